From an optimization exercise on the open Yosys and OpenROAD flow, aimed at small area and few clock cycles; shortcuts taken in it are not production practice.
The RTL was checked by simulation tests, not by an equivalence proof against the original design.
Runs are listed by start time; runs that overlapped did not see each other's results, and the first one shown may already differ from the original design.
Not every run is shown, and edits may drop behaviour that the tests do not exercise.
Power is estimated from default activity; no workload was simulated.

==> flow/design.v <==
package ycbcr_pkg;
    typedef union packed {
        logic [(8 * 8)-1:0]                 raw;
        logic [0:8-1][8-1:0]  lanes;
    } pixelWord_u;
endpackage
`timescale 1ns/1ps
module planeFetcher (
    input  logic                   clk,
    input  logic                   rst_n,
    input  logic                   enable,
    input  logic                   runDone,
    output logic [11-1:0] rdAddr,
    output logic                   fetchValid
);
    localparam int RunLen = 3 * 16;
    localparam logic [11-1:0] LastAddr = 11'(RunLen - 1);
    localparam logic [1:0] StIdle  = 2'd0;
    localparam logic [1:0] StFetch = 2'd1;
    localparam logic [1:0] StDrain = 2'd2;
    logic [1:0] state;
    always_ff @(posedge clk) begin
        if (!rst_n) begin
            state      <= StIdle;
            rdAddr     <= '0;
            fetchValid <= 1'b0;
        end else begin
            fetchValid <= (state == StFetch);
            case (state)
                StIdle: begin
                    if (enable) begin
                        state  <= StFetch;
                        rdAddr <= '0;
                    end
                end
                StFetch: begin
                    if (rdAddr == LastAddr) begin
                        state <= StDrain;
                    end else begin
                        rdAddr <= rdAddr + 1'b1;
                    end
                end
                StDrain: begin
                    if (runDone) begin
                        state <= StIdle;
                    end
                end
                default: begin
                    state <= StIdle;
                end
            endcase
        end
    end
endmodule
`timescale 1ns/1ps
module planeAligner (
    input  logic                 clk,
    input  logic                 rst_n,
    input  logic                 fetchValid,
    input  ycbcr_pkg::pixelWord_u rdData,
    output ycbcr_pkg::pixelWord_u rIn,
    output ycbcr_pkg::pixelWord_u gIn,
    output ycbcr_pkg::pixelWord_u bIn,
    output logic                 rgbValid
);
    logic [1:0] plane;
    always_ff @(posedge clk) begin
        if (!rst_n) begin
            plane    <= 2'd0;
            rgbValid <= 1'b0;
        end else begin
            rgbValid <= fetchValid && (plane == 2'd2);
            if (fetchValid) begin
                plane <= (plane == 2'd2) ? 2'd0 : plane + 2'd1;
            end
        end
    end
    always_ff @(posedge clk) begin
        if (fetchValid) begin
            case (plane)
                2'd0:    rIn <= rdData;
                2'd1:    gIn <= rdData;
                default: bIn <= rdData;
            endcase
        end
    end
endmodule
`timescale 1ns/1ps
module colorConverter (
    input  logic                   clk,
    input  logic                   rst_n,
    input  logic                   rgbValid,
    input  ycbcr_pkg::pixelWord_u  rIn,
    input  ycbcr_pkg::pixelWord_u  gIn,
    input  ycbcr_pkg::pixelWord_u  bIn,
    output logic [11-1:0] wrAddr,
    output ycbcr_pkg::pixelWord_u  wrData,
    output logic                   wen,
    output logic                   runDone,
    output logic                   valid
);
    localparam int AccW   = 8 + 10;
    localparam int Frac   = 8;
    localparam int PixMax = (1 << 8) - 1;
    localparam int RunLen = 3 * 16;
    localparam int GrpW   = $clog2(16 + 1);
    localparam logic [11-1:0] LastAddr  = 11'(RunLen - 1);
    localparam logic [GrpW-1:0]        LastGroup = GrpW'(16 - 1);
    localparam logic [1:0] PhIdle = 2'd0;
    localparam logic [1:0] PhCb   = 2'd1;
    localparam logic [1:0] PhCr   = 2'd2;
    function automatic logic [8-1:0] clampPix(input logic signed [AccW-1:0] v);
        logic [8-1:0] res;
        if (v < 0) begin
            res = '0;
        end else if (v > PixMax) begin
            res = '1;
        end else begin
            res = v[8-1:0];
        end
        clampPix = res;
    endfunction
    wire ycbcr_pkg::pixelWord_u yNext;
    wire ycbcr_pkg::pixelWord_u cbNext;
    wire ycbcr_pkg::pixelWord_u crNext;
    ycbcr_pkg::pixelWord_u yReg;
    ycbcr_pkg::pixelWord_u cbReg;
    ycbcr_pkg::pixelWord_u crReg;
    logic            cvtValid;
    logic [1:0]      wrPhase;
    logic [GrpW-1:0] groupCnt;
    for (genvar i = 0; i < 8; i++) begin : gLane
        logic signed [AccW-1:0] rS, gS, bS;
        logic signed [AccW-1:0] ySum, cbSum, crSum;
        assign rS = {{(AccW - 8){1'b0}}, rIn.lanes[i]};
        assign gS = {{(AccW - 8){1'b0}}, gIn.lanes[i]};
        assign bS = {{(AccW - 8){1'b0}}, bIn.lanes[i]};
        assign ySum  = AccW'(77 * rS + 150 * gS + 29 * bS + 128);
        assign cbSum = AccW'((-43) * rS + (-85) * gS + 128 * bS + 128);
        assign crSum = AccW'(128 * rS + (-107) * gS + (-21) * bS + 128);
        assign yNext.lanes[i]  = clampPix(ySum >>> Frac);
        assign cbNext.lanes[i] = clampPix(AccW'((cbSum >>> Frac) + 128));
        assign crNext.lanes[i] = clampPix(AccW'((crSum >>> Frac) + 128));
    end
    always_ff @(posedge clk) begin
        if (rgbValid) begin
            yReg  <= yNext;
            cbReg <= cbNext;
            crReg <= crNext;
        end
    end
    always_ff @(posedge clk) begin
        if (cvtValid) begin
            wrData <= yReg;
        end else if (wrPhase == PhCb) begin
            wrData <= cbReg;
        end else if (wrPhase == PhCr) begin
            wrData <= crReg;
        end
    end
    always_ff @(posedge clk) begin
        if (!rst_n) begin
            cvtValid <= 1'b0;
            wrPhase  <= PhIdle;
            wrAddr   <= '0;
            wen      <= 1'b1;
            groupCnt <= '0;
            runDone  <= 1'b0;
            valid    <= 1'b0;
        end else begin
            cvtValid <= rgbValid;
            valid    <= runDone;
            runDone  <= 1'b0;
            wen      <= 1'b1;
            if (!wen) begin
                wrAddr <= (wrAddr == LastAddr) ? '0 : wrAddr + 1'b1;
            end
            if (cvtValid) begin
                wen     <= 1'b0;
                wrPhase <= PhCb;
            end else if (wrPhase == PhCb) begin
                wen     <= 1'b0;
                wrPhase <= PhCr;
            end else if (wrPhase == PhCr) begin
                wen     <= 1'b0;
                wrPhase <= PhIdle;
                if (groupCnt == LastGroup) begin
                    groupCnt <= '0;
                    runDone  <= 1'b1;
                end else begin
                    groupCnt <= groupCnt + 1'b1;
                end
            end
        end
    end
endmodule
`timescale 1ns/1ps
module ycbcrBlockTop (
    input  logic                   clk,
    input  logic                   rst_n,
    input  logic                   enable,
    input  ycbcr_pkg::pixelWord_u  rdData,
    output logic [11-1:0] rdAddr,
    output logic [11-1:0] wrAddr,
    output ycbcr_pkg::pixelWord_u  wrData,
    output logic                   wen,
    output logic                   valid
);
    logic       fetchValid;
    logic       rgbValid;
    logic       runDone;
    ycbcr_pkg::pixelWord_u rIn;
    ycbcr_pkg::pixelWord_u gIn;
    ycbcr_pkg::pixelWord_u bIn;
    planeFetcher uFetcher (
        .clk        (clk),
        .rst_n      (rst_n),
        .enable     (enable),
        .runDone    (runDone),
        .rdAddr     (rdAddr),
        .fetchValid (fetchValid)
    );
    planeAligner uAligner (
        .clk        (clk),
        .rst_n      (rst_n),
        .fetchValid (fetchValid),
        .rdData     (rdData),
        .rIn        (rIn),
        .gIn        (gIn),
        .bIn        (bIn),
        .rgbValid   (rgbValid)
    );
    colorConverter uConverter (
        .clk      (clk),
        .rst_n    (rst_n),
        .rgbValid (rgbValid),
        .rIn      (rIn),
        .gIn      (gIn),
        .bIn      (bIn),
        .wrAddr   (wrAddr),
        .wrData   (wrData),
        .wen      (wen),
        .runDone  (runDone),
        .valid    (valid)
    );
endmodule
==> flow/run.sh <==
#!/bin/bash
# synth_recipe.tcl (not shown) runs the flow's synth.tcl, then flattens the netlist and writes it again
# the make line also repeats each setting of config.mk as NAME=value (left out here)
make -C /OpenROAD-flow-scripts/flow DESIGN_CONFIG=/design/flow/config.mk WORK_HOME=/design/flow/orfs CLKGATE_MAP_FILE= SYNTH_SCRIPT=/design/flow/synth_recipe.tcl finish
==> flow/config.mk <==
export PLATFORM = sky130hd
export DESIGN_NAME = ycbcrBlockTop
export DESIGN_NICKNAME = ycbcrBlockTop
export VERILOG_FILES = /design/flow/design.v
export SDC_FILE = /design/flow/constraint.sdc
export NUM_CORES = 4
export LEC_CHECK = 0
export CAP_MARGIN = 20
export CORE_MARGIN = 2
export CORE_UTILIZATION = 40
export SLEW_MARGIN = 20
==> flow/constraint.sdc <==
create_clock -name core_clock -period 8.0 [get_ports {clk}]
set_input_delay 1.6000 -clock core_clock [delete_from_list [all_inputs] [get_ports {clk}]]
set_output_delay 1.6000 -clock core_clock [all_outputs]
set_load 0.01 [all_outputs]
==> results of run 1 <==
[report_power, final]
part | leakage (nW) | internal [mW] | switching [mW]
logic | 47.6 | 5.50 | 7.25
clock network | 1.23 | 2.09 | 1.40
registers | 4.36 | 3.28 | 0.0574
[worst max-delay path, stage by stage, from the launching register on]
cell and delay [ps]:
edfxtp_1 600, ha_1 420, inv_1 50, ha_1 290, fa_1 500, fa_1 450
ha_1 290, a21o_1 170, a21oi_1 230, o21bai_1 90, a21oi_1 230, o21bai_1 90
a21oi_1 230, o21bai_1 90, a21oi_1 180, xnor2_1 190, fa_1 470, ha_1 290
ha_1 320, a21o_1 190, a2111oi_0 500, a21oi_1 260, or3_1 390, a31oi_1 500
nor2_1 130
[worst max path at each step]
stage,slack (ps),endpoint,startpoint,cells after the start
global route,10,uConverter.crReg[56]$_SDFFCE_PN0P_,uAligner.bIn[60]$_DFFE_PP_,24
detailed placement,610,uConverter.crReg[2]$_SDFFCE_PN0P_,uAligner.bIn[2]$_DFFE_PP_,27
floorplan,1120,uConverter.crReg[16]$_SDFFCE_PN0P_,uAligner.bIn[18]$_DFFE_PP_,25
finish,590,uConverter.crReg[57]$_SDFFCE_PN0P_,uAligner.bIn[60]$_DFFE_PP_,24
CTS,600,uConverter.crReg[2]$_SDFFCE_PN0P_,uAligner.bIn[2]$_DFFE_PP_,27
global placement,660,uConverter.crReg[16]$_SDFFCE_PN0P_,uAligner.bIn[17]$_DFFE_PP_,23
[cells in the final DEF (no fill, tap or decap), drive strengths merged, types with 202 or more instances in the layout]
cell,count
fa,784
o21ai,377
nand2,242
edfxtp,448
o21a,202
a21oi,471
nor2,484
ha,2853
xnor2,529
inv,1944
[through the flow]
step / area [µm²] / hold WS, ps / cells / util (%) / power [mW]
3_5_place_dp: 103300 / 455.3 / 13270 / 42.54 / 16.08
4_1_cts: 105800 / 463.6 / 13400 / 43.59 / 19.78
3_3_place_gp: 103300 / 423.8 / 13270 / 42.54 / 15.80
2_1_floorplan: 97390 / 415.8 / 9897 / - / 12.70
6_report: 105800 / 458.8 / 13406 / 43.60 / 19.58
5_1_grt: 105800 / 499.0 / 13404 / 43.59 / 21.36
[kinds of logic (layout without fill, tap and decap cells)]
| logic type | count (synthesis) | after routing | synth area share [%] |
|---|---|---|---|
| AO/OA/AOI/OAI | 1692 | 1692 | 11.35 |
| XOR/XNOR | 662 | 662 | 5.954 |
| adder cells (fa/ha/maj) | 3637 | 3637 | 52.77 |
| buffers and inverters | 1978 | 2279 | 7.625 |
| flip-flops | 487 | 487 | 14.62 |
| multiplexers | 87 | 87 | 0.8981 |
| other | 0 | 6 | 0 |
| AND/OR/NAND/NOR | 1354 | 1354 | 6.785 |
[routing by layer]
metal / wire length [µm] / share of wire [%] / global-route usage (%) / vias to the layer above
li1: - / - / - / 34378
met2: 113000 / 48 / 33.60 / 898
met4: 5320 / 2.2 / 4.354 / 4
met1: 111200 / 47 / 25.82 / 33250
met3: 7203 / 3.0 / 1.987 / 234
met5: 25 / 0.011 / 0 / -
[area by class of cell]
| type | count | area [µm²] |
|---|---|---|
| timing repair buffer | 215 | 1999 |
| antenna | 6 | 15.01 |
| clock buffer | 84 | 1942 |
| multi-input combinational | 7432 | 75760 |
| tap | 3202 | 4006 |
| sequential | 487 | 14240 |
| fill | 23185 | 136900 |
| inverter | 1934 | 7259 |
| clock inverter | 46 | 614.3 |
[sequential cells by signal, summed over array words and instances (netlist names), 2 cells and up]
name,cells
uConverter.wrPhase,2
uConverter.wrAddr,11
uFetcher.state,2
uAligner.gIn,64
uAligner.rIn,64
uConverter.groupCnt,5
uConverter.crReg,64
uConverter.cbReg,64
uAligner.bIn,64
uFetcher.rdAddr,11
uConverter.yReg,64
uAligner.plane,2
uConverter.wrData,64
==> flow_metrics.py, run 1 <==
metrics = {
    "run_status": {
        "outcome": "no timing/DRC/antenna violations",
    },
    "min_path": {
        "whs_path_depth": 2,
        "hp-class": "reg -> reg",
        "worstHoldEndpoint": "uConverter.groupCnt[4]$_SDFFE_PN0P_",
        "holdCritStartpoint": "uConverter.groupCnt[4]$_SDFFE_PN0P_",
    },
    "power_and_ir_drop": {
        "p_leak_nw": 53.22,
        "ir_drop_uv": 257.5,
        "power.density_nw_per_um2": 185.0,
    },
    "cells_and_area": {
        "syn_to_final_growth_pct": 8.681,
        "drive_gt1_share_pct": 2.785,
        "nets": 13845,
    },
    "global_route": {
        "grt_max_degree": 84,
        "antenna_found_initial": 16,
        "grt-ovfl-total": 0,
        "grt_pass1_vias": 71584,
        "grt_pass1_wl_mm": 382.3,
        "gr-usage-all-layers_pct": 19.35,
    },
    "timing": {
        "fmax_ghz": 0.1349,
        "slew_headroom_pct": 32.26,
        "worst-slew-pin-transition_ps": 1016,
        "clock_skew_ps": 58.37,
        "grt_setup_unrepaired": "false",
        "hold_viol": 0,
        "timing.setup.tns_ps": 0,
        "post-route-min-period_ps": 7412,
        "slew_violations": 0,
        "finalCritPeriodShare_pct": 92.65,
        "setup_viol": 0,
        "setup_ws_ps": 588.3,
    },
    "synth": {
        "avgSynthCellArea_um2": 9.840,
        "synth_top_area_share_pct": 36.65,
        "yosys-top-cells-area": "ha_1 37%, fa_1 16%, edfxtp_1 14%, inv_1 7.5%, xnor2_1 4.8%",
        "synthTopCellsByCount": "2853 x ha_1, 1933 x inv_1, 784 x fa_1",
        "synth_cell_types": 94,
        "yosysWarnings": 3,
        "synth_edf_count": 448,
        "syn_area_um2": 97390,
        "syn_inst": 9897,
        "synth_ff_type": "edfxtp_1",
        "async_flop_share_pct": 0,
        "yosysMostFrequentCell": "ha_1",
        "ys_ff_latch": 487,
        "synth_area_leader_cell": "ha_1",
        "seq_area_frac_synth_pct": 14.62,
    },
    "worst_setup_path": {
        "cp.required_ps": 8440,
        "rr_worst_depth": 24,
        "cp.arrival_ps": 7850,
        "critPathMaxFanout": 9,
        "r2r-end": "uConverter.crReg[57]$_SDFFCE_PN0P_",
        "reg2reg_from": "uAligner.bIn[60]$_DFFE_PP_",
        "rrSetupSlack_ps": 590,
        "end_kind": "flop",
        "crit_type": "reg -> reg",
        "start_kind": "flop",
    },
    "die": {
        "io_pins": 155,
        "fp.dieH_um": 497.4,
        "dieArea_um2": 247400,
        "fp.coreArea_um2": 242800,
        "die_x_um": 497.4,
        "start_util_pct": 40.11,
        "core.rowCount": 181,
    },
    "job": {
        "maxCapViolCount": 0,
    },
    "clocking": {
        "postCtsSetupRepairBufs": 0,
        "post_cts_resized": 0,
        "cts_tree": "done",
        "htreeDepth": 3,
        "cts_num_sinks": 487,
        "holdBufCountCts": 0,
        "cts_inserted_buffers": 71,
        "clock-root-buffer": "clkbuf_16",
        "clk_latency_ps": 730,
        "path_clk_slew_ps": 60,
        "cts_max_path_buffers": 3,
    },
    "routing": {
        "drt_first_pass_iters": 7,
        "drtAntennaViolNets": 0,
        "vias": 68764,
        "vias_per_cell": 5.129,
        "drt_wl_total_mm": 236.8,
        "drcViolationCount": 0,
        "wl_per_cell_um": 17.66,
        "drtIter0Drc": 2847,
    },
    "placed_design": {
        "port_buffers": 154,
        "gp_congestion": 0.9163,
        "dp_hpwl_mm": 203.2,
        "preCtsSetupSlack_ps": 610.8,
    },
}
Testbench counts, summed over its fixed seeds: cycles 3,528.
==> run 2, diff against run 1 <==
==> flow/design.v (replaced) <==
package ycbcr_pkg;
    typedef union packed {
        logic [(8 * 8)-1:0]                 raw;
        logic [0:8-1][8-1:0]  lanes;
    } pixelWord_u;
endpackage
module ycc_stA (
    input  logic [7:0] r,
    input  logic [7:0] g,
    input  logic [7:0] b,
    output logic [8:0] d,
    output logic [8:0] e
);
    wire a1;
    wire a2;
    assign a1 = ~(r[0] ^ ~g[0]);
    assign a2 = r[0] | ~g[0];
    wire a3;
    wire a4;
    assign a3 = r[1] ^ ~g[1] ^ a2;
    assign a4 = (r[1] & ~g[1]) | (r[1] & a2) | (~g[1] & a2);
    wire a5;
    wire a6;
    assign a5 = r[2] ^ ~g[2] ^ a4;
    assign a6 = (r[2] & ~g[2]) | (r[2] & a4) | (~g[2] & a4);
    wire a7;
    wire a8;
    assign a7 = r[3] ^ ~g[3] ^ a6;
    assign a8 = (r[3] & ~g[3]) | (r[3] & a6) | (~g[3] & a6);
    wire a9;
    wire a10;
    assign a9 = r[4] ^ ~g[4] ^ a8;
    assign a10 = (r[4] & ~g[4]) | (r[4] & a8) | (~g[4] & a8);
    wire a11;
    wire a12;
    assign a11 = r[5] ^ ~g[5] ^ a10;
    assign a12 = (r[5] & ~g[5]) | (r[5] & a10) | (~g[5] & a10);
    wire a13;
    wire a14;
    assign a13 = r[6] ^ ~g[6] ^ a12;
    assign a14 = (r[6] & ~g[6]) | (r[6] & a12) | (~g[6] & a12);
    wire a15;
    wire a16;
    assign a15 = r[7] ^ ~g[7] ^ a14;
    assign a16 = (r[7] & ~g[7]) | (r[7] & a14) | (~g[7] & a14);
    wire a17;
    wire a18;
    assign a17 = ~a16;
    assign a18 = a16;
    wire a19;
    wire a20;
    assign a19 = ~(g[0] ^ ~b[0]);
    assign a20 = g[0] | ~b[0];
    wire a21;
    wire a22;
    assign a21 = g[1] ^ ~b[1] ^ a20;
    assign a22 = (g[1] & ~b[1]) | (g[1] & a20) | (~b[1] & a20);
    wire a23;
    wire a24;
    assign a23 = g[2] ^ ~b[2] ^ a22;
    assign a24 = (g[2] & ~b[2]) | (g[2] & a22) | (~b[2] & a22);
    wire a25;
    wire a26;
    assign a25 = g[3] ^ ~b[3] ^ a24;
    assign a26 = (g[3] & ~b[3]) | (g[3] & a24) | (~b[3] & a24);
    wire a27;
    wire a28;
    assign a27 = g[4] ^ ~b[4] ^ a26;
    assign a28 = (g[4] & ~b[4]) | (g[4] & a26) | (~b[4] & a26);
    wire a29;
    wire a30;
    assign a29 = g[5] ^ ~b[5] ^ a28;
    assign a30 = (g[5] & ~b[5]) | (g[5] & a28) | (~b[5] & a28);
    wire a31;
    wire a32;
    assign a31 = g[6] ^ ~b[6] ^ a30;
    assign a32 = (g[6] & ~b[6]) | (g[6] & a30) | (~b[6] & a30);
    wire a33;
    wire a34;
    assign a33 = g[7] ^ ~b[7] ^ a32;
    assign a34 = (g[7] & ~b[7]) | (g[7] & a32) | (~b[7] & a32);
    wire a35;
    wire a36;
    assign a35 = ~a34;
    assign a36 = a34;
    assign d[0] = a1;
    assign d[1] = a3;
    assign d[2] = a5;
    assign d[3] = a7;
    assign d[4] = a9;
    assign d[5] = a11;
    assign d[6] = a13;
    assign d[7] = a15;
    assign d[8] = a17;
    assign e[0] = a19;
    assign e[1] = a21;
    assign e[2] = a23;
    assign e[3] = a25;
    assign e[4] = a27;
    assign e[5] = a29;
    assign e[6] = a31;
    assign e[7] = a33;
    assign e[8] = a35;
endmodule
module ycc_stB (
    input  logic [8:0] d,
    input  logic [8:0] e,
    input  logic [7:0] g,
    output logic [7:0] y,
    output logic [8:0] cb,
    output logic [8:0] cr
);
    wire b1;
    wire b2;
    assign b1 = ~(d[0] ^ ~e[0]);
    assign b2 = d[0] | ~e[0];
    wire b3;
    wire b4;
    assign b3 = d[1] ^ ~e[1] ^ b2;
    assign b4 = (d[1] & ~e[1]) | (d[1] & b2) | (~e[1] & b2);
    wire b5;
    wire b6;
    assign b5 = ~d[0] ^ d[2] ^ e[0];
    assign b6 = (~d[0] & d[2]) | (~d[0] & e[0]) | (d[2] & e[0]);
    wire b7;
    wire b8;
    assign b7 = ~e[2] ^ b5 ^ b4;
    assign b8 = (~e[2] & b5) | (~e[2] & b4) | (b5 & b4);
    wire b9;
    wire b10;
    assign b9 = ~d[1] ^ d[3] ^ e[1];
    assign b10 = (~d[1] & d[3]) | (~d[1] & e[1]) | (d[3] & e[1]);
    wire b11;
    wire b12;
    assign b11 = ~e[3] ^ b6 ^ b9;
    assign b12 = (~e[3] & b6) | (~e[3] & b9) | (b6 & b9);
    wire b13;
    wire b14;
    assign b13 = d[0] ^ ~d[2] ^ d[4];
    assign b14 = (d[0] & ~d[2]) | (d[0] & d[4]) | (~d[2] & d[4]);
    wire b15;
    wire b16;
    assign b15 = e[2] ^ ~e[4] ^ b10;
    assign b16 = (e[2] & ~e[4]) | (e[2] & b10) | (~e[4] & b10);
    wire b17;
    wire b18;
    assign b17 = b13 ^ b12 ^ b15;
    assign b18 = (b13 & b12) | (b13 & b15) | (b12 & b15);
    wire b19;
    wire b20;
    assign b19 = d[1] ^ ~d[3] ^ d[5];
    assign b20 = (d[1] & ~d[3]) | (d[1] & d[5]) | (~d[3] & d[5]);
    wire b21;
    wire b22;
    assign b21 = ~e[0] ^ e[3] ^ ~e[5];
    assign b22 = (~e[0] & e[3]) | (~e[0] & ~e[5]) | (e[3] & ~e[5]);
    wire b23;
    wire b24;
    assign b23 = b14 ^ b19 ^ b21;
    assign b24 = (b14 & b19) | (b14 & b21) | (b19 & b21);
    wire b25;
    wire b26;
    assign b25 = b16 ^ b23 ^ b18;
    assign b26 = (b16 & b23) | (b16 & b18) | (b23 & b18);
    wire b27;
    wire b28;
    assign b27 = d[0] ^ d[2] ^ ~d[4];
    assign b28 = (d[0] & d[2]) | (d[0] & ~d[4]) | (d[2] & ~d[4]);
    wire b29;
    wire b30;
    assign b29 = d[6] ^ ~e[1] ^ e[4];
    assign b30 = (d[6] & ~e[1]) | (d[6] & e[4]) | (~e[1] & e[4]);
    wire b31;
    wire b32;
    assign b31 = ~e[6] ^ b20 ^ b22;
    assign b32 = (~e[6] & b20) | (~e[6] & b22) | (b20 & b22);
    wire b33;
    wire b34;
    assign b33 = b27 ^ b29 ^ b24;
    assign b34 = (b27 & b29) | (b27 & b24) | (b29 & b24);
    wire b35;
    wire b36;
    assign b35 = b31 ^ b33 ^ b26;
    assign b36 = (b31 & b33) | (b31 & b26) | (b33 & b26);
    wire b37;
    wire b38;
    assign b37 = d[1] ^ d[3] ^ ~d[5];
    assign b38 = (d[1] & d[3]) | (d[1] & ~d[5]) | (d[3] & ~d[5]);
    wire b39;
    wire b40;
    assign b39 = d[7] ^ ~e[2] ^ e[5];
    assign b40 = (d[7] & ~e[2]) | (d[7] & e[5]) | (~e[2] & e[5]);
    wire b41;
    wire b42;
    assign b41 = ~e[7] ^ b28 ^ b30;
    assign b42 = (~e[7] & b28) | (~e[7] & b30) | (b28 & b30);
    wire b43;
    wire b44;
    assign b43 = b37 ^ b39 ^ b32;
    assign b44 = (b37 & b39) | (b37 & b32) | (b39 & b32);
    wire b45;
    wire b46;
    assign b45 = b41 ^ b34 ^ b43;
    assign b46 = (b41 & b34) | (b41 & b43) | (b34 & b43);
    wire b47;
    wire b48;
    assign b47 = ~(b45 ^ b36);
    assign b48 = b45 | b36;
    wire b49;
    wire b50;
    assign b49 = g[0] ^ d[2] ^ d[4];
    assign b50 = (g[0] & d[2]) | (g[0] & d[4]) | (d[2] & d[4]);
    wire b51;
    wire b52;
    assign b51 = ~d[6] ^ ~d[8] ^ ~e[3];
    assign b52 = (~d[6] & ~d[8]) | (~d[6] & ~e[3]) | (~d[8] & ~e[3]);
    wire b53;
    wire b54;
    assign b53 = e[6] ^ e[8] ^ b38;
    assign b54 = (e[6] & e[8]) | (e[6] & b38) | (e[8] & b38);
    wire b55;
    wire b56;
    assign b55 = b40 ^ b49 ^ b51;
    assign b56 = (b40 & b49) | (b40 & b51) | (b49 & b51);
    wire b57;
    wire b58;
    assign b57 = b42 ^ b53 ^ b55;
    assign b58 = (b42 & b53) | (b42 & b55) | (b53 & b55);
    wire b59;
    wire b60;
    assign b59 = b44 ^ b57 ^ b46;
    assign b60 = (b44 & b57) | (b44 & b46) | (b57 & b46);
    wire b61;
    wire b62;
    assign b61 = g[1] ^ d[3] ^ d[5];
    assign b62 = (g[1] & d[3]) | (g[1] & d[5]) | (d[3] & d[5]);
    wire b63;
    wire b64;
    assign b63 = ~d[7] ^ ~e[4] ^ e[7];
    assign b64 = (~d[7] & ~e[4]) | (~d[7] & e[7]) | (~e[4] & e[7]);
    wire b65;
    wire b66;
    assign b65 = b50 ^ b52 ^ b61;
    assign b66 = (b50 & b52) | (b50 & b61) | (b52 & b61);
    wire b67;
    wire b68;
    assign b67 = b63 ^ b54 ^ b56;
    assign b68 = (b63 & b54) | (b63 & b56) | (b54 & b56);
    wire b69;
    wire b70;
    assign b69 = b65 ^ b58 ^ b67;
    assign b70 = (b65 & b58) | (b65 & b67) | (b58 & b67);
    wire b71;
    wire b72;
    assign b71 = ~(b69 ^ b60);
    assign b72 = b69 | b60;
    wire b73;
    wire b74;
    assign b73 = g[2] ^ d[4] ^ d[6];
    assign b74 = (g[2] & d[4]) | (g[2] & d[6]) | (d[4] & d[6]);
    wire b75;
    wire b76;
    assign b75 = d[8] ^ ~e[5] ^ ~e[8];
    assign b76 = (d[8] & ~e[5]) | (d[8] & ~e[8]) | (~e[5] & ~e[8]);
    wire b77;
    wire b78;
    assign b77 = b62 ^ b64 ^ b73;
    assign b78 = (b62 & b64) | (b62 & b73) | (b64 & b73);
    wire b79;
    wire b80;
    assign b79 = b75 ^ b66 ^ b77;
    assign b80 = (b75 & b66) | (b75 & b77) | (b66 & b77);
    wire b81;
    wire b82;
    assign b81 = b68 ^ b79 ^ b70;
    assign b82 = (b68 & b79) | (b68 & b70) | (b79 & b70);
    wire b83;
    wire b84;
    assign b83 = ~(b81 ^ b72);
    assign b84 = b81 | b72;
    wire b85;
    wire b86;
    assign b85 = g[3] ^ d[5] ^ d[7];
    assign b86 = (g[3] & d[5]) | (g[3] & d[7]) | (d[5] & d[7]);
    wire b87;
    wire b88;
    assign b87 = ~e[6] ^ b74 ^ b76;
    assign b88 = (~e[6] & b74) | (~e[6] & b76) | (b74 & b76);
    wire b89;
    wire b90;
    assign b89 = b85 ^ b78 ^ b87;
    assign b90 = (b85 & b78) | (b85 & b87) | (b78 & b87);
    wire b91;
    wire b92;
    assign b91 = b80 ^ b89 ^ b82;
    assign b92 = (b80 & b89) | (b80 & b82) | (b89 & b82);
    wire b93;
    wire b94;
    assign b93 = g[4] ^ d[6] ^ ~d[8];
    assign b94 = (g[4] & d[6]) | (g[4] & ~d[8]) | (d[6] & ~d[8]);
    wire b95;
    wire b96;
    assign b95 = ~e[7] ^ b86 ^ b93;
    assign b96 = (~e[7] & b86) | (~e[7] & b93) | (b86 & b93);
    wire b97;
    wire b98;
    assign b97 = b88 ^ b95 ^ b90;
    assign b98 = (b88 & b95) | (b88 & b90) | (b95 & b90);
    wire b99;
    wire b100;
    assign b99 = g[5] ^ d[7] ^ e[8];
    assign b100 = (g[5] & d[7]) | (g[5] & e[8]) | (d[7] & e[8]);
    wire b101;
    wire b102;
    assign b101 = b94 ^ b99 ^ b96;
    assign b102 = (b94 & b99) | (b94 & b96) | (b99 & b96);
    wire b103;
    wire b104;
    assign b103 = g[6] ^ ~d[8] ^ b100;
    assign b104 = (g[6] & ~d[8]) | (g[6] & b100) | (~d[8] & b100);
    wire b105;
    wire b106;
    assign b105 = ~(g[7] ^ b104);
    assign b106 = g[7] | b104;
    wire [15:0] b107 = {b105, b103, b101, b97, b91, b83, b71, b59, b47, b35, b25, b17, b11, b7, b3, b1};
    wire [15:0] b108 = {1'b0, b102, b98, b92, b84, 1'b0, 1'b0, b48, 1'b0, 1'b0, 1'b1, 1'b0, b8, 1'b1, 1'b0, 1'b0};
    wire [15:0] b109 = b107 + b108;
    wire b110;
    wire b111;
    assign b110 = ~~d[0];
    assign b111 = ~d[0];
    wire b112;
    wire b113;
    assign b112 = ~d[0] ^ ~d[1] ^ b111;
    assign b113 = (~d[0] & ~d[1]) | (~d[0] & b111) | (~d[1] & b111);
    wire b114;
    wire b115;
    assign b114 = ~b112;
    assign b115 = b112;
    wire b116;
    wire b117;
    assign b116 = ~d[1] ^ ~d[2] ^ b113;
    assign b117 = (~d[1] & ~d[2]) | (~d[1] & b113) | (~d[2] & b113);
    wire b118;
    wire b119;
    assign b118 = b115 ^ b116;
    assign b119 = b115 & b116;
    wire b120;
    wire b121;
    assign b120 = ~d[0] ^ ~d[2] ^ ~d[3];
    assign b121 = (~d[0] & ~d[2]) | (~d[0] & ~d[3]) | (~d[2] & ~d[3]);
    wire b122;
    wire b123;
    assign b122 = b120 ^ b117 ^ b119;
    assign b123 = (b120 & b117) | (b120 & b119) | (b117 & b119);
    wire b124;
    wire b125;
    assign b124 = ~b122;
    assign b125 = b122;
    wire b126;
    wire b127;
    assign b126 = ~d[1] ^ ~d[3] ^ ~d[4];
    assign b127 = (~d[1] & ~d[3]) | (~d[1] & ~d[4]) | (~d[3] & ~d[4]);
    wire b128;
    wire b129;
    assign b128 = b121 ^ b126 ^ b123;
    assign b129 = (b121 & b126) | (b121 & b123) | (b126 & b123);
    wire b130;
    wire b131;
    assign b130 = b125 ^ b128;
    assign b131 = b125 & b128;
    wire b132;
    wire b133;
    assign b132 = ~d[0] ^ ~d[2] ^ ~d[4];
    assign b133 = (~d[0] & ~d[2]) | (~d[0] & ~d[4]) | (~d[2] & ~d[4]);
    wire b134;
    wire b135;
    assign b134 = ~d[5] ^ b127 ^ b132;
    assign b135 = (~d[5] & b127) | (~d[5] & b132) | (b127 & b132);
    wire b136;
    wire b137;
    assign b136 = b134 ^ b129 ^ b131;
    assign b137 = (b134 & b129) | (b134 & b131) | (b129 & b131);
    wire b138;
    wire b139;
    assign b138 = ~b136;
    assign b139 = b136;
    wire b140;
    wire b141;
    assign b140 = ~d[1] ^ ~d[3] ^ ~d[5];
    assign b141 = (~d[1] & ~d[3]) | (~d[1] & ~d[5]) | (~d[3] & ~d[5]);
    wire b142;
    wire b143;
    assign b142 = ~d[6] ^ b133 ^ b140;
    assign b143 = (~d[6] & b133) | (~d[6] & b140) | (b133 & b140);
    wire b144;
    wire b145;
    assign b144 = b135 ^ b142 ^ b137;
    assign b145 = (b135 & b142) | (b135 & b137) | (b142 & b137);
    wire b146;
    wire b147;
    assign b146 = b139 ^ b144;
    assign b147 = b139 & b144;
    wire b148;
    wire b149;
    assign b148 = ~d[2] ^ ~d[4] ^ ~d[6];
    assign b149 = (~d[2] & ~d[4]) | (~d[2] & ~d[6]) | (~d[4] & ~d[6]);
    wire b150;
    wire b151;
    assign b150 = ~d[7] ^ ~e[0] ^ b141;
    assign b151 = (~d[7] & ~e[0]) | (~d[7] & b141) | (~e[0] & b141);
    wire b152;
    wire b153;
    assign b152 = b148 ^ b143 ^ b150;
    assign b153 = (b148 & b143) | (b148 & b150) | (b143 & b150);
    wire b154;
    wire b155;
    assign b154 = b152 ^ b145 ^ b147;
    assign b155 = (b152 & b145) | (b152 & b147) | (b145 & b147);
    wire b156;
    wire b157;
    assign b156 = ~d[3] ^ ~d[5] ^ ~d[7];
    assign b157 = (~d[3] & ~d[5]) | (~d[3] & ~d[7]) | (~d[5] & ~d[7]);
    wire b158;
    wire b159;
    assign b158 = d[8] ^ ~e[1] ^ b149;
    assign b159 = (d[8] & ~e[1]) | (d[8] & b149) | (~e[1] & b149);
    wire b160;
    wire b161;
    assign b160 = b156 ^ b151 ^ b158;
    assign b161 = (b156 & b151) | (b156 & b158) | (b151 & b158);
    wire b162;
    wire b163;
    assign b162 = b153 ^ b160 ^ b155;
    assign b163 = (b153 & b160) | (b153 & b155) | (b160 & b155);
    wire b164;
    wire b165;
    assign b164 = ~d[4] ^ ~d[6] ^ d[8];
    assign b165 = (~d[4] & ~d[6]) | (~d[4] & d[8]) | (~d[6] & d[8]);
    wire b166;
    wire b167;
    assign b166 = ~e[2] ^ b157 ^ b164;
    assign b167 = (~e[2] & b157) | (~e[2] & b164) | (b157 & b164);
    wire b168;
    wire b169;
    assign b168 = b159 ^ b166 ^ b161;
    assign b169 = (b159 & b166) | (b159 & b161) | (b166 & b161);
    wire b170;
    wire b171;
    assign b170 = ~(b168 ^ b163);
    assign b171 = b168 | b163;
    wire b172;
    wire b173;
    assign b172 = ~d[5] ^ ~d[7] ^ ~e[3];
    assign b173 = (~d[5] & ~d[7]) | (~d[5] & ~e[3]) | (~d[7] & ~e[3]);
    wire b174;
    wire b175;
    assign b174 = b165 ^ b172 ^ b167;
    assign b175 = (b165 & b172) | (b165 & b167) | (b172 & b167);
    wire b176;
    wire b177;
    assign b176 = b174 ^ b169 ^ b171;
    assign b177 = (b174 & b169) | (b174 & b171) | (b169 & b171);
    wire b178;
    wire b179;
    assign b178 = ~b176;
    assign b179 = b176;
    wire b180;
    wire b181;
    assign b180 = ~d[6] ^ d[8] ^ ~e[4];
    assign b181 = (~d[6] & d[8]) | (~d[6] & ~e[4]) | (d[8] & ~e[4]);
    wire b182;
    wire b183;
    assign b182 = b173 ^ b180 ^ b175;
    assign b183 = (b173 & b180) | (b173 & b175) | (b180 & b175);
    wire b184;
    wire b185;
    assign b184 = b182 ^ b177 ^ b179;
    assign b185 = (b182 & b177) | (b182 & b179) | (b177 & b179);
    wire b186;
    wire b187;
    assign b186 = ~d[7] ^ ~e[5] ^ b181;
    assign b187 = (~d[7] & ~e[5]) | (~d[7] & b181) | (~e[5] & b181);
    wire b188;
    wire b189;
    assign b188 = b186 ^ b183 ^ b185;
    assign b189 = (b186 & b183) | (b186 & b185) | (b183 & b185);
    wire b190;
    wire b191;
    assign b190 = ~b188;
    assign b191 = b188;
    wire b192;
    wire b193;
    assign b192 = d[8] ^ ~e[6] ^ b187;
    assign b193 = (d[8] & ~e[6]) | (d[8] & b187) | (~e[6] & b187);
    wire b194;
    wire b195;
    assign b194 = b192 ^ b189 ^ b191;
    assign b195 = (b192 & b189) | (b192 & b191) | (b189 & b191);
    wire b196;
    wire b197;
    assign b196 = ~e[7] ^ b193 ^ b195;
    assign b197 = (~e[7] & b193) | (~e[7] & b195) | (b193 & b195);
    wire b198;
    wire b199;
    assign b198 = ~b196;
    assign b199 = b196;
    wire b200;
    wire b201;
    assign b200 = e[8] ^ b197 ^ b199;
    assign b201 = (e[8] & b197) | (e[8] & b199) | (b197 & b199);
    wire b202;
    wire b203;
    assign b202 = ~b200;
    assign b203 = b200;
    wire b204;
    wire b205;
    assign b204 = ~(b201 ^ b203);
    assign b205 = b201 | b203;
    wire b206;
    wire b207;
    assign b206 = e[0] ^ e[2];
    assign b207 = e[0] & e[2];
    wire b208;
    wire b209;
    assign b208 = e[1] ^ e[3] ^ b207;
    assign b209 = (e[1] & e[3]) | (e[1] & b207) | (e[3] & b207);
    wire b210;
    wire b211;
    assign b210 = e[0] ^ e[2] ^ e[4];
    assign b211 = (e[0] & e[2]) | (e[0] & e[4]) | (e[2] & e[4]);
    wire b212;
    wire b213;
    assign b212 = b210 ^ b209;
    assign b213 = b210 & b209;
    wire b214;
    wire b215;
    assign b214 = e[1] ^ e[3] ^ e[5];
    assign b215 = (e[1] & e[3]) | (e[1] & e[5]) | (e[3] & e[5]);
    wire b216;
    wire b217;
    assign b216 = b211 ^ b214 ^ b213;
    assign b217 = (b211 & b214) | (b211 & b213) | (b214 & b213);
    wire b218;
    wire b219;
    assign b218 = e[2] ^ e[4] ^ e[6];
    assign b219 = (e[2] & e[4]) | (e[2] & e[6]) | (e[4] & e[6]);
    wire b220;
    wire b221;
    assign b220 = b215 ^ b218 ^ b217;
    assign b221 = (b215 & b218) | (b215 & b217) | (b218 & b217);
    wire b222;
    wire b223;
    assign b222 = d[0] ^ e[3] ^ e[5];
    assign b223 = (d[0] & e[3]) | (d[0] & e[5]) | (e[3] & e[5]);
    wire b224;
    wire b225;
    assign b224 = e[7] ^ b219 ^ b222;
    assign b225 = (e[7] & b219) | (e[7] & b222) | (b219 & b222);
    wire b226;
    wire b227;
    assign b226 = ~(b224 ^ b221);
    assign b227 = b224 | b221;
    wire b228;
    wire b229;
    assign b228 = d[1] ^ e[4] ^ e[6];
    assign b229 = (d[1] & e[4]) | (d[1] & e[6]) | (e[4] & e[6]);
    wire b230;
    wire b231;
    assign b230 = ~e[8] ^ b223 ^ b228;
    assign b231 = (~e[8] & b223) | (~e[8] & b228) | (b223 & b228);
    wire b232;
    wire b233;
    assign b232 = b225 ^ b230 ^ b227;
    assign b233 = (b225 & b230) | (b225 & b227) | (b230 & b227);
    wire b234;
    wire b235;
    assign b234 = ~b232;
    assign b235 = b232;
    wire b236;
    wire b237;
    assign b236 = d[2] ^ e[5] ^ e[7];
    assign b237 = (d[2] & e[5]) | (d[2] & e[7]) | (e[5] & e[7]);
    wire b238;
    wire b239;
    assign b238 = b229 ^ b236 ^ b231;
    assign b239 = (b229 & b236) | (b229 & b231) | (b236 & b231);
    wire b240;
    wire b241;
    assign b240 = b238 ^ b233 ^ b235;
    assign b241 = (b238 & b233) | (b238 & b235) | (b233 & b235);
    wire b242;
    wire b243;
    assign b242 = ~b240;
    assign b243 = b240;
    wire b244;
    wire b245;
    assign b244 = d[3] ^ e[6] ^ ~e[8];
    assign b245 = (d[3] & e[6]) | (d[3] & ~e[8]) | (e[6] & ~e[8]);
    wire b246;
    wire b247;
    assign b246 = b237 ^ b244 ^ b239;
    assign b247 = (b237 & b244) | (b237 & b239) | (b244 & b239);
    wire b248;
    wire b249;
    assign b248 = b246 ^ b241 ^ b243;
    assign b249 = (b246 & b241) | (b246 & b243) | (b241 & b243);
    wire b250;
    wire b251;
    assign b250 = d[4] ^ e[7] ^ b245;
    assign b251 = (d[4] & e[7]) | (d[4] & b245) | (e[7] & b245);
    wire b252;
    wire b253;
    assign b252 = b250 ^ b247 ^ b249;
    assign b253 = (b250 & b247) | (b250 & b249) | (b247 & b249);
    wire b254;
    wire b255;
    assign b254 = ~b252;
    assign b255 = b252;
    wire b256;
    wire b257;
    assign b256 = d[5] ^ ~e[8] ^ b251;
    assign b257 = (d[5] & ~e[8]) | (d[5] & b251) | (~e[8] & b251);
    wire b258;
    wire b259;
    assign b258 = b256 ^ b253 ^ b255;
    assign b259 = (b256 & b253) | (b256 & b255) | (b253 & b255);
    wire b260;
    wire b261;
    assign b260 = d[6] ^ b257 ^ b259;
    assign b261 = (d[6] & b257) | (d[6] & b259) | (b257 & b259);
    wire b262;
    wire b263;
    assign b262 = ~b260;
    assign b263 = b260;
    wire b264;
    wire b265;
    assign b264 = d[7] ^ b261 ^ b263;
    assign b265 = (d[7] & b261) | (d[7] & b263) | (b261 & b263);
    wire b266;
    wire b267;
    assign b266 = ~b264;
    assign b267 = b264;
    wire b268;
    wire b269;
    assign b268 = ~d[8] ^ b265 ^ b267;
    assign b269 = (~d[8] & b265) | (~d[8] & b267) | (b265 & b267);
    wire b270;
    wire b271;
    assign b270 = ~b268;
    assign b271 = b268;
    wire b272;
    wire b273;
    assign b272 = ~(b269 ^ b271);
    assign b273 = b269 | b271;
    assign y[0] = b109[8];
    assign y[1] = b109[9];
    assign y[2] = b109[10];
    assign y[3] = b109[11];
    assign y[4] = b109[12];
    assign y[5] = b109[13];
    assign y[6] = b109[14];
    assign y[7] = b109[15];
    assign cb[0] = b162;
    assign cb[1] = b170;
    assign cb[2] = b178;
    assign cb[3] = b184;
    assign cb[4] = b190;
    assign cb[5] = b194;
    assign cb[6] = b198;
    assign cb[7] = b202;
    assign cb[8] = b204;
    assign cr[0] = b234;
    assign cr[1] = b242;
    assign cr[2] = b248;
    assign cr[3] = b254;
    assign cr[4] = b258;
    assign cr[5] = b262;
    assign cr[6] = b266;
    assign cr[7] = b270;
    assign cr[8] = b272;
endmodule
module ycbcrBlockTop (
    input  logic        clk,
    input  logic        rst_n,
    input  logic        enable,
    input  logic [63:0] rdData,
    output logic [10:0] rdAddr,
    output logic [10:0] wrAddr,
    output logic [63:0] wrData,
    output logic        wen,
    output logic        valid
);
    localparam logic [5:0] LastT = 6'd52;
    logic [5:0] t;
    logic [1:0] ph;      
    wire idle  = (t == 6'd0) | (t == LastT);
    wire start = enable & idle;
    always_ff @(posedge clk) begin
        if (!rst_n) begin
            t  <= 6'd0;
            ph <= 2'd0;
        end else if (start) begin
            t  <= 6'd1;
            ph <= 2'd1;
        end else if (idle) begin
            t  <= 6'd0;
            ph <= 2'd0;
        end else begin
            t  <= t + 6'd1;
            ph <= (ph == 2'd2) ? 2'd0 : ph + 2'd1;
        end
    end
    assign rdAddr = {5'd0, (t[5] & t[4]) ? 6'd0 : t};
    assign wrAddr = {5'd0, t - 6'd5};
    assign wen    = (t < 6'd5);
    assign valid  = (t == LastT);
    logic [63:0] s0, s1;
    logic [31:0] s2h;
    always_ff @(posedge clk) begin
        s0  <= rdData;
        s1  <= s0;
        s2h <= s1[31:0];
    end
    wire selLo = (ph == 2'd0);
    logic [31:0] yU, cbU, crU;
    for (genvar j = 0; j < 4; j++) begin : gU
        logic [7:0] r, g, b;
        logic [8:0] d, e, dP, eP, cb9, cr9;
        logic [7:0] gP, y;
        assign r = selLo ? s1[63 - 8 * j -: 8]     : s2h[31 - 8 * j -: 8];
        assign g = selLo ? s0[63 - 8 * j -: 8]     : s1[31 - 8 * j -: 8];
        assign b = selLo ? rdData[63 - 8 * j -: 8] : s0[31 - 8 * j -: 8];
        ycc_stA uA (.r(r), .g(g), .b(b), .d(d), .e(e));
        always_ff @(posedge clk) begin
            dP <= d;
            eP <= e;
            gP <= g;
        end
        ycc_stB uB (.d(dP), .e(eP), .g(gP), .y(y), .cb(cb9), .cr(cr9));
        assign yU[31 - 8 * j -: 8]  = y;
        assign cbU[31 - 8 * j -: 8] = cb9[7:0] | {8{cb9[8]}};
        assign crU[31 - 8 * j -: 8] = cr9[7:0] | {8{cr9[8]}};
    end
    logic [31:0] l1, l2, l3, h1, h2;
    always_ff @(posedge clk) begin
        if (ph == 2'd1) begin
            l1 <= yU;
            l2 <= cbU;
        end else begin
            l1 <= l2;
            l2 <= l3;
        end
        l3 <= crU;
        h1 <= (ph == 2'd2) ? cbU : h2;
        h2 <= crU;
    end
    assign wrData = {l1, (ph == 2'd2) ? yU : h1};
endmodule
==> run 2 against run 1 <==
  * Hold slack worse by 120 ps
  * Critical path type is now reg -> out
  * Wire length down 79%
  * Utilization grew 3.8 points
  * Die area down 74%
  * Cell count decreased by 77%
  * Sequential cell count shrank 87
  * Clock-buffer cell count fell by 24
  * Global-route usage decreased by 3.1 points
==> flow_metrics.py, run 2 <==
metrics = {
    "clocking": {
        "cts_inserted_buffers": 43,
        "cts_num_sinks": 400,
        "cts_tree": "done",
        "path_clk_slew_ps": 60,
        "htreeDepth": 2,
        "clk_latency_ps": 560,
        "clock-root-buffer": "clkbuf_16",
        "cts_max_path_buffers": 3,
    },
    "die": {
        "fp.coreArea_um2": 60580,
        "core.rowCount": 90,
        "fp.dieH_um": 252.1,
        "start_util_pct": 40.63,
        "die_x_um": 252.1,
        "io_pins": 155,
        "dieArea_um2": 63540,
    },
    "cells_and_area": {
        "drive_gt1_share_pct": 9.018,
        "final_cell_mix": "548 x inv_1, 460 x fa_1, 382 x dfxtp_1, 144 x clkdlybuf4s50_1, 130 x nor2_1",
        "nets": 2934,
        "largest_registers": "s0: 64 flops, s1: 64 flops",
        "finalNonFillerCells": 3144,
        "diodes": 0,
        "layout_commonest_cell": "inv_1",
        "nFillCells": 5551,
        "syn_to_final_growth_pct": 16.54,
        "register_area_um2": 8035,
        "multi_input_area_um2": 14420,
    },
    "timing": {
        "slew_violations": 0,
        "hold_viol": 0,
        "post-route-min-period_ps": 7789,
        "setup_ws_ps": 210.7,
        "fmax_ghz": 0.1284,
        "worst-slew-pin-transition_ps": 680.5,
        "slew_headroom_pct": 54.63,
        "clock_skew_ps": 19.28,
        "setup_viol": 0,
        "finalCritPeriodShare_pct": 97.37,
    },
    "placed_design": {
        "gp_congestion": 0.8838,
        "port_buffers": 144,
        "dp.cells": 3058,
        "preCtsSetupSlack_ps": 225.8,
        "dp_hpwl_mm": 39.82,
    },
    "synth": {
        "syn_inst": 2146,
        "async_flop_share_pct": 0,
        "yosysMostFrequentCell": "inv_1",
        "yosys-top-cells-area": "fa_1 37%, dfxtp_1 33%, inv_1 8.4%, ha_1 3.8%, mux2i_1 2.9%",
        "syn_area_um2": 24620,
        "avgSynthCellArea_um2": 11.47,
        "seq_area_frac_synth_pct": 32.53,
        "ys_ff_latch": 400,
        "synth_edf_count": 0,
        "synthTopCellsByCount": "553 x inv_1, 460 x fa_1, 400 x dfxtp_1",
        "synth_top_area_share_pct": 37.41,
        "yosysWarnings": 1,
        "synth_area_leader_cell": "fa_1",
        "synth_cell_types": 53,
        "synth_ff_type": "dfxtp_1",
    },
    "routing": {
        "vias": 14177,
        "drtAntennaViolNets": 0,
        "drt_wl_total_mm": 48.70,
        "drcViolationCount": 0,
        "drt_first_pass_iters": 4,
        "vias_per_cell": 4.509,
        "wl_per_cell_um": 15.49,
        "drtIter0Drc": 572,
    },
    "worst_setup_path": {
        "cp.required_ps": 6400,
        "critPathMaxFanout": 5,
        "crit_type": "reg -> out",
        "rrSetupSlack_ps": 460,
        "cp.arrival_ps": 6190,
        "start_kind": "flop",
        "end_kind": "output pin",
    },
    "global_route": {
        "antenna_found_initial": 0,
        "gr-usage-all-layers_pct": 16.26,
        "grt_pass1_wl_mm": 81.14,
        "grt_max_degree": 61,
        "grt-ovfl-total": 0,
        "grt_pass1_vias": 15859,
    },
    "job": {
        "maxCapViolCount": 0,
    },
    "run_status": {
        "outcome": "no timing/DRC/antenna violations",
    },
    "min_path": {
        "hp-class": "reg -> reg",
    },
}
[run 2: changes by cell type after synthesis, sizes merged, moves of 361 or more]
cell	previous run	this run
edfxtp	448	0
inv	1934	555
dfxtp	39	400
ha	2853	74
a21oi	471	100
xnor2	529	25
[run 2: kinds of logic after synthesis]
logic type | count (synthesis) | share of synthesized area [%]
compound gates | 171 | 4.524
xor+xnor | 40 | 1.423
fa+ha+maj | 549 | 41.78
buf+inv | 605 | 9.403
flops | 400 | 32.53
mux | 125 | 5.357
other cells | 1 | 0.01523
simple gates | 255 | 4.966
[run 2: critical path, cell delays in order, from the launching register on]
cell and delay [ps]:
dfxtp_2 470, clkinvlp_4 220, fa_1 480, fa_1 550, inv_1 50, fa_1 380
fa_1 410, fa_1 390, fa_1 470, ha_1 330, inv_1 70, a2111oi_4 480
o21ai_2 160, nor2b_1 190, o311ai_2 340, clkdlybuf4s50_1 630
[run 2: final cells by class]
class	count	area share, %
inverter	555	7.327
clock inverter	14	0.5888
clock buffer	60	4.357
sequential	400	28.01
multi-input combinational	1150	50.26
timing repair buffer	183	6.045
tap	782	3.411
[run 2: metrics by stage]
stage               util [%]  area (µm²)  hold slack, ps  setup TNS, ps
finish                 47.35       28690           343.5              0
global route           47.35       28690           350.5         -47.62
CTS                    47.08       28520           347.9         -6.567
detailed placement     44.70       27080           334.4              0
global placement       44.70       27080           329.8              0
floorplan                  -       24650           327.2              0
[run 2: metal layers]
metal | global-route usage, % | vias to the layer above | wire [µm]
met5 | 0 | - | 0
met4 | 4.311 | 0 | 1095
met3 | 3.291 | 69 | 2114
met2 | 27.65 | 231 | 23970
met1 | 21.20 | 7165 | 21520
li1 | - | 6712 | -
[run 2: worst paths after layout]
path | startpoint | cells past startpoint | end
worst max-delay path | gU[3].dP[7]$_DFF_P_ | 15 | wrData[5]
worst min register to register | s0[12]$_DFF_P_ | 0 | s1[12]$_DFF_P_
worst min-delay path | s0[12]$_DFF_P_ | 0 | s1[12]$_DFF_P_
worst max register to register | gU[3].dP[0]$_DFF_P_ | 30 | h1[0]$_DFF_P_
[run 2: timing repair]
action / in CTS / in global routing
setup buffers: 1 / 11
endpoints found under the setup margin: 8 / 70
gates resized for setup: 9 / 24
pin swaps: 0 / 2
hold buffers: 0 / 0
Testbench counts for the RTL of run 2, summed over its fixed seeds: cycles 3,336.
Power of run 2 is not shown: default switching activity piles up to over one toggle a cycle in this logic, so the estimate is an artifact.
==> run 3, diff against run 2 <==
==> flow/design.v (replaced) <==
package ycbcr_pkg;
    typedef union packed {
        logic [(8 * 8)-1:0]                 raw;
        logic [0:8-1][8-1:0]  lanes;
    } pixelWord_u;
endpackage
module ycc_fa (input logic a, b, c, output logic s, co);
    assign s  = a ^ b ^ c;
    assign co = (a & b) | (a & c) | (b & c);
endmodule
module ycc_ha (input logic a, b, output logic s, co);
    assign s  = a ^ b;
    assign co = a & b;
endmodule
module ycc_stA (
    input  logic [7:0] r,
    input  logic [7:0] g,
    input  logic [7:0] b,
    output logic [8:0] d,
    output logic [8:0] e
);
    wire a1;
    wire a2;
    wire i_g_0;
    assign i_g_0 = ~g[0];
    assign a1 = ~(r[0] ^ i_g_0);
    assign a2 = r[0] | i_g_0;
    wire a3;
    wire a4;
    wire i_g_1;
    assign i_g_1 = ~g[1];
    ycc_fa ua3 (.a(r[1]), .b(i_g_1), .c(a2), .s(a3), .co(a4));
    wire a5;
    wire a6;
    wire i_g_2;
    assign i_g_2 = ~g[2];
    ycc_fa ua5 (.a(r[2]), .b(i_g_2), .c(a4), .s(a5), .co(a6));
    wire a7;
    wire a8;
    wire i_g_3;
    assign i_g_3 = ~g[3];
    ycc_fa ua7 (.a(r[3]), .b(i_g_3), .c(a6), .s(a7), .co(a8));
    wire a9;
    wire a10;
    wire i_g_4;
    assign i_g_4 = ~g[4];
    ycc_fa ua9 (.a(r[4]), .b(i_g_4), .c(a8), .s(a9), .co(a10));
    wire a11;
    wire a12;
    wire i_g_5;
    assign i_g_5 = ~g[5];
    ycc_fa ua11 (.a(r[5]), .b(i_g_5), .c(a10), .s(a11), .co(a12));
    wire a13;
    wire a14;
    wire i_g_6;
    assign i_g_6 = ~g[6];
    ycc_fa ua13 (.a(r[6]), .b(i_g_6), .c(a12), .s(a13), .co(a14));
    wire a15;
    wire a16;
    wire i_g_7;
    assign i_g_7 = ~g[7];
    ycc_fa ua15 (.a(r[7]), .b(i_g_7), .c(a14), .s(a15), .co(a16));
    wire a17;
    wire a18;
    wire i_b_0;
    assign i_b_0 = ~b[0];
    assign a17 = ~(g[0] ^ i_b_0);
    assign a18 = g[0] | i_b_0;
    wire a19;
    wire a20;
    wire i_b_1;
    assign i_b_1 = ~b[1];
    ycc_fa ua19 (.a(g[1]), .b(i_b_1), .c(a18), .s(a19), .co(a20));
    wire a21;
    wire a22;
    wire i_b_2;
    assign i_b_2 = ~b[2];
    ycc_fa ua21 (.a(g[2]), .b(i_b_2), .c(a20), .s(a21), .co(a22));
    wire a23;
    wire a24;
    wire i_b_3;
    assign i_b_3 = ~b[3];
    ycc_fa ua23 (.a(g[3]), .b(i_b_3), .c(a22), .s(a23), .co(a24));
    wire a25;
    wire a26;
    wire i_b_4;
    assign i_b_4 = ~b[4];
    ycc_fa ua25 (.a(g[4]), .b(i_b_4), .c(a24), .s(a25), .co(a26));
    wire a27;
    wire a28;
    wire i_b_5;
    assign i_b_5 = ~b[5];
    ycc_fa ua27 (.a(g[5]), .b(i_b_5), .c(a26), .s(a27), .co(a28));
    wire a29;
    wire a30;
    wire i_b_6;
    assign i_b_6 = ~b[6];
    ycc_fa ua29 (.a(g[6]), .b(i_b_6), .c(a28), .s(a29), .co(a30));
    wire a31;
    wire a32;
    wire i_b_7;
    assign i_b_7 = ~b[7];
    ycc_fa ua31 (.a(g[7]), .b(i_b_7), .c(a30), .s(a31), .co(a32));
    wire i_a16;
    assign i_a16 = ~a16;
    wire i_a32;
    assign i_a32 = ~a32;
    assign d[0] = a1;
    assign d[1] = a3;
    assign d[2] = a5;
    assign d[3] = a7;
    assign d[4] = a9;
    assign d[5] = a11;
    assign d[6] = a13;
    assign d[7] = a15;
    assign d[8] = i_a16;
    assign e[0] = a17;
    assign e[1] = a19;
    assign e[2] = a21;
    assign e[3] = a23;
    assign e[4] = a25;
    assign e[5] = a27;
    assign e[6] = a29;
    assign e[7] = a31;
    assign e[8] = i_a32;
endmodule
module ycc_stB (
    input  logic [8:0] d,
    input  logic [8:0] e,
    input  logic [7:0] g,
    output logic [7:0] y,
    output logic [8:0] cb,
    output logic [8:0] cr
);
    wire b1;
    wire b2;
    wire i_e_0;
    assign i_e_0 = ~e[0];
    assign b1 = ~(d[0] ^ i_e_0);
    assign b2 = d[0] | i_e_0;
    wire b3;
    wire b4;
    wire i_e_1;
    assign i_e_1 = ~e[1];
    ycc_fa ub3 (.a(d[1]), .b(i_e_1), .c(b2), .s(b3), .co(b4));
    wire b5;
    wire b6;
    wire i_d_0;
    assign i_d_0 = ~d[0];
    ycc_fa ub5 (.a(i_d_0), .b(d[2]), .c(e[0]), .s(b5), .co(b6));
    wire b7;
    wire b8;
    wire i_e_2;
    assign i_e_2 = ~e[2];
    ycc_fa ub7 (.a(i_e_2), .b(b5), .c(b4), .s(b7), .co(b8));
    wire b9;
    wire b10;
    ycc_fa ub9 (.a(d[3]), .b(e[1]), .c(b6), .s(b9), .co(b10));
    wire b11;
    wire b12;
    wire i_b9;
    assign i_b9 = ~b9;
    ycc_fa ub11 (.a(d[1]), .b(e[3]), .c(i_b9), .s(b11), .co(b12));
    wire b13;
    wire b14;
    ycc_fa ub13 (.a(d[0]), .b(d[4]), .c(e[2]), .s(b13), .co(b14));
    wire b15;
    wire b16;
    wire i_b13;
    assign i_b13 = ~b13;
    ycc_fa ub15 (.a(d[2]), .b(e[4]), .c(i_b13), .s(b15), .co(b16));
    wire b17;
    wire b18;
    wire i_b10;
    assign i_b10 = ~b10;
    ycc_fa ub17 (.a(i_b10), .b(b15), .c(b12), .s(b17), .co(b18));
    wire b19;
    wire b20;
    ycc_fa ub19 (.a(d[1]), .b(d[5]), .c(e[3]), .s(b19), .co(b20));
    wire b21;
    wire b22;
    ycc_fa ub21 (.a(d[3]), .b(e[0]), .c(e[5]), .s(b21), .co(b22));
    wire b23;
    wire b24;
    wire i_b21;
    assign i_b21 = ~b21;
    ycc_fa ub23 (.a(b14), .b(b19), .c(i_b21), .s(b23), .co(b24));
    wire b25;
    wire b26;
    wire i_b23;
    assign i_b23 = ~b23;
    ycc_fa ub25 (.a(b16), .b(i_b23), .c(b18), .s(b25), .co(b26));
    wire b27;
    wire b28;
    ycc_fa ub27 (.a(d[0]), .b(d[2]), .c(d[6]), .s(b27), .co(b28));
    wire b29;
    wire b30;
    ycc_fa ub29 (.a(d[4]), .b(e[1]), .c(e[6]), .s(b29), .co(b30));
    wire b31;
    wire b32;
    ycc_fa ub31 (.a(e[4]), .b(b20), .c(b27), .s(b31), .co(b32));
    wire b33;
    wire b34;
    wire i_b24;
    assign i_b24 = ~b24;
    ycc_fa ub33 (.a(b22), .b(b29), .c(i_b24), .s(b33), .co(b34));
    wire b35;
    wire b36;
    wire i_b31;
    assign i_b31 = ~b31;
    ycc_fa ub35 (.a(i_b31), .b(b33), .c(b26), .s(b35), .co(b36));
    wire b37;
    wire b38;
    ycc_fa ub37 (.a(d[1]), .b(d[3]), .c(d[7]), .s(b37), .co(b38));
    wire b39;
    wire b40;
    ycc_fa ub39 (.a(d[5]), .b(e[2]), .c(e[7]), .s(b39), .co(b40));
    wire b41;
    wire b42;
    ycc_fa ub41 (.a(e[5]), .b(b28), .c(b37), .s(b41), .co(b42));
    wire b43;
    wire b44;
    ycc_fa ub43 (.a(b30), .b(b39), .c(b34), .s(b43), .co(b44));
    wire b45;
    wire b46;
    wire i_b43;
    assign i_b43 = ~b43;
    ycc_fa ub45 (.a(b32), .b(b41), .c(i_b43), .s(b45), .co(b46));
    wire b47;
    wire b48;
    wire i_b36;
    assign i_b36 = ~b36;
    assign b47 = ~(b45 ^ i_b36);
    assign b48 = b45 | i_b36;
    wire b49;
    wire b50;
    ycc_fa ub49 (.a(g[0]), .b(d[2]), .c(d[4]), .s(b49), .co(b50));
    wire b51;
    wire b52;
    ycc_fa ub51 (.a(d[6]), .b(d[8]), .c(e[3]), .s(b51), .co(b52));
    wire b53;
    wire b54;
    ycc_fa ub53 (.a(e[6]), .b(e[8]), .c(b38), .s(b53), .co(b54));
    wire b55;
    wire b56;
    ycc_fa ub55 (.a(b49), .b(b42), .c(b53), .s(b55), .co(b56));
    wire b57;
    wire b58;
    ycc_fa ub57 (.a(b40), .b(b51), .c(b44), .s(b57), .co(b58));
    wire b59;
    wire b60;
    wire i_b57;
    assign i_b57 = ~b57;
    ycc_fa ub59 (.a(b55), .b(b46), .c(i_b57), .s(b59), .co(b60));
    wire b61;
    wire b62;
    ycc_fa ub61 (.a(g[1]), .b(d[3]), .c(d[5]), .s(b61), .co(b62));
    wire b63;
    wire b64;
    ycc_fa ub63 (.a(d[7]), .b(e[4]), .c(b52), .s(b63), .co(b64));
    wire b65;
    wire b66;
    ycc_fa ub65 (.a(e[7]), .b(b50), .c(b61), .s(b65), .co(b66));
    wire b67;
    wire b68;
    ycc_fa ub67 (.a(b54), .b(b65), .c(b56), .s(b67), .co(b68));
    wire b69;
    wire b70;
    wire i_b67;
    assign i_b67 = ~b67;
    ycc_fa ub69 (.a(b63), .b(i_b67), .c(b58), .s(b69), .co(b70));
    wire b71;
    wire b72;
    wire i_b69;
    assign i_b69 = ~b69;
    assign b71 = ~(b60 ^ i_b69);
    assign b72 = b60 | i_b69;
    wire b73;
    wire b74;
    ycc_fa ub73 (.a(g[2]), .b(d[4]), .c(d[6]), .s(b73), .co(b74));
    wire b75;
    wire b76;
    ycc_fa ub75 (.a(d[8]), .b(b62), .c(b73), .s(b75), .co(b76));
    wire b77;
    wire b78;
    ycc_fa ub77 (.a(e[5]), .b(e[8]), .c(b64), .s(b77), .co(b78));
    wire b79;
    wire b80;
    ycc_fa ub79 (.a(b66), .b(b75), .c(b68), .s(b79), .co(b80));
    wire b81;
    wire b82;
    wire i_b79;
    assign i_b79 = ~b79;
    ycc_fa ub81 (.a(b77), .b(i_b79), .c(b70), .s(b81), .co(b82));
    wire b83;
    wire b84;
    wire i_b81;
    assign i_b81 = ~b81;
    assign b83 = ~(b72 ^ i_b81);
    assign b84 = b72 | i_b81;
    wire b85;
    wire b86;
    ycc_fa ub85 (.a(g[3]), .b(d[5]), .c(d[7]), .s(b85), .co(b86));
    wire b87;
    wire b88;
    ycc_fa ub87 (.a(b74), .b(b85), .c(b76), .s(b87), .co(b88));
    wire b89;
    wire b90;
    wire i_b87;
    assign i_b87 = ~b87;
    ycc_fa ub89 (.a(e[6]), .b(b78), .c(i_b87), .s(b89), .co(b90));
    wire b91;
    wire b92;
    wire i_b80;
    assign i_b80 = ~b80;
    ycc_fa ub91 (.a(b89), .b(i_b80), .c(b82), .s(b91), .co(b92));
    wire b93;
    wire b94;
    ycc_fa ub93 (.a(g[4]), .b(d[6]), .c(b86), .s(b93), .co(b94));
    wire b95;
    wire b96;
    wire i_b93;
    assign i_b93 = ~b93;
    ycc_fa ub95 (.a(d[8]), .b(e[7]), .c(i_b93), .s(b95), .co(b96));
    wire b97;
    wire b98;
    wire i_b88;
    assign i_b88 = ~b88;
    ycc_fa ub97 (.a(i_b88), .b(b95), .c(b90), .s(b97), .co(b98));
    wire b99;
    wire b100;
    ycc_fa ub99 (.a(g[5]), .b(d[7]), .c(e[8]), .s(b99), .co(b100));
    wire b101;
    wire b102;
    wire i_b96;
    assign i_b96 = ~b96;
    ycc_fa ub101 (.a(b99), .b(b94), .c(i_b96), .s(b101), .co(b102));
    wire b103;
    wire b104;
    wire i_d_8;
    assign i_d_8 = ~d[8];
    ycc_fa ub103 (.a(g[6]), .b(i_d_8), .c(b100), .s(b103), .co(b104));
    wire b105;
    wire b106;
    assign b105 = ~(g[7] ^ b104);
    assign b106 = g[7] | b104;
    wire i_b97;
    assign i_b97 = ~b97;
    wire i_b35;
    assign i_b35 = ~b35;
    wire i_b25;
    assign i_b25 = ~b25;
    wire i_b17;
    assign i_b17 = ~b17;
    wire [15:0] b107 = {b105, b103, b101, i_b97, b84, b83, b71, b59, b47, i_b35, i_b25, i_b17, b8, b7, b3, b1};
    wire i_b98;
    assign i_b98 = ~b98;
    wire i_b92;
    assign i_b92 = ~b92;
    wire i_b91;
    assign i_b91 = ~b91;
    wire i_b11;
    assign i_b11 = ~b11;
    wire [15:0] b108 = {1'b0, b102, i_b98, i_b92, i_b91, 1'b0, 1'b0, b48, 1'b0, 1'b0, 1'b1, 1'b0, i_b11, 1'b1, 1'b0, 1'b0};
    wire [15:0] b109 = b107 + b108;
    wire b110;
    wire b111;
    assign b110 = d[2] ^ d[0];
    assign b111 = ~(d[2] | d[0]);
    wire b112;
    wire b113;
    ycc_fa ub112 (.a(d[0]), .b(d[2]), .c(d[3]), .s(b112), .co(b113));
    wire b114;
    wire b115;
    wire i_b111;
    assign i_b111 = ~b111;
    ycc_fa ub114 (.a(d[1]), .b(i_b111), .c(b112), .s(b114), .co(b115));
    wire b116;
    wire b117;
    ycc_fa ub116 (.a(d[1]), .b(d[3]), .c(d[4]), .s(b116), .co(b117));
    wire b118;
    wire b119;
    ycc_fa ub118 (.a(b113), .b(b116), .c(b115), .s(b118), .co(b119));
    wire b120;
    wire b121;
    assign b120 = b114 ^ b118;
    assign b121 = ~(b114 | b118);
    wire b122;
    wire b123;
    ycc_fa ub122 (.a(d[0]), .b(d[2]), .c(d[4]), .s(b122), .co(b123));
    wire b124;
    wire b125;
    ycc_fa ub124 (.a(d[5]), .b(b117), .c(b122), .s(b124), .co(b125));
    wire b126;
    wire b127;
    wire i_b121;
    assign i_b121 = ~b121;
    ycc_fa ub126 (.a(b124), .b(b119), .c(i_b121), .s(b126), .co(b127));
    wire b128;
    wire b129;
    ycc_fa ub128 (.a(d[1]), .b(d[3]), .c(d[5]), .s(b128), .co(b129));
    wire b130;
    wire b131;
    ycc_fa ub130 (.a(d[6]), .b(b123), .c(b128), .s(b130), .co(b131));
    wire b132;
    wire b133;
    ycc_fa ub132 (.a(b125), .b(b130), .c(b127), .s(b132), .co(b133));
    wire b134;
    wire b135;
    assign b134 = b126 ^ b132;
    assign b135 = ~(b126 | b132);
    wire b136;
    wire b137;
    ycc_fa ub136 (.a(d[2]), .b(d[4]), .c(d[6]), .s(b136), .co(b137));
    wire b138;
    wire b139;
    ycc_fa ub138 (.a(d[7]), .b(e[0]), .c(b129), .s(b138), .co(b139));
    wire b140;
    wire b141;
    ycc_fa ub140 (.a(b136), .b(b131), .c(b138), .s(b140), .co(b141));
    wire b142;
    wire b143;
    wire i_b135;
    assign i_b135 = ~b135;
    ycc_fa ub142 (.a(b140), .b(b133), .c(i_b135), .s(b142), .co(b143));
    wire b144;
    wire b145;
    ycc_fa ub144 (.a(d[3]), .b(d[5]), .c(d[7]), .s(b144), .co(b145));
    wire b146;
    wire b147;
    ycc_fa ub146 (.a(e[1]), .b(b137), .c(b144), .s(b146), .co(b147));
    wire b148;
    wire b149;
    ycc_fa ub148 (.a(b139), .b(b146), .c(b141), .s(b148), .co(b149));
    wire b150;
    wire b151;
    ycc_fa ub150 (.a(i_d_8), .b(b148), .c(b143), .s(b150), .co(b151));
    wire b152;
    wire b153;
    ycc_fa ub152 (.a(d[4]), .b(d[6]), .c(e[2]), .s(b152), .co(b153));
    wire b154;
    wire b155;
    ycc_fa ub154 (.a(b145), .b(b152), .c(b147), .s(b154), .co(b155));
    wire b156;
    wire b157;
    ycc_fa ub156 (.a(i_d_8), .b(b154), .c(b149), .s(b156), .co(b157));
    wire b158;
    wire b159;
    wire i_b156;
    assign i_b156 = ~b156;
    wire i_b151;
    assign i_b151 = ~b151;
    assign b158 = ~(i_b156 ^ i_b151);
    assign b159 = i_b156 | i_b151;
    wire b160;
    wire b161;
    ycc_fa ub160 (.a(d[5]), .b(d[7]), .c(e[3]), .s(b160), .co(b161));
    wire b162;
    wire b163;
    ycc_fa ub162 (.a(b153), .b(b160), .c(b155), .s(b162), .co(b163));
    wire b164;
    wire b165;
    wire i_b159;
    assign i_b159 = ~b159;
    ycc_fa ub164 (.a(b162), .b(b157), .c(i_b159), .s(b164), .co(b165));
    wire b166;
    wire b167;
    ycc_fa ub166 (.a(d[6]), .b(e[4]), .c(b161), .s(b166), .co(b167));
    wire b168;
    wire b169;
    ycc_fa ub168 (.a(i_d_8), .b(b166), .c(b163), .s(b168), .co(b169));
    wire b170;
    wire b171;
    ycc_fa ub170 (.a(b168), .b(b165), .c(b164), .s(b170), .co(b171));
    wire b172;
    wire b173;
    ycc_fa ub172 (.a(d[7]), .b(e[5]), .c(b167), .s(b172), .co(b173));
    wire b174;
    wire b175;
    ycc_fa ub174 (.a(b172), .b(b169), .c(b171), .s(b174), .co(b175));
    wire b176;
    wire b177;
    ycc_fa ub176 (.a(i_d_8), .b(e[6]), .c(b173), .s(b176), .co(b177));
    wire b178;
    wire b179;
    ycc_fa ub178 (.a(b176), .b(b175), .c(b174), .s(b178), .co(b179));
    wire b180;
    wire b181;
    ycc_fa ub180 (.a(e[7]), .b(b177), .c(b179), .s(b180), .co(b181));
    wire b182;
    wire b183;
    wire i_e_8;
    assign i_e_8 = ~e[8];
    ycc_fa ub182 (.a(i_e_8), .b(b181), .c(b180), .s(b182), .co(b183));
    wire b184;
    wire b185;
    wire i_b183;
    assign i_b183 = ~b183;
    wire i_b182;
    assign i_b182 = ~b182;
    assign b184 = ~(i_b183 ^ i_b182);
    assign b185 = i_b183 | i_b182;
    wire b186;
    wire b187;
    ycc_ha ub186 (.a(e[0]), .b(e[2]), .s(b186), .co(b187));
    wire b188;
    wire b189;
    ycc_fa ub188 (.a(e[1]), .b(e[3]), .c(b187), .s(b188), .co(b189));
    wire b190;
    wire b191;
    ycc_fa ub190 (.a(e[0]), .b(e[2]), .c(e[4]), .s(b190), .co(b191));
    wire b192;
    wire b193;
    ycc_ha ub192 (.a(b190), .b(b189), .s(b192), .co(b193));
    wire b194;
    wire b195;
    ycc_fa ub194 (.a(e[1]), .b(e[3]), .c(e[5]), .s(b194), .co(b195));
    wire b196;
    wire b197;
    ycc_fa ub196 (.a(b191), .b(b194), .c(b193), .s(b196), .co(b197));
    wire b198;
    wire b199;
    ycc_fa ub198 (.a(e[2]), .b(e[4]), .c(e[6]), .s(b198), .co(b199));
    wire b200;
    wire b201;
    ycc_fa ub200 (.a(b195), .b(b198), .c(b197), .s(b200), .co(b201));
    wire b202;
    wire b203;
    ycc_fa ub202 (.a(d[0]), .b(e[3]), .c(e[5]), .s(b202), .co(b203));
    wire b204;
    wire b205;
    ycc_fa ub204 (.a(e[7]), .b(b199), .c(b202), .s(b204), .co(b205));
    wire b206;
    wire b207;
    assign b206 = ~(b204 ^ b201);
    assign b207 = b204 | b201;
    wire b208;
    wire b209;
    ycc_fa ub208 (.a(d[1]), .b(e[4]), .c(e[6]), .s(b208), .co(b209));
    wire b210;
    wire b211;
    ycc_fa ub210 (.a(b203), .b(b208), .c(b205), .s(b210), .co(b211));
    wire b212;
    wire b213;
    ycc_fa ub212 (.a(i_e_8), .b(b210), .c(b207), .s(b212), .co(b213));
    wire b214;
    wire b215;
    ycc_fa ub214 (.a(d[2]), .b(e[5]), .c(e[7]), .s(b214), .co(b215));
    wire b216;
    wire b217;
    ycc_fa ub216 (.a(b209), .b(b214), .c(b211), .s(b216), .co(b217));
    wire b218;
    wire b219;
    ycc_fa ub218 (.a(b216), .b(b213), .c(b212), .s(b218), .co(b219));
    wire b220;
    wire b221;
    ycc_fa ub220 (.a(d[3]), .b(e[6]), .c(b215), .s(b220), .co(b221));
    wire b222;
    wire b223;
    ycc_fa ub222 (.a(i_e_8), .b(b220), .c(b217), .s(b222), .co(b223));
    wire b224;
    wire b225;
    ycc_fa ub224 (.a(b222), .b(b219), .c(b218), .s(b224), .co(b225));
    wire b226;
    wire b227;
    ycc_fa ub226 (.a(d[4]), .b(e[7]), .c(b221), .s(b226), .co(b227));
    wire b228;
    wire b229;
    ycc_fa ub228 (.a(b226), .b(b223), .c(b225), .s(b228), .co(b229));
    wire b230;
    wire b231;
    ycc_fa ub230 (.a(d[5]), .b(i_e_8), .c(b227), .s(b230), .co(b231));
    wire b232;
    wire b233;
    ycc_fa ub232 (.a(b230), .b(b229), .c(b228), .s(b232), .co(b233));
    wire b234;
    wire b235;
    ycc_fa ub234 (.a(d[6]), .b(b231), .c(b233), .s(b234), .co(b235));
    wire b236;
    wire b237;
    ycc_fa ub236 (.a(d[7]), .b(b235), .c(b234), .s(b236), .co(b237));
    wire b238;
    wire b239;
    ycc_fa ub238 (.a(i_d_8), .b(b237), .c(b236), .s(b238), .co(b239));
    wire b240;
    wire b241;
    assign b240 = ~(b239 ^ b238);
    assign b241 = b239 | b238;
    wire i_b150;
    assign i_b150 = ~b150;
    wire i_b170;
    assign i_b170 = ~b170;
    wire i_b178;
    assign i_b178 = ~b178;
    wire i_b212;
    assign i_b212 = ~b212;
    wire i_b218;
    assign i_b218 = ~b218;
    wire i_b228;
    assign i_b228 = ~b228;
    wire i_b234;
    assign i_b234 = ~b234;
    wire i_b236;
    assign i_b236 = ~b236;
    wire i_b238;
    assign i_b238 = ~b238;
    assign y[0] = b109[8];
    assign y[1] = b109[9];
    assign y[2] = b109[10];
    assign y[3] = b109[11];
    assign y[4] = b109[12];
    assign y[5] = b109[13];
    assign y[6] = b109[14];
    assign y[7] = b109[15];
    assign cb[0] = i_b150;
    assign cb[1] = b158;
    assign cb[2] = b164;
    assign cb[3] = i_b170;
    assign cb[4] = b174;
    assign cb[5] = i_b178;
    assign cb[6] = b180;
    assign cb[7] = b182;
    assign cb[8] = b184;
    assign cr[0] = i_b212;
    assign cr[1] = i_b218;
    assign cr[2] = b224;
    assign cr[3] = i_b228;
    assign cr[4] = b232;
    assign cr[5] = i_b234;
    assign cr[6] = i_b236;
    assign cr[7] = i_b238;
    assign cr[8] = b240;
endmodule
module ycbcrBlockTop (
    input  logic        clk,
    input  logic        rst_n,
    input  logic        enable,
    input  logic [63:0] rdData,
    output logic [10:0] rdAddr,
    output logic [10:0] wrAddr,
    output logic [63:0] wrData,
    output logic        wen,
    output logic        valid
);
    localparam logic [5:0] LastT = 6'd52;
    logic [5:0] t;
    logic [1:0] ph;      
    wire idle  = (t == 6'd0) | (t == LastT);
    wire start = enable & idle;
    always_ff @(posedge clk) begin
        if (!rst_n) begin
            t  <= 6'd0;
            ph <= 2'd0;
        end else if (start) begin
            t  <= 6'd1;
            ph <= 2'd1;
        end else if (idle) begin
            t  <= 6'd0;
            ph <= 2'd0;
        end else begin
            t  <= t + 6'd1;
            ph <= (ph == 2'd2) ? 2'd0 : ph + 2'd1;
        end
    end
    assign rdAddr = {5'd0, (t[5] & t[4]) ? 6'd0 : t};
    assign wrAddr = {5'd0, t - 6'd5};
    assign wen    = (t < 6'd5);
    assign valid  = (t == LastT);
    logic [63:0] s0, s1;
    logic [31:0] s2h;
    always_ff @(posedge clk) begin
        s0  <= rdData;
        s1  <= s0;
        s2h <= s1[31:0];
    end
    wire selLo = (ph == 2'd0);
    logic [31:0] yU, cbU, crU;
    for (genvar j = 0; j < 4; j++) begin : gU
        logic [7:0] r, g, b;
        logic [8:0] d, e, dP, eP, cb9, cr9;
        logic [7:0] gP, y;
        assign r = selLo ? s1[63 - 8 * j -: 8]     : s2h[31 - 8 * j -: 8];
        assign g = selLo ? s0[63 - 8 * j -: 8]     : s1[31 - 8 * j -: 8];
        assign b = selLo ? rdData[63 - 8 * j -: 8] : s0[31 - 8 * j -: 8];
        ycc_stA uA (.r(r), .g(g), .b(b), .d(d), .e(e));
        always_ff @(posedge clk) begin
            dP <= d;
            eP <= e;
            gP <= g;
        end
        ycc_stB uB (.d(dP), .e(eP), .g(gP), .y(y), .cb(cb9), .cr(cr9));
        assign yU[31 - 8 * j -: 8]  = y;
        assign cbU[31 - 8 * j -: 8] = cb9[7:0] | {8{cb9[8]}};
        assign crU[31 - 8 * j -: 8] = cr9[7:0] | {8{cr9[8]}};
    end
    logic [31:0] l1, l2, l3, h1, h2;
    always_ff @(posedge clk) begin
        if (ph == 2'd1) begin
            l1 <= yU;
            l2 <= cbU;
        end else begin
            l1 <= l2;
            l2 <= l3;
        end
        l3 <= crU;
        h1 <= (ph == 2'd2) ? cbU : h2;
        h2 <= crU;
    end
    assign wrData = {l1, (ph == 2'd2) ? yU : h1};
endmodule
--- a/flow/config.mk
+++ b/flow/config.mk
@@ -9,3 +9,5 @@
 export CORE_MARGIN = 2
 export CORE_UTILIZATION = 40
 export SLEW_MARGIN = 20
+export SYNTH_HIERARCHICAL = 1
+export SYNTH_MINIMUM_KEEP_SIZE = 0
==> run 3 against run 2 <==
  * Area after synthesis rose by 1.1%
  * Global-route usage rose by 0.29 points
  * Critical path type unchanged
  * Critical path depth up 4
  * Still clean on timing, DRC and antenna
  * Setup slack got worse by 50 ps
  * Die area rose by 1.1%
  * Utilization fell by 1.3 points
  * Register-to-register slack got worse by 120 ps
  * Critical endpoint is now wrData[13]
  * Cell count shrank 8.1%
  * Clock skew rose by 9.5 ps
  * Hold slack got worse by 11 ps
  * Cell area is 1.1% lower
  * Non-clock buffer count up 21
==> flow_metrics.py, run 3 <==
metrics = {
    "cells_and_area": {
        "nets": 2622,
        "syn_to_final_growth_pct": 13.99,
        "stdcell_area_um2": 28360,
        "utilization_pct": 46.04,
        "layout_commonest_cell": "fa_1",
        "final_cell_mix": "473 x fa_1, 394 x dfxtp_1, 255 x inv_1, 153 x mux2_2, 133 x clkdlybuf4s50_1",
        "drive_gt1_share_pct": 19.30,
        "nFillCells": 5537,
        "largest_registers": "s0: 64 flops, s1: 64 flops",
        "diodes": 0,
    },
    "worst_setup_path": {
        "start_kind": "flop",
        "cp.arrival_ps": 6240,
        "end_kind": "output pin",
        "critPathMaxFanout": 5,
        "crit_chain": "buf_8 -> fa_1 -> inv_1 -> fa_1 -> inv_1 -> fa_1 -> fa_1 -> fa_1 -> fa_1 -> fa_1 -> fa_1 -> inv_1 -> ha_1 -> and2b_2 -> a31oi_1 -> o21ai_1 -> xor2_1 -> mux2_4 -> clkdlybuf4s50_1",
        "crit_type": "reg -> out",
        "cp_slowest_stage_delay_ps": 530,
        "cp.required_ps": 6400,
        "crit_top_cell": "fa_1",
        "crit_slowest_cell": "clkdlybuf4s50_1",
    },
    "routing": {
        "drcViolationCount": 0,
        "vias": 13137,
        "wl_per_cell_um": 17.25,
        "drtAntennaViolNets": 0,
        "drtIter0Drc": 577,
        "drt_wl_total_mm": 49.82,
        "drt_first_pass_iters": 5,
        "vias_per_cell": 4.547,
    },
    "clocking": {
        "cts_inserted_buffers": 45,
        "cts_num_sinks": 400,
        "path_clk_slew_ps": 60,
        "clk_latency_ps": 580,
        "clock-root-buffer": "clkbuf_16",
        "cts_max_path_buffers": 3,
        "cts_tree": "done",
        "htreeDepth": 2,
    },
    "synth": {
        "synth_area_leader_cell": "fa_1",
        "syn_area_um2": 24880,
        "yosysWarnings": 7,
        "synthTopCellsByCount": "476 x fa_1, 400 x dfxtp_1, 255 x inv_1",
        "syn_inst": 1953,
        "seq_area_frac_synth_pct": 32.19,
        "yosysMostFrequentCell": "fa_1",
        "synth_cell_types": 44,
        "avgSynthCellArea_um2": 12.74,
        "synth_ff_type": "dfxtp_1",
        "yosys-top-cells-area": "fa_1 38%, dfxtp_1 32%, mux2_2 7.2%, buf_4 4.6%, inv_1 3.8%",
        "async_flop_share_pct": 0,
        "ys_ff_latch": 400,
        "synth_edf_count": 0,
        "synth_top_area_share_pct": 38.30,
    },
    "die": {
        "fp.dieH_um": 253.4,
        "dieArea_um2": 64210,
        "start_util_pct": 40.39,
        "io_pins": 155,
        "die_x_um": 253.4,
        "fp.coreArea_um2": 61600,
        "core.rowCount": 91,
    },
    "timing": {
        "slew_violations": 0,
        "worst-slew-pin-transition_ps": 857.1,
        "grt_setup_unrepaired": "true",
        "holdWs_ps": 332.7,
        "slew_headroom_pct": 42.86,
        "setup_ws_ps": 161.2,
        "post-route-min-period_ps": 7839,
        "hold_viol": 0,
        "finalCritPeriodShare_pct": 97.99,
        "fmax_ghz": 0.1276,
        "setup_viol": 0,
        "clock_skew_ps": 28.83,
    },
    "placed_design": {
        "preCtsSetupSlack_ps": 103.4,
        "placed_area_um2": 26500,
        "port_buffers": 144,
        "gp_congestion": 0.8983,
        "dp_hpwl_mm": 40.15,
    },
    "global_route": {
        "grt_pass1_vias": 15141,
        "grt-ovfl-total": 0,
        "gr-usage-all-layers_pct": 16.55,
        "grt_max_degree": 73,
        "antenna_found_initial": 0,
        "grt_pass1_wl_mm": 81.85,
    },
    "run_status": {
        "outcome": "no timing/DRC/antenna violations",
    },
    "job": {
        "maxCapViolCount": 0,
    },
    "min_path": {
        "hp-class": "reg -> reg",
    },
}
[run 3: worst paths after layout]
kind	depth (start not counted)	end	startpoint	slack (ps)
max	19	wrData[13]	gU[2].dP[3]$_DFF_P_	160
min	0	s2h[25]$_DFF_P_	s1[25]$_DFF_P_	330
max reg2reg	19	l2[9]$_DFF_P_	gU[2].dP[3]$_DFF_P_	340
min reg2reg	0	s2h[25]$_DFF_P_	s1[25]$_DFF_P_	330
[run 3: Yosys stat by module, one instance, submodules excluded]
| module | cells | flip-flops and latches | times used |
|---|---|---|---|
| ycbcrBlockTop | 857 | 400 | 1 |
| ycc_ha | 1 | 0 | 8 |
| ycc_fa | 1 | 0 | 476 |
| ycc_stA | 42 | 0 | 4 |
| ycc_stB | 111 | 0 | 4 |
[run 3: critical path: cells and delay by family (launching register included)]
kind | cells | cell delay, ps
simple gates | 1 | 240
flops | 1 | 350
xor+xnor | 1 | 270
buf+inv | 5 | 840
fa+ha+maj | 9 | 3410
mux | 1 | 220
compound gates | 2 | 330
[run 3: layer usage]
metal,vias to the layer above,GRT usage (%),wire length (µm)
met5,-,0,0
met4,0,4.007,965
met3,68,2.590,1788
met2,220,28.99,25360
met1,6843,21.43,21710
li1,6006,-,-
[run 3: cell type report]
cell class	count	area (µm²)	share of cell area, %
Clock buffer	57	1241	4.377
Clock inverter	24	359.1	1.266
Inverter	255	957.2	3.375
Multi-Input combinational cell	1112	14830	52.30
Sequential cell	400	8020	28.28
Tap cell	837	1047	3.693
Timing Repair Buffer	204	1903	6.711
[run 3: per-stage QoR]
stage	TNS [ps]	std cells
6_report	0	2889
3_5_place_dp	0	2803
5_1_grt	-24.35	2889
3_3_place_gp	0	2803
4_1_cts	-15.14	2885
2_1_floorplan	0	1962
[run 3: cell families (layout without fill, tap and decap cells)]
logic type | Yosys count | after routing | synth area share, %
fa+ha+maj | 537 | 537 | 41.37
buf+inv | 450 | 540 | 9.264
flops | 400 | 400 | 32.19
xor+xnor | 47 | 47 | 1.655
mux | 160 | 160 | 7.242
other cells | 1 | 10 | 0.01507
compound gates | 138 | 138 | 3.822
simple gates | 220 | 220 | 4.446
[run 3: repair_timing]
| action | in CTS | in global routing |
|---|---|---|
| gates cloned | 0 | 0 |
| pin swaps | 2 | 8 |
| hold buffers | 0 | 0 |
| setup endpoints to repair | 10 | 78 |
| resized for setup | 26 | 28 |
| endpoints found under the hold margin | 0 | 0 |
| setup buffers | 1 | 4 |
Testbench counts for the RTL of run 3, summed over its fixed seeds: cycles 3,336.
Power of run 3 is left out for the same reason.
==> run 4, diff against run 3 <==
--- a/flow/config.mk
+++ b/flow/config.mk
@@ -8,6 +8,7 @@
 export CAP_MARGIN = 20
 export CORE_MARGIN = 2
 export CORE_UTILIZATION = 40
+export CTS_BUF_LIST = sky130_fd_sc_hd__clkbuf_8
 export SLEW_MARGIN = 20
 export SYNTH_HIERARCHICAL = 1
 export SYNTH_MINIMUM_KEEP_SIZE = 0
==> run 4 against run 3 <==
  * Via count up 1.2%
  * Cell count up 2.1%
  * Sequential share of layout area about the same
  * Utilization about the same
  * Register-to-register slack about the same
  * Sequential cell count unchanged
  * Setup slack better by 13 ps
  * Cell area about the same
  * Hold slack better by 3.5 ps
  * Critical path type unchanged
  * Highest routed layer unchanged
==> flow_metrics.py, run 4 <==
metrics = {
    "run_status": {
        "outcome": "no timing/DRC/antenna violations",
    },
    "global_route": {
        "use_met1_pct": 21.45,
        "gr-usage-all-layers_pct": 16.81,
        "grt-ovfl-total": 0,
        "grt_max_degree": 73,
        "use_met2_pct": 28.85,
        "grt_pass1_wl_mm": 82.58,
        "grt_pass1_vias": 15431,
        "grt-busiest-layer": "met2",
        "use_met3_pct": 2.930,
        "antenna_found_initial": 1,
    },
    "worst_setup_path": {
        "crit_slowest_cell": "clkdlybuf4s50_1",
        "crit_chain": "buf_4 -> fa_1 -> fa_1 -> fa_1 -> fa_1 -> inv_1 -> fa_1 -> fa_1 -> fa_1 -> inv_1 -> ha_1 -> and2b_2 -> a31oi_1 -> o21ai_1 -> xor2_1 -> mux2_4 -> clkdlybuf4s50_1",
        "start_kind": "flop",
        "crit_type": "reg -> out",
        "cp.arrival_ps": 6230,
        "worst-path-buf-inv": 4,
        "end_kind": "output pin",
        "cp.required_ps": 6400,
        "critPathMaxFanout": 6,
        "cpLargestDelayFamily": "adder cells",
        "cp_slowest_stage_delay_ps": 530,
        "crit_top_cell": "fa_1",
    },
    "clocking": {
        "path_clk_slew_ps": 60,
        "htreeDepth": 3,
        "cts_tree": "done",
        "clock-root-buffer": "clkbuf_8",
        "clk_latency_ps": 640,
        "holdBufCountCts": 0,
        "cts_num_sinks": 400,
        "cts_inserted_buffers": 73,
        "cts_max_path_buffers": 3,
    },
    "timing": {
        "setup_viol": 0,
        "slew_headroom_pct": 42.31,
        "slew_violations": 0,
        "hold_viol": 0,
        "fmax_ghz": 0.1278,
        "clock_skew_ps": 40.41,
        "post-route-min-period_ps": 7825,
        "finalCritPeriodShare_pct": 97.82,
        "worst-slew-pin-transition_ps": 865.3,
    },
    "die": {
        "start_util_pct": 40.39,
        "io_pins": 155,
        "dieArea_um2": 64210,
        "die_x_um": 253.4,
        "fp.dieH_um": 253.4,
        "core.rowCount": 91,
        "fp.coreArea_um2": 61600,
    },
    "job": {
        "maxCapViolCount": 0,
    },
    "cells_and_area": {
        "layout_commonest_cell": "fa_1",
        "finalNonFillerCells": 2950,
        "stdcell_area_um2": 28340,
        "largest_registers": "s0: 64 flops, s1: 64 flops",
        "nets": 2657,
        "drive_gt1_share_pct": 21.23,
        "final_cell_mix": "468 x fa_1, 392 x dfxtp_1, 275 x inv_1, 153 x mux2_2, 134 x clkdlybuf4s50_1",
        "syn_to_final_growth_pct": 13.90,
        "utilization_pct": 46.00,
    },
    "synth": {
        "avgSynthCellArea_um2": 12.74,
        "synth_cell_types": 44,
        "synth_ff_type": "dfxtp_1",
        "async_flop_share_pct": 0,
        "yosys-top-cells-area": "fa_1 38%, dfxtp_1 32%, mux2_2 7.2%, buf_4 4.6%, inv_1 3.8%",
        "synth_top_area_share_pct": 38.30,
        "synth_area_leader_cell": "fa_1",
        "syn_area_um2": 24880,
        "syn_inst": 1953,
        "ys_ff_latch": 400,
        "synth_edf_count": 0,
        "seq_area_frac_synth_pct": 32.19,
        "synthTopCellsByCount": "476 x fa_1, 400 x dfxtp_1, 255 x inv_1",
        "yosysMostFrequentCell": "fa_1",
        "yosysWarnings": 7,
    },
    "placed_design": {
        "placed_area_um2": 26500,
        "gp_congestion": 0.8983,
        "port_buffers": 144,
        "dp_hpwl_mm": 40.15,
        "dp.cells": 2803,
    },
    "routing": {
        "vias": 13289,
        "drt_wl_total_mm": 50.44,
        "drcViolationCount": 0,
        "vias_per_cell": 4.505,
        "drt_first_pass_iters": 4,
        "wl_per_cell_um": 17.10,
        "drtAntennaViolNets": 0,
        "drtIter0Drc": 601,
    },
    "min_path": {
        "hp-class": "reg -> reg",
    },
}
## run 4: cell types whose count changed in the layout (fill, tap and decap cells not counted), sizes merged, moves of 2 or more
cell          delta
clkbuf          +30
dlymetal6s2s     -2
diode            +3
clkinv           +7
bufinv           -4
buf              +8
inv             +17
## run 4: final cells by class
type | count | area (µm²)
clock inverter | 45 | 307.8
timing repair buffer | 211 | 1962
tap | 837 | 1047
inverter | 255 | 957.2
sequential | 400 | 8028
multi-input combinational | 1112 | 14830
clock buffer | 87 | 1197
antenna | 3 | 7.507
fill | 5587 | 33260
## run 4: cell families after synthesis
| family | after synthesis | synth area share [%] |
|---|---|---|
| mux | 160 | 7.242 |
| xor+xnor | 47 | 1.655 |
| other cells | 1 | 0.01507 |
| compound gates | 138 | 3.822 |
| simple gates | 220 | 4.446 |
| buf+inv | 450 | 9.264 |
| fa+ha+maj | 537 | 41.37 |
| flops | 400 | 32.19 |
## run 4: worst register-to-register path: cells and delay by family (launching register included)
family          cells  cell delay (ps)
compound gates      1              190
xor+xnor            1              410
fa+ha+maj          13             5390
flops               1              330
buf+inv             1              180
simple gates        4             1070
## run 4: metrics by stage
stage	hold slack, ps	worst slack [ps]	TNS [ps]
floorplan	325.7	278.1	0
global placement	328.1	197.4	0
detailed placement	333.2	103.4	0
CTS	338.8	-28.60	-52.89
global route	341.5	-0.3246	-0.3246
finish	336.2	174.7	0
## run 4: metal layers
layer / share of wire [%] / up-vias / routed length, µm
met1: 43 / 6860 / 21810
met3: 3.9 / 85 / 1987
met2: 50 / 249 / 25450
met5: 0 / - / 0
li1: - / 6095 / -
met4: 2.4 / 0 / 1191
## run 4: path summary, 6_finish.rpt
kind                       start  cells after the start        endpoint  slack (ps)
min               s0[61]$_DFF_P_                      0  s1[61]$_DFF_P_         340
min reg2reg       s0[61]$_DFF_P_                      0  s1[61]$_DFF_P_         340
max reg2reg  gU[1].dP[0]$_DFF_P_                     20  l2[18]$_DFF_P_         330
max          gU[2].dP[0]$_DFF_P_                     17      wrData[13]         170
## run 4: per-module statistics from Yosys (local to each module, per instance)
module / area [µm²] / cells
ycbcrBlockTop: 11310 / 857
ycc_stB: 742.0 / 111
ycc_stA: 242.7 / 42
ycc_fa: 20.02 / 1
ycc_ha: 12.51 / 1
## run 4: what timing repair did
item | 4_1_cts | 5_1_grt
setup buffers | 4 | 8
gates resized for setup | 39 | 30
setup endpoints to repair | 14 | 77
pin swaps | 3 | 7
Power of run 4 is left out for the same reason.
==> run 5, diff against run 4 <==
--- a/flow/config.mk
+++ b/flow/config.mk
@@ -8,7 +8,7 @@
 export CAP_MARGIN = 20
 export CORE_MARGIN = 2
 export CORE_UTILIZATION = 40
-export CTS_BUF_LIST = sky130_fd_sc_hd__clkbuf_8
+export CTS_BUF_LIST = sky130_fd_sc_hd__clkbuf_4
 export SLEW_MARGIN = 20
 export SYNTH_HIERARCHICAL = 1
 export SYNTH_MINIMUM_KEEP_SIZE = 0
==> run 5 against run 4 <==
  * Cell area is 0.27% lower
  * Via count is 2.0% higher
  * Sequential share of layout area grew 0.084 points
  * Critical path type unchanged
  * Largest cell class unchanged
  * First-iteration DRC count decreased by 5.3%
  * Fmax is 1.1% higher
  * Cell count rose by 1.6%
  * Synthesized cell count unchanged
  * Critical path depth unchanged
==> flow_metrics.py, run 5 <==
metrics = {
    "run_status": {
        "outcome": "no timing/DRC/antenna violations",
    },
    "cells_and_area": {
        "syn_to_final_growth_pct": 13.60,
        "utilization_pct": 45.88,
        "nets": 2698,
        "layout_commonest_cell": "fa_1",
        "largest_registers": "s0: 64 flops, s1: 64 flops",
        "final_cell_mix": "446 x fa_1, 390 x dfxtp_1, 253 x inv_1, 150 x mux2_2, 150 x clkbuf_4",
        "drive_gt1_share_pct": 25.27,
    },
    "worst_setup_path": {
        "cp.required_ps": 6400,
        "end_kind": "output pin",
        "crit_start": "gU[0].dP[1]$_DFF_P_",
        "start_kind": "flop",
        "critPathMaxFanout": 4,
        "reg2reg_from": "gU[1].dP[0]$_DFF_P_",
        "crit_type": "reg -> out",
        "rr_worst_depth": 20,
        "cp.arrival_ps": 6140,
    },
    "synth": {
        "synth_cell_types": 44,
        "synth_top_area_share_pct": 38.30,
        "synth_edf_count": 0,
        "synth-adder-area-share_pct": 41.37,
        "yosysWarnings": 7,
        "yosysMostFrequentCell": "fa_1",
        "synth_xor_area_share_pct": 1.655,
        "syn_area_um2": 24880,
        "synth-compound-area-share_pct": 3.822,
        "synth_area_leader_cell": "fa_1",
        "synth_ff_type": "dfxtp_1",
        "synth_mux_area_share_pct": 7.242,
        "yosys-top-cells-area": "fa_1 38%, dfxtp_1 32%, mux2_2 7.2%, buf_4 4.6%, inv_1 3.8%",
        "synth_comb_area_leader": "adder cells",
        "seq_area_frac_synth_pct": 32.19,
        "synth-simple-area-share_pct": 4.446,
        "syn_inst": 1953,
        "synthTopCellsByCount": "476 x fa_1, 400 x dfxtp_1, 255 x inv_1",
        "async_flop_share_pct": 0,
        "ys_ff_latch": 400,
        "avgSynthCellArea_um2": 12.74,
    },
    "routing": {
        "drt_first_pass_iters": 5,
        "drtAntennaViolNets": 0,
        "drtIter0Drc": 569,
        "drt_wl_total_mm": 50.80,
        "drcViolationCount": 0,
        "vias_per_cell": 4.523,
        "wl_per_cell_um": 16.95,
        "vias": 13555,
    },
    "die": {
        "start_util_pct": 40.39,
        "io_pins": 155,
        "core.rowCount": 91,
        "dieArea_um2": 64210,
        "die_x_um": 253.4,
        "fp.coreArea_um2": 61600,
        "fp.dieH_um": 253.4,
    },
    "clocking": {
        "cts_tree": "done",
        "path_clk_slew_ps": 60,
        "holdBufCountCts": 0,
        "htreeDepth": 3,
        "cts_inserted_buffers": 106,
        "clk_latency_ps": 850,
        "cts_num_sinks": 400,
        "cts_max_path_buffers": 3,
        "clock-root-buffer": "clkbuf_4",
    },
    "global_route": {
        "antenna_found_initial": 1,
        "grt-ovfl-total": 0,
        "grt_pass1_vias": 15739,
        "grt_max_degree": 73,
        "grt_pass1_wl_mm": 83.05,
        "gr-usage-all-layers_pct": 16.90,
    },
    "timing": {
        "holdWs_ps": 313.2,
        "hold_viol": 0,
        "finalCritPeriodShare_pct": 96.80,
        "fmax_ghz": 0.1291,
        "timing.setup.tns_ps": 0,
        "clock_skew_ps": 56.53,
        "setup_viol": 0,
        "slew_headroom_pct": 40.95,
        "slew_violations": 0,
        "post-route-min-period_ps": 7744,
        "grt_setup_unrepaired": "true",
        "worst-slew-pin-transition_ps": 885.7,
    },
    "min_path": {
        "hp-class": "reg -> reg",
        "whs_path_depth": 0,
        "holdCritStartpoint": "s0[14]$_DFF_P_",
    },
    "placed_design": {
        "dp_hpwl_mm": 40.15,
        "port_buffers": 144,
        "gp_congestion": 0.8983,
    },
    "job": {
        "maxCapViolCount": 0,
    },
}
## run 5: cells by family (layout without fill, tap and decap cells)
| kind of cell | Yosys count | count (layout) |
|---|---|---|
| buf+inv | 450 | 645 |
| other cells | 1 | 13 |
| flops | 400 | 400 |
| compound gates | 138 | 138 |
| fa+ha+maj | 537 | 537 |
| simple gates | 220 | 220 |
| mux | 160 | 160 |
| xor+xnor | 47 | 47 |
## run 5: worst paths after layout
path                          to  slack [ps]
setup / recovery      wrData[30]         260
hold / removal    s1[14]$_DFF_P_         310
setup reg to reg  h1[23]$_DFF_P_         340
hold reg to reg   s1[14]$_DFF_P_         310
## run 5: area by class of cell
type	instances	area, µm²
Multi-Input combinational cell	1112	14960
Sequential cell	400	8030
Fill cell	5618	33340
Inverter	255	957.2
Clock inverter	21	108.9
Tap cell	837	1047
Antenna cell	3	7.507
Clock buffer	150	1126
Timing Repair Buffer	219	2029
## run 5: metrics by stage
| stage | cells | area, µm² | setup WS (ps) |
|---|---|---|---|
| 2_1_floorplan | 1962 | 24910 | 278.1 |
| 3_3_place_gp | 2803 | 26500 | 197.4 |
| 3_5_place_dp | 2803 | 26500 | 103.4 |
| 4_1_cts | 2985 | 28030 | 1.923 |
| 5_1_grt | 2997 | 28260 | -22.57 |
| 6_report | 2997 | 28260 | 256.1 |
## run 5: timing repair
item / CTS / global route
pin swaps: 8 / 21
setup buffers: 11 / 10
resized for setup: 72 / 51
setup endpoints to repair: 16 / 84
gates cloned: 0 / 0
## run 5: modules after synthesis (local to each module, per instance)
module	copies in the design	flip-flops and latches	cell area, µm²
ycc_ha	8	0	12.51
ycc_fa	476	0	20.02
ycbcrBlockTop	1	400	11310
ycc_stB	4	0	742.0
ycc_stA	4	0	242.7
## run 5: metal layers
metal / share of wire, % / global-route usage [%]
met5: 0 / 0
met4: 2.5 / 5.630
met3: 4.2 / 3.423
met2: 50 / 28.95
met1: 43 / 21.33
## run 5: critical path, cell delays in order, from the launching register on
cell and delay (ps):
dfxtp_4 360, buf_12 130, fa_1 430, fa_1 460, fa_1 410, fa_1 400
fa_1 510, inv_1 60, fa_2 350, fa_1 490, inv_1 80, ha_4 250
and4b_4 200, a221oi_4 340, nand2_2 130, xor2_1 170, mux2_4 280, dlygate4sd2_1 290
Power of run 5 is left out for the same reason.
==> run 6, diff against run 5 <==
--- a/flow/design.v
+++ b/flow/design.v
@@ -15,7 +15,7 @@
 module ycc_stA (
     input  logic [7:0] r,
     input  logic [7:0] g,
-    input  logic [7:0] b,
+    input  logic [7:0] nb,
     output logic [8:0] d,
     output logic [8:0] e
 );
@@ -62,45 +62,29 @@
     ycc_fa ua15 (.a(r[7]), .b(i_g_7), .c(a14), .s(a15), .co(a16));
     wire a17;
     wire a18;
-    wire i_b_0;
-    assign i_b_0 = ~b[0];
-    assign a17 = ~(g[0] ^ i_b_0);
-    assign a18 = g[0] | i_b_0;
+    assign a17 = ~(g[0] ^ nb[0]);
+    assign a18 = g[0] | nb[0];
     wire a19;
     wire a20;
-    wire i_b_1;
-    assign i_b_1 = ~b[1];
-    ycc_fa ua19 (.a(g[1]), .b(i_b_1), .c(a18), .s(a19), .co(a20));
+    ycc_fa ua19 (.a(g[1]), .b(nb[1]), .c(a18), .s(a19), .co(a20));
     wire a21;
     wire a22;
-    wire i_b_2;
-    assign i_b_2 = ~b[2];
-    ycc_fa ua21 (.a(g[2]), .b(i_b_2), .c(a20), .s(a21), .co(a22));
+    ycc_fa ua21 (.a(g[2]), .b(nb[2]), .c(a20), .s(a21), .co(a22));
     wire a23;
     wire a24;
-    wire i_b_3;
-    assign i_b_3 = ~b[3];
-    ycc_fa ua23 (.a(g[3]), .b(i_b_3), .c(a22), .s(a23), .co(a24));
+    ycc_fa ua23 (.a(g[3]), .b(nb[3]), .c(a22), .s(a23), .co(a24));
     wire a25;
     wire a26;
-    wire i_b_4;
-    assign i_b_4 = ~b[4];
-    ycc_fa ua25 (.a(g[4]), .b(i_b_4), .c(a24), .s(a25), .co(a26));
+    ycc_fa ua25 (.a(g[4]), .b(nb[4]), .c(a24), .s(a25), .co(a26));
     wire a27;
     wire a28;
-    wire i_b_5;
-    assign i_b_5 = ~b[5];
-    ycc_fa ua27 (.a(g[5]), .b(i_b_5), .c(a26), .s(a27), .co(a28));
+    ycc_fa ua27 (.a(g[5]), .b(nb[5]), .c(a26), .s(a27), .co(a28));
     wire a29;
     wire a30;
-    wire i_b_6;
-    assign i_b_6 = ~b[6];
-    ycc_fa ua29 (.a(g[6]), .b(i_b_6), .c(a28), .s(a29), .co(a30));
+    ycc_fa ua29 (.a(g[6]), .b(nb[6]), .c(a28), .s(a29), .co(a30));
     wire a31;
     wire a32;
-    wire i_b_7;
-    assign i_b_7 = ~b[7];
-    ycc_fa ua31 (.a(g[7]), .b(i_b_7), .c(a30), .s(a31), .co(a32));
+    ycc_fa ua31 (.a(g[7]), .b(nb[7]), .c(a30), .s(a31), .co(a32));
     wire i_a16;
     assign i_a16 = ~a16;
     wire i_a32;
@@ -676,13 +660,13 @@
     wire selLo = (ph == 2'd0);
     logic [31:0] yU, cbU, crU;
     for (genvar j = 0; j < 4; j++) begin : gU
-        logic [7:0] r, g, b;
+        logic [7:0] r, g, nb;
         logic [8:0] d, e, dP, eP, cb9, cr9;
         logic [7:0] gP, y;
         assign r = selLo ? s1[63 - 8 * j -: 8]     : s2h[31 - 8 * j -: 8];
         assign g = selLo ? s0[63 - 8 * j -: 8]     : s1[31 - 8 * j -: 8];
-        assign b = selLo ? rdData[63 - 8 * j -: 8] : s0[31 - 8 * j -: 8];
-        ycc_stA uA (.r(r), .g(g), .b(b), .d(d), .e(e));
+        assign nb = ~(selLo ? rdData[63 - 8 * j -: 8] : s0[31 - 8 * j -: 8]);
+        ycc_stA uA (.r(r), .g(g), .nb(nb), .d(d), .e(e));
         always_ff @(posedge clk) begin
             dP <= d;
             eP <= e;
@@ -693,18 +677,17 @@
         assign cbU[31 - 8 * j -: 8] = cb9[7:0] | {8{cb9[8]}};
         assign crU[31 - 8 * j -: 8] = cr9[7:0] | {8{cr9[8]}};
     end
-    logic [31:0] l1, l2, l3, h1, h2;
+    logic [31:0] l1, l2, c3, h1;
     always_ff @(posedge clk) begin
         if (ph == 2'd1) begin
             l1 <= yU;
             l2 <= cbU;
         end else begin
             l1 <= l2;
-            l2 <= l3;
+            l2 <= c3;
         end
-        l3 <= crU;
-        h1 <= (ph == 2'd2) ? cbU : h2;
-        h2 <= crU;
+        c3 <= crU;
+        h1 <= (ph == 2'd2) ? cbU : c3;
     end
     assign wrData = {l1, (ph == 2'd2) ? yU : h1};
 endmodule
==> run 6 against run 5 <==
  * Still clean
  * Critical path depth up 1
  * Sequential cell count stayed put
  * Cell area down 0.99%
  * Critical endpoint is now wrData[15]
==> flow_metrics.py, run 6 <==
metrics = {
    "synth": {
        "avgSynthCellArea_um2": 12.83,
        "synth_top_area_share_pct": 38.50,
        "synth_ff_type": "dfxtp_1",
        "synth_area_leader_cell": "fa_1",
        "yosys-top-cells-area": "fa_1 39%, dfxtp_1 32%, mux2_2 5.8%, buf_4 4.7%, inv_1 3.5%",
        "syn_inst": 1929,
        "async_flop_share_pct": 0,
        "synth_edf_count": 0,
        "yosysMostFrequentCell": "fa_1",
        "ys_ff_latch": 400,
        "synth_cell_types": 45,
        "syn_area_um2": 24750,
        "synthTopCellsByCount": "476 x fa_1, 400 x dfxtp_1, 231 x inv_1",
        "seq_area_frac_synth_pct": 32.36,
        "yosysWarnings": 7,
    },
    "worst_setup_path": {
        "rr_worst_depth": 19,
        "rrSetupSlack_ps": 320,
        "cp.required_ps": 6400,
        "crit_type": "reg -> out",
        "r2r-end": "h1[6]$_DFF_P_",
        "reg2reg_from": "gU[3].dP[2]$_DFF_P_",
        "cp.arrival_ps": 6150,
        "cp_slowest_stage_delay_ps": 540,
        "crit_slowest_cell": "fa_1",
        "end_kind": "output pin",
        "crit_top_cell": "fa_2",
        "critPathMaxFanout": 5,
        "crit_chain": "buf_4 -> fa_1 -> fa_2 -> fa_2 -> fa_2 -> inv_1 -> fa_1 -> fa_2 -> fa_1 -> inv_2 -> ha_4 -> and4b_4 -> a221oi_4 -> nand2_2 -> buf_4 -> o311ai_4 -> mux2_4 -> clkdlybuf4s15_2",
        "start_kind": "flop",
    },
    "die": {
        "fp.coreArea_um2": 61480,
        "dieArea_um2": 63880,
        "core.rowCount": 91,
        "die_x_um": 252.7,
        "io_pins": 155,
        "fp.dieH_um": 252.7,
        "start_util_pct": 40.25,
    },
    "timing": {
        "clock_skew_ps": 44.70,
        "fmax_ghz": 0.1291,
        "finalCritPeriodShare_pct": 96.85,
        "worst-slew-pin-transition_ps": 867.8,
        "hold_viol": 0,
        "post-route-min-period_ps": 7748,
        "setup_viol": 0,
        "slew_headroom_pct": 42.15,
        "slew_violations": 0,
    },
    "routing": {
        "vias_per_cell": 4.547,
        "dr_wl_met2_mm": 23.53,
        "drcViolationCount": 0,
        "drtAntennaViolNets": 0,
        "wl_per_cell_um": 16.10,
        "wl_met3_mm": 2.451,
        "drt_wl_total_mm": 47.07,
        "drtIter0Drc": 429,
        "wirelength_met1_mm": 19.83,
        "drt_first_pass_iters": 5,
        "routed.top_layer": "met4",
        "vias": 13296,
    },
    "global_route": {
        "grt_pass1_vias": 15528,
        "antenna_found_initial": 1,
        "gr-usage-all-layers_pct": 15.73,
        "grt-ovfl-total": 0,
        "grt_pass1_wl_mm": 78.41,
        "grt_max_degree": 73,
    },
    "cells_and_area": {
        "syn_to_final_growth_pct": 13.07,
        "nets": 2670,
        "drive_gt1_share_pct": 23.25,
        "utilization_pct": 45.51,
        "layout_commonest_cell": "fa_1",
        "final_cell_mix": "452 x fa_1, 391 x dfxtp_1, 229 x inv_1, 150 x clkbuf_4, 129 x clkdlybuf4s50_1",
        "largest_registers": "s0: 64 flops, s1: 64 flops",
    },
    "clocking": {
        "clk_latency_ps": 820,
        "cts_tree": "done",
        "holdBufCountCts": 0,
        "htreeDepth": 3,
        "clock-root-buffer": "clkbuf_4",
        "cts_inserted_buffers": 104,
        "path_clk_slew_ps": 60,
        "cts_num_sinks": 400,
        "cts_max_path_buffers": 3,
    },
    "placed_design": {
        "dp_hpwl_mm": 37.46,
        "gp_congestion": 0.8665,
        "port_buffers": 144,
    },
    "min_path": {
        "whs_path_depth": 0,
        "worstHoldEndpoint": "s1[62]$_DFF_P_",
        "hp-class": "reg -> reg",
        "holdCritStartpoint": "s0[62]$_DFF_P_",
    },
    "run_status": {
        "outcome": "no timing/DRC/antenna violations",
    },
    "job": {
        "maxCapViolCount": 0,
    },
}
==> run 6: layout make-up <==
type,instances,area (µm²)
fill,5604,33500
timing repair buffer,217,2007
inverter,231,867.1
tap,790,988.4
clock buffer,150,1126
clock inverter,23,106.4
antenna,1,2.502
multi-input combinational,1112,14860
sequential,400,8029
==> run 6: worst max path at each step <==
stage / cells after the start / start / to / slack [ps]
after CTS: 18 / gU[0].dP[1]$_DFF_P_ / wrData[31] / 8
final: 18 / gU[2].dP[0]$_DFF_P_ / wrData[15] / 250
after detailed placement: 20 / gU[3].dP[0]$_DFF_P_ / l2[6]$_DFF_P_ / 120
after global routing: 18 / gU[3].dP[1]$_DFF_P_ / wrData[7] / -6
after global placement: 20 / gU[3].dP[0]$_DFF_P_ / l2[6]$_DFF_P_ / 210
after floorplan: 21 / gU[2].dP[3]$_DFF_P_ / h1[10]$_DFF_P_ / 280
==> run 6: kinds of logic after synthesis <==
family,Yosys count,synth area share (%)
muxes,160,7.118
AOI/OAI and AO/OA,138,3.842
buffers and inverters,426,8.948
adders and majority gates,537,41.59
and+or+nand+nor,220,4.469
xor gates and xnor gates,47,1.663
other,1,0.01515
DFF,400,32.36
==> run 6: timing repair <==
| item | in CTS | in global routing |
|---|---|---|
| resized for setup | 61 | 44 |
| pin swaps | 8 | 8 |
| endpoints found under the setup margin | 16 | 83 |
| setup buffers | 7 | 7 |
| cloned | 0 | 0 |
==> run 6: Yosys stat by module, one instance, submodules excluded <==
module | cell area, µm² | cells inside
ycbcrBlockTop | 11270 | 857
ycc_fa | 20.02 | 1
ycc_ha | 12.51 | 1
ycc_stA | 220.2 | 36
ycc_stB | 742.0 | 111
==> run 6: through the flow <==
| step | hold WS [ps] | TNS [ps] | instances | cell area, µm² | worst slack (ps) |
|---|---|---|---|---|---|
| 2_1_floorplan | 325.7 | 0 | 1938 | 24780 | 278.1 |
| 3_3_place_gp | 329.3 | 0 | 2736 | 26350 | 211.4 |
| 3_5_place_dp | 332.0 | 0 | 2736 | 26350 | 123.5 |
| 4_1_cts | 305.7 | 0 | 2916 | 27820 | 8.157 |
| 5_1_grt | 342.6 | -6.393 | 2924 | 27980 | -6.393 |
| 6_report | 339.8 | 0 | 2924 | 27980 | 251.8 |
==> run 6: metal layers <==
layer  global-route usage, %  vias to the layer above
met3                   3.728                       92
met1                   19.27                     6750
li1                        -                     6152
met5                       0                        -
met2                   26.62                      302
met4                   6.577                        0
==> run 6: worst max-delay path, delay by kind of cell (launching register included) <==
family / cells / cell delay (ps)
AOI/OAI and AO/OA: 2 / 600
adders and majority gates: 8 / 3290
buffers and inverters: 5 / 640
DFF: 1 / 350
muxes: 1 / 200
and+or+nand+nor: 2 / 270
Testbench counts for the RTL of run 6, summed over its fixed seeds: cycles 3,336.
Power of run 6 is left out for the same reason.
==> run 7, diff against run 6 <==
==> flow/design.v (replaced) <==
package ycbcr_pkg;
    typedef union packed {
        logic [(8 * 8)-1:0]                 raw;
        logic [0:8-1][8-1:0]  lanes;
    } pixelWord_u;
endpackage
module ycc_fa (input logic a, b, c, output logic s, co);
    assign s  = a ^ b ^ c;
    assign co = (a & b) | (a & c) | (b & c);
endmodule
module ycc_ha (input logic a, b, output logic s, co);
    assign s  = a ^ b;
    assign co = a & b;
endmodule
module ycc_stA (
    input  logic [7:0] r,
    input  logic [7:0] g,
    input  logic [7:0] nb,
    output logic [8:0] d,
    output logic [8:0] e
);
    wire a1;
    wire a2;
    wire i_g_0;
    assign i_g_0 = ~g[0];
    assign a1 = ~(r[0] ^ i_g_0);
    assign a2 = r[0] | i_g_0;
    wire a3;
    wire a4;
    wire i_g_1;
    assign i_g_1 = ~g[1];
    ycc_fa ua3 (.a(r[1]), .b(i_g_1), .c(a2), .s(a3), .co(a4));
    wire a5;
    wire a6;
    wire i_g_2;
    assign i_g_2 = ~g[2];
    ycc_fa ua5 (.a(r[2]), .b(i_g_2), .c(a4), .s(a5), .co(a6));
    wire a7;
    wire a8;
    wire i_g_3;
    assign i_g_3 = ~g[3];
    ycc_fa ua7 (.a(r[3]), .b(i_g_3), .c(a6), .s(a7), .co(a8));
    wire a9;
    wire a10;
    wire i_g_4;
    assign i_g_4 = ~g[4];
    ycc_fa ua9 (.a(r[4]), .b(i_g_4), .c(a8), .s(a9), .co(a10));
    wire a11;
    wire a12;
    wire i_g_5;
    assign i_g_5 = ~g[5];
    ycc_fa ua11 (.a(r[5]), .b(i_g_5), .c(a10), .s(a11), .co(a12));
    wire a13;
    wire a14;
    wire i_g_6;
    assign i_g_6 = ~g[6];
    ycc_fa ua13 (.a(r[6]), .b(i_g_6), .c(a12), .s(a13), .co(a14));
    wire a15;
    wire a16;
    wire i_g_7;
    assign i_g_7 = ~g[7];
    ycc_fa ua15 (.a(r[7]), .b(i_g_7), .c(a14), .s(a15), .co(a16));
    wire a17;
    wire a18;
    assign a17 = ~(g[0] ^ nb[0]);
    assign a18 = g[0] | nb[0];
    wire a19;
    wire a20;
    ycc_fa ua19 (.a(g[1]), .b(nb[1]), .c(a18), .s(a19), .co(a20));
    wire a21;
    wire a22;
    ycc_fa ua21 (.a(g[2]), .b(nb[2]), .c(a20), .s(a21), .co(a22));
    wire a23;
    wire a24;
    ycc_fa ua23 (.a(g[3]), .b(nb[3]), .c(a22), .s(a23), .co(a24));
    wire a25;
    wire a26;
    ycc_fa ua25 (.a(g[4]), .b(nb[4]), .c(a24), .s(a25), .co(a26));
    wire a27;
    wire a28;
    ycc_fa ua27 (.a(g[5]), .b(nb[5]), .c(a26), .s(a27), .co(a28));
    wire a29;
    wire a30;
    ycc_fa ua29 (.a(g[6]), .b(nb[6]), .c(a28), .s(a29), .co(a30));
    wire a31;
    wire a32;
    ycc_fa ua31 (.a(g[7]), .b(nb[7]), .c(a30), .s(a31), .co(a32));
    wire i_a16;
    assign i_a16 = ~a16;
    wire i_a32;
    assign i_a32 = ~a32;
    assign d[0] = a1;
    assign d[1] = a3;
    assign d[2] = a5;
    assign d[3] = a7;
    assign d[4] = a9;
    assign d[5] = a11;
    assign d[6] = a13;
    assign d[7] = a15;
    assign d[8] = i_a16;
    assign e[0] = a17;
    assign e[1] = a19;
    assign e[2] = a21;
    assign e[3] = a23;
    assign e[4] = a25;
    assign e[5] = a27;
    assign e[6] = a29;
    assign e[7] = a31;
    assign e[8] = i_a32;
endmodule
module ycc_stB (
    input  logic [8:0] d,
    input  logic [8:0] e,
    input  logic [7:0] g,
    output logic [7:0] y,
    output logic [8:0] cb,
    output logic [8:0] cr
);
    wire b1;
    wire b2;
    wire i_e_0;
    assign i_e_0 = ~e[0];
    assign b1 = ~(d[0] ^ i_e_0);
    assign b2 = d[0] | i_e_0;
    wire b3;
    wire b4;
    wire i_e_1;
    assign i_e_1 = ~e[1];
    ycc_fa ub3 (.a(d[1]), .b(i_e_1), .c(b2), .s(b3), .co(b4));
    wire b5;
    wire b6;
    wire i_d_0;
    assign i_d_0 = ~d[0];
    ycc_fa ub5 (.a(i_d_0), .b(d[2]), .c(e[0]), .s(b5), .co(b6));
    wire b7;
    wire b8;
    wire i_e_2;
    assign i_e_2 = ~e[2];
    ycc_fa ub7 (.a(i_e_2), .b(b5), .c(b4), .s(b7), .co(b8));
    wire b9;
    wire b10;
    ycc_fa ub9 (.a(d[3]), .b(e[1]), .c(b6), .s(b9), .co(b10));
    wire b11;
    wire b12;
    ycc_fa ub11 (.a(b9), .b(b8), .c(b7), .s(b11), .co(b12));
    wire b13;
    wire b14;
    wire i_b11;
    assign i_b11 = ~b11;
    ycc_fa ub13 (.a(d[1]), .b(e[3]), .c(i_b11), .s(b13), .co(b14));
    wire b15;
    wire b16;
    ycc_fa ub15 (.a(d[0]), .b(d[4]), .c(e[2]), .s(b15), .co(b16));
    wire b17;
    wire b18;
    wire i_b15;
    assign i_b15 = ~b15;
    ycc_fa ub17 (.a(d[2]), .b(e[4]), .c(i_b15), .s(b17), .co(b18));
    wire b19;
    wire b20;
    wire i_b17;
    assign i_b17 = ~b17;
    ycc_fa ub19 (.a(b10), .b(i_b17), .c(b12), .s(b19), .co(b20));
    wire b21;
    wire b22;
    wire i_b14;
    assign i_b14 = ~b14;
    ycc_ha ub21 (.a(i_b14), .b(b19), .s(b21), .co(b22));
    wire b23;
    wire b24;
    ycc_fa ub23 (.a(d[1]), .b(d[5]), .c(e[3]), .s(b23), .co(b24));
    wire b25;
    wire b26;
    ycc_fa ub25 (.a(d[3]), .b(e[0]), .c(e[5]), .s(b25), .co(b26));
    wire b27;
    wire b28;
    wire i_b25;
    assign i_b25 = ~b25;
    ycc_fa ub27 (.a(b16), .b(b23), .c(i_b25), .s(b27), .co(b28));
    wire b29;
    wire b30;
    ycc_fa ub29 (.a(b27), .b(b20), .c(b22), .s(b29), .co(b30));
    wire b31;
    wire b32;
    wire i_b18;
    assign i_b18 = ~b18;
    assign b31 = ~(i_b18 ^ b29);
    assign b32 = i_b18 | b29;
    wire b33;
    wire b34;
    ycc_fa ub33 (.a(d[0]), .b(d[2]), .c(d[6]), .s(b33), .co(b34));
    wire b35;
    wire b36;
    ycc_fa ub35 (.a(d[4]), .b(e[1]), .c(e[6]), .s(b35), .co(b36));
    wire b37;
    wire b38;
    ycc_fa ub37 (.a(e[4]), .b(b24), .c(b33), .s(b37), .co(b38));
    wire b39;
    wire b40;
    wire i_b28;
    assign i_b28 = ~b28;
    ycc_fa ub39 (.a(b26), .b(b35), .c(i_b28), .s(b39), .co(b40));
    wire b41;
    wire b42;
    ycc_fa ub41 (.a(b37), .b(b30), .c(b32), .s(b41), .co(b42));
    wire b43;
    wire b44;
    wire i_b39;
    assign i_b39 = ~b39;
    ycc_ha ub43 (.a(i_b39), .b(b41), .s(b43), .co(b44));
    wire b45;
    wire b46;
    ycc_fa ub45 (.a(d[1]), .b(d[3]), .c(d[7]), .s(b45), .co(b46));
    wire b47;
    wire b48;
    ycc_fa ub47 (.a(d[5]), .b(e[2]), .c(e[7]), .s(b47), .co(b48));
    wire b49;
    wire b50;
    ycc_fa ub49 (.a(e[5]), .b(b34), .c(b45), .s(b49), .co(b50));
    wire b51;
    wire b52;
    ycc_fa ub51 (.a(b36), .b(b47), .c(b40), .s(b51), .co(b52));
    wire b53;
    wire b54;
    wire i_b51;
    assign i_b51 = ~b51;
    ycc_fa ub53 (.a(b38), .b(b49), .c(i_b51), .s(b53), .co(b54));
    wire b55;
    wire b56;
    ycc_fa ub55 (.a(b53), .b(b42), .c(b44), .s(b55), .co(b56));
    wire b57;
    wire b58;
    ycc_fa ub57 (.a(g[0]), .b(d[2]), .c(d[4]), .s(b57), .co(b58));
    wire b59;
    wire b60;
    ycc_fa ub59 (.a(d[6]), .b(d[8]), .c(e[3]), .s(b59), .co(b60));
    wire b61;
    wire b62;
    ycc_fa ub61 (.a(e[6]), .b(e[8]), .c(b46), .s(b61), .co(b62));
    wire b63;
    wire b64;
    ycc_fa ub63 (.a(b57), .b(b50), .c(b61), .s(b63), .co(b64));
    wire b65;
    wire b66;
    ycc_fa ub65 (.a(b48), .b(b59), .c(b52), .s(b65), .co(b66));
    wire b67;
    wire b68;
    wire i_b65;
    assign i_b65 = ~b65;
    ycc_fa ub67 (.a(b63), .b(b54), .c(i_b65), .s(b67), .co(b68));
    wire b69;
    wire b70;
    ycc_fa ub69 (.a(b67), .b(b56), .c(b55), .s(b69), .co(b70));
    wire b71;
    wire b72;
    ycc_fa ub71 (.a(g[1]), .b(d[3]), .c(d[5]), .s(b71), .co(b72));
    wire b73;
    wire b74;
    ycc_fa ub73 (.a(d[7]), .b(e[4]), .c(b60), .s(b73), .co(b74));
    wire b75;
    wire b76;
    ycc_fa ub75 (.a(e[7]), .b(b58), .c(b71), .s(b75), .co(b76));
    wire b77;
    wire b78;
    ycc_fa ub77 (.a(b62), .b(b75), .c(b64), .s(b77), .co(b78));
    wire b79;
    wire b80;
    wire i_b77;
    assign i_b77 = ~b77;
    ycc_fa ub79 (.a(b73), .b(i_b77), .c(b66), .s(b79), .co(b80));
    wire b81;
    wire b82;
    wire i_b79;
    assign i_b79 = ~b79;
    ycc_fa ub81 (.a(b68), .b(i_b79), .c(b70), .s(b81), .co(b82));
    wire b83;
    wire b84;
    ycc_fa ub83 (.a(g[2]), .b(d[4]), .c(d[6]), .s(b83), .co(b84));
    wire b85;
    wire b86;
    ycc_fa ub85 (.a(d[8]), .b(b72), .c(b83), .s(b85), .co(b86));
    wire b87;
    wire b88;
    ycc_fa ub87 (.a(e[5]), .b(e[8]), .c(b74), .s(b87), .co(b88));
    wire b89;
    wire b90;
    ycc_fa ub89 (.a(b76), .b(b85), .c(b78), .s(b89), .co(b90));
    wire b91;
    wire b92;
    wire i_b89;
    assign i_b89 = ~b89;
    ycc_fa ub91 (.a(b87), .b(i_b89), .c(b80), .s(b91), .co(b92));
    wire b93;
    wire b94;
    wire i_b91;
    assign i_b91 = ~b91;
    ycc_fa ub93 (.a(i_b91), .b(b82), .c(b81), .s(b93), .co(b94));
    wire b95;
    wire b96;
    ycc_fa ub95 (.a(g[3]), .b(d[5]), .c(d[7]), .s(b95), .co(b96));
    wire b97;
    wire b98;
    ycc_fa ub97 (.a(b84), .b(b95), .c(b86), .s(b97), .co(b98));
    wire b99;
    wire b100;
    wire i_b97;
    assign i_b97 = ~b97;
    ycc_fa ub99 (.a(e[6]), .b(b88), .c(i_b97), .s(b99), .co(b100));
    wire b101;
    wire b102;
    wire i_b90;
    assign i_b90 = ~b90;
    ycc_fa ub101 (.a(b99), .b(i_b90), .c(b92), .s(b101), .co(b102));
    wire b103;
    wire b104;
    wire i_b101;
    assign i_b101 = ~b101;
    ycc_fa ub103 (.a(i_b101), .b(b94), .c(b93), .s(b103), .co(b104));
    wire b105;
    wire b106;
    ycc_fa ub105 (.a(g[4]), .b(d[6]), .c(b96), .s(b105), .co(b106));
    wire b107;
    wire b108;
    wire i_b105;
    assign i_b105 = ~b105;
    ycc_fa ub107 (.a(d[8]), .b(e[7]), .c(i_b105), .s(b107), .co(b108));
    wire b109;
    wire b110;
    wire i_b98;
    assign i_b98 = ~b98;
    ycc_fa ub109 (.a(i_b98), .b(b107), .c(b100), .s(b109), .co(b110));
    wire b111;
    wire b112;
    wire i_b104;
    assign i_b104 = ~b104;
    ycc_fa ub111 (.a(b109), .b(b102), .c(i_b104), .s(b111), .co(b112));
    wire b113;
    wire b114;
    ycc_fa ub113 (.a(g[5]), .b(d[7]), .c(e[8]), .s(b113), .co(b114));
    wire b115;
    wire b116;
    wire i_b108;
    assign i_b108 = ~b108;
    ycc_fa ub115 (.a(b113), .b(b106), .c(i_b108), .s(b115), .co(b116));
    wire b117;
    wire b118;
    wire i_b115;
    assign i_b115 = ~b115;
    ycc_fa ub117 (.a(i_b115), .b(b110), .c(b112), .s(b117), .co(b118));
    wire b119;
    wire b120;
    wire i_d_8;
    assign i_d_8 = ~d[8];
    ycc_fa ub119 (.a(g[6]), .b(i_d_8), .c(b114), .s(b119), .co(b120));
    wire b121;
    wire b122;
    wire i_b118;
    assign i_b118 = ~b118;
    ycc_fa ub121 (.a(b119), .b(b116), .c(i_b118), .s(b121), .co(b122));
    wire b123;
    wire b124;
    ycc_fa ub123 (.a(g[7]), .b(b120), .c(b122), .s(b123), .co(b124));
    wire b125;
    wire b126;
    assign b125 = d[2] ^ d[0];
    assign b126 = ~(d[2] | d[0]);
    wire b127;
    wire b128;
    ycc_fa ub127 (.a(d[0]), .b(d[2]), .c(d[3]), .s(b127), .co(b128));
    wire b129;
    wire b130;
    wire i_b126;
    assign i_b126 = ~b126;
    ycc_fa ub129 (.a(d[1]), .b(i_b126), .c(b127), .s(b129), .co(b130));
    wire b131;
    wire b132;
    ycc_fa ub131 (.a(d[1]), .b(d[3]), .c(d[4]), .s(b131), .co(b132));
    wire b133;
    wire b134;
    ycc_fa ub133 (.a(b128), .b(b131), .c(b130), .s(b133), .co(b134));
    wire b135;
    wire b136;
    assign b135 = b129 ^ b133;
    assign b136 = ~(b129 | b133);
    wire b137;
    wire b138;
    ycc_fa ub137 (.a(d[0]), .b(d[2]), .c(d[4]), .s(b137), .co(b138));
    wire b139;
    wire b140;
    ycc_fa ub139 (.a(d[5]), .b(b132), .c(b137), .s(b139), .co(b140));
    wire b141;
    wire b142;
    wire i_b136;
    assign i_b136 = ~b136;
    ycc_fa ub141 (.a(b139), .b(b134), .c(i_b136), .s(b141), .co(b142));
    wire b143;
    wire b144;
    ycc_fa ub143 (.a(d[1]), .b(d[3]), .c(d[5]), .s(b143), .co(b144));
    wire b145;
    wire b146;
    ycc_fa ub145 (.a(d[6]), .b(b138), .c(b143), .s(b145), .co(b146));
    wire b147;
    wire b148;
    ycc_fa ub147 (.a(b140), .b(b145), .c(b142), .s(b147), .co(b148));
    wire b149;
    wire b150;
    assign b149 = b141 ^ b147;
    assign b150 = ~(b141 | b147);
    wire b151;
    wire b152;
    ycc_fa ub151 (.a(d[2]), .b(d[4]), .c(d[6]), .s(b151), .co(b152));
    wire b153;
    wire b154;
    ycc_fa ub153 (.a(d[7]), .b(e[0]), .c(b144), .s(b153), .co(b154));
    wire b155;
    wire b156;
    ycc_fa ub155 (.a(b151), .b(b146), .c(b153), .s(b155), .co(b156));
    wire b157;
    wire b158;
    wire i_b150;
    assign i_b150 = ~b150;
    ycc_fa ub157 (.a(b155), .b(b148), .c(i_b150), .s(b157), .co(b158));
    wire b159;
    wire b160;
    ycc_fa ub159 (.a(d[3]), .b(d[5]), .c(d[7]), .s(b159), .co(b160));
    wire b161;
    wire b162;
    ycc_fa ub161 (.a(e[1]), .b(b152), .c(b159), .s(b161), .co(b162));
    wire b163;
    wire b164;
    ycc_fa ub163 (.a(b154), .b(b161), .c(b156), .s(b163), .co(b164));
    wire b165;
    wire b166;
    ycc_fa ub165 (.a(i_d_8), .b(b163), .c(b158), .s(b165), .co(b166));
    wire b167;
    wire b168;
    ycc_fa ub167 (.a(d[4]), .b(d[6]), .c(e[2]), .s(b167), .co(b168));
    wire b169;
    wire b170;
    ycc_fa ub169 (.a(b160), .b(b167), .c(b162), .s(b169), .co(b170));
    wire b171;
    wire b172;
    ycc_fa ub171 (.a(i_d_8), .b(b169), .c(b164), .s(b171), .co(b172));
    wire b173;
    wire b174;
    wire i_b171;
    assign i_b171 = ~b171;
    wire i_b166;
    assign i_b166 = ~b166;
    assign b173 = ~(i_b171 ^ i_b166);
    assign b174 = i_b171 | i_b166;
    wire b175;
    wire b176;
    ycc_fa ub175 (.a(d[5]), .b(d[7]), .c(e[3]), .s(b175), .co(b176));
    wire b177;
    wire b178;
    ycc_fa ub177 (.a(b168), .b(b175), .c(b170), .s(b177), .co(b178));
    wire b179;
    wire b180;
    wire i_b174;
    assign i_b174 = ~b174;
    ycc_fa ub179 (.a(b177), .b(b172), .c(i_b174), .s(b179), .co(b180));
    wire b181;
    wire b182;
    ycc_fa ub181 (.a(d[6]), .b(e[4]), .c(b176), .s(b181), .co(b182));
    wire b183;
    wire b184;
    ycc_fa ub183 (.a(i_d_8), .b(b181), .c(b178), .s(b183), .co(b184));
    wire b185;
    wire b186;
    ycc_fa ub185 (.a(b183), .b(b180), .c(b179), .s(b185), .co(b186));
    wire b187;
    wire b188;
    ycc_fa ub187 (.a(d[7]), .b(e[5]), .c(b182), .s(b187), .co(b188));
    wire b189;
    wire b190;
    ycc_fa ub189 (.a(b187), .b(b184), .c(b186), .s(b189), .co(b190));
    wire b191;
    wire b192;
    ycc_fa ub191 (.a(i_d_8), .b(e[6]), .c(b188), .s(b191), .co(b192));
    wire b193;
    wire b194;
    ycc_fa ub193 (.a(b191), .b(b190), .c(b189), .s(b193), .co(b194));
    wire b195;
    wire b196;
    ycc_fa ub195 (.a(e[7]), .b(b192), .c(b194), .s(b195), .co(b196));
    wire b197;
    wire b198;
    wire i_e_8;
    assign i_e_8 = ~e[8];
    ycc_fa ub197 (.a(i_e_8), .b(b196), .c(b195), .s(b197), .co(b198));
    wire b199;
    wire b200;
    wire i_b198;
    assign i_b198 = ~b198;
    wire i_b197;
    assign i_b197 = ~b197;
    assign b199 = ~(i_b198 ^ i_b197);
    assign b200 = i_b198 | i_b197;
    wire b201;
    wire b202;
    ycc_fa ub201 (.a(e[0]), .b(e[2]), .c(e[4]), .s(b201), .co(b202));
    wire b203;
    wire b204;
    ycc_fa ub203 (.a(e[1]), .b(e[3]), .c(e[5]), .s(b203), .co(b204));
    wire b205;
    wire b206;
    ycc_fa ub205 (.a(e[2]), .b(e[4]), .c(e[6]), .s(b205), .co(b206));
    wire b207;
    wire b208;
    ycc_fa ub207 (.a(d[0]), .b(e[3]), .c(e[5]), .s(b207), .co(b208));
    wire b209;
    wire b210;
    ycc_fa ub209 (.a(e[7]), .b(b206), .c(b207), .s(b209), .co(b210));
    wire b211;
    wire b212;
    ycc_fa ub211 (.a(d[1]), .b(e[4]), .c(e[6]), .s(b211), .co(b212));
    wire b213;
    wire b214;
    ycc_fa ub213 (.a(b208), .b(b211), .c(b210), .s(b213), .co(b214));
    wire b215;
    wire b216;
    assign b215 = ~(i_e_8 ^ b213);
    assign b216 = i_e_8 | b213;
    wire b217;
    wire b218;
    ycc_fa ub217 (.a(d[2]), .b(e[5]), .c(e[7]), .s(b217), .co(b218));
    wire b219;
    wire b220;
    ycc_fa ub219 (.a(b212), .b(b217), .c(b214), .s(b219), .co(b220));
    wire b221;
    wire b222;
    assign b221 = ~(b216 ^ b219);
    assign b222 = b216 | b219;
    wire b223;
    wire b224;
    ycc_fa ub223 (.a(d[3]), .b(e[6]), .c(b218), .s(b223), .co(b224));
    wire b225;
    wire b226;
    ycc_fa ub225 (.a(b223), .b(b220), .c(b222), .s(b225), .co(b226));
    wire b227;
    wire b228;
    ycc_fa ub227 (.a(d[4]), .b(e[7]), .c(b224), .s(b227), .co(b228));
    wire b229;
    wire b230;
    assign b229 = ~(b227 ^ b226);
    assign b230 = b227 | b226;
    wire b231;
    wire b232;
    ycc_fa ub231 (.a(d[5]), .b(i_e_8), .c(b228), .s(b231), .co(b232));
    wire b233;
    wire b234;
    assign b233 = ~(d[6] ^ b232);
    assign b234 = d[6] | b232;
    wire b235;
    wire b236;
    assign b235 = ~(d[7] ^ b234);
    assign b236 = d[7] | b234;
    wire b237;
    wire b238;
    assign b237 = ~(i_d_8 ^ b236);
    assign b238 = i_d_8 | b236;
    wire [16:0] b239 = {b238, b237, b235, b233, b231, b229, i_e_8, b221, b215, b209, b204, b202, b201, e[1], e[0], e[1], e[0]};
    wire [16:0] b240 = {1'b1, 1'b0, 1'b0, 1'b0, b230, 1'b0, b225, 1'b0, 1'b0, 1'b1, b205, b203, 1'b0, e[3], e[2], 1'b0, 1'b0};
    wire [16:0] b241 = b239 + b240;
    wire i_b81;
    assign i_b81 = ~b81;
    wire i_b93;
    assign i_b93 = ~b93;
    wire i_b111;
    assign i_b111 = ~b111;
    wire i_b117;
    assign i_b117 = ~b117;
    wire i_b123;
    assign i_b123 = ~b123;
    wire i_b165;
    assign i_b165 = ~b165;
    wire i_b185;
    assign i_b185 = ~b185;
    wire i_b193;
    assign i_b193 = ~b193;
    assign y[0] = b69;
    assign y[1] = i_b81;
    assign y[2] = i_b93;
    assign y[3] = b103;
    assign y[4] = i_b111;
    assign y[5] = i_b117;
    assign y[6] = b121;
    assign y[7] = i_b123;
    assign cb[0] = i_b165;
    assign cb[1] = b173;
    assign cb[2] = b179;
    assign cb[3] = i_b185;
    assign cb[4] = b189;
    assign cb[5] = i_b193;
    assign cb[6] = b195;
    assign cb[7] = b197;
    assign cb[8] = b199;
    assign cr[0] = b241[8];
    assign cr[1] = b241[9];
    assign cr[2] = b241[10];
    assign cr[3] = b241[11];
    assign cr[4] = b241[12];
    assign cr[5] = b241[13];
    assign cr[6] = b241[14];
    assign cr[7] = b241[15];
    assign cr[8] = b241[16];
endmodule
module ycbcrBlockTop (
    input  logic        clk,
    input  logic        rst_n,
    input  logic        enable,
    input  logic [63:0] rdData,
    output logic [10:0] rdAddr,
    output logic [10:0] wrAddr,
    output logic [63:0] wrData,
    output logic        wen,
    output logic        valid
);
    localparam logic [5:0] LastT = 6'd52;
    logic [5:0] t;
    logic [1:0] ph;      
    wire idle  = (t == 6'd0) | (t == LastT);
    wire start = enable & idle;
    always_ff @(posedge clk) begin
        if (!rst_n) begin
            t  <= 6'd0;
            ph <= 2'd0;
        end else if (start) begin
            t  <= 6'd1;
            ph <= 2'd1;
        end else if (idle) begin
            t  <= 6'd0;
            ph <= 2'd0;
        end else begin
            t  <= t + 6'd1;
            ph <= (ph == 2'd2) ? 2'd0 : ph + 2'd1;
        end
    end
    assign rdAddr = {5'd0, (t[5] & t[4]) ? 6'd0 : t};
    assign wrAddr = {5'd0, t - ((ph == 2'd2) ? 6'd3 : 6'd6)};
    assign wen    = (t < 6'd5);
    assign valid  = (t == LastT);
    logic [63:0] s0, s1;
    logic [31:0] s2h;
    always_ff @(posedge clk) begin
        s0  <= rdData;
        s1  <= s0;
        s2h <= s1[31:0];
    end
    wire selLo = (ph == 2'd0);
    logic [31:0] yU, cbU, crU;
    for (genvar j = 0; j < 4; j++) begin : gU
        logic [7:0] r, g, nb;
        logic [8:0] d, e, dP, eP, cb9, cr9;
        logic [7:0] gP, y;
        assign r = selLo ? s1[63 - 8 * j -: 8]     : s2h[31 - 8 * j -: 8];
        assign g = selLo ? s0[63 - 8 * j -: 8]     : s1[31 - 8 * j -: 8];
        assign nb = ~(selLo ? rdData[63 - 8 * j -: 8] : s0[31 - 8 * j -: 8]);
        ycc_stA uA (.r(r), .g(g), .nb(nb), .d(d), .e(e));
        always_ff @(posedge clk) begin
            dP <= d;
            eP <= e;
            gP <= g;
        end
        ycc_stB uB (.d(dP), .e(eP), .g(gP), .y(y), .cb(cb9), .cr(cr9));
        assign yU[31 - 8 * j -: 8]  = y;
        assign cbU[31 - 8 * j -: 8] = cb9[7:0] | {8{cb9[8]}};
        assign crU[31 - 8 * j -: 8] = cr9[7:0] | {8{cr9[8]}};
    end
    logic [31:0] l1, l2, c3, h1;
    always_ff @(posedge clk) begin
        if (ph == 2'd1) begin
            l1 <= crU;
            l2 <= yU;
        end else begin
            l1 <= l2;
            l2 <= c3;
        end
        c3 <= cbU;
        h1 <= (ph == 2'd2) ? yU : c3;
    end
    assign wrData = {l1, (ph == 2'd2) ? crU : h1};
endmodule
--- a/flow/config.mk
+++ b/flow/config.mk
@@ -8,7 +8,9 @@
 export CAP_MARGIN = 20
 export CORE_MARGIN = 2
 export CORE_UTILIZATION = 40
-export CTS_BUF_LIST = sky130_fd_sc_hd__clkbuf_4
+export CTS_BUF_LIST = sky130_fd_sc_hd__clkbuf_8
+export CTS_CLUSTER_DIAMETER = 60
+export CTS_CLUSTER_SIZE = 20
 export SLEW_MARGIN = 20
 export SYNTH_HIERARCHICAL = 1
 export SYNTH_MINIMUM_KEEP_SIZE = 0
==> run 7 against run 6 <==
  * Still clean
  * Fmax grew 0.16%
  * Global-route usage increased by 0.27 points
  * Sequential cell count unchanged
  * Synthesized cell count increased by 2.0%
  * Register-to-register slack worse by 60 ps
  * Non-clock buffer count is 21 lower
  * Clock skew decreased by 1.5 ps
  * First-iteration DRC count increased by 33%
  * Cell count down 1.4%
  * Setup slack improved by 12 ps
  * Utilization fell by 1.0 points
  * Largest cell class unchanged
==> flow_metrics.py, run 7 <==
metrics = {
    "global_route": {
        "grt_max_degree": 69,
        "grt-ovfl-total": 0,
        "grt_pass1_vias": 15080,
        "antenna_found_initial": 1,
        "gr-usage-all-layers_pct": 16.00,
        "grt_pass1_wl_mm": 79.69,
    },
    "timing": {
        "finalCritPeriodShare_pct": 96.70,
        "setup_ws_ps": 264.1,
        "post-route-min-period_ps": 7736,
        "worst-slew-pin-transition_ps": 896.8,
        "slew_headroom_pct": 40.22,
        "timing.setup.tns_ps": 0,
        "fmax_ghz": 0.1293,
        "hold_viol": 0,
        "clock_skew_ps": 43.19,
        "grt_setup_unrepaired": "false",
        "slew_violations": 0,
        "setup_viol": 0,
    },
    "synth": {
        "synth_ff_type": "dfxtp_1",
        "yosys-top-cells-area": "fa_1 38%, dfxtp_1 32%, mux2_2 5.8%, buf_4 4.8%, inv_1 3.8%",
        "avgSynthCellArea_um2": 12.68,
        "synth_edf_count": 0,
        "yosysMostFrequentCell": "fa_1",
        "seq_area_frac_synth_pct": 32.08,
        "async_flop_share_pct": 0,
        "synth_area_leader_cell": "fa_1",
        "yosysWarnings": 7,
        "ys_ff_latch": 400,
        "synth_cell_types": 45,
        "synthTopCellsByCount": "472 x fa_1, 400 x dfxtp_1, 254 x inv_1",
        "syn_area_um2": 24960,
        "synth_top_area_share_pct": 37.86,
        "syn_inst": 1968,
    },
    "worst_setup_path": {
        "crit_top_cell": "fa_1",
        "crit_type": "reg -> reg",
        "cp_slowest_stage_delay_ps": 520,
        "cpLargestDelayFamily": "adder cells",
        "end_kind": "flop",
        "cp.arrival_ps": 8250,
        "crit_slowest_cell": "fa_1",
        "worst-path-buf-inv": 1,
        "critPathMaxFanout": 8,
        "start_kind": "flop",
        "crit_chain": "buf_4 -> fa_1 -> fa_1 -> fa_1 -> or2_2 -> fa_1 -> fa_1 -> or2_2 -> fa_1 -> fa_1 -> ha_1 -> fa_1 -> fa_1 -> fa_1 -> fa_1 -> fa_1 -> fa_1 -> xnor2_2 -> or2_2",
        "cp.required_ps": 8520,
    },
    "clocking": {
        "holdBufCountCts": 0,
        "cts_inserted_buffers": 35,
        "clk_latency_ps": 630,
        "cts_tree": "done",
        "cts_max_path_buffers": 3,
        "clock-root-buffer": "clkbuf_8",
        "path_clk_slew_ps": 110,
        "htreeDepth": 2,
        "cts_num_sinks": 400,
    },
    "die": {
        "fp.coreArea_um2": 61710,
        "io_pins": 155,
        "die_x_um": 253.8,
        "core.rowCount": 91,
        "fp.dieH_um": 253.8,
        "start_util_pct": 40.44,
        "dieArea_um2": 64410,
    },
    "routing": {
        "drtAntennaViolNets": 0,
        "drtIter0Drc": 570,
        "drt_wl_total_mm": 48.67,
        "vias": 13279,
        "wl_per_cell_um": 16.89,
        "drt_first_pass_iters": 5,
        "vias_per_cell": 4.608,
        "drcViolationCount": 0,
    },
    "job": {
        "maxCapViolCount": 0,
    },
    "cells_and_area": {
        "utilization_pct": 44.50,
        "drive_gt1_share_pct": 17.38,
        "nets": 2630,
        "syn_to_final_growth_pct": 10.04,
        "final_cell_mix": "468 x fa_1, 390 x dfxtp_1, 254 x inv_1, 143 x clkdlybuf4s50_1, 128 x mux2_2",
        "largest_registers": "s0: 64 flops, s1: 64 flops",
        "layout_commonest_cell": "fa_1",
        "finalNonFillerCells": 2882,
    },
    "placed_design": {
        "preCtsSetupSlack_ps": 54.13,
        "dp_hpwl_mm": 39.17,
        "dp.cells": 2811,
        "gp_congestion": 0.8828,
        "port_buffers": 144,
    },
    "run_status": {
        "outcome": "no timing/DRC/antenna violations",
    },
    "min_path": {
        "hp-class": "reg -> reg",
    },
}
run 7: cell types whose count changed in the layout (fill, tap and decap cells not counted), moves of 11 or more:
cell,delta
clkinv_1,-13
clkdlybuf4s50_1,+14
fa_2,-20
xor2_1,-12
clkbuf_4,-150
buf_4,-15
nand2_1,-11
inv_1,+25
a21oi_1,-13
fa_1,+16
ha_1,+15
clkbuf_8,+37
nor2_1,+16
run 7: through the flow:
| stage | hold slack [ps] | cell area (µm²) |
|---|---|---|
| after global routing | 315.9 | 27460 |
| final | 329.2 | 27460 |
| after global placement | 328.4 | 26500 |
| after floorplan | 325.7 | 24990 |
| after detailed placement | 331.2 | 26500 |
| after CTS | 329.7 | 27330 |
run 7: cell type report:
cell class / instances / area, µm²
Fill cell: 5711 / 34250
Multi-Input combinational cell: 1132 / 14770
Sequential cell: 400 / 8030
Timing Repair Buffer: 196 / 1834
Tap cell: 837 / 1047
Inverter: 254 / 953.4
Clock buffer: 37 / 509.2
Clock inverter: 24 / 311.5
Antenna cell: 2 / 5.005
run 7: kinds of logic (layout without fill, tap and decap cells):
kind of cell | Yosys count | in the layout | synth area share, %
adders and majority gates | 544 | 544 | 41.47
buffers and inverters | 445 | 511 | 9.239
DFF | 400 | 400 | 32.08
and+or+nand+nor | 247 | 247 | 5.244
muxes | 160 | 160 | 7.058
AOI/OAI and AO/OA | 137 | 137 | 3.700
xor gates and xnor gates | 34 | 34 | 1.193
other | 1 | 12 | 0.01502
run 7: worst paths after layout:
path | from | endpoint | slack, ps | cells after the start
setup / recovery | gU[1].dP[2]$_DFF_P_ | c3[22]$_DFF_P_ | 260 | 19
hold / removal | s0[51]$_DFF_P_ | s1[51]$_DFF_P_ | 330 | 0
setup reg to reg | gU[1].dP[2]$_DFF_P_ | c3[22]$_DFF_P_ | 260 | 19
hold reg to reg | s0[51]$_DFF_P_ | s1[51]$_DFF_P_ | 330 | 0
run 7: modules after synthesis, one instance, submodules excluded:
module         copies in the design  cell area (µm²)  flops+latches
ycbcrBlockTop                     1            11430            400
ycc_stB                           4            775.7              0
ycc_stA                           4            220.2              0
ycc_fa                          472            20.02              0
ycc_ha                            8            12.51              0
run 7: per-layer routing:
metal	share of wire, %	global-route usage, %	wire length [µm]	up-vias
met1	43	20.70	20940	6891
met2	49	26.81	23830	249
met4	2.5	4.538	1223	0
li1	-	-	-	6074
met5	0	0	0	-
met3	5.5	3.800	2670	65
run 7: what timing repair did:
item	CTS	global route
hold endpoints to repair	0	0
pin swaps	0	9
setup endpoints to repair	3	50
resized for setup	2	26
setup buffers	0	8
Testbench counts for the RTL of run 7, summed over its fixed seeds: cycles 3,336.
Power of run 7 is left out for the same reason.
==> run 8, diff against run 7 <==
--- a/flow/config.mk
+++ b/flow/config.mk
@@ -8,9 +8,7 @@
 export CAP_MARGIN = 20
 export CORE_MARGIN = 2
 export CORE_UTILIZATION = 40
-export CTS_BUF_LIST = sky130_fd_sc_hd__clkbuf_8
-export CTS_CLUSTER_DIAMETER = 60
-export CTS_CLUSTER_SIZE = 20
+export CTS_BUF_LIST = sky130_fd_sc_hd__clkbuf_4
 export SLEW_MARGIN = 20
 export SYNTH_HIERARCHICAL = 1
 export SYNTH_MINIMUM_KEEP_SIZE = 0
==> run 8 against run 7 <==
  * Sequential cell count unchanged
  * Synthesized cell count stayed put
  * Fmax is essentially flat
  * Hold slack better by 3.2 ps
  * Sequential share of layout area shrank 0.67 points
  * Critical path type unchanged
  * Still clean on timing, DRC and antenna
  * Critical path depth did not move
==> flow_metrics.py, run 8 <==
metrics = {
    "run_status": {
        "outcome": "no timing/DRC/antenna violations",
    },
    "synth": {
        "yosysWarnings": 7,
        "syn_inst": 1968,
        "seq_area_frac_synth_pct": 32.08,
        "async_flop_share_pct": 0,
        "synth_ff_type": "dfxtp_1",
        "yosys-top-cells-area": "fa_1 38%, dfxtp_1 32%, mux2_2 5.8%, buf_4 4.8%, inv_1 3.8%",
        "avgSynthCellArea_um2": 12.68,
        "synth_top_area_share_pct": 37.86,
        "synth_area_leader_cell": "fa_1",
        "synthTopCellsByCount": "472 x fa_1, 400 x dfxtp_1, 254 x inv_1",
        "yosysMostFrequentCell": "fa_1",
        "ys_ff_latch": 400,
        "syn_area_um2": 24960,
        "synth_edf_count": 0,
        "synth_cell_types": 45,
    },
    "cells_and_area": {
        "stdcell_area_um2": 28130,
        "largest_registers": "s0: 64 flops, s1: 64 flops",
        "layout_commonest_cell": "fa_1",
        "drive_gt1_share_pct": 22.24,
        "syn_to_final_growth_pct": 12.72,
        "final_cell_mix": "468 x fa_1, 384 x dfxtp_1, 253 x inv_1, 156 x clkbuf_4, 134 x clkdlybuf4s50_1",
        "nets": 2706,
    },
    "global_route": {
        "grt-ovfl-total": 0,
        "grt_pass1_vias": 15953,
        "antenna_found_initial": 2,
        "grt_max_degree": 69,
        "gr-usage-all-layers_pct": 16.54,
        "grt_pass1_wl_mm": 81.85,
    },
    "routing": {
        "drcViolationCount": 0,
        "vias_per_cell": 4.579,
        "drt_first_pass_iters": 5,
        "drtAntennaViolNets": 0,
        "vias": 13782,
        "drt_wl_total_mm": 49.81,
        "wl_per_cell_um": 16.55,
        "drtIter0Drc": 546,
    },
    "min_path": {
        "holdCritStartpoint": "s1[21]$_DFF_P_",
        "whs_path_depth": 0,
        "worstHoldEndpoint": "s2h[21]$_DFF_P_",
        "hp-class": "reg -> reg",
    },
    "worst_setup_path": {
        "r2r-end": "c3[22]$_DFF_P_",
        "critPathMaxFanout": 8,
        "rr_worst_depth": 19,
        "rrSetupSlack_ps": 270,
        "reg2reg_from": "gU[1].dP[2]$_DFF_P_",
        "end_kind": "flop",
        "crit_start": "gU[1].dP[2]$_DFF_P_",
        "crit_type": "reg -> reg",
        "start_kind": "flop",
        "cp.arrival_ps": 8440,
        "cp.required_ps": 8710,
    },
    "clocking": {
        "clk_latency_ps": 860,
        "holdBufCountCts": 0,
        "path_clk_slew_ps": 60,
        "cts_max_path_buffers": 3,
        "clock-root-buffer": "clkbuf_4",
        "cts_inserted_buffers": 107,
        "cts_tree": "done",
        "cts_num_sinks": 400,
        "htreeDepth": 3,
    },
    "placed_design": {
        "port_buffers": 144,
        "gp_congestion": 0.8828,
        "placed_area_um2": 26500,
        "dp_hpwl_mm": 39.17,
    },
    "timing": {
        "slew_violations": 0,
        "clock_skew_ps": 54.27,
        "worst-slew-pin-transition_ps": 933.0,
        "slew_headroom_pct": 37.80,
        "fmax_ghz": 0.1294,
        "setup_viol": 0,
        "post-route-min-period_ps": 7730,
        "finalCritPeriodShare_pct": 96.62,
        "hold_viol": 0,
    },
    "die": {
        "start_util_pct": 40.44,
        "io_pins": 155,
        "fp.coreArea_um2": 61710,
        "dieArea_um2": 64410,
        "core.rowCount": 91,
        "fp.dieH_um": 253.8,
        "die_x_um": 253.8,
    },
    "job": {
        "maxCapViolCount": 0,
    },
}
==> run 8: routing by layer <==
layer  routed length (µm)  vias to the layer above  track usage [%]
met4                 1257                        0            6.588
met5                    0                        -                0
met3                 2791                       78            4.189
li1                     -                     6291                -
met2                24750                      298            27.78
met1                21010                     7115            20.41
==> run 8: timing repair <==
action                                  in CTS  in global routing
resized for setup                            8                 44
setup buffers                                3                  9
pin swaps                                    1                 13
endpoints found under the hold margin        0                  0
endpoints found under the setup margin      29                 48
==> run 8: stage by stage <==
| stage | util, % | setup TNS (ps) | hold WS (ps) | setup WS [ps] | cells |
|---|---|---|---|---|---|
| 3_5_place_dp | 42.94 | 0 | 331.2 | 54.13 | 2811 |
| 4_1_cts | 45.28 | 0 | 324.7 | 46.98 | 3000 |
| 2_1_floorplan | - | 0 | 325.7 | 185.9 | 1977 |
| 5_1_grt | 45.59 | -114.4 | 335.2 | -39.10 | 3010 |
| 6_report | 45.59 | 0 | 332.4 | 270.2 | 3010 |
| 3_3_place_gp | 42.94 | 0 | 328.4 | 169.5 | 2811 |
==> run 8: cell families after synthesis <==
group / after synthesis / share of synthesized area (%)
AND/OR/NAND/NOR: 247 / 5.244
multiplexers: 160 / 7.058
other: 1 / 0.01502
buffers and inverters: 445 / 9.239
flip-flops: 400 / 32.08
adder cells (fa/ha/maj): 544 / 41.47
XOR/XNOR: 34 / 1.193
AO/OA/AOI/OAI: 137 / 3.700
==> run 8: worst max path at each step <==
stage / end / depth (start not counted)
floorplan: l2[15]$_DFF_P_ / 26
global placement: l2[7]$_DFF_P_ / 25
detailed placement: h1[31]$_DFF_P_ / 24
CTS: wrData[15] / 21
global route: wrData[23] / 21
finish: c3[22]$_DFF_P_ / 19
==> run 8: cell type report <==
cell class | instances | area [µm²]
fillers | 5750 | 33580
multi-input cells | 1132 | 14820
flip-flops and latches | 400 | 8038
repair buffers | 200 | 1887
clock buffers | 156 | 1171
well taps | 837 | 1047
inverters | 254 | 953.4
clock inverters | 30 | 216.5
diodes | 1 | 2.502
==> run 8: modules after synthesis (local to each module, per instance) <==
module         flops+latches  times used
ycc_ha                     0           8
ycc_stA                    0           4
ycbcrBlockTop            400           1
ycc_fa                     0         472
ycc_stB                    0           4
==> run 8: critical path: stages (launching register included) <==
cell and delay (ps):
dfxtp_1 400, buf_4 200, fa_1 440, fa_1 400, fa_1 430, or2_2 310
fa_1 390, fa_1 440, or2_2 310, fa_1 430, fa_1 380, ha_1 220
fa_1 470, fa_1 400, fa_1 480, fa_1 390, fa_1 520, fa_1 450
xnor2_1 230, or2_2 330
Power of run 8 is left out for the same reason.
==> run 9, diff against run 8 <==
==> flow/flow/run.sh (new file) <==
#!/bin/bash
# The standard layout (standard.sh: standard synthesis, floorplan, place, CTS, route),
# with one change: the buffers that buffer_ports puts on every input and output port are
# sky130_fd_sc_hd__buf_1 cells instead of the default sky130_fd_sc_hd__clkdlybuf4s50_1.
# The whole make output goes to standard_flow.log; ORFS keeps each step's log in orfs/logs.
set -euo pipefail
export BUFFER_PORTS_ARGS="-buffer_cell sky130_fd_sc_hd__buf_1"
bash standard.sh > standard_flow.log 2>&1
==> flow/standard.sh (new file) <==
#!/bin/bash
# synth_recipe.tcl (not shown) runs the flow's synth.tcl, then flattens the netlist and writes it again
# the make line also repeats each setting of config.mk as NAME=value (left out here)
make -C /OpenROAD-flow-scripts/flow DESIGN_CONFIG=/design/flow/config.mk WORK_HOME=/design/flow/orfs CLKGATE_MAP_FILE= SYNTH_SCRIPT=/design/flow/synth_recipe.tcl "${@:-finish}"
removed: flow/run.sh
==> run 9 against run 8 <==
  * Cell area fell by 3.5%
  * Hold slack worse by 30 ps
  * Still clean
  * Highest routed layer unchanged
  * Clock-buffer cell count shrank 13
==> flow_metrics.py, run 9 <==
metrics = {
    "run_status": {
        "outcome": "no timing/DRC/antenna violations",
    },
    "routing": {
        "drtAntennaViolNets": 0,
        "drtIter0Drc": 544,
        "wl_per_cell_um": 16.21,
        "drt_first_pass_iters": 4,
        "drt_wl_total_mm": 48.92,
        "vias_per_cell": 4.499,
        "drcViolationCount": 0,
        "vias": 13572,
    },
    "synth": {
        "yosysMostFrequentCell": "fa_1",
        "syn_area_um2": 24960,
        "yosys-top-cells-area": "fa_1 38%, dfxtp_1 32%, mux2_2 5.8%, buf_4 4.8%, inv_1 3.8%",
        "avgSynthCellArea_um2": 12.68,
        "synth_edf_count": 0,
        "syn_inst": 1968,
        "synth_ff_type": "dfxtp_1",
        "ys_ff_latch": 400,
        "synth_cell_types": 45,
        "seq_area_frac_synth_pct": 32.08,
        "yosysWarnings": 7,
        "synth_top_area_share_pct": 37.86,
        "async_flop_share_pct": 0,
        "synthTopCellsByCount": "472 x fa_1, 400 x dfxtp_1, 254 x inv_1",
        "synth_area_leader_cell": "fa_1",
    },
    "die": {
        "core.rowCount": 91,
        "fp.dieH_um": 253.8,
        "io_pins": 155,
        "die_x_um": 253.8,
        "start_util_pct": 40.44,
        "fp.coreArea_um2": 61710,
        "dieArea_um2": 64410,
    },
    "cells_and_area": {
        "utilization_pct": 43.99,
        "final_cell_mix": "460 x fa_1, 389 x dfxtp_1, 253 x inv_1, 144 x buf_1, 143 x clkbuf_4",
        "stdcell_area_um2": 27150,
        "layout_commonest_cell": "fa_1",
        "largest_registers": "s0: 64 flops, s1: 64 flops",
        "nets": 2704,
        "nFillCells": 5792,
        "syn_to_final_growth_pct": 8.773,
        "drive_gt1_share_pct": 21.57,
    },
    "global_route": {
        "grt_pass1_wl_mm": 80.15,
        "gr-usage-all-layers_pct": 16.22,
        "antenna_found_initial": 3,
        "grt_max_degree": 51,
        "grt_pass1_vias": 15613,
        "grt-ovfl-total": 0,
    },
    "placed_design": {
        "placed_area_um2": 25630,
        "port_buffers": 144,
        "dp_hpwl_mm": 39.17,
        "gp_congestion": 0.8658,
    },
    "worst_setup_path": {
        "start_kind": "flop",
        "crit_slowest_cell": "fa_1",
        "cp_slowest_stage_delay_ps": 540,
        "cp.required_ps": 8700,
        "crit_type": "reg -> reg",
        "cp.arrival_ps": 8430,
        "rr_worst_depth": 25,
        "crit_top_cell": "fa_1",
        "critPathMaxFanout": 3,
        "end_kind": "flop",
    },
    "timing": {
        "hold_viol": 0,
        "fmax_ghz": 0.1294,
        "post-route-min-period_ps": 7730,
        "slew_violations": 0,
        "finalCritPeriodShare_pct": 96.62,
        "worst-slew-pin-transition_ps": 870.4,
        "setup_viol": 0,
        "slew_headroom_pct": 41.97,
        "clock_skew_ps": 76.99,
    },
    "clocking": {
        "cts_tree": "done",
        "clock-root-buffer": "clkbuf_4",
        "htreeDepth": 3,
        "clk_latency_ps": 880,
        "path_clk_slew_ps": 70,
        "cts_num_sinks": 400,
        "cts_inserted_buffers": 109,
        "cts_max_path_buffers": 3,
    },
    "job": {
        "maxCapViolCount": 0,
    },
    "min_path": {
        "whs_path_depth": 0,
        "hp-class": "reg -> reg",
    },
}
-- run 9: cell type report --
cell class / instances / area (µm²) / area share, %
multi-input cells: 1132 / 14790 / 54.47
flip-flops and latches: 400 / 8029 / 29.57
clock buffers: 143 / 1074 / 3.954
well taps: 837 / 1047 / 3.857
inverters: 254 / 953.4 / 3.512
repair buffers: 196 / 930.9 / 3.429
clock inverters: 54 / 325.3 / 1.198
diodes: 1 / 2.502 / 0.009217
-- run 9: per-layer routing --
layer | global-route usage, % | share of wire [%] | up-vias
met5 | 0 | 0 | -
met4 | 6.571 | 3.0 | 0
met3 | 3.442 | 5.1 | 98
met2 | 26.96 | 49 | 279
met1 | 20.63 | 43 | 6905
li1 | - | - | 6290
-- run 9: cell families (layout without fill, tap and decap cells) --
group                      Yosys count  in the layout  synth area share, %
and+or+nand+nor                    247            247                5.244
AOI/OAI and AO/OA                  137            137                3.700
buffers and inverters              445            647                9.239
xor gates and xnor gates            34             34                1.193
DFF                                400            400                32.08
other                                1             11              0.01502
muxes                              160            160                7.058
adders and majority gates          544            544                41.47
-- run 9: worst max-delay path, delay by kind of cell, from the launching register on --
kind / cells / cell delay (ps)
muxes: 1 / 250
buffers and inverters: 6 / 360
and+or+nand+nor: 1 / 160
adders and majority gates: 17 / 6460
DFF: 1 / 350
-- run 9: final timing paths --
kind,slack [ps],start,endpoint
setup / recovery,270,gU[3].dP[0]$_DFF_P_,l2[7]$_DFF_P_
hold reg to reg,300,s0[9]$_DFF_P_,s1[9]$_DFF_P_
hold / removal,300,s0[9]$_DFF_P_,s1[9]$_DFF_P_
setup reg to reg,270,gU[3].dP[0]$_DFF_P_,l2[7]$_DFF_P_
-- run 9: modules after synthesis (local to each module, per instance) --
| module | cells | flops+latches |
|---|---|---|
| ycc_stB | 119 | 0 |
| ycc_stA | 36 | 0 |
| ycc_fa | 1 | 0 |
| ycbcrBlockTop | 868 | 400 |
| ycc_ha | 1 | 0 |
-- run 9: per-stage QoR --
step           hold slack (ps)  TNS [ps]  setup slack, ps  std cells
6_report                 302.4         0            270.4       3017
5_1_grt                  298.2    -60.14           -32.53       3017
4_1_cts                  284.8         0            24.96       3013
3_5_place_dp             332.9         0            115.8       2816
3_3_place_gp             328.7         0            200.1       2816
2_1_floorplan            325.7         0            185.9       1977
-- run 9: timing repair --
item                                    in CTS  in global routing
cloned                                       0                  0
setup buffers                                0                  3
pin swaps                                    0                 19
hold buffers                                 0                  0
resized for setup                            1                 34
endpoints found under the setup margin       7                 42
Power of run 9 is left out for the same reason.
==> run 10, diff against run 9 <==
--- a/flow/config.mk
+++ b/flow/config.mk
@@ -8,7 +8,9 @@
 export CAP_MARGIN = 20
 export CORE_MARGIN = 2
 export CORE_UTILIZATION = 40
-export CTS_BUF_LIST = sky130_fd_sc_hd__clkbuf_4
+export CTS_BUF_LIST = sky130_fd_sc_hd__clkbuf_8
+export CTS_CLUSTER_DIAMETER = 60
+export CTS_CLUSTER_SIZE = 20
 export SLEW_MARGIN = 20
 export SYNTH_HIERARCHICAL = 1
 export SYNTH_MINIMUM_KEEP_SIZE = 0
==> run 10 against run 9 <==
  * Cell area decreased by 1.7%
  * Non-clock buffer count unchanged
  * Global-route usage decreased by 0.36 points
  * Area after synthesis unchanged
  * Setup slack got worse by 8.9 ps
  * Utilization decreased by 0.75 points
  * First-iteration DRC count increased by 14%
  * Clock-buffer cell count decreased by 103
  * Clock skew decreased by 53 ps
  * Hold slack improved by 31 ps
  * Critical path type unchanged
  * Highest routed layer unchanged
==> flow_metrics.py, run 10 <==
metrics = {
    "clocking": {
        "clk_latency_ps": 630,
        "cts_inserted_buffers": 38,
        "clock-root-buffer": "clkbuf_8",
        "cts_max_path_buffers": 3,
        "holdBufCountCts": 0,
        "cts_tree": "done",
        "cts_num_sinks": 400,
        "htreeDepth": 2,
        "path_clk_slew_ps": 110,
    },
    "global_route": {
        "grt-ovfl-total": 0,
        "grt_pass1_wl_mm": 78.74,
        "gr-usage-all-layers_pct": 15.86,
        "grt-busiest-layer": "met2",
        "antenna_found_initial": 3,
        "use_met2_pct": 26.75,
        "use_met3_pct": 3.032,
        "use_met1_pct": 20.83,
        "grt_max_degree": 51,
        "grt_pass1_vias": 14960,
    },
    "routing": {
        "vias_per_cell": 4.530,
        "drt_wl_total_mm": 48.08,
        "drcViolationCount": 0,
        "drtIter0Drc": 619,
        "wl_per_cell_um": 16.65,
        "drtAntennaViolNets": 0,
        "vias": 13083,
        "drt_first_pass_iters": 4,
    },
    "die": {
        "fp.coreArea_um2": 61710,
        "io_pins": 155,
        "die_x_um": 253.8,
        "core.rowCount": 91,
        "dieArea_um2": 64410,
        "fp.dieH_um": 253.8,
        "start_util_pct": 40.44,
    },
    "timing": {
        "setup_viol": 0,
        "fmax_ghz": 0.1292,
        "slew_violations": 0,
        "clock_skew_ps": 23.67,
        "slew_headroom_pct": 42.26,
        "finalCritPeriodShare_pct": 96.73,
        "grt_setup_unrepaired": "true",
        "post-route-min-period_ps": 7739,
        "worst-slew-pin-transition_ps": 866.1,
        "hold_viol": 0,
    },
    "worst_setup_path": {
        "cp_slowest_stage_delay_ps": 560,
        "crit_type": "reg -> reg",
        "start_kind": "flop",
        "cpLargestDelayFamily": "adder cells",
        "end_kind": "flop",
        "worst-path-buf-inv": 6,
        "crit_slowest_cell": "fa_1",
        "cp.arrival_ps": 8260,
        "critPathMaxFanout": 3,
        "r2r-end": "l2[7]$_DFF_P_",
        "reg2reg_from": "gU[3].dP[0]$_DFF_P_",
        "crit_start": "gU[3].dP[0]$_DFF_P_",
        "cp.required_ps": 8520,
        "rr_worst_depth": 25,
        "cp.depth": 25,
        "crit_top_cell": "fa_1",
        "rrSetupSlack_ps": 260,
    },
    "min_path": {
        "holdCritStartpoint": "s0[19]$_DFF_P_",
        "hp-class": "reg -> reg",
        "worstHoldEndpoint": "s1[19]$_DFF_P_",
        "whs_path_depth": 0,
    },
    "placed_design": {
        "port_buffers": 144,
        "dp_hpwl_mm": 39.17,
        "gp_congestion": 0.8658,
    },
    "synth": {
        "syn_inst": 1968,
        "yosys-top-cells-area": "fa_1 38%, dfxtp_1 32%, mux2_2 5.8%, buf_4 4.8%, inv_1 3.8%",
        "yosysWarnings": 7,
        "ys_ff_latch": 400,
        "async_flop_share_pct": 0,
        "syn_area_um2": 24960,
        "synth_ff_type": "dfxtp_1",
        "synth_area_leader_cell": "fa_1",
        "synth_edf_count": 0,
        "synth_cell_types": 45,
        "avgSynthCellArea_um2": 12.68,
        "synthTopCellsByCount": "472 x fa_1, 400 x dfxtp_1, 254 x inv_1",
        "seq_area_frac_synth_pct": 32.08,
        "yosysMostFrequentCell": "fa_1",
        "synth_top_area_share_pct": 37.86,
    },
    "cells_and_area": {
        "final_cell_mix": "460 x fa_1, 393 x dfxtp_1, 255 x inv_1, 144 x buf_1, 128 x mux2_2",
        "largest_registers": "s0: 64 flops, s1: 64 flops",
        "layout_commonest_cell": "fa_1",
        "nets": 2633,
        "syn_to_final_growth_pct": 6.923,
        "nFillCells": 5780,
        "utilization_pct": 43.24,
        "drive_gt1_share_pct": 17.71,
    },
    "job": {
        "maxCapViolCount": 0,
    },
    "run_status": {
        "outcome": "no timing/DRC/antenna violations",
    },
}
## run 10: cell counts after synthesis
No cell type changed its count.
## run 10: layout make-up
class / count / area (µm²) / share of cell area, %
inverters: 254 / 953.4 / 3.573
clock buffers: 40 / 550.5 / 2.063
diodes: 1 / 2.502 / 0.009377
repair buffers: 196 / 930.9 / 3.488
multi-input cells: 1132 / 14770 / 55.35
clock inverters: 28 / 407.9 / 1.528
flip-flops and latches: 400 / 8024 / 30.07
well taps: 837 / 1047 / 3.924
## run 10: through the flow
step	worst slack, ps	instances	setup TNS [ps]	hold slack (ps)	instance area (µm²)
floorplan	185.9	1977	0	325.7	24990
global placement	200.1	2816	0	328.7	25630
detailed placement	115.8	2816	0	332.9	25630
CTS	49.05	2884	0	326.4	26580
global route	-32.96	2888	-75.32	325.7	26690
finish	261.5	2888	0	333.6	26690
## run 10: how the worst max path moves through the flow
stage	to
2_1_floorplan	l2[15]$_DFF_P_
3_3_place_gp	h1[31]$_DFF_P_
3_5_place_dp	h1[7]$_DFF_P_
4_1_cts	l2[7]$_DFF_P_
5_1_grt	h1[23]$_DFF_P_
6_report	l2[7]$_DFF_P_
## run 10: kinds of logic after synthesis
group / after synthesis / synth area share (%)
AO/OA/AOI/OAI: 137 / 3.700
XOR/XNOR: 34 / 1.193
adder cells (fa/ha/maj): 544 / 41.47
buffers and inverters: 445 / 9.239
flip-flops: 400 / 32.08
multiplexers: 160 / 7.058
other: 1 / 0.01502
AND/OR/NAND/NOR: 247 / 5.244
## run 10: per-layer routing
layer | wire length, µm | vias up
li1 | - | 6066
met1 | 20740 | 6708
met2 | 23500 | 239
met3 | 2669 | 70
met4 | 1173 | 0
met5 | 0 | -
## run 10: what timing repair did
item,in CTS,in global routing
endpoints found under the setup margin,0,35
setup buffers,0,3
resized for setup,0,28
## run 10: modules after synthesis (local to each module, per instance)
module	times used	cells	cell area [µm²]	flops+latches
ycc_fa	472	1	20.02	0
ycc_stA	4	36	220.2	0
ycbcrBlockTop	1	868	11430	400
ycc_stB	4	119	775.7	0
ycc_ha	8	1	12.51	0
## run 10: worst register-to-register path, delay by kind of cell, from the launching register on
kind,cells,cell delay (ps)
flip-flops,1,360
buffers and inverters,6,350
adder cells (fa/ha/maj),17,6510
AND/OR/NAND/NOR,1,160
multiplexers,1,260
Power of run 10 is left out for the same reason.
==> run 11, diff against run 10 <==
==> flow/design.v: back to that of run 6 <==
==> run 11 against run 10 <==
  * Register-to-register slack gained 40 ps
  * Non-clock buffer count is 12 lower
  * Clock-buffer cell count down 7
  * Synthesized cell count is 2.0% lower
  * Setup slack got worse by 9.2 ps
  * Global-route usage fell by 1.3 points
==> flow_metrics.py, run 11 <==
metrics = {
    "timing": {
        "slew_headroom_pct": 43.20,
        "finalCritPeriodShare_pct": 96.85,
        "setup_ws_ps": 252.2,
        "grt_setup_unrepaired": "false",
        "post-route-min-period_ps": 7748,
        "hold_viol": 0,
        "worst-slew-pin-transition_ps": 852.0,
        "holdWs_ps": 347.2,
        "setup_viol": 0,
        "clock_skew_ps": 24.58,
        "fmax_ghz": 0.1291,
        "slew_violations": 0,
    },
    "worst_setup_path": {
        "start_kind": "flop",
        "crit_start": "gU[3].dP[1]$_DFF_P_",
        "end_kind": "output pin",
        "crit_type": "reg -> out",
        "cp_slowest_stage_delay_ps": 540,
        "crit_slowest_cell": "fa_1",
        "cp.required_ps": 6400,
        "reg2reg_from": "gU[1].dP[2]$_DFF_P_",
        "crit_top_cell": "fa_1",
        "cp.arrival_ps": 6150,
        "crit_chain": "buf_4 -> fa_1 -> fa_1 -> inv_1 -> fa_1 -> fa_1 -> fa_1 -> fa_1 -> fa_1 -> fa_1 -> inv_1 -> ha_1 -> and4b_4 -> a221oi_4 -> a21o_1 -> o311ai_4 -> mux2_2 -> clkbuf_2",
        "critPathMaxFanout": 7,
    },
    "synth": {
        "synth_xor_area_share_pct": 1.663,
        "ys_ff_latch": 400,
        "yosysMostFrequentCell": "fa_1",
        "synth-compound-area-share_pct": 3.842,
        "yosys-top-cells-area": "fa_1 39%, dfxtp_1 32%, mux2_2 5.8%, buf_4 4.7%, inv_1 3.5%",
        "syn_area_um2": 24750,
        "avgSynthCellArea_um2": 12.83,
        "synth_edf_count": 0,
        "syn_inst": 1929,
        "synth_top_area_share_pct": 38.50,
        "synth-adder-area-share_pct": 41.59,
        "synth_mux_area_share_pct": 7.118,
        "synth-simple-area-share_pct": 4.469,
        "synth_comb_area_leader": "adder cells",
        "seq_area_frac_synth_pct": 32.36,
        "yosysWarnings": 7,
        "synth_cell_types": 45,
        "async_flop_share_pct": 0,
        "synth_ff_type": "dfxtp_1",
        "synth_area_leader_cell": "fa_1",
        "synthTopCellsByCount": "476 x fa_1, 400 x dfxtp_1, 231 x inv_1",
    },
    "min_path": {
        "holdCritStartpoint": "s1[14]$_DFF_P_",
        "hp-class": "reg -> reg",
    },
    "cells_and_area": {
        "layout_commonest_cell": "fa_1",
        "nets": 2563,
        "drive_gt1_share_pct": 16.18,
        "stdcell_area_um2": 26140,
        "largest_registers": "s0: 64 flops, s1: 64 flops",
        "syn_to_final_growth_pct": 5.622,
        "final_cell_mix": "476 x fa_1, 384 x dfxtp_1, 231 x inv_1, 142 x buf_1, 127 x mux2_2",
    },
    "placed_design": {
        "gp_congestion": 0.8698,
        "preCtsSetupSlack_ps": -41.41,
        "dp_hpwl_mm": 36.56,
        "placed_area_um2": 25300,
        "port_buffers": 144,
    },
    "global_route": {
        "grt_pass1_vias": 14485,
        "grt_pass1_wl_mm": 73.82,
        "gr-usage-all-layers_pct": 14.59,
        "grt_max_degree": 73,
        "grt-ovfl-total": 0,
        "antenna_found_initial": 1,
    },
    "clocking": {
        "cts_inserted_buffers": 30,
        "cts_num_sinks": 400,
        "clock-root-buffer": "clkbuf_8",
        "cts_tree": "done",
        "holdBufCountCts": 0,
        "path_clk_slew_ps": 120,
        "clk_latency_ps": 660,
        "htreeDepth": 1,
        "cts_max_path_buffers": 3,
    },
    "routing": {
        "drt_first_pass_iters": 4,
        "drcViolationCount": 0,
        "drtIter0Drc": 415,
        "vias": 12579,
        "drtAntennaViolNets": 0,
        "drt_wl_total_mm": 44.66,
        "vias_per_cell": 4.543,
        "wl_per_cell_um": 16.13,
    },
    "die": {
        "fp.dieH_um": 252.7,
        "fp.coreArea_um2": 61480,
        "io_pins": 155,
        "die_x_um": 252.7,
        "core.rowCount": 91,
        "dieArea_um2": 63880,
        "start_util_pct": 40.25,
    },
    "run_status": {
        "outcome": "no timing/DRC/antenna violations",
    },
    "job": {
        "maxCapViolCount": 0,
    },
}
## run 11: per-module statistics from Yosys, one instance, submodules excluded
| module | flops+latches | cells |
|---|---|---|
| ycbcrBlockTop | 400 | 857 |
| ycc_stB | 0 | 111 |
| ycc_stA | 0 | 36 |
| ycc_fa | 0 | 1 |
| ycc_ha | 0 | 1 |
## run 11: kinds of logic after synthesis
group	count (synthesis)
and+or+nand+nor	220
DFF	400
buffers and inverters	426
AOI/OAI and AO/OA	138
other	1
muxes	160
adders and majority gates	537
xor gates and xnor gates	47
## run 11: layout make-up
class	count	area, µm²
timing repair buffer	184	862.1
antenna	1	2.502
sequential	400	8030
clock buffer	33	454.2
multi-input combinational	1112	14730
fill	5690	35340
inverter	231	867.1
clock inverter	18	206.4
tap	790	988.4
## run 11: per-layer routing
| metal | GRT usage (%) | share of wire (%) | vias up |
|---|---|---|---|
| met5 | 0 | 0 | - |
| met4 | 3.804 | 2.0 | 0 |
| met3 | 2.966 | 5.1 | 49 |
| met2 | 25.46 | 50 | 193 |
| met1 | 18.47 | 42 | 6460 |
| li1 | - | - | 5877 |
## run 11: stage by stage
stage               instances  utilization, %  setup TNS (ps)
global placement         2717           41.15               0
finish                   2769           42.52               0
detailed placement       2717           41.15          -443.2
global route             2769           42.52               0
floorplan                1938               -               0
CTS                      2768           42.27               0
## run 11: what timing repair did
| action | in CTS | in global routing |
|---|---|---|
| setup endpoints to repair | 28 | 74 |
| gates resized for setup | 6 | 33 |
| setup buffers | 0 | 0 |
| pin swaps | 0 | 2 |
## run 11: worst paths after layout
kind | cells after the start | endpoint | slack [ps]
setup / recovery | 18 | wrData[7] | 250
setup reg to reg | 19 | h1[20]$_DFF_P_ | 300
hold / removal | 0 | s2h[14]$_DFF_P_ | 350
hold reg to reg | 0 | s2h[14]$_DFF_P_ | 350
## run 11: critical path, delay by kind of cell, from the launching register on
kind | cells | cell delay, ps
flops | 1 | 350
fa+ha+maj | 9 | 3520
buf+inv | 4 | 440
simple gates | 1 | 220
mux | 1 | 280
compound gates | 3 | 670
Testbench counts for the RTL of run 11, summed over its fixed seeds: cycles 3,336.
Power of run 11 is left out for the same reason.
==> run 12, diff against run 11 <==
--- a/flow/design.v
+++ b/flow/design.v
@@ -662,7 +662,7 @@
     for (genvar j = 0; j < 4; j++) begin : gU
         logic [7:0] r, g, nb;
         logic [8:0] d, e, dP, eP, cb9, cr9;
-        logic [7:0] gP, y;
+        logic [7:0] gB, y;
         assign r = selLo ? s1[63 - 8 * j -: 8]     : s2h[31 - 8 * j -: 8];
         assign g = selLo ? s0[63 - 8 * j -: 8]     : s1[31 - 8 * j -: 8];
         assign nb = ~(selLo ? rdData[63 - 8 * j -: 8] : s0[31 - 8 * j -: 8]);
@@ -670,9 +670,9 @@
         always_ff @(posedge clk) begin
             dP <= d;
             eP <= e;
-            gP <= g;
         end
-        ycc_stB uB (.d(dP), .e(eP), .g(gP), .y(y), .cb(cb9), .cr(cr9));
+        assign gB = (ph == 2'd1) ? s1[63 - 8 * j -: 8] : s2h[31 - 8 * j -: 8];
+        ycc_stB uB (.d(dP), .e(eP), .g(gB), .y(y), .cb(cb9), .cr(cr9));
         assign yU[31 - 8 * j -: 8]  = y;
         assign cbU[31 - 8 * j -: 8] = cb9[7:0] | {8{cb9[8]}};
         assign crU[31 - 8 * j -: 8] = cr9[7:0] | {8{cr9[8]}};
==> run 12 against run 11 <==
  * Area after synthesis shrank 1.1%
  * Utilization grew 0.95 points
  * Non-clock buffer count grew 26
  * Critical path depth grew 1
  * First-iteration DRC count grew 33%
  * Clock-buffer cell count shrank 1
  * Clock skew shrank 0.54 ps
  * Critical path type unchanged
  * Highest routed layer unchanged
  * Die area shrank 1.0%
==> flow_metrics.py, run 12 <==
metrics = {
    "synth": {
        "async_flop_share_pct": 0,
        "synth_top_area_share_pct": 38.92,
        "syn_inst": 1932,
        "yosysMostFrequentCell": "fa_1",
        "syn_area_um2": 24480,
        "yosys-top-cells-area": "fa_1 39%, dfxtp_1 30%, mux2_2 7.4%, buf_4 4.7%, inv_1 3.5%",
        "synth_cell_types": 45,
        "synth_area_leader_cell": "fa_1",
        "avgSynthCellArea_um2": 12.67,
        "synthTopCellsByCount": "476 x fa_1, 368 x dfxtp_1, 231 x inv_1",
        "synth_edf_count": 0,
        "yosysWarnings": 7,
        "ys_ff_latch": 368,
        "synth_ff_type": "dfxtp_1",
        "seq_area_frac_synth_pct": 30.09,
    },
    "placed_design": {
        "port_buffers": 144,
        "dp_hpwl_mm": 37.53,
        "preCtsSetupSlack_ps": 49.49,
        "gp_congestion": 0.8847,
        "placed_area_um2": 25100,
        "dp.cells": 2718,
    },
    "worst_setup_path": {
        "reg2reg_from": "gU[1].dP[2]$_DFF_P_",
        "cp.arrival_ps": 6160,
        "r2r-end": "l2[19]$_DFF_P_",
        "rrSetupSlack_ps": 340,
        "setup.worst_path.end": "wrData[23]",
        "critPathMaxFanout": 6,
        "end_kind": "output pin",
        "crit_type": "reg -> out",
        "crit_start": "ph[1]$_SDFF_PP0_",
        "rr_worst_depth": 19,
        "cp.required_ps": 6400,
        "start_kind": "flop",
    },
    "die": {
        "core.rowCount": 90,
        "io_pins": 155,
        "start_util_pct": 40.49,
        "fp.coreArea_um2": 60470,
        "dieArea_um2": 63210,
        "die_x_um": 251.4,
        "fp.dieH_um": 251.4,
    },
    "cells_and_area": {
        "nFillCells": 5544,
        "final_cell_mix": "462 x fa_1, 365 x dfxtp_1, 229 x inv_1, 155 x mux2_2, 138 x buf_1",
        "syn_to_final_growth_pct": 7.338,
        "nets": 2589,
        "largest_registers": "s0: 64 flops, s1: 64 flops",
        "drive_gt1_share_pct": 19.84,
        "finalNonFillerCells": 2789,
        "stdcell_area_um2": 26280,
        "register_area_um2": 7371,
        "utilization_pct": 43.46,
        "layout_commonest_cell": "fa_1",
        "multi_input_area_um2": 15230,
    },
    "clocking": {
        "clock-root-buffer": "clkbuf_8",
        "cts_num_sinks": 368,
        "cts_tree": "done",
        "cts_max_path_buffers": 3,
        "htreeDepth": 1,
        "clk_latency_ps": 650,
        "path_clk_slew_ps": 110,
        "cts_inserted_buffers": 30,
    },
    "timing": {
        "worst-slew-pin-transition_ps": 908.3,
        "hold_viol": 0,
        "clock_skew_ps": 24.04,
        "post-route-min-period_ps": 7763,
        "finalCritPeriodShare_pct": 97.04,
        "setup_viol": 0,
        "setup_ws_ps": 237.1,
        "slew_violations": 0,
        "slew_headroom_pct": 39.44,
        "fmax_ghz": 0.1288,
    },
    "routing": {
        "wl_per_cell_um": 16.64,
        "drcViolationCount": 0,
        "vias_per_cell": 4.616,
        "drtAntennaViolNets": 0,
        "drt_first_pass_iters": 5,
        "drtIter0Drc": 553,
        "drt_wl_total_mm": 46.42,
        "vias": 12873,
    },
    "global_route": {
        "grt_pass1_vias": 14613,
        "grt-ovfl-total": 0,
        "grt_max_degree": 67,
        "grt_pass1_wl_mm": 76.03,
        "gr-usage-all-layers_pct": 15.23,
        "antenna_found_initial": 1,
    },
    "job": {
        "maxCapViolCount": 0,
    },
    "run_status": {
        "outcome": "no timing/DRC/antenna violations",
    },
    "min_path": {
        "holdCritStartpoint": "s0[20]$_DFF_P_",
        "hp-class": "reg -> reg",
    },
}
==> run 12: cell type report <==
| type | count | share of cell area [%] |
|---|---|---|
| clock inverter | 21 | 1.128 |
| clock buffer | 32 | 1.676 |
| tap | 782 | 3.723 |
| sequential | 368 | 28.05 |
| antenna | 1 | 0.009522 |
| multi-input combinational | 1144 | 57.96 |
| inverter | 231 | 3.299 |
| timing repair buffer | 210 | 4.161 |
==> run 12: cell families after synthesis <==
family | share of synthesized area, %
simple gates | 4.517
xor+xnor | 1.681
compound gates | 3.884
fa+ha+maj | 42.04
buf+inv | 9.111
mux | 8.667
other cells | 0.01532
flops | 30.09
==> run 12: per-module statistics from Yosys, one instance, submodules excluded <==
module	cells	flops+latches	times used	area, µm²
ycc_fa	1	0	476	20.02
ycbcrBlockTop	860	368	1	11010
ycc_ha	1	0	8	12.51
ycc_stA	36	0	4	220.2
ycc_stB	111	0	4	742.0
==> run 12: metrics by stage <==
stage	TNS, ps	hold WS [ps]
4_1_cts	-16.79	348.0
3_3_place_gp	0	330.2
3_5_place_dp	0	332.6
2_1_floorplan	0	325.7
6_report	0	344.7
5_1_grt	-19.19	346.7
==> run 12: how the worst min path moves through the flow <==
stage                          end  slack, ps  depth (start not counted)
CTS                 s1[20]$_DFF_P_        350                          0
global route        s1[20]$_DFF_P_        350                          0
floorplan           s1[32]$_DFF_P_        330                          0
finish              s1[20]$_DFF_P_        340                          0
global placement    s1[39]$_DFF_P_        330                          0
detailed placement  s1[54]$_DFF_P_        330                          0
==> run 12: repair_timing <==
action / in CTS / in global routing
hold endpoints to repair: 0 / 0
setup buffers: 5 / 11
hold buffers: 0 / 0
pin swaps: 5 / 20
endpoints found under the setup margin: 17 / 75
gates resized for setup: 23 / 35
gates cloned: 0 / 1
==> run 12: worst max-delay path, stage by stage (launching register included) <==
cell	delay, ps
dfxtp_2	340
inv_2	80
ha_4	210
buf_12	150
mux2_4	320
fa_1	530
fa_1	450
fa_2	550
inv_1	50
fa_1	400
fa_2	350
fa_2	560
inv_2	50
ha_4	250
and4b_4	200
a221oi_4	280
a21o_1	180
o311ai_4	110
mux2_4	280
buf_2	140
==> run 12: per-layer routing <==
| layer | wire length, µm | vias to the layer above | GRT usage, % | share of wire, % |
|---|---|---|---|---|
| li1 | - | 5950 | - | - |
| met5 | 0 | - | 0 | 0 |
| met2 | 23270 | 221 | 26.76 | 50 |
| met4 | 1031 | 0 | 3.759 | 2.2 |
| met1 | 19880 | 6630 | 19.48 | 43 |
| met3 | 2237 | 72 | 2.744 | 4.8 |
Testbench counts for the RTL of run 12, summed over its fixed seeds: cycles 3,336.
Power of run 12 is left out for the same reason.
==> run 13, diff against run 12 <==
==> flow/flow/run.sh (replaced) <==
#!/bin/bash
# The standard layout (standard.sh: standard synthesis, floorplan, place, CTS, route),
# with two changes: the buffers that buffer_ports puts on every input and output port are
# sky130_fd_sc_hd__buf_1 cells instead of the default sky130_fd_sc_hd__clkdlybuf4s50_1, and
# CTS (same buffer list and clustering as config.mk) inserts no dummy loads.
# The whole make output goes to standard_flow.log; ORFS keeps each step's log in orfs/logs.
set -euo pipefail
export BUFFER_PORTS_ARGS="-buffer_cell sky130_fd_sc_hd__buf_1"
export CTS_ARGS="-sink_clustering_enable -repair_clock_nets -sink_clustering_size 20 -sink_clustering_max_diameter 60 -buf_list sky130_fd_sc_hd__clkbuf_8 -dont_use_dummy_load"
bash standard.sh > standard_flow.log 2>&1
--- a/flow/config.mk
+++ b/flow/config.mk
@@ -11,6 +11,7 @@
 export CTS_BUF_LIST = sky130_fd_sc_hd__clkbuf_8
 export CTS_CLUSTER_DIAMETER = 60
 export CTS_CLUSTER_SIZE = 20
+export GPL_TIMING_DRIVEN = 0
 export SLEW_MARGIN = 20
 export SYNTH_HIERARCHICAL = 1
 export SYNTH_MINIMUM_KEEP_SIZE = 0
==> run 13 against run 12 <==
  * Die area stayed put
  * Largest cell class unchanged
  * Via count is 5.4% higher
  * Setup slack worse by 160 ps
  * Sequential cell count unchanged
  * First-iteration DRC count down 2.9%
==> flow_metrics.py, run 13 <==
metrics = {
    "synth": {
        "ys_ff_latch": 368,
        "synth_cell_types": 45,
        "synth-simple-area-share_pct": 4.517,
        "synth_ff_type": "dfxtp_1",
        "seq_area_frac_synth_pct": 30.09,
        "yosys-top-cells-area": "fa_1 39%, dfxtp_1 30%, mux2_2 7.4%, buf_4 4.7%, inv_1 3.5%",
        "synth_mux_area_share_pct": 8.667,
        "synthTopCellsByCount": "476 x fa_1, 368 x dfxtp_1, 231 x inv_1",
        "synth_area_leader_cell": "fa_1",
        "syn_inst": 1932,
        "synth-compound-area-share_pct": 3.884,
        "yosysMostFrequentCell": "fa_1",
        "syn_area_um2": 24480,
        "async_flop_share_pct": 0,
        "synth_xor_area_share_pct": 1.681,
        "synth_edf_count": 0,
        "yosysWarnings": 7,
        "synth_comb_area_leader": "adder cells",
        "synth_top_area_share_pct": 38.92,
        "avgSynthCellArea_um2": 12.67,
        "synth-adder-area-share_pct": 42.04,
    },
    "clocking": {
        "clock-root-buffer": "clkbuf_8",
        "htreeDepth": 1,
        "cts_max_path_buffers": 3,
        "cts_tree": "done",
        "path_clk_slew_ps": 120,
        "cts_num_sinks": 368,
        "cts_inserted_buffers": 30,
        "holdBufCountCts": 0,
        "clk_latency_ps": 680,
    },
    "timing": {
        "fmax_ghz": 0.1262,
        "post-route-min-period_ps": 7925,
        "grt_setup_unrepaired": "true",
        "worst-slew-pin-transition_ps": 736.9,
        "slew_headroom_pct": 50.81,
        "finalCritPeriodShare_pct": 99.07,
        "setup_ws_ps": 74.59,
        "hold_viol": 0,
        "holdWs_ps": 280.0,
        "clock_skew_ps": 76.33,
        "setup_viol": 0,
        "timing.setup.tns_ps": 0,
        "slew_violations": 0,
    },
    "global_route": {
        "grt_pass1_vias": 15489,
        "grt_pass1_wl_mm": 81.74,
        "grt_max_degree": 21,
        "grt-ovfl-total": 0,
        "antenna_found_initial": 1,
        "gr-usage-all-layers_pct": 16.58,
    },
    "cells_and_area": {
        "nets": 2764,
        "nFillCells": 5505,
        "register_area_um2": 7432,
        "multi_input_area_um2": 15150,
        "utilization_pct": 44.97,
        "largest_registers": "s0: 64 flops, s1: 64 flops",
        "final_cell_mix": "462 x fa_1, 338 x dfxtp_1, 227 x inv_1, 202 x buf_4, 151 x mux2_2",
        "layout_commonest_cell": "fa_1",
        "syn_to_final_growth_pct": 11.06,
        "drive_gt1_share_pct": 26.04,
    },
    "worst_setup_path": {
        "rr_worst_depth": 20,
        "reg2reg_from": "gU[0].dP[2]$_DFF_P_",
        "critPathMaxFanout": 5,
        "r2r-end": "h1[31]$_DFF_P_",
        "cp.required_ps": 6400,
        "crit_start": "ph[1]$_SDFF_PP0_",
        "crit_type": "reg -> out",
        "rrSetupSlack_ps": 280,
        "cp.arrival_ps": 6330,
        "start_kind": "flop",
        "setup.worst_path.end": "wrData[23]",
        "end_kind": "output pin",
    },
    "routing": {
        "drtIter0Drc": 537,
        "drt_first_pass_iters": 5,
        "vias_per_cell": 4.614,
        "wl_per_cell_um": 17.09,
        "drt_wl_total_mm": 50.26,
        "drcViolationCount": 0,
        "vias": 13569,
        "drtAntennaViolNets": 0,
    },
    "die": {
        "die_x_um": 251.4,
        "fp.coreArea_um2": 60470,
        "start_util_pct": 40.49,
        "dieArea_um2": 63210,
        "core.rowCount": 90,
        "fp.dieH_um": 251.4,
        "io_pins": 155,
    },
    "placed_design": {
        "dp_hpwl_mm": 40.19,
        "preCtsSetupSlack_ps": -468.7,
        "gp_congestion": 0.8579,
        "port_buffers": 144,
    },
    "job": {
        "maxCapViolCount": 0,
    },
    "min_path": {
        "hp-class": "reg -> reg",
    },
    "run_status": {
        "outcome": "no timing/DRC/antenna violations",
    },
}
==> run 13: stage by stage <==
stage / area (µm²) / cells
6_report: 27190 / 2941
3_3_place_gp: 26040 / 2867
2_1_floorplan: 24520 / 1941
5_1_grt: 27190 / 2941
4_1_cts: 26710 / 2896
3_5_place_dp: 26040 / 2867
==> run 13: repair_timing <==
action	4_1_cts	5_1_grt
resized for setup	71	46
setup buffers	3	44
pin swaps	2	29
endpoints found under the setup margin	84	30
==> run 13: Yosys stat by module (local to each module, per instance) <==
module	flops+latches	cells	cell area [µm²]	times used
ycc_ha	0	1	12.51	8
ycbcrBlockTop	368	860	11010	1
ycc_stB	0	111	742.0	4
ycc_stA	0	36	220.2	4
ycc_fa	0	1	20.02	476
==> run 13: area by class of cell <==
type,count,area share (%)
Antenna cell,1,0.009203
Multi-Input combinational cell,1144,55.73
Sequential cell,368,27.33
Clock buffer,30,1.518
Tap cell,782,3.598
Buffer,194,5.232
Timing Repair Buffer,191,3.396
Inverter,231,3.189
==> run 13: layer usage <==
metal  part of all wire, %  track usage (%)  vias up  wire (µm)
met5                     0                0        -          0
met4                   1.6            3.333        0        827
met3                   4.2            2.528       57       2125
met2                    49            28.49      220      24820
met1                    45            22.37     7024      22480
li1                      -                -     6268          -
==> run 13: worst min path at each step <==
stage | cells past startpoint | from | endpoint
floorplan | 0 | s0[32]$_DFF_P_ | s1[32]$_DFF_P_
CTS | 0 | s0[60]$_DFF_P_ | s1[60]$_DFF_P_
global placement | 0 | s0[60]$_DFF_P_ | s1[60]$_DFF_P_
global route | 0 | s0[60]$_DFF_P_ | s1[60]$_DFF_P_
detailed placement | 0 | s0[53]$_DFF_P_ | s1[53]$_DFF_P_
finish | 0 | s0[60]$_DFF_P_ | s1[60]$_DFF_P_
==> run 13: critical path: stages (launching register included) <==
cell and delay (ps):
dfxtp_2 350, inv_2 50, ha_4 160, clkbuf_16 160, buf_16 160, mux2_4 320
fa_1 540, fa_1 450, fa_2 550, inv_2 40, fa_2 340, fa_2 370
fa_1 540, inv_2 50, ha_4 210, and4b_4 190, a221oi_4 350, nand2_2 150
o311ai_4 330, mux2_4 240, buf_6 110
==> run 13: cell families (layout without fill, tap and decap cells) <==
group | Yosys count | count (layout)
adder cells (fa/ha/maj) | 537 | 537
flip-flops | 368 | 368
AO/OA/AOI/OAI | 138 | 138
AND/OR/NAND/NOR | 220 | 220
buffers and inverters | 429 | 646
other | 1 | 11
XOR/XNOR | 47 | 47
multiplexers | 192 | 192
Power of run 13 is left out for the same reason.
==> run 14, diff against run 13 <==
--- a/flow/config.mk
+++ b/flow/config.mk
@@ -11,7 +11,6 @@
 export CTS_BUF_LIST = sky130_fd_sc_hd__clkbuf_8
 export CTS_CLUSTER_DIAMETER = 60
 export CTS_CLUSTER_SIZE = 20
-export GPL_TIMING_DRIVEN = 0
 export SLEW_MARGIN = 20
 export SYNTH_HIERARCHICAL = 1
 export SYNTH_MINIMUM_KEEP_SIZE = 0
==> run 14 against run 13 <==
  * Largest cell class unchanged
  * Hold slack better by 31 ps
  * Still clean
  * Clock skew decreased by 16 ps
  * Global-route usage fell by 1.4 points
  * Via count shrank 5.7%
  * Sequential share of layout area rose by 1.2 points
  * Wire length is 8.2% lower
  * Synthesized cell count unchanged
==> flow_metrics.py, run 14 <==
metrics = {
    "routing": {
        "drt_first_pass_iters": 5,
        "vias_per_cell": 4.640,
        "drt_wl_total_mm": 46.12,
        "dr_wl_met2_mm": 23.15,
        "drtIter0Drc": 478,
        "routed.top_layer": "met4",
        "vias": 12798,
        "drtAntennaViolNets": 0,
        "wl_per_cell_um": 16.72,
        "wirelength_met1_mm": 19.84,
        "wl_met3_mm": 2.241,
        "drcViolationCount": 0,
    },
    "synth": {
        "yosysMostFrequentCell": "fa_1",
        "synth-simple-area-share_pct": 4.517,
        "syn_inst": 1932,
        "synth_top_area_share_pct": 38.92,
        "synth_comb_area_leader": "adder cells",
        "yosys-top-cells-area": "fa_1 39%, dfxtp_1 30%, mux2_2 7.4%, buf_4 4.7%, inv_1 3.5%",
        "syn_area_um2": 24480,
        "synth-compound-area-share_pct": 3.884,
        "synth_edf_count": 0,
        "synth_mux_area_share_pct": 8.667,
        "async_flop_share_pct": 0,
        "avgSynthCellArea_um2": 12.67,
        "yosysWarnings": 7,
        "synth-adder-area-share_pct": 42.04,
        "synth_cell_types": 45,
        "synth_ff_type": "dfxtp_1",
        "synth_xor_area_share_pct": 1.681,
        "synth_area_leader_cell": "fa_1",
        "ys_ff_latch": 368,
        "synthTopCellsByCount": "476 x fa_1, 368 x dfxtp_1, 231 x inv_1",
        "seq_area_frac_synth_pct": 30.09,
    },
    "worst_setup_path": {
        "r2r-end": "l2[18]$_DFF_P_",
        "end_kind": "output pin",
        "crit_start": "ph[1]$_SDFF_PP0_",
        "crit_slowest_cell": "fa_1",
        "setup.worst_path.end": "wrData[15]",
        "cp_slowest_stage_delay_ps": 570,
        "worst-path-buf-inv": 5,
        "start_kind": "flop",
        "rrSetupSlack_ps": 320,
        "crit_type": "reg -> out",
        "crit_chain": "inv_2 -> ha_4 -> buf_6 -> mux2_4 -> fa_1 -> fa_1 -> fa_2 -> inv_1 -> fa_2 -> fa_2 -> fa_1 -> inv_2 -> ha_4 -> and4b_4 -> a221oi_4 -> nand2_2 -> o311ai_4 -> mux2_4 -> buf_2",
        "reg2reg_from": "gU[1].dP[2]$_DFF_P_",
        "cp.depth": 19,
        "cp.arrival_ps": 6160,
        "rr_worst_depth": 19,
        "cp.required_ps": 6400,
        "cpLargestDelayFamily": "adder cells",
        "critPathMaxFanout": 4,
    },
    "clocking": {
        "path_clk_slew_ps": 110,
        "holdBufCountCts": 0,
        "cts_tree": "done",
        "htreeDepth": 1,
        "clock-root-buffer": "clkbuf_8",
        "clk_latency_ps": 640,
        "cts_max_path_buffers": 3,
        "cts_inserted_buffers": 30,
        "cts_num_sinks": 368,
    },
    "placed_design": {
        "gp_congestion": 0.8847,
        "dp.cells": 2718,
        "dp_hpwl_mm": 37.53,
        "preCtsSetupSlack_ps": 49.49,
        "port_buffers": 144,
    },
    "die": {
        "start_util_pct": 40.49,
        "die_x_um": 251.4,
        "dieArea_um2": 63210,
        "fp.coreArea_um2": 60470,
        "fp.dieH_um": 251.4,
        "core.rowCount": 90,
        "io_pins": 155,
    },
    "global_route": {
        "grt_pass1_vias": 14500,
        "antenna_found_initial": 1,
        "grt-ovfl-total": 0,
        "gr-usage-all-layers_pct": 15.14,
        "grt_max_degree": 67,
        "grt_pass1_wl_mm": 75.58,
    },
    "timing": {
        "post-route-min-period_ps": 7761,
        "finalCritPeriodShare_pct": 97.02,
        "setup_ws_ps": 238.6,
        "hold_viol": 0,
        "worst-slew-pin-transition_ps": 885.6,
        "clock_skew_ps": 60.53,
        "fmax_ghz": 0.1288,
        "slew_headroom_pct": 40.96,
        "slew_violations": 0,
        "setup_viol": 0,
    },
    "run_status": {
        "outcome": "no timing/DRC/antenna violations",
    },
    "job": {
        "maxCapViolCount": 0,
    },
    "cells_and_area": {
        "drive_gt1_share_pct": 18.33,
        "syn_to_final_growth_pct": 5.596,
        "final_cell_mix": "466 x fa_1, 364 x dfxtp_1, 228 x inv_1, 156 x mux2_2, 138 x buf_1",
        "nFillCells": 5577,
        "layout_commonest_cell": "fa_1",
        "finalNonFillerCells": 2758,
        "nets": 2581,
        "largest_registers": "s0: 64 flops, s1: 64 flops",
    },
    "min_path": {
        "hp-class": "reg -> reg",
    },
}
-- run 14: cell types whose count changed in the layout (fill, tap and decap cells not counted), sizes merged --
cell    delta
clkbuf     -8
buf      -175
-- run 14: repair_timing --
| action | 4_1_cts | 5_1_grt |
|---|---|---|
| gates resized for setup | 18 | 33 |
| setup buffers | 6 | 3 |
| setup endpoints to repair | 14 | 72 |
| pin swaps | 5 | 20 |
-- run 14: Yosys stat by module, one instance, submodules excluded --
module	copies in the design	area, µm²
ycbcrBlockTop	1	11010
ycc_fa	476	20.02
ycc_ha	8	12.51
ycc_stA	4	220.2
ycc_stB	4	742.0
-- run 14: cells by family (layout without fill, tap and decap cells) --
group / after synthesis / in the layout
adders and majority gates: 537 / 537
AOI/OAI and AO/OA: 138 / 138
buffers and inverters: 429 / 463
muxes: 192 / 192
xor gates and xnor gates: 47 / 47
DFF: 368 / 368
other: 1 / 11
and+or+nand+nor: 220 / 220
-- run 14: worst register-to-register path: stages, from the launching register on --
cell and delay (ps):
dfxtp_1 480, fa_1 490, fa_1 400, fa_1 450, or2_2 320, fa_1 390
fa_1 440, or2_2 320, fa_1 380, fa_1 380, ha_1 220, fa_1 470
fa_1 390, fa_1 480, fa_1 390, fa_1 530, fa_1 510, xnor2_4 310
nor2_1 110, a21oi_1 150
-- run 14: metrics by stage --
stage | TNS [ps] | util [%] | hold WS (ps) | cell area, µm²
6_report | 0 | 42.76 | 311.5 | 25850
5_1_grt | -26.52 | 42.76 | 312.1 | 25850
4_1_cts | 0 | 42.43 | 316.0 | 25660
3_5_place_dp | 0 | 41.51 | 332.6 | 25100
3_3_place_gp | 0 | 41.51 | 330.2 | 25100
2_1_floorplan | 0 | - | 325.7 | 24520
-- run 14: cell type report --
cell class / count / area [µm²] / area share (%)
well taps: 782 / 978.4 / 3.784
repair buffers: 202 / 1016 / 3.930
diodes: 1 / 2.502 / 0.009679
clock buffers: 30 / 412.9 / 1.597
multi-input cells: 1144 / 15210 / 58.81
flip-flops and latches: 368 / 7372 / 28.51
inverters: 231 / 867.1 / 3.354
-- run 14: how the worst min path moves through the flow --
stage	cells after the start	slack [ps]	end	from
floorplan	0	330	s1[32]$_DFF_P_	s0[32]$_DFF_P_
global placement	0	330	s1[39]$_DFF_P_	s0[39]$_DFF_P_
detailed placement	0	330	s1[54]$_DFF_P_	s0[54]$_DFF_P_
CTS	0	320	s1[20]$_DFF_P_	s0[20]$_DFF_P_
global route	0	310	s1[20]$_DFF_P_	s0[20]$_DFF_P_
finish	0	310	s1[20]$_DFF_P_	s0[20]$_DFF_P_
-- run 14: layer usage --
| metal | vias up | track usage (%) |
|---|---|---|
| li1 | 5906 | - |
| met2 | 205 | 26.64 |
| met4 | 0 | 3.452 |
| met5 | - | 0 |
| met1 | 6630 | 19.38 |
| met3 | 57 | 2.806 |
Power of run 14 is left out for the same reason.
==> run 15, diff against run 14 <==
==> flow/flow/run.sh (replaced) <==
#!/bin/bash
# The standard layout (standard.sh: standard synthesis, floorplan, place, CTS, route),
# with two changes: the buffers that buffer_ports puts on every input and output port are
# sky130_fd_sc_hd__buf_1 cells instead of the default sky130_fd_sc_hd__clkdlybuf4s50_1, and
# CTS (clkbuf_16 buffers, clusters of up to 30 sinks within 60 um) inserts no dummy loads.
# The whole make output goes to standard_flow.log; ORFS keeps each step's log in orfs/logs.
set -euo pipefail
export BUFFER_PORTS_ARGS="-buffer_cell sky130_fd_sc_hd__buf_1"
export CTS_ARGS="-sink_clustering_enable -repair_clock_nets -sink_clustering_size 30 -sink_clustering_max_diameter 60 -buf_list sky130_fd_sc_hd__clkbuf_16 -dont_use_dummy_load"
bash standard.sh > standard_flow.log 2>&1
==> run 15 against run 14 <==
  * Die area is the same
  * Still clean on timing, DRC and antenna
  * Critical endpoint unchanged
  * Cell area increased by 1.1%
  * Hold slack improved by 18 ps
  * Critical path type unchanged
  * Cell count down 0.11%
  * Largest cell class unchanged
  * Non-clock buffer count shrank 1
==> flow_metrics.py, run 15 <==
metrics = {
    "timing": {
        "fmax_ghz": 0.1287,
        "post-route-min-period_ps": 7768,
        "hold_viol": 0,
        "setup_viol": 0,
        "clock_skew_ps": 94.09,
        "finalCritPeriodShare_pct": 97.10,
        "slew_violations": 0,
        "slew_headroom_pct": 40.24,
        "worst-slew-pin-transition_ps": 896.3,
    },
    "global_route": {
        "grt_pass1_wl_mm": 75.34,
        "gr-usage-all-layers_pct": 15.10,
        "grt_pass1_vias": 14502,
        "grt_max_degree": 67,
        "grt-ovfl-total": 0,
        "antenna_found_initial": 0,
    },
    "cells_and_area": {
        "nFillCells": 5542,
        "register_area_um2": 7371,
        "layout_commonest_cell": "fa_1",
        "diodes": 0,
        "drive_gt1_share_pct": 17.84,
        "nets": 2579,
        "multi_input_area_um2": 15180,
        "largest_registers": "s0: 64 flops, s1: 64 flops",
        "syn_to_final_growth_pct": 6.802,
        "final_cell_mix": "471 x fa_1, 365 x dfxtp_1, 228 x inv_1, 157 x mux2_2, 140 x buf_1",
        "finalNonFillerCells": 2755,
    },
    "min_path": {
        "whs_path_depth": 0,
        "hp-class": "reg -> reg",
    },
    "routing": {
        "drcViolationCount": 0,
        "vias_per_cell": 4.639,
        "drt_wl_total_mm": 46.16,
        "drtAntennaViolNets": 0,
        "wl_per_cell_um": 16.75,
        "drt_first_pass_iters": 4,
        "drtIter0Drc": 560,
        "vias": 12781,
    },
    "synth": {
        "synth_area_leader_cell": "fa_1",
        "ys_ff_latch": 368,
        "syn_area_um2": 24480,
        "async_flop_share_pct": 0,
        "yosys-top-cells-area": "fa_1 39%, dfxtp_1 30%, mux2_2 7.4%, buf_4 4.7%, inv_1 3.5%",
        "synth_top_area_share_pct": 38.92,
        "synth_ff_type": "dfxtp_1",
        "yosysMostFrequentCell": "fa_1",
        "synth_cell_types": 45,
        "synthTopCellsByCount": "476 x fa_1, 368 x dfxtp_1, 231 x inv_1",
        "avgSynthCellArea_um2": 12.67,
        "synth_edf_count": 0,
        "seq_area_frac_synth_pct": 30.09,
        "syn_inst": 1932,
        "yosysWarnings": 7,
    },
    "clocking": {
        "cts_inserted_buffers": 29,
        "clk_latency_ps": 600,
        "path_clk_slew_ps": 90,
        "holdBufCountCts": 0,
        "cts_max_path_buffers": 3,
        "cts_num_sinks": 368,
        "htreeDepth": 1,
        "clock-root-buffer": "clkbuf_16",
        "cts_tree": "done",
    },
    "run_status": {
        "outcome": "no timing/DRC/antenna violations",
    },
    "worst_setup_path": {
        "cp.arrival_ps": 6170,
        "crit_chain": "inv_2 -> ha_4 -> buf_6 -> mux2_4 -> fa_1 -> fa_1 -> fa_2 -> inv_1 -> fa_2 -> fa_2 -> fa_1 -> inv_2 -> ha_4 -> and4b_4 -> a221oi_4 -> nand2_2 -> o311ai_4 -> mux2_4 -> buf_2",
        "cp_slowest_stage_delay_ps": 560,
        "crit_type": "reg -> out",
        "critPathMaxFanout": 5,
        "crit_slowest_cell": "fa_1",
        "start_kind": "flop",
        "rr_worst_depth": 19,
        "end_kind": "output pin",
        "cp.required_ps": 6400,
    },
    "placed_design": {
        "dp_hpwl_mm": 37.53,
        "dp.cells": 2718,
        "port_buffers": 144,
        "gp_congestion": 0.8847,
    },
    "job": {
        "maxCapViolCount": 0,
    },
    "die": {
        "fp.dieH_um": 251.4,
        "core.rowCount": 90,
        "fp.coreArea_um2": 60470,
        "start_util_pct": 40.49,
        "dieArea_um2": 63210,
        "io_pins": 155,
        "die_x_um": 251.4,
    },
}
[run 15: path summary, 6_finish.rpt]
check	startpoint	endpoint	slack, ps
worst min-delay path	s1[17]$_DFF_P_	s2h[17]$_DFF_P_	330
worst min register to register	s1[17]$_DFF_P_	s2h[17]$_DFF_P_	330
worst max register to register	gU[1].dP[2]$_DFF_P_	l2[18]$_DFF_P_	350
worst max-delay path	ph[1]$_SDFF_PP0_	wrData[15]	230
[run 15: final cells by class]
class	instances	area share, %
Inverter	231	3.316
Tap cell	782	3.742
Timing Repair Buffer	201	3.914
Sequential cell	368	28.19
Multi-Input combinational cell	1144	58.07
Clock buffer	29	2.775
[run 15: critical path, delay by kind of cell (launching register included)]
family	cells	cell delay, ps
muxes	2	530
DFF	1	340
and+or+nand+nor	2	310
AOI/OAI and AO/OA	2	620
buffers and inverters	5	470
adders and majority gates	8	3270
[run 15: routing by layer]
| metal | global-route usage [%] | up-vias | part of all wire [%] |
|---|---|---|---|
| met3 | 2.868 | 58 | 4.4 |
| met5 | 0 | - | 0 |
| li1 | - | 5914 | - |
| met4 | 3.265 | 0 | 2.2 |
| met2 | 26.66 | 211 | 51 |
| met1 | 19.29 | 6598 | 43 |
[run 15: cells by family (layout without fill, tap and decap cells)]
logic type                 Yosys count  in the layout  share of synthesized area, %
and+or+nand+nor                    220            220                         4.517
muxes                              192            192                         8.667
DFF                                368            368                         30.09
buffers and inverters              429            461                         9.111
other                                1             10                       0.01532
adders and majority gates          537            537                         42.04
AOI/OAI and AO/OA                  138            138                         3.884
xor gates and xnor gates            47             47                         1.681
[run 15: through the flow]
stage / area [µm²] / setup slack (ps) / util (%) / hold slack [ps] / setup TNS, ps
after detailed placement: 25100 / 49.49 / 41.51 / 332.6 / 0
final: 26150 / 231.6 / 43.24 / 329.0 / 0
after global placement: 25100 / 191.3 / 41.51 / 330.2 / 0
after floorplan: 24520 / 278.1 / - / 325.7 / 0
after global routing: 26150 / -9.584 / 43.24 / 336.7 / -9.584
after CTS: 25880 / -17.46 / 42.81 / 324.9 / -17.46
[run 15: timing repair]
action / 4_1_cts / 5_1_grt
hold endpoints to repair: 0 / 0
gates cloned: 0 / 1
resized for setup: 7 / 37
pin swaps: 0 / 17
setup endpoints to repair: 13 / 75
setup buffers: 3 / 4
[run 15: modules after synthesis, one instance, submodules excluded]
module	copies in the design	cells inside	area, µm²	flops+latches
ycc_stA	4	36	220.2	0
ycbcrBlockTop	1	860	11010	368
ycc_stB	4	111	742.0	0
ycc_fa	476	1	20.02	0
ycc_ha	8	1	12.51	0
Power of run 15 is left out for the same reason.
==> run 16, diff against run 15 <==
==> flow/design.v (replaced) <==
package ycbcr_pkg;
    typedef union packed {
        logic [(8 * 8)-1:0]                 raw;
        logic [0:8-1][8-1:0]  lanes;
    } pixelWord_u;
endpackage
module ycc_fa (input logic a, b, c, output logic s, co);
    assign s  = a ^ b ^ c;
    assign co = (a & b) | (a & c) | (b & c);
endmodule
module ycc_ha (input logic a, b, output logic s, co);
    assign s  = a ^ b;
    assign co = a & b;
endmodule
module ycc_stA (
    input  logic [7:0] r,
    input  logic [7:0] g,
    input  logic [7:0] nb,
    output logic [8:0] d,
    output logic [8:0] e
);
    wire a1;
    wire a2;
    wire i_g_0;
    assign i_g_0 = ~g[0];
    assign a1 = ~(r[0] ^ i_g_0);
    assign a2 = r[0] | i_g_0;
    wire a3;
    wire a4;
    wire i_g_1;
    assign i_g_1 = ~g[1];
    ycc_fa ua3 (.a(r[1]), .b(i_g_1), .c(a2), .s(a3), .co(a4));
    wire a5;
    wire a6;
    wire i_g_2;
    assign i_g_2 = ~g[2];
    ycc_fa ua5 (.a(r[2]), .b(i_g_2), .c(a4), .s(a5), .co(a6));
    wire a7;
    wire a8;
    wire i_g_3;
    assign i_g_3 = ~g[3];
    ycc_fa ua7 (.a(r[3]), .b(i_g_3), .c(a6), .s(a7), .co(a8));
    wire a9;
    wire a10;
    wire i_g_4;
    assign i_g_4 = ~g[4];
    ycc_fa ua9 (.a(r[4]), .b(i_g_4), .c(a8), .s(a9), .co(a10));
    wire a11;
    wire a12;
    wire i_g_5;
    assign i_g_5 = ~g[5];
    ycc_fa ua11 (.a(r[5]), .b(i_g_5), .c(a10), .s(a11), .co(a12));
    wire a13;
    wire a14;
    wire i_g_6;
    assign i_g_6 = ~g[6];
    ycc_fa ua13 (.a(r[6]), .b(i_g_6), .c(a12), .s(a13), .co(a14));
    wire a15;
    wire a16;
    wire i_g_7;
    assign i_g_7 = ~g[7];
    ycc_fa ua15 (.a(r[7]), .b(i_g_7), .c(a14), .s(a15), .co(a16));
    wire a17;
    wire a18;
    assign a17 = ~(g[0] ^ nb[0]);
    assign a18 = g[0] | nb[0];
    wire a19;
    wire a20;
    ycc_fa ua19 (.a(g[1]), .b(nb[1]), .c(a18), .s(a19), .co(a20));
    wire a21;
    wire a22;
    ycc_fa ua21 (.a(g[2]), .b(nb[2]), .c(a20), .s(a21), .co(a22));
    wire a23;
    wire a24;
    ycc_fa ua23 (.a(g[3]), .b(nb[3]), .c(a22), .s(a23), .co(a24));
    wire a25;
    wire a26;
    ycc_fa ua25 (.a(g[4]), .b(nb[4]), .c(a24), .s(a25), .co(a26));
    wire a27;
    wire a28;
    ycc_fa ua27 (.a(g[5]), .b(nb[5]), .c(a26), .s(a27), .co(a28));
    wire a29;
    wire a30;
    ycc_fa ua29 (.a(g[6]), .b(nb[6]), .c(a28), .s(a29), .co(a30));
    wire a31;
    wire a32;
    ycc_fa ua31 (.a(g[7]), .b(nb[7]), .c(a30), .s(a31), .co(a32));
    wire i_a16;
    assign i_a16 = ~a16;
    wire i_a32;
    assign i_a32 = ~a32;
    assign d[0] = a1;
    assign d[1] = a3;
    assign d[2] = a5;
    assign d[3] = a7;
    assign d[4] = a9;
    assign d[5] = a11;
    assign d[6] = a13;
    assign d[7] = a15;
    assign d[8] = i_a16;
    assign e[0] = a17;
    assign e[1] = a19;
    assign e[2] = a21;
    assign e[3] = a23;
    assign e[4] = a25;
    assign e[5] = a27;
    assign e[6] = a29;
    assign e[7] = a31;
    assign e[8] = i_a32;
endmodule
module ycc_stB (
    input  logic [8:0] d,
    input  logic [8:0] e,
    input  logic [7:0] g,
    output logic [7:0] y,
    output logic [8:0] cb,
    output logic [8:0] cr
);
    wire b1;
    wire b2;
    ycc_fa ub1 (.a(d[1]), .b(e[1]), .c(e[0]), .s(b1), .co(b2));
    wire b3;
    wire b4;
    ycc_fa ub3 (.a(d[2]), .b(d[0]), .c(e[2]), .s(b3), .co(b4));
    wire b5;
    wire b6;
    ycc_fa ub5 (.a(e[1]), .b(b2), .c(b3), .s(b5), .co(b6));
    wire b7;
    wire b8;
    ycc_fa ub7 (.a(d[3]), .b(d[1]), .c(d[0]), .s(b7), .co(b8));
    wire b9;
    wire b10;
    ycc_fa ub9 (.a(e[3]), .b(e[2]), .c(b4), .s(b9), .co(b10));
    wire b11;
    wire b12;
    ycc_fa ub11 (.a(b7), .b(b6), .c(b9), .s(b11), .co(b12));
    wire b13;
    wire b14;
    ycc_fa ub13 (.a(d[4]), .b(d[2]), .c(d[1]), .s(b13), .co(b14));
    wire b15;
    wire b16;
    ycc_fa ub15 (.a(e[4]), .b(e[3]), .c(b8), .s(b15), .co(b16));
    wire b17;
    wire b18;
    ycc_fa ub17 (.a(b13), .b(b10), .c(b15), .s(b17), .co(b18));
    wire b19;
    wire b20;
    ycc_fa ub19 (.a(d[5]), .b(d[3]), .c(d[2]), .s(b19), .co(b20));
    wire b21;
    wire b22;
    ycc_fa ub21 (.a(e[5]), .b(e[4]), .c(b14), .s(b21), .co(b22));
    wire b23;
    wire b24;
    ycc_fa ub23 (.a(b19), .b(b16), .c(b21), .s(b23), .co(b24));
    wire b25;
    wire b26;
    wire i_e_0;
    assign i_e_0 = ~e[0];
    ycc_fa ub25 (.a(i_e_0), .b(b18), .c(b23), .s(b25), .co(b26));
    wire b27;
    wire b28;
    ycc_fa ub27 (.a(d[6]), .b(d[4]), .c(d[3]), .s(b27), .co(b28));
    wire b29;
    wire b30;
    ycc_fa ub29 (.a(d[0]), .b(e[6]), .c(e[5]), .s(b29), .co(b30));
    wire b31;
    wire b32;
    ycc_fa ub31 (.a(b20), .b(b27), .c(b29), .s(b31), .co(b32));
    wire b33;
    wire b34;
    ycc_fa ub33 (.a(b22), .b(b31), .c(b24), .s(b33), .co(b34));
    wire b35;
    wire b36;
    wire i_e_1;
    assign i_e_1 = ~e[1];
    ycc_fa ub35 (.a(i_e_1), .b(b26), .c(b33), .s(b35), .co(b36));
    wire b37;
    wire b38;
    ycc_fa ub37 (.a(d[7]), .b(d[5]), .c(d[4]), .s(b37), .co(b38));
    wire b39;
    wire b40;
    ycc_fa ub39 (.a(d[1]), .b(e[7]), .c(e[6]), .s(b39), .co(b40));
    wire b41;
    wire b42;
    ycc_fa ub41 (.a(b28), .b(b30), .c(b37), .s(b41), .co(b42));
    wire b43;
    wire b44;
    ycc_fa ub43 (.a(b39), .b(b32), .c(b41), .s(b43), .co(b44));
    wire b45;
    wire b46;
    ycc_fa ub45 (.a(b43), .b(b34), .c(b36), .s(b45), .co(b46));
    wire b47;
    wire b48;
    wire i_e_2;
    assign i_e_2 = ~e[2];
    assign b47 = ~(i_e_2 ^ b45);
    assign b48 = i_e_2 | b45;
    wire b49;
    wire b50;
    ycc_fa ub49 (.a(g[0]), .b(d[6]), .c(d[5]), .s(b49), .co(b50));
    wire b51;
    wire b52;
    ycc_fa ub51 (.a(d[8]), .b(e[3]), .c(e[8]), .s(b51), .co(b52));
    wire b53;
    wire b54;
    ycc_fa ub53 (.a(d[2]), .b(e[7]), .c(b38), .s(b53), .co(b54));
    wire b55;
    wire b56;
    ycc_fa ub55 (.a(b40), .b(b49), .c(b42), .s(b55), .co(b56));
    wire b57;
    wire b58;
    ycc_fa ub57 (.a(b53), .b(b44), .c(b55), .s(b57), .co(b58));
    wire b59;
    wire b60;
    ycc_fa ub59 (.a(b57), .b(b46), .c(b48), .s(b59), .co(b60));
    wire b61;
    wire b62;
    ycc_fa ub61 (.a(g[1]), .b(d[7]), .c(d[6]), .s(b61), .co(b62));
    wire b63;
    wire b64;
    ycc_fa ub63 (.a(e[4]), .b(e[8]), .c(b52), .s(b63), .co(b64));
    wire b65;
    wire b66;
    ycc_fa ub65 (.a(d[3]), .b(b50), .c(b61), .s(b65), .co(b66));
    wire b67;
    wire b68;
    ycc_fa ub67 (.a(b54), .b(b65), .c(b56), .s(b67), .co(b68));
    wire b69;
    wire b70;
    wire i_b63;
    assign i_b63 = ~b63;
    ycc_fa ub69 (.a(i_b63), .b(b58), .c(b67), .s(b69), .co(b70));
    wire b71;
    wire b72;
    ycc_fa ub71 (.a(g[2]), .b(d[7]), .c(d[4]), .s(b71), .co(b72));
    wire b73;
    wire b74;
    ycc_fa ub73 (.a(d[8]), .b(e[5]), .c(b64), .s(b73), .co(b74));
    wire b75;
    wire b76;
    ycc_fa ub75 (.a(b62), .b(b71), .c(b66), .s(b75), .co(b76));
    wire b77;
    wire b78;
    ycc_fa ub77 (.a(b75), .b(b68), .c(b70), .s(b77), .co(b78));
    wire b79;
    wire b80;
    ycc_fa ub79 (.a(g[3]), .b(d[5]), .c(b72), .s(b79), .co(b80));
    wire b81;
    wire b82;
    ycc_fa ub81 (.a(d[8]), .b(e[6]), .c(b74), .s(b81), .co(b82));
    wire b83;
    wire b84;
    wire i_b81;
    assign i_b81 = ~b81;
    ycc_fa ub83 (.a(b79), .b(b76), .c(i_b81), .s(b83), .co(b84));
    wire b85;
    wire b86;
    wire i_e_7;
    assign i_e_7 = ~e[7];
    ycc_fa ub85 (.a(g[4]), .b(d[6]), .c(i_e_7), .s(b85), .co(b86));
    wire b87;
    wire b88;
    ycc_fa ub87 (.a(b85), .b(b80), .c(b84), .s(b87), .co(b88));
    wire b89;
    wire b90;
    wire i_b82;
    assign i_b82 = ~b82;
    assign b89 = ~(i_b82 ^ b87);
    assign b90 = i_b82 | b87;
    wire b91;
    wire b92;
    ycc_fa ub91 (.a(g[5]), .b(d[7]), .c(e[8]), .s(b91), .co(b92));
    wire b93;
    wire b94;
    ycc_fa ub93 (.a(b86), .b(b91), .c(b88), .s(b93), .co(b94));
    wire b95;
    wire b96;
    wire i_d_8;
    assign i_d_8 = ~d[8];
    ycc_fa ub95 (.a(g[6]), .b(i_d_8), .c(b92), .s(b95), .co(b96));
    wire b97;
    wire b98;
    assign b97 = ~(g[7] ^ b96);
    assign b98 = g[7] | b96;
    wire i_b73;
    assign i_b73 = ~b73;
    wire i_b51;
    assign i_b51 = ~b51;
    wire [15:0] b99 = {b97, b95, b90, b89, b83, i_b73, b69, i_b51, b47, b35, b25, b12, b11, b5, b1, d[0]};
    wire [15:0] b100 = {1'b0, b94, b93, 1'b0, b78, b77, b60, b59, 1'b0, 1'b0, 1'b1, b17, 1'b0, 1'b0, 1'b0, e[0]};
    wire [15:0] b101 = b99 + b100;
    wire b102;
    wire b103;
    assign b102 = d[2] ^ d[0];
    assign b103 = ~(d[2] | d[0]);
    wire b104;
    wire b105;
    ycc_fa ub104 (.a(d[0]), .b(d[2]), .c(d[3]), .s(b104), .co(b105));
    wire b106;
    wire b107;
    wire i_b103;
    assign i_b103 = ~b103;
    ycc_fa ub106 (.a(d[1]), .b(i_b103), .c(b104), .s(b106), .co(b107));
    wire b108;
    wire b109;
    ycc_fa ub108 (.a(d[1]), .b(d[3]), .c(d[4]), .s(b108), .co(b109));
    wire b110;
    wire b111;
    ycc_fa ub110 (.a(b105), .b(b108), .c(b107), .s(b110), .co(b111));
    wire b112;
    wire b113;
    assign b112 = b106 ^ b110;
    assign b113 = ~(b106 | b110);
    wire b114;
    wire b115;
    ycc_fa ub114 (.a(d[0]), .b(d[2]), .c(d[4]), .s(b114), .co(b115));
    wire b116;
    wire b117;
    ycc_fa ub116 (.a(d[5]), .b(b109), .c(b114), .s(b116), .co(b117));
    wire b118;
    wire b119;
    wire i_b113;
    assign i_b113 = ~b113;
    ycc_fa ub118 (.a(b116), .b(b111), .c(i_b113), .s(b118), .co(b119));
    wire b120;
    wire b121;
    ycc_fa ub120 (.a(d[1]), .b(d[3]), .c(d[5]), .s(b120), .co(b121));
    wire b122;
    wire b123;
    ycc_fa ub122 (.a(d[6]), .b(b115), .c(b120), .s(b122), .co(b123));
    wire b124;
    wire b125;
    ycc_fa ub124 (.a(b117), .b(b122), .c(b119), .s(b124), .co(b125));
    wire b126;
    wire b127;
    assign b126 = b118 ^ b124;
    assign b127 = ~(b118 | b124);
    wire b128;
    wire b129;
    ycc_fa ub128 (.a(d[2]), .b(d[4]), .c(d[6]), .s(b128), .co(b129));
    wire b130;
    wire b131;
    ycc_fa ub130 (.a(d[7]), .b(e[0]), .c(b121), .s(b130), .co(b131));
    wire b132;
    wire b133;
    ycc_fa ub132 (.a(b128), .b(b123), .c(b130), .s(b132), .co(b133));
    wire b134;
    wire b135;
    wire i_b127;
    assign i_b127 = ~b127;
    ycc_fa ub134 (.a(b132), .b(b125), .c(i_b127), .s(b134), .co(b135));
    wire b136;
    wire b137;
    ycc_fa ub136 (.a(d[3]), .b(d[5]), .c(d[7]), .s(b136), .co(b137));
    wire b138;
    wire b139;
    ycc_fa ub138 (.a(e[1]), .b(b129), .c(b136), .s(b138), .co(b139));
    wire b140;
    wire b141;
    ycc_fa ub140 (.a(b131), .b(b138), .c(b133), .s(b140), .co(b141));
    wire b142;
    wire b143;
    ycc_fa ub142 (.a(i_d_8), .b(b140), .c(b135), .s(b142), .co(b143));
    wire b144;
    wire b145;
    ycc_fa ub144 (.a(d[4]), .b(d[6]), .c(e[2]), .s(b144), .co(b145));
    wire b146;
    wire b147;
    ycc_fa ub146 (.a(b137), .b(b144), .c(b139), .s(b146), .co(b147));
    wire b148;
    wire b149;
    ycc_fa ub148 (.a(i_d_8), .b(b146), .c(b141), .s(b148), .co(b149));
    wire b150;
    wire b151;
    wire i_b148;
    assign i_b148 = ~b148;
    wire i_b143;
    assign i_b143 = ~b143;
    assign b150 = ~(i_b148 ^ i_b143);
    assign b151 = i_b148 | i_b143;
    wire b152;
    wire b153;
    ycc_fa ub152 (.a(d[5]), .b(d[7]), .c(e[3]), .s(b152), .co(b153));
    wire b154;
    wire b155;
    ycc_fa ub154 (.a(b145), .b(b152), .c(b147), .s(b154), .co(b155));
    wire b156;
    wire b157;
    wire i_b151;
    assign i_b151 = ~b151;
    ycc_fa ub156 (.a(b154), .b(b149), .c(i_b151), .s(b156), .co(b157));
    wire b158;
    wire b159;
    ycc_fa ub158 (.a(d[6]), .b(e[4]), .c(b153), .s(b158), .co(b159));
    wire b160;
    wire b161;
    ycc_fa ub160 (.a(i_d_8), .b(b158), .c(b155), .s(b160), .co(b161));
    wire b162;
    wire b163;
    ycc_fa ub162 (.a(b160), .b(b157), .c(b156), .s(b162), .co(b163));
    wire b164;
    wire b165;
    ycc_fa ub164 (.a(d[7]), .b(e[5]), .c(b159), .s(b164), .co(b165));
    wire b166;
    wire b167;
    ycc_fa ub166 (.a(b164), .b(b161), .c(b163), .s(b166), .co(b167));
    wire b168;
    wire b169;
    ycc_fa ub168 (.a(i_d_8), .b(e[6]), .c(b165), .s(b168), .co(b169));
    wire b170;
    wire b171;
    ycc_fa ub170 (.a(b168), .b(b167), .c(b166), .s(b170), .co(b171));
    wire b172;
    wire b173;
    ycc_fa ub172 (.a(e[7]), .b(b169), .c(b171), .s(b172), .co(b173));
    wire b174;
    wire b175;
    wire i_e_8;
    assign i_e_8 = ~e[8];
    ycc_fa ub174 (.a(i_e_8), .b(b173), .c(b172), .s(b174), .co(b175));
    wire b176;
    wire b177;
    wire i_b175;
    assign i_b175 = ~b175;
    wire i_b174;
    assign i_b174 = ~b174;
    assign b176 = ~(i_b175 ^ i_b174);
    assign b177 = i_b175 | i_b174;
    wire b178;
    wire b179;
    ycc_ha ub178 (.a(e[0]), .b(e[2]), .s(b178), .co(b179));
    wire b180;
    wire b181;
    ycc_fa ub180 (.a(e[1]), .b(e[3]), .c(b179), .s(b180), .co(b181));
    wire b182;
    wire b183;
    ycc_fa ub182 (.a(e[0]), .b(e[2]), .c(e[4]), .s(b182), .co(b183));
    wire b184;
    wire b185;
    ycc_ha ub184 (.a(b182), .b(b181), .s(b184), .co(b185));
    wire b186;
    wire b187;
    ycc_fa ub186 (.a(e[1]), .b(e[3]), .c(e[5]), .s(b186), .co(b187));
    wire b188;
    wire b189;
    ycc_fa ub188 (.a(b183), .b(b186), .c(b185), .s(b188), .co(b189));
    wire b190;
    wire b191;
    ycc_fa ub190 (.a(e[2]), .b(e[4]), .c(e[6]), .s(b190), .co(b191));
    wire b192;
    wire b193;
    ycc_fa ub192 (.a(b187), .b(b190), .c(b189), .s(b192), .co(b193));
    wire b194;
    wire b195;
    ycc_fa ub194 (.a(d[0]), .b(e[3]), .c(e[5]), .s(b194), .co(b195));
    wire b196;
    wire b197;
    ycc_fa ub196 (.a(e[7]), .b(b191), .c(b194), .s(b196), .co(b197));
    wire b198;
    wire b199;
    assign b198 = ~(b196 ^ b193);
    assign b199 = b196 | b193;
    wire b200;
    wire b201;
    ycc_fa ub200 (.a(d[1]), .b(e[4]), .c(e[6]), .s(b200), .co(b201));
    wire b202;
    wire b203;
    ycc_fa ub202 (.a(b195), .b(b200), .c(b197), .s(b202), .co(b203));
    wire b204;
    wire b205;
    ycc_fa ub204 (.a(i_e_8), .b(b202), .c(b199), .s(b204), .co(b205));
    wire b206;
    wire b207;
    ycc_fa ub206 (.a(d[2]), .b(e[5]), .c(e[7]), .s(b206), .co(b207));
    wire b208;
    wire b209;
    ycc_fa ub208 (.a(b201), .b(b206), .c(b203), .s(b208), .co(b209));
    wire b210;
    wire b211;
    ycc_fa ub210 (.a(b208), .b(b205), .c(b204), .s(b210), .co(b211));
    wire b212;
    wire b213;
    ycc_fa ub212 (.a(d[3]), .b(e[6]), .c(b207), .s(b212), .co(b213));
    wire b214;
    wire b215;
    ycc_fa ub214 (.a(i_e_8), .b(b212), .c(b209), .s(b214), .co(b215));
    wire b216;
    wire b217;
    ycc_fa ub216 (.a(b214), .b(b211), .c(b210), .s(b216), .co(b217));
    wire b218;
    wire b219;
    ycc_fa ub218 (.a(d[4]), .b(e[7]), .c(b213), .s(b218), .co(b219));
    wire b220;
    wire b221;
    ycc_fa ub220 (.a(b218), .b(b215), .c(b217), .s(b220), .co(b221));
    wire b222;
    wire b223;
    ycc_fa ub222 (.a(d[5]), .b(i_e_8), .c(b219), .s(b222), .co(b223));
    wire b224;
    wire b225;
    ycc_fa ub224 (.a(b222), .b(b221), .c(b220), .s(b224), .co(b225));
    wire b226;
    wire b227;
    ycc_fa ub226 (.a(d[6]), .b(b223), .c(b225), .s(b226), .co(b227));
    wire b228;
    wire b229;
    ycc_fa ub228 (.a(d[7]), .b(b227), .c(b226), .s(b228), .co(b229));
    wire b230;
    wire b231;
    ycc_fa ub230 (.a(i_d_8), .b(b229), .c(b228), .s(b230), .co(b231));
    wire b232;
    wire b233;
    assign b232 = ~(b231 ^ b230);
    assign b233 = b231 | b230;
    wire i_b142;
    assign i_b142 = ~b142;
    wire i_b162;
    assign i_b162 = ~b162;
    wire i_b170;
    assign i_b170 = ~b170;
    wire i_b204;
    assign i_b204 = ~b204;
    wire i_b210;
    assign i_b210 = ~b210;
    wire i_b220;
    assign i_b220 = ~b220;
    wire i_b226;
    assign i_b226 = ~b226;
    wire i_b228;
    assign i_b228 = ~b228;
    wire i_b230;
    assign i_b230 = ~b230;
    assign y[0] = b101[8];
    assign y[1] = b101[9];
    assign y[2] = b101[10];
    assign y[3] = b101[11];
    assign y[4] = b101[12];
    assign y[5] = b101[13];
    assign y[6] = b101[14];
    assign y[7] = b101[15];
    assign cb[0] = i_b142;
    assign cb[1] = b150;
    assign cb[2] = b156;
    assign cb[3] = i_b162;
    assign cb[4] = b166;
    assign cb[5] = i_b170;
    assign cb[6] = b172;
    assign cb[7] = b174;
    assign cb[8] = b176;
    assign cr[0] = i_b204;
    assign cr[1] = i_b210;
    assign cr[2] = b216;
    assign cr[3] = i_b220;
    assign cr[4] = b224;
    assign cr[5] = i_b226;
    assign cr[6] = i_b228;
    assign cr[7] = i_b230;
    assign cr[8] = b232;
endmodule
module ycbcrBlockTop (
    input  logic        clk,
    input  logic        rst_n,
    input  logic        enable,
    input  logic [63:0] rdData,
    output logic [10:0] rdAddr,
    output logic [10:0] wrAddr,
    output logic [63:0] wrData,
    output logic        wen,
    output logic        valid
);
    localparam logic [5:0] LastT = 6'd52;
    logic [5:0] t;
    logic [1:0] ph;      
    wire idle  = (t == 6'd0) | (t == LastT);
    wire start = enable & idle;
    always_ff @(posedge clk) begin
        if (!rst_n) begin
            t  <= 6'd0;
            ph <= 2'd0;
        end else if (start) begin
            t  <= 6'd1;
            ph <= 2'd1;
        end else if (idle) begin
            t  <= 6'd0;
            ph <= 2'd0;
        end else begin
            t  <= t + 6'd1;
            ph <= (ph == 2'd2) ? 2'd0 : ph + 2'd1;
        end
    end
    assign rdAddr = {5'd0, (t[5] & t[4]) ? 6'd0 : t};
    assign wrAddr = {5'd0, t - 6'd5};
    assign wen    = (t < 6'd5);
    assign valid  = (t == LastT);
    logic [63:0] s0, s1;
    logic [31:0] s2h;
    always_ff @(posedge clk) begin
        s0  <= rdData;
        s1  <= s0;
        s2h <= s1[31:0];
    end
    wire selLo = (ph == 2'd0);
    logic [31:0] yU, cbU, crU;
    for (genvar j = 0; j < 4; j++) begin : gU
        logic [7:0] r, g, nb;
        logic [8:0] d, e, dP, eP, cb9, cr9;
        logic [7:0] gB, y;
        assign r = selLo ? s1[63 - 8 * j -: 8]     : s2h[31 - 8 * j -: 8];
        assign g = selLo ? s0[63 - 8 * j -: 8]     : s1[31 - 8 * j -: 8];
        assign nb = ~(selLo ? rdData[63 - 8 * j -: 8] : s0[31 - 8 * j -: 8]);
        ycc_stA uA (.r(r), .g(g), .nb(nb), .d(d), .e(e));
        always_ff @(posedge clk) begin
            dP <= d;
            eP <= e;
        end
        assign gB = (ph == 2'd1) ? s1[63 - 8 * j -: 8] : s2h[31 - 8 * j -: 8];
        ycc_stB uB (.d(dP), .e(eP), .g(gB), .y(y), .cb(cb9), .cr(cr9));
        assign yU[31 - 8 * j -: 8]  = y;
        assign cbU[31 - 8 * j -: 8] = cb9[7:0] | {8{cb9[8]}};
        assign crU[31 - 8 * j -: 8] = cr9[7:0] | {8{cr9[8]}};
    end
    logic [31:0] l1, l2, c3, h1;
    always_ff @(posedge clk) begin
        if (ph == 2'd1) begin
            l1 <= yU;
            l2 <= cbU;
        end else begin
            l1 <= l2;
            l2 <= c3;
        end
        c3 <= crU;
        h1 <= (ph == 2'd2) ? cbU : c3;
    end
    assign wrData = {l1, (ph == 2'd2) ? yU : h1};
endmodule
==> flow/flow/run.sh (replaced) <==
#!/bin/bash
# The standard layout (standard.sh: standard synthesis, floorplan, place, CTS, route),
# with two changes: the buffers that buffer_ports puts on every input and output port are
# sky130_fd_sc_hd__buf_1 cells instead of the default sky130_fd_sc_hd__clkdlybuf4s50_1, and
# CTS (same buffer list and clustering as config.mk) inserts no dummy loads.
# The whole make output goes to standard_flow.log; ORFS keeps each step's log in orfs/logs.
set -euo pipefail
export BUFFER_PORTS_ARGS="-buffer_cell sky130_fd_sc_hd__buf_1"
export CTS_ARGS="-sink_clustering_enable -repair_clock_nets -sink_clustering_size 20 -sink_clustering_max_diameter 60 -buf_list sky130_fd_sc_hd__clkbuf_8 -dont_use_dummy_load"
bash standard.sh > standard_flow.log 2>&1
==> run 16 against run 15 <==
  * Still clean on timing, DRC and antenna
  * Non-clock buffer count decreased by 15
  * Wire length down 0.46%
  * Critical path depth shrank 1
  * Setup slack worse by 26 ps
  * Critical path type unchanged
==> flow_metrics.py, run 16 <==
metrics = {
    "routing": {
        "drt_wl_total_mm": 45.95,
        "vias": 12617,
        "drcViolationCount": 0,
        "drt_first_pass_iters": 5,
        "wl_per_cell_um": 17.11,
        "drtIter0Drc": 486,
        "drtAntennaViolNets": 0,
        "vias_per_cell": 4.697,
    },
    "timing": {
        "setup_viol": 0,
        "timing.setup.tns_ps": 0,
        "holdWs_ps": 298.9,
        "slew_violations": 0,
        "clock_skew_ps": 79.41,
        "post-route-min-period_ps": 7795,
        "slew_headroom_pct": 44.35,
        "fmax_ghz": 0.1283,
        "grt_setup_unrepaired": "true",
        "finalCritPeriodShare_pct": 97.43,
        "hold_viol": 0,
        "worst-slew-pin-transition_ps": 834.8,
    },
    "worst_setup_path": {
        "cp.arrival_ps": 6190,
        "critPathMaxFanout": 6,
        "start_kind": "flop",
        "cp.required_ps": 6400,
        "crit_type": "reg -> out",
        "end_kind": "output pin",
    },
    "die": {
        "core.rowCount": 90,
        "dieArea_um2": 62530,
        "fp.dieH_um": 250.1,
        "die_x_um": 250.1,
        "start_util_pct": 40.28,
        "io_pins": 155,
        "fp.coreArea_um2": 60130,
    },
    "cells_and_area": {
        "finalNonFillerCells": 2686,
        "final_cell_mix": "467 x fa_1, 365 x dfxtp_1, 167 x inv_1, 157 x mux2_2, 139 x buf_1",
        "layout_commonest_cell": "fa_1",
        "utilization_pct": 42.21,
        "syn_to_final_growth_pct": 4.804,
        "nets": 2501,
        "drive_gt1_share_pct": 17.92,
        "largest_registers": "s0: 64 flops, s1: 64 flops",
    },
    "clocking": {
        "path_clk_slew_ps": 110,
        "holdBufCountCts": 0,
        "htreeDepth": 1,
        "clk_latency_ps": 660,
        "cts_inserted_buffers": 30,
        "cts_max_path_buffers": 3,
        "clock-root-buffer": "clkbuf_8",
        "cts_num_sinks": 368,
        "cts_tree": "done",
    },
    "synth": {
        "yosys-top-cells-area": "fa_1 39%, dfxtp_1 30%, mux2_2 7.4%, buf_4 4.8%, ha_1 3.2%",
        "synth_edf_count": 0,
        "synthTopCellsByCount": "468 x fa_1, 368 x dfxtp_1, 167 x inv_1",
        "avgSynthCellArea_um2": 12.91,
        "seq_area_frac_synth_pct": 30.42,
        "yosysMostFrequentCell": "fa_1",
        "synth_ff_type": "dfxtp_1",
        "synth_cell_types": 49,
        "syn_area_um2": 24220,
        "ys_ff_latch": 368,
        "synth_top_area_share_pct": 38.68,
        "yosysWarnings": 7,
        "async_flop_share_pct": 0,
        "synth_area_leader_cell": "fa_1",
        "syn_inst": 1876,
    },
    "run_status": {
        "outcome": "no timing/DRC/antenna violations",
    },
    "placed_design": {
        "dp_hpwl_mm": 37.37,
        "port_buffers": 144,
        "gp_congestion": 0.8708,
        "dp.cells": 2651,
    },
    "min_path": {
        "hp-class": "reg -> reg",
    },
    "global_route": {
        "grt_max_degree": 69,
        "grt_pass1_vias": 14598,
        "grt_pass1_wl_mm": 75.93,
        "grt-ovfl-total": 0,
        "gr-usage-all-layers_pct": 15.34,
        "antenna_found_initial": 2,
    },
    "job": {
        "maxCapViolCount": 0,
    },
}
==> run 16: cell count changes after synthesis, moves of 8 or more <==
cell	before	now
a21o_1	8	0
nor2b_1	11	3
a21oi_1	79	71
xor2_1	28	16
xnor2_1	19	31
o21ai_0	2	10
inv_1	231	167
nand4_1	0	8
o21ai_1	13	1
fa_1	476	468
nand4b_1	0	8
==> run 16: final cells by class <==
class,count,area (µm²)
diodes,1,2.502
inverters,167,626.9
flip-flops and latches,368,7371
repair buffers,186,887.1
fillers,5656,34750
well taps,782,978.4
clock buffers,30,412.9
multi-input cells,1152,15100
==> run 16: per-module statistics from Yosys, one instance, submodules excluded <==
module | flip-flops and latches | cells | cell area, µm²
ycc_fa | 0 | 1 | 20.02
ycc_stA | 0 | 36 | 220.2
ycbcrBlockTop | 368 | 860 | 11010
ycc_stB | 0 | 99 | 715.7
ycc_ha | 0 | 1 | 12.51
==> run 16: through the flow <==
stage | area [µm²] | setup WS, ps
global route | 25380 | -29.48
floorplan | 24250 | 290.8
finish | 25380 | 205.4
detailed placement | 24730 | -85.53
global placement | 24730 | 134.5
CTS | 25220 | 53.69
==> run 16: path summary, 6_finish.rpt <==
check                      startpoint               to  slack [ps]  depth (start not counted)
setup reg to reg  gU[0].dP[2]$_DFF_P_   l2[29]$_DFF_P_         290                         19
setup / recovery     ph[1]$_SDFF_PP0_       wrData[14]         210                         18
hold / removal         s1[27]$_DFF_P_  s2h[27]$_DFF_P_         300                          0
hold reg to reg        s1[27]$_DFF_P_  s2h[27]$_DFF_P_         300                          0
==> run 16: logic make-up after synthesis <==
| kind of cell | after synthesis | synth area share (%) |
|---|---|---|
| xor gates and xnor gates | 47 | 1.700 |
| adders and majority gates | 529 | 41.84 |
| muxes | 192 | 8.762 |
| other | 1 | 0.01548 |
| buffers and inverters | 365 | 8.219 |
| and+or+nand+nor | 236 | 5.207 |
| DFF | 368 | 30.42 |
| AOI/OAI and AO/OA | 138 | 3.844 |
==> run 16: repair_timing <==
action,4_1_cts,5_1_grt
pin swaps,0,3
gates resized for setup,4,33
setup buffers,3,1
setup endpoints to repair,40,76
gates cloned,0,0
==> run 16: metal layers <==
layer	global-route usage, %	wire (µm)	part of all wire, %
met1	20.46	20160	44
met2	26.37	22880	50
met3	2.494	2102	4.6
met4	3.405	805	1.8
met5	0	0	0
==> run 16: critical path, stage by stage (launching register included) <==
cell and delay, ps:
dfxtp_1 330, inv_1 140, ha_4 210, buf_12 140, mux2_2 380, fa_1 470, fa_1 420, fa_1 390
fa_1 410, fa_1 390, fa_1 450, ha_1 420, inv_1 80, o32ai_2 470, a211oi_2 110, xnor2_1 160
buf_4 160, mux2_2 270, buf_1 140
Testbench counts for the RTL of run 16, summed over its fixed seeds: cycles 3,336.
Power of run 16 is left out for the same reason.
==> run 17, diff against run 16 <==
--- a/flow/config.mk
+++ b/flow/config.mk
@@ -7,7 +7,7 @@
 export LEC_CHECK = 0
 export CAP_MARGIN = 20
 export CORE_MARGIN = 2
-export CORE_UTILIZATION = 40
+export CORE_UTILIZATION = 65
 export CTS_BUF_LIST = sky130_fd_sc_hd__clkbuf_8
 export CTS_CLUSTER_DIAMETER = 60
 export CTS_CLUSTER_SIZE = 20
==> run 17 against run 16 <==
  * First-iteration DRC count shrank 15%
  * Wire length shrank 7.2%
  * Area after synthesis is the same
  * Largest cell class unchanged
==> flow_metrics.py, run 17 <==
metrics = {
    "cells_and_area": {
        "diodes": 0,
        "register_area_um2": 7370,
        "multi_input_area_um2": 15050,
        "layout_commonest_cell": "fa_1",
        "syn_to_final_growth_pct": 2.826,
        "nFillCells": 2784,
        "largest_registers": "s0: 64 flops, s1: 64 flops",
        "stdcell_area_um2": 24900,
        "drive_gt1_share_pct": 17.45,
        "final_cell_mix": "467 x fa_1, 366 x dfxtp_1, 167 x inv_1, 159 x mux2_2, 141 x buf_1",
        "nets": 2501,
    },
    "synth": {
        "synth_edf_count": 0,
        "syn_area_um2": 24220,
        "synth_area_leader_cell": "fa_1",
        "avgSynthCellArea_um2": 12.91,
        "syn_inst": 1876,
        "synth_top_area_share_pct": 38.68,
        "yosysWarnings": 7,
        "synth_ff_type": "dfxtp_1",
        "synthTopCellsByCount": "468 x fa_1, 368 x dfxtp_1, 167 x inv_1",
        "async_flop_share_pct": 0,
        "yosysMostFrequentCell": "fa_1",
        "synth_cell_types": 49,
        "yosys-top-cells-area": "fa_1 39%, dfxtp_1 30%, mux2_2 7.4%, buf_4 4.8%, ha_1 3.2%",
        "seq_area_frac_synth_pct": 30.42,
        "ys_ff_latch": 368,
    },
    "global_route": {
        "antenna_found_initial": 0,
        "gr-usage-all-layers_pct": 23.71,
        "grt_max_degree": 73,
        "grt_pass1_wl_mm": 71.11,
        "grt_pass1_vias": 14145,
        "grt-ovfl-total": 0,
    },
    "min_path": {
        "hp-class": "reg -> reg",
    },
    "routing": {
        "drtIter0Drc": 415,
        "drcViolationCount": 0,
        "vias_per_cell": 5.320,
        "drt_first_pass_iters": 4,
        "vias": 12614,
        "drt_wl_total_mm": 42.65,
        "wl_per_cell_um": 17.99,
        "drtAntennaViolNets": 0,
    },
    "placed_design": {
        "port_buffers": 144,
        "placed_area_um2": 24350,
        "dp_hpwl_mm": 34.85,
        "gp_congestion": 0.8578,
        "preCtsSetupSlack_ps": -23.05,
    },
    "timing": {
        "hold_viol": 0,
        "finalCritPeriodShare_pct": 97.92,
        "worst-slew-pin-transition_ps": 787.6,
        "slew_headroom_pct": 47.49,
        "fmax_ghz": 0.1277,
        "slew_violations": 0,
        "post-route-min-period_ps": 7833,
        "clock_skew_ps": 54.09,
        "setup_ws_ps": 166.5,
        "setup_viol": 0,
    },
    "clocking": {
        "clock-root-buffer": "clkbuf_8",
        "cts_inserted_buffers": 26,
        "htreeDepth": 1,
        "cts_num_sinks": 368,
        "path_clk_slew_ps": 110,
        "cts_max_path_buffers": 3,
        "cts_tree": "done",
        "clk_latency_ps": 620,
    },
    "die": {
        "fp.dieH_um": 197.0,
        "dieArea_um2": 38820,
        "io_pins": 155,
        "die_x_um": 197.0,
        "start_util_pct": 66.16,
        "core.rowCount": 70,
        "fp.coreArea_um2": 36610,
    },
    "worst_setup_path": {
        "cp.required_ps": 6400,
        "cp.arrival_ps": 6230,
        "start_kind": "flop",
        "end_kind": "output pin",
        "critPathMaxFanout": 8,
        "crit_type": "reg -> out",
    },
    "run_status": {
        "outcome": "no timing/DRC/antenna violations",
    },
    "job": {
        "maxCapViolCount": 0,
    },
}
run 17: cell counts after synthesis:
No cell type changed its count.
run 17: critical path, cell delays in order, from the launching register on:
cell and delay (ps):
dfxtp_1 350, buf_4 200, fa_1 440, fa_1 510, fa_1 440, fa_1 420, fa_1 430, fa_1 500
inv_1 50, ha_1 190, inv_1 70, fa_1 430, ha_1 270, nor2_1 200, o221ai_1 250, a31oi_1 250
xnor2_1 230, mux2_2 250, buf_1 150
run 17: modules after synthesis (local to each module, per instance):
module,times used,flip-flops and latches,cells
ycc_ha,8,0,1
ycc_stA,4,0,36
ycbcrBlockTop,1,368,860
ycc_fa,468,0,1
ycc_stB,4,0,99
run 17: worst paths after layout:
check,start,end,slack (ps),cells after the start
max,gU[3].dP[4]$_DFF_P_,wrData[3],170,18
min,s1[22]$_DFF_P_,s2h[22]$_DFF_P_,300,0
max reg2reg,gU[3].dP[2]$_DFF_P_,l2[7]$_DFF_P_,300,19
min reg2reg,s1[22]$_DFF_P_,s2h[22]$_DFF_P_,300,0
run 17: area by class of cell:
type                       instances  area share, %
sequential                       368          29.59
timing repair buffer             190          3.688
tap                              468          2.351
inverter                         167          2.517
multi-input combinational       1152          60.42
clock buffer                      26          1.437
run 17: routing by layer:
layer / GRT usage (%) / up-vias / share of wire, %
li1: - / 5837 / -
met1: 32.85 / 6518 / 45
met2: 39.92 / 215 / 49
met3: 3.637 / 44 / 4.2
met4: 5.709 / 0 / 2.0
met5: 0 / - / 0
run 17: cells by family (layout without fill, tap and decap cells):
family,after synthesis,in the layout,synth area share [%]
buffers and inverters,365,383,8.219
adder cells (fa/ha/maj),529,529,41.84
flip-flops,368,368,30.42
AND/OR/NAND/NOR,236,236,5.207
XOR/XNOR,47,47,1.700
other,1,10,0.01548
AO/OA/AOI/OAI,138,138,3.844
multiplexers,192,192,8.762
run 17: repair_timing:
action	4_1_cts	5_1_grt
setup endpoints to repair	22	74
setup buffers	5	1
hold buffers	0	0
pin swaps	1	1
resized for setup	3	21
run 17: per-stage QoR:
stage	hold WS, ps	utilization [%]	setup TNS (ps)	std cells
after floorplan	325.7	-	0	1885
after global placement	330.4	66.52	0	2339
after detailed placement	332.2	66.52	-51.68	2339
after CTS	295.9	67.73	0	2370
after global routing	296.7	68.02	-3.948	2371
final	296.3	68.02	0	2371
Power of run 17 is left out for the same reason.
==> run 18, diff against run 17 <==
--- a/flow/config.mk
+++ b/flow/config.mk
@@ -7,7 +7,7 @@
 export LEC_CHECK = 0
 export CAP_MARGIN = 20
 export CORE_MARGIN = 2
-export CORE_UTILIZATION = 65
+export CORE_UTILIZATION = 80
 export CTS_BUF_LIST = sky130_fd_sc_hd__clkbuf_8
 export CTS_CLUSTER_DIAMETER = 60
 export CTS_CLUSTER_SIZE = 20
==> run 18 against run 17 <==
  * Still clean
  * Fmax grew 0.63%
  * Hold slack gained 18 ps
  * Cell area shrank 0.60%
  * Largest cell class unchanged
==> flow_metrics.py, run 18 <==
metrics = {
    "die": {
        "fp.dieH_um": 178.0,
        "die_x_um": 178.0,
        "start_util_pct": 81.50,
        "dieArea_um2": 31680,
        "io_pins": 155,
        "fp.coreArea_um2": 29720,
        "core.rowCount": 63,
    },
    "global_route": {
        "grt_pass1_wl_mm": 72.03,
        "grt_max_degree": 73,
        "antenna_found_initial": 0,
        "grt-ovfl-total": 0,
        "grt_pass1_vias": 14683,
        "gr-usage-all-layers_pct": 29.58,
    },
    "routing": {
        "vias": 12920,
        "drcViolationCount": 0,
        "drtIter0Drc": 645,
        "wl_per_cell_um": 19.13,
        "drtAntennaViolNets": 0,
        "drt_wl_total_mm": 43.79,
        "vias_per_cell": 5.644,
        "drt_first_pass_iters": 5,
    },
    "placed_design": {
        "dp.cells": 2258,
        "port_buffers": 144,
        "gp_congestion": 0.8735,
        "preCtsSetupSlack_ps": -44.94,
        "dp_hpwl_mm": 35.31,
    },
    "timing": {
        "post-route-min-period_ps": 7785,
        "slew_violations": 0,
        "holdWs_ps": 314.3,
        "finalCritPeriodShare_pct": 97.31,
        "setup_viol": 0,
        "setup_ws_ps": 215.3,
        "worst-slew-pin-transition_ps": 834.3,
        "hold_viol": 0,
        "clock_skew_ps": 55.84,
        "slew_headroom_pct": 44.38,
        "fmax_ghz": 0.1285,
    },
    "synth": {
        "avgSynthCellArea_um2": 12.91,
        "synthTopCellsByCount": "468 x fa_1, 368 x dfxtp_1, 167 x inv_1",
        "synth-compound-area-share_pct": 3.844,
        "ys_ff_latch": 368,
        "seq_area_frac_synth_pct": 30.42,
        "syn_area_um2": 24220,
        "synth-adder-area-share_pct": 41.83,
        "async_flop_share_pct": 0,
        "synth_mux_area_share_pct": 8.762,
        "synth_comb_area_leader": "adder cells",
        "yosysWarnings": 7,
        "synth_top_area_share_pct": 38.68,
        "yosys-top-cells-area": "fa_1 39%, dfxtp_1 30%, mux2_2 7.4%, buf_4 4.8%, ha_1 3.2%",
        "synth_area_leader_cell": "fa_1",
        "synth_cell_types": 49,
        "yosysMostFrequentCell": "fa_1",
        "synth_xor_area_share_pct": 1.700,
        "synth_ff_type": "dfxtp_1",
        "synth_edf_count": 0,
        "synth-simple-area-share_pct": 5.207,
        "syn_inst": 1876,
    },
    "worst_setup_path": {
        "end_kind": "output pin",
        "critPathMaxFanout": 8,
        "start_kind": "flop",
        "cp.arrival_ps": 6180,
        "crit_type": "reg -> out",
        "cp.required_ps": 6400,
    },
    "cells_and_area": {
        "utilization_pct": 83.30,
        "diodes": 0,
        "drive_gt1_share_pct": 16.85,
        "finalNonFillerCells": 2289,
        "nets": 2497,
        "syn_to_final_growth_pct": 2.206,
        "final_cell_mix": "468 x fa_1, 365 x dfxtp_1, 167 x inv_1, 159 x mux2_2, 144 x buf_1",
        "largest_registers": "s0: 64 flops, s1: 64 flops",
        "layout_commonest_cell": "fa_1",
    },
    "clocking": {
        "path_clk_slew_ps": 110,
        "cts_inserted_buffers": 27,
        "cts_tree": "done",
        "clock-root-buffer": "clkbuf_8",
        "clk_latency_ps": 610,
        "holdBufCountCts": 0,
        "htreeDepth": 1,
        "cts_max_path_buffers": 3,
        "cts_num_sinks": 368,
    },
    "min_path": {
        "hp-class": "reg -> reg",
    },
    "run_status": {
        "outcome": "no timing/DRC/antenna violations",
    },
    "job": {
        "maxCapViolCount": 0,
    },
}
-- run 18: cell counts after synthesis --
No cell type changed its count.
-- run 18: routing by layer --
metal,track usage (%),up-vias,wire length [µm]
li1,-,5842,-
met4,8.504,0,1159
met5,0,-,0
met2,51.55,297,22580
met1,39.03,6709,17880
met3,4.390,72,2175
-- run 18: critical path, stage by stage, from the launching register on --
cell	delay, ps
dfxtp_1	360
buf_4	210
fa_1	440
fa_1	520
fa_1	430
fa_1	420
fa_1	420
fa_1	480
inv_1	40
ha_1	180
inv_1	70
fa_1	420
ha_1	260
a21oi_4	190
o32ai_1	140
or4_1	440
o211ai_2	170
mux2_2	170
buf_1	210
-- run 18: area by class of cell --
type                    count  area (µm²)
clock buffers              27       371.6
fillers                  1623        4964
inverters                 167       626.9
multi-input cells        1152       15040
flip-flops and latches    368        7371
well taps                 390       488.0
repair buffers            185       860.8
-- run 18: path summary, 6_finish.rpt --
check / from / endpoint / slack, ps / cells after the start
worst max-delay path: gU[0].dP[4]$_DFF_P_ / wrData[31] / 220 / 18
worst max register to register: gU[3].dP[0]$_DFF_P_ / l2[0]$_DFF_P_ / 310 / 19
worst min-delay path: s0[32]$_DFF_P_ / s1[32]$_DFF_P_ / 310 / 0
worst min register to register: s0[32]$_DFF_P_ / s1[32]$_DFF_P_ / 310 / 0
-- run 18: modules after synthesis (local to each module, per instance) --
| module | cells | area, µm² | times used | flops+latches |
|---|---|---|---|---|
| ycc_ha | 1 | 12.51 | 8 | 0 |
| ycc_fa | 1 | 20.02 | 468 | 0 |
| ycc_stB | 99 | 715.7 | 4 | 0 |
| ycbcrBlockTop | 860 | 11010 | 1 | 368 |
| ycc_stA | 36 | 220.2 | 4 | 0 |
-- run 18: metrics by stage --
stage | TNS (ps) | area [µm²]
final | 0 | 24750
after global routing | -2.338 | 24750
after CTS | 0 | 24630
after detailed placement | -339.6 | 24230
after global placement | 0 | 24230
after floorplan | 0 | 24250
-- run 18: timing repair --
item / in CTS / in global routing
setup buffers: 0 / 4
setup endpoints to repair: 21 / 64
gates resized for setup: 4 / 12
pin swaps: 0 / 2
-- run 18: logic make-up (layout without fill, tap and decap cells) --
kind of cell / after synthesis / after routing
multiplexers: 192 / 192
other: 1 / 10
buffers and inverters: 365 / 379
flip-flops: 368 / 368
AO/OA/AOI/OAI: 138 / 138
AND/OR/NAND/NOR: 236 / 236
adder cells (fa/ha/maj): 529 / 529
XOR/XNOR: 47 / 47
Power of run 18 is left out for the same reason.
==> run 19, diff against run 18 <==
--- a/flow/design.v
+++ b/flow/design.v
@@ -148,15 +148,15 @@
     ycc_fa ub19 (.a(d[5]), .b(d[3]), .c(d[2]), .s(b19), .co(b20));
     wire b21;
     wire b22;
-    ycc_fa ub21 (.a(e[5]), .b(e[4]), .c(b14), .s(b21), .co(b22));
+    wire i_e_0;
+    assign i_e_0 = ~e[0];
+    ycc_fa ub21 (.a(i_e_0), .b(e[5]), .c(e[4]), .s(b21), .co(b22));
     wire b23;
     wire b24;
-    ycc_fa ub23 (.a(b19), .b(b16), .c(b21), .s(b23), .co(b24));
+    ycc_fa ub23 (.a(b14), .b(b19), .c(b21), .s(b23), .co(b24));
     wire b25;
     wire b26;
-    wire i_e_0;
-    assign i_e_0 = ~e[0];
-    ycc_fa ub25 (.a(i_e_0), .b(b18), .c(b23), .s(b25), .co(b26));
+    ycc_fa ub25 (.a(b16), .b(b23), .c(b18), .s(b25), .co(b26));
     wire b27;
     wire b28;
     ycc_fa ub27 (.a(d[6]), .b(d[4]), .c(d[3]), .s(b27), .co(b28));
@@ -165,15 +165,15 @@
     ycc_fa ub29 (.a(d[0]), .b(e[6]), .c(e[5]), .s(b29), .co(b30));
     wire b31;
     wire b32;
-    ycc_fa ub31 (.a(b20), .b(b27), .c(b29), .s(b31), .co(b32));
+    ycc_fa ub31 (.a(b20), .b(b22), .c(b27), .s(b31), .co(b32));
     wire b33;
     wire b34;
-    ycc_fa ub33 (.a(b22), .b(b31), .c(b24), .s(b33), .co(b34));
+    ycc_fa ub33 (.a(b29), .b(b24), .c(b31), .s(b33), .co(b34));
     wire b35;
     wire b36;
     wire i_e_1;
     assign i_e_1 = ~e[1];
-    ycc_fa ub35 (.a(i_e_1), .b(b26), .c(b33), .s(b35), .co(b36));
+    ycc_fa ub35 (.a(i_e_1), .b(b33), .c(b26), .s(b35), .co(b36));
     wire b37;
     wire b38;
     ycc_fa ub37 (.a(d[7]), .b(d[5]), .c(d[4]), .s(b37), .co(b38));
@@ -188,13 +188,13 @@
     ycc_fa ub43 (.a(b39), .b(b32), .c(b41), .s(b43), .co(b44));
     wire b45;
     wire b46;
-    ycc_fa ub45 (.a(b43), .b(b34), .c(b36), .s(b45), .co(b46));
-    wire b47;
-    wire b48;
     wire i_e_2;
     assign i_e_2 = ~e[2];
-    assign b47 = ~(i_e_2 ^ b45);
-    assign b48 = i_e_2 | b45;
+    ycc_fa ub45 (.a(i_e_2), .b(b34), .c(b43), .s(b45), .co(b46));
+    wire b47;
+    wire b48;
+    assign b47 = ~(b45 ^ b36);
+    assign b48 = b45 | b36;
     wire b49;
     wire b50;
     ycc_fa ub49 (.a(g[0]), .b(d[6]), .c(d[5]), .s(b49), .co(b50));
@@ -206,25 +206,31 @@
     ycc_fa ub53 (.a(d[2]), .b(e[7]), .c(b38), .s(b53), .co(b54));
     wire b55;
     wire b56;
-    ycc_fa ub55 (.a(b40), .b(b49), .c(b42), .s(b55), .co(b56));
+    wire i_b51;
+    assign i_b51 = ~b51;
+    ycc_fa ub55 (.a(b40), .b(b49), .c(i_b51), .s(b55), .co(b56));
     wire b57;
     wire b58;
-    ycc_fa ub57 (.a(b53), .b(b44), .c(b55), .s(b57), .co(b58));
+    ycc_fa ub57 (.a(b42), .b(b53), .c(b55), .s(b57), .co(b58));
     wire b59;
     wire b60;
-    ycc_fa ub59 (.a(b57), .b(b46), .c(b48), .s(b59), .co(b60));
+    ycc_fa ub59 (.a(b44), .b(b57), .c(b46), .s(b59), .co(b60));
     wire b61;
     wire b62;
     ycc_fa ub61 (.a(g[1]), .b(d[7]), .c(d[6]), .s(b61), .co(b62));
     wire b63;
     wire b64;
-    ycc_fa ub63 (.a(e[4]), .b(e[8]), .c(b52), .s(b63), .co(b64));
+    wire i_d_3;
+    assign i_d_3 = ~d[3];
+    ycc_fa ub63 (.a(i_d_3), .b(e[4]), .c(e[8]), .s(b63), .co(b64));
     wire b65;
     wire b66;
-    ycc_fa ub65 (.a(d[3]), .b(b50), .c(b61), .s(b65), .co(b66));
+    wire i_b52;
+    assign i_b52 = ~b52;
+    ycc_fa ub65 (.a(b50), .b(i_b52), .c(b61), .s(b65), .co(b66));
     wire b67;
     wire b68;
-    ycc_fa ub67 (.a(b54), .b(b65), .c(b56), .s(b67), .co(b68));
+    ycc_fa ub67 (.a(b54), .b(b56), .c(b65), .s(b67), .co(b68));
     wire b69;
     wire b70;
     wire i_b63;
@@ -241,18 +247,24 @@
     ycc_fa ub75 (.a(b62), .b(b71), .c(b66), .s(b75), .co(b76));
     wire b77;
     wire b78;
-    ycc_fa ub77 (.a(b75), .b(b68), .c(b70), .s(b77), .co(b78));
+    wire i_b73;
+    assign i_b73 = ~b73;
+    ycc_fa ub77 (.a(i_b73), .b(b68), .c(b75), .s(b77), .co(b78));
     wire b79;
     wire b80;
-    ycc_fa ub79 (.a(g[3]), .b(d[5]), .c(b72), .s(b79), .co(b80));
+    wire i_d_8;
+    assign i_d_8 = ~d[8];
+    ycc_fa ub79 (.a(g[3]), .b(i_d_8), .c(d[5]), .s(b79), .co(b80));
     wire b81;
     wire b82;
-    ycc_fa ub81 (.a(d[8]), .b(e[6]), .c(b74), .s(b81), .co(b82));
+    wire i_e_6;
+    assign i_e_6 = ~e[6];
+    ycc_fa ub81 (.a(i_e_6), .b(b72), .c(b79), .s(b81), .co(b82));
     wire b83;
     wire b84;
-    wire i_b81;
-    assign i_b81 = ~b81;
-    ycc_fa ub83 (.a(b79), .b(b76), .c(i_b81), .s(b83), .co(b84));
+    wire i_b74;
+    assign i_b74 = ~b74;
+    ycc_fa ub83 (.a(i_b74), .b(b81), .c(b76), .s(b83), .co(b84));
     wire b85;
     wire b86;
     wire i_e_7;
@@ -260,13 +272,11 @@
     ycc_fa ub85 (.a(g[4]), .b(d[6]), .c(i_e_7), .s(b85), .co(b86));
     wire b87;
     wire b88;
-    ycc_fa ub87 (.a(b85), .b(b80), .c(b84), .s(b87), .co(b88));
+    ycc_fa ub87 (.a(b80), .b(b85), .c(b82), .s(b87), .co(b88));
     wire b89;
     wire b90;
-    wire i_b82;
-    assign i_b82 = ~b82;
-    assign b89 = ~(i_b82 ^ b87);
-    assign b90 = i_b82 | b87;
+    assign b89 = ~(b87 ^ b84);
+    assign b90 = b87 | b84;
     wire b91;
     wire b92;
     ycc_fa ub91 (.a(g[5]), .b(d[7]), .c(e[8]), .s(b91), .co(b92));
@@ -275,19 +285,13 @@
     ycc_fa ub93 (.a(b86), .b(b91), .c(b88), .s(b93), .co(b94));
     wire b95;
     wire b96;
-    wire i_d_8;
-    assign i_d_8 = ~d[8];
     ycc_fa ub95 (.a(g[6]), .b(i_d_8), .c(b92), .s(b95), .co(b96));
     wire b97;
     wire b98;
     assign b97 = ~(g[7] ^ b96);
     assign b98 = g[7] | b96;
-    wire i_b73;
-    assign i_b73 = ~b73;
-    wire i_b51;
-    assign i_b51 = ~b51;
-    wire [15:0] b99 = {b97, b95, b90, b89, b83, i_b73, b69, i_b51, b47, b35, b25, b12, b11, b5, b1, d[0]};
-    wire [15:0] b100 = {1'b0, b94, b93, 1'b0, b78, b77, b60, b59, 1'b0, 1'b0, 1'b1, b17, 1'b0, 1'b0, 1'b0, e[0]};
+    wire [15:0] b99 = {b97, b95, b93, b89, b78, b70, b69, b59, b47, b35, b25, b12, b11, b5, b1, d[0]};
+    wire [15:0] b100 = {1'b0, b94, b90, 1'b0, b83, b77, b60, b48, 1'b0, 1'b0, 1'b1, b17, 1'b0, 1'b0, 1'b0, e[0]};
     wire [15:0] b101 = b99 + b100;
     wire b102;
     wire b103;
==> run 19 against run 18 <==
  * Still clean on timing, DRC and antenna
  * First-iteration DRC count is 6.2% higher
  * Fmax up 0.67%
  * Clock-buffer cell count decreased by 1
  * Area after synthesis rose by 0.35%
  * Clock skew is 4.1 ps lower
  * Synthesized cell count up 0.85%
  * Sequential cell count did not move
  * Wire length increased by 0.15%
  * Via count hardly changed
  * Global-route usage shrank 0.078 points
  * Register-to-register slack lost 40 ps
  * Non-clock buffer count is 6 lower
  * Highest routed layer is now met5
==> flow_metrics.py, run 19 <==
metrics = {
    "worst_setup_path": {
        "reg2reg_from": "gU[2].dP[0]$_DFF_P_",
        "cp.arrival_ps": 8230,
        "critPathMaxFanout": 8,
        "cp.required_ps": 8490,
        "crit_start": "gU[2].dP[0]$_DFF_P_",
        "crit_type": "reg -> reg",
        "end_kind": "flop",
        "start_kind": "flop",
    },
    "global_route": {
        "use_met2_pct": 52.00,
        "grt_max_degree": 51,
        "grt_pass1_vias": 14669,
        "use_met1_pct": 37.65,
        "grt_pass1_wl_mm": 71.94,
        "gr-usage-all-layers_pct": 29.50,
        "grt-ovfl-total": 0,
        "antenna_found_initial": 1,
        "grt-busiest-layer": "met2",
        "use_met3_pct": 5.563,
    },
    "min_path": {
        "hp-class": "reg -> reg",
        "holdCritStartpoint": "s0[22]$_DFF_P_",
    },
    "clocking": {
        "cts_inserted_buffers": 26,
        "path_clk_slew_ps": 110,
        "htreeDepth": 1,
        "clock-root-buffer": "clkbuf_8",
        "cts_max_path_buffers": 3,
        "cts_num_sinks": 368,
        "clk_latency_ps": 610,
        "postCtsSetupRepairBufs": 0,
        "cts_tree": "done",
    },
    "timing": {
        "finalCritPeriodShare_pct": 96.66,
        "slew_violations": 0,
        "clock_skew_ps": 51.73,
        "fmax_ghz": 0.1293,
        "worst-slew-pin-transition_ps": 739.3,
        "hold_viol": 0,
        "post-route-min-period_ps": 7733,
        "setup_viol": 0,
        "slew_headroom_pct": 50.65,
        "grt_setup_unrepaired": "false",
        "holdWs_ps": 316.1,
    },
    "synth": {
        "synth_cell_types": 51,
        "yosysWarnings": 7,
        "async_flop_share_pct": 0,
        "synth_area_leader_cell": "fa_1",
        "synth_top_area_share_pct": 38.55,
        "ys_ff_latch": 368,
        "yosysMostFrequentCell": "fa_1",
        "synth_ff_type": "dfxtp_1",
        "avgSynthCellArea_um2": 12.85,
        "synth_edf_count": 0,
        "yosys-top-cells-area": "fa_1 39%, dfxtp_1 30%, mux2_2 7.4%, buf_4 4.8%, ha_1 3.1%",
        "synthTopCellsByCount": "468 x fa_1, 368 x dfxtp_1, 195 x inv_1",
        "seq_area_frac_synth_pct": 30.31,
        "syn_area_um2": 24300,
        "syn_inst": 1892,
    },
    "placed_design": {
        "dp.cells": 2268,
        "placed_area_um2": 24280,
        "port_buffers": 144,
        "dp_hpwl_mm": 35.53,
        "gp_congestion": 0.8779,
    },
    "job": {
        "maxCapViolCount": 0,
    },
    "die": {
        "io_pins": 155,
        "core.rowCount": 63,
        "fp.coreArea_um2": 29800,
        "fp.dieH_um": 178.3,
        "start_util_pct": 81.57,
        "die_x_um": 178.3,
        "dieArea_um2": 31790,
    },
    "cells_and_area": {
        "final_cell_mix": "468 x fa_1, 367 x dfxtp_1, 195 x inv_1, 160 x mux2_2, 144 x buf_1",
        "largest_registers": "s0: 64 flops, s1: 64 flops",
        "nets": 2502,
        "drive_gt1_share_pct": 16.54,
        "stdcell_area_um2": 24710,
        "utilization_pct": 82.92,
        "diodes": 0,
        "syn_to_final_growth_pct": 1.653,
        "finalNonFillerCells": 2294,
        "layout_commonest_cell": "fa_1",
    },
    "routing": {
        "drcViolationCount": 0,
        "drtIter0Drc": 685,
        "vias_per_cell": 5.636,
        "drt_first_pass_iters": 4,
        "drt_wl_total_mm": 43.85,
        "wl_per_cell_um": 19.12,
        "drtAntennaViolNets": 0,
        "vias": 12929,
    },
    "run_status": {
        "outcome": "no timing/DRC/antenna violations",
    },
}
==> run 19: cell count changes in the layout (fill, tap and decap cells not counted), sizes merged, moves of 6 or more <==
cell / previous run / this run
a21o: 0 / 12
o21a: 8 / 0
buf: 185 / 179
and3: 4 / 12
inv: 167 / 195
o21ai: 11 / 3
nand2: 13 / 5
and2: 9 / 1
xnor2: 31 / 39
==> run 19: area by class of cell <==
class / count / area (µm²)
inverter: 195 / 732.0
tap: 390 / 488.0
clock buffer: 26 / 357.8
sequential: 368 / 7368
timing repair buffer: 179 / 803.3
multi-input combinational: 1136 / 14960
fill: 1723 / 5090
==> run 19: cell families after synthesis <==
kind of cell | share of synthesized area [%]
simple gates | 4.469
mux | 8.896
fa+ha+maj | 41.69
compound gates | 4.077
other cells | 0.01543
flops | 30.31
xor+xnor | 1.838
buf+inv | 8.705
==> run 19: metal layers <==
layer	wire (µm)	up-vias
met5	13	-
met1	17320	6723
met4	1214	2
met2	23030	299
met3	2272	80
li1	-	5825
==> run 19: through the flow <==
step	setup TNS (ps)	worst slack [ps]
6_report	0	267.1
5_1_grt	0	10.34
4_1_cts	0	41.00
3_5_place_dp	-160.9	-47.26
3_3_place_gp	0	164.6
2_1_floorplan	0	316.6
==> run 19: critical path: stages, from the launching register on <==
cell	delay, ps
dfxtp_1	510
fa_1	470
fa_1	390
fa_1	450
or2_2	310
fa_1	380
fa_1	430
or2_2	310
fa_1	410
fa_1	380
ha_1	210
fa_1	480
fa_1	390
fa_1	480
fa_1	400
fa_1	530
fa_1	510
xnor2_4	320
nor2_1	120
a21oi_1	160
==> run 19: timing repair <==
item	CTS	global route
endpoints found under the hold margin	0	0
setup endpoints to repair	11	50
hold buffers	0	0
gates resized for setup	2	6
gates cloned	0	0
==> run 19: modules after synthesis (local to each module, per instance) <==
module / times used / cell area (µm²) / flip-flops and latches
ycc_fa: 468 / 20.02 / 0
ycc_stA: 4 / 220.2 / 0
ycc_stB: 4 / 737.0 / 0
ycc_ha: 8 / 12.51 / 0
ycbcrBlockTop: 1 / 11010 / 368
==> run 19: worst paths after layout <==
| check | to | slack [ps] | cells past startpoint |
|---|---|---|---|
| worst max-delay path | l2[14]$_DFF_P_ | 270 | 19 |
| worst min-delay path | s1[22]$_DFF_P_ | 320 | 0 |
| worst max register to register | l2[14]$_DFF_P_ | 270 | 19 |
| worst min register to register | s1[22]$_DFF_P_ | 320 | 0 |
Testbench counts for the RTL of run 19, summed over its fixed seeds: cycles 3,336.
Power of run 19 is left out for the same reason.
==> run 20, diff against run 19 <==
--- a/flow/flow/run.sh
+++ b/flow/flow/run.sh
@@ -6,5 +6,5 @@
 # The whole make output goes to standard_flow.log; ORFS keeps each step's log in orfs/logs.
 set -euo pipefail
 export BUFFER_PORTS_ARGS="-buffer_cell sky130_fd_sc_hd__buf_1"
-export CTS_ARGS="-sink_clustering_enable -repair_clock_nets -sink_clustering_size 20 -sink_clustering_max_diameter 60 -buf_list sky130_fd_sc_hd__clkbuf_8 -dont_use_dummy_load"
+export CTS_ARGS="-sink_clustering_enable -repair_clock_nets -sink_clustering_size 24 -sink_clustering_max_diameter 50 -buf_list sky130_fd_sc_hd__clkbuf_8 -dont_use_dummy_load"
 bash standard.sh > standard_flow.log 2>&1
--- a/flow/config.mk
+++ b/flow/config.mk
@@ -9,8 +9,8 @@
 export CORE_MARGIN = 2
 export CORE_UTILIZATION = 80
 export CTS_BUF_LIST = sky130_fd_sc_hd__clkbuf_8
-export CTS_CLUSTER_DIAMETER = 60
-export CTS_CLUSTER_SIZE = 20
+export CTS_CLUSTER_DIAMETER = 50
+export CTS_CLUSTER_SIZE = 24
 export SLEW_MARGIN = 20
 export SYNTH_HIERARCHICAL = 1
 export SYNTH_MINIMUM_KEEP_SIZE = 0
==> run 20 against run 19 <==
  * Global-route usage up 0.075 points
  * Area after synthesis unchanged
  * Critical endpoint unchanged
  * Still clean
  * Cell count up 0.13%
  * Hold slack worse by 6.9 ps
  * Critical path depth unchanged
  * Register-to-register slack about the same
  * Non-clock buffer count unchanged
  * Cell area up 0.17%
  * Synthesized cell count unchanged
  * Sequential share of layout area about the same
  * Wire length about the same
==> flow_metrics.py, run 20 <==
metrics = {
    "run_status": {
        "outcome": "no timing/DRC/antenna violations",
    },
    "clocking": {
        "cts_tree": "done",
        "clk_latency_ps": 610,
        "htreeDepth": 1,
        "cts_num_sinks": 368,
        "cts_max_path_buffers": 3,
        "holdBufCountCts": 0,
        "postCtsSetupRepairBufs": 0,
        "cts_inserted_buffers": 29,
        "clock-root-buffer": "clkbuf_8",
        "path_clk_slew_ps": 110,
    },
    "synth": {
        "yosysWarnings": 7,
        "synth_xor_area_share_pct": 1.838,
        "syn_area_um2": 24300,
        "yosys-top-cells-area": "fa_1 39%, dfxtp_1 30%, mux2_2 7.4%, buf_4 4.8%, ha_1 3.1%",
        "yosysMostFrequentCell": "fa_1",
        "synth_edf_count": 0,
        "synth_area_leader_cell": "fa_1",
        "synth-simple-area-share_pct": 4.468,
        "synth-adder-area-share_pct": 41.69,
        "syn_inst": 1892,
        "synth_ff_type": "dfxtp_1",
        "synth-compound-area-share_pct": 4.077,
        "synthTopCellsByCount": "468 x fa_1, 368 x dfxtp_1, 195 x inv_1",
        "synth_mux_area_share_pct": 8.896,
        "synth_top_area_share_pct": 38.55,
        "ys_ff_latch": 368,
        "avgSynthCellArea_um2": 12.85,
        "async_flop_share_pct": 0,
        "seq_area_frac_synth_pct": 30.31,
        "synth_cell_types": 51,
        "synth_comb_area_leader": "adder cells",
    },
    "routing": {
        "drt_first_pass_iters": 5,
        "drtAntennaViolNets": 0,
        "vias_per_cell": 5.644,
        "drt_wl_total_mm": 43.89,
        "drtIter0Drc": 632,
        "wl_per_cell_um": 19.11,
        "drcViolationCount": 0,
        "vias": 12965,
    },
    "cells_and_area": {
        "diodes": 0,
        "nFillCells": 1699,
        "largest_registers": "s0: 64 flops, s1: 64 flops",
        "drive_gt1_share_pct": 16.68,
        "syn_to_final_growth_pct": 1.822,
        "finalNonFillerCells": 2297,
        "nets": 2505,
        "multi_input_area_um2": 14960,
        "layout_commonest_cell": "fa_1",
        "final_cell_mix": "468 x fa_1, 367 x dfxtp_1, 195 x inv_1, 160 x mux2_2, 144 x buf_1",
        "register_area_um2": 7368,
    },
    "global_route": {
        "grt-ovfl-total": 0,
        "grt_pass1_vias": 14684,
        "gr-usage-all-layers_pct": 29.57,
        "grt_max_degree": 51,
        "antenna_found_initial": 1,
        "grt_pass1_wl_mm": 72.11,
    },
    "min_path": {
        "holdCritStartpoint": "s1[22]$_DFF_P_",
        "hp-class": "reg -> reg",
        "worstHoldEndpoint": "s2h[22]$_DFF_P_",
        "whs_path_depth": 0,
    },
    "die": {
        "die_x_um": 178.3,
        "fp.coreArea_um2": 29800,
        "fp.dieH_um": 178.3,
        "start_util_pct": 81.57,
        "io_pins": 155,
        "dieArea_um2": 31790,
        "core.rowCount": 63,
    },
    "worst_setup_path": {
        "cp.arrival_ps": 8240,
        "end_kind": "flop",
        "reg2reg_from": "gU[2].dP[0]$_DFF_P_",
        "crit_type": "reg -> reg",
        "cpLargestDelayFamily": "adder cells",
        "critPathMaxFanout": 8,
        "rrSetupSlack_ps": 260,
        "worst-path-buf-inv": 0,
        "crit_top_cell": "fa_1",
        "start_kind": "flop",
        "r2r-end": "l2[14]$_DFF_P_",
        "cp_slowest_stage_delay_ps": 540,
        "rr_worst_depth": 19,
        "crit_chain": "fa_1 -> fa_1 -> fa_1 -> or2_2 -> fa_1 -> fa_1 -> or2_2 -> fa_1 -> fa_1 -> ha_1 -> fa_1 -> fa_1 -> fa_1 -> fa_1 -> fa_1 -> fa_1 -> xnor2_4 -> nor2_1 -> a21oi_1",
        "cp.required_ps": 8510,
        "crit_slowest_cell": "fa_1",
    },
    "placed_design": {
        "dp.cells": 2268,
        "port_buffers": 144,
        "gp_congestion": 0.8779,
        "dp_hpwl_mm": 35.53,
    },
    "timing": {
        "fmax_ghz": 0.1293,
        "setup_viol": 0,
        "hold_viol": 0,
        "grt_setup_unrepaired": "false",
        "worst-slew-pin-transition_ps": 738.7,
        "slew_violations": 0,
        "slew_headroom_pct": 50.68,
        "clock_skew_ps": 61.34,
        "finalCritPeriodShare_pct": 96.69,
        "post-route-min-period_ps": 7735,
    },
    "job": {
        "maxCapViolCount": 0,
    },
}
## run 20: logic make-up after synthesis
logic type / count (synthesis)
flip-flops: 368
adder cells (fa/ha/maj): 529
multiplexers: 196
XOR/XNOR: 51
AND/OR/NAND/NOR: 212
other: 1
buffers and inverters: 397
AO/OA/AOI/OAI: 138
## run 20: final cells by class
cell class / instances / share of cell area [%]
clock buffer: 29 / 1.613
inverter: 195 / 2.958
multi-input combinational: 1136 / 60.44
sequential: 368 / 29.77
tap: 390 / 1.972
timing repair buffer: 179 / 3.246
## run 20: per-stage QoR
stage               hold WS, ps  cell area [µm²]  TNS [ps]  util [%]  setup slack, ps
finish                    309.2            24750         0     83.06            264.5
global route              309.0            24750         0     83.06            23.40
CTS                       310.3            24700         0     82.91            133.8
detailed placement        332.6            24280    -160.9     81.50           -47.26
global placement          328.7            24280         0     81.50            164.6
floorplan                 325.7            24340         0         -            316.6
## run 20: worst max-delay path by stage
stage                        startpoint        endpoint  slack [ps]  depth (start not counted)
floorplan           gU[2].dP[2]$_DFF_P_  h1[10]$_DFF_P_         320                         21
global placement    gU[2].dP[0]$_DFF_P_   h1[9]$_DFF_P_         160                         19
detailed placement  gU[2].dP[0]$_DFF_P_  l2[11]$_DFF_P_         -50                         19
CTS                 gU[0].dP[0]$_DFF_P_  h1[31]$_DFF_P_         130                         20
global route        gU[2].dP[0]$_DFF_P_  l2[14]$_DFF_P_          20                         19
finish              gU[2].dP[0]$_DFF_P_  l2[14]$_DFF_P_         260                         19
## run 20: what timing repair did
item | CTS | global route
endpoints found under the setup margin | 18 | 37
pin swaps | 0 | 0
resized for setup | 3 | 5
gates cloned | 0 | 0
## run 20: worst register-to-register path, stage by stage, from the launching register on
cell	delay [ps]
dfxtp_1	500
fa_1	470
fa_1	390
fa_1	450
or2_2	310
fa_1	390
fa_1	440
or2_2	320
fa_1	410
fa_1	380
ha_1	210
fa_1	480
fa_1	390
fa_1	490
fa_1	400
fa_1	540
fa_1	510
xnor2_4	340
nor2_1	120
a21oi_1	160
## run 20: per-module statistics from Yosys (local to each module, per instance)
module,cells inside,copies in the design,flops+latches
ycbcrBlockTop,860,1,368
ycc_stB,103,4,0
ycc_stA,36,4,0
ycc_fa,1,468,0
ycc_ha,1,8,0
## run 20: layer usage
layer	vias up	GRT usage, %	routed length (µm)
li1	5815	-	-
met1	6756	37.55	17320
met2	322	52.44	23080
met3	70	5.904	2440
met4	2	7.656	1030
met5	-	0	13
Power of run 20 is left out for the same reason.

re-timing with driven ports:
The flow's constraints put no driver on any port. The routed layouts listed below were extracted and timed again, unchanged, in two steps. Step 1: set_driving_cell puts a clkbuf_16 on clk and a buf_2 on each other input, an assumption about the parent block. Step 2, shift: input delay + t, output delay - t, t = (earliest + latest rising clock arrival at the registers) / 2. This alone moves slack from input paths to output paths. Three values: no drivers, after step 1, after step 2; two values: the first two.
run | shift t [ns] | slack for setup (ns) | worst setup path at the end | slew at the worst register clock pin (ns) | pins driven straight from the clock port
run 1 | 0.785 | 0.588 / 0.588 / 0.588 | register to register | 0.07 / 0.07 | 1
run 2 | 0.611 | 0.211 / 0.154 / 0.457 | register to register | 0.06 / 0.06 | 1
run 3 | 0.623 | 0.161 / 0.103 / 0.336 | register to register | 0.07 / 0.07 | 1
run 4 | 0.679 | 0.175 / 0.119 / 0.331 | register to register | 0.07 / 0.07 | 1
run 5 | 0.871 | 0.256 / 0.201 / 0.337 | register to register | 0.07 / 0.07 | 1
run 6 | 0.858 | 0.252 / 0.199 / 0.322 | register to register | 0.08 / 0.08 | 1
run 7 | 0.663 | 0.264 / 0.264 / 0.264 | register to register | 0.11 / 0.11 | 1
run 8 | 0.881 | 0.270 / 0.270 / 0.270 | register to register | 0.07 / 0.07 | 1
run 9 | 0.897 | 0.270 / 0.270 / 0.270 | register to register | 0.08 / 0.08 | 1
run 10 | 0.670 | 0.261 / 0.261 / 0.261 | register to register | 0.12 / 0.12 | 1
run 11 | 0.699 | 0.252 / 0.200 / 0.303 | register to register | 0.12 / 0.12 | 1
run 12 | 0.691 | 0.237 / 0.188 / 0.341 | register to register | 0.11 / 0.11 | 1
run 13 | 0.681 | 0.075 / 0.020 / 0.284 | register to register | 0.12 / 0.12 | 1
run 14 | 0.659 | 0.239 / 0.189 / 0.324 | register to register | 0.12 / 0.12 | 1
run 15 | 0.611 | 0.232 / 0.179 / 0.348 | register to register | 0.09 / 0.09 | 1
run 16 | 0.669 | 0.205 / 0.156 / 0.288 | register to register | 0.12 / 0.12 | 1
run 17 | 0.643 | 0.167 / 0.117 / 0.299 | register to register | 0.12 / 0.12 | 1
run 18 | 0.631 | 0.215 / 0.166 / 0.313 | register to register | 0.11 / 0.11 | 1
run 19 | 0.633 | 0.267 / 0.267 / 0.267 | register to register | 0.12 / 0.12 | 1
run 20 | 0.631 | 0.265 / 0.265 / 0.265 | register to register | 0.11 / 0.11 | 1
After both steps every run listed still meets setup and hold.
